Source: an optimization exercise on an open RTL-to-GDS flow (aim: small area, a short achievable clock period and few clock cycles per item). Production flows keep margins and buffers that such runs may drop.
RTL that was checked went through simulation tests only; none was proved equivalent to the original.
The runs stand in the order in which they began. Some may have run side by side, so a run need not build on the results above it, and the first need not be the original design.
The series may have gaps, and a smaller design here may also do less where the tests do not look.
No functional check of the RTL was part of runs 1 and 11.
The flow treats the clock pin as an ideal source, which a real chip does not have.

$ cat flow/run.sh
#!/bin/bash
set -euo pipefail
HERE=$(pwd)
cat > my_synth.tcl <<TCL
proc abc {args} {
  set i [lsearch -exact \$args -script]
  if {\$i >= 0} { set args [lreplace \$args \$i [expr {\$i + 1}] -script $HERE/flow/abc_xor.script] }
  yosys abc {*}\$args
}
source $HERE/synth_recipe.tcl
TCL
bash standard.sh SYNTH_SCRIPT=$HERE/my_synth.tcl finish > flow_make.log 2>&1
$ cat flow/abc_xor.script
strash
&get -n
&fraig -x
&put
scorr
dc2
dretime
strash
&get -n
&dch -f
&nf {D}
&put
buffer -c
topo
stime -c
upsize -c
dnsize -c
$ cat standard.sh
#!/bin/bash
# synth_recipe.tcl (not shown) runs the flow's synth.tcl, then flattens the netlist and writes it again
# the make line also repeats each setting of config.mk as NAME=value (left out here)
make -C /OpenROAD-flow-scripts/flow DESIGN_CONFIG=/design/flow/config.mk WORK_HOME=/design/flow/orfs CLKGATE_MAP_FILE= SYNTH_SCRIPT=/design/flow/synth_recipe.tcl "${@:-finish}"
$ cat config.mk
export PLATFORM = sky130hd
export DESIGN_NAME = aes_round_engine
export DESIGN_NICKNAME = aes_round_engine
export VERILOG_FILES = /design/flow/design.v
export SDC_FILE = /design/flow/constraint.sdc
export NUM_CORES = 4
export LEC_CHECK = 0
export CAP_MARGIN = 20
export CORE_MARGIN = 2
export CORE_UTILIZATION = 30
export GPL_ROUTABILITY_DRIVEN = 1
export PLACE_DENSITY = 0.42
export SLEW_MARGIN = 20
$ cat constraint.sdc
create_clock -name core_clock -period 7.5 [get_ports {clk}]
set_input_delay 1.5000 -clock core_clock [delete_from_list [all_inputs] [get_ports {clk}]]
set_output_delay 1.5000 -clock core_clock [all_outputs]
set_load 0.01 [all_outputs]
$ cat design.v
module aes_sbox (
  input  logic [7:0] a,
  output logic [7:0] s
);
  logic U0, U1, U2, U3, U4, U5, U6, U7;
  assign {U0, U1, U2, U3, U4, U5, U6, U7} = a;
  logic T1, T2, T3, T4, T5, T6, T7, T8, T9, T10, T11, T12, T13, T14;
  logic T15, T16, T17, T18, T19, T20, T21, T22, T23, T24, T25, T26, T27;
  assign T1  = U0 ^ U3;   assign T2  = U0 ^ U5;   assign T3  = U0 ^ U6;
  assign T4  = U3 ^ U5;   assign T5  = U4 ^ U6;   assign T6  = T1 ^ T5;
  assign T7  = U1 ^ U2;   assign T8  = U7 ^ T6;   assign T9  = U7 ^ T7;
  assign T10 = T6 ^ T7;   assign T11 = U1 ^ U5;   assign T12 = U2 ^ U5;
  assign T13 = T3 ^ T4;   assign T14 = T6 ^ T11;  assign T15 = T5 ^ T11;
  assign T16 = T5 ^ T12;  assign T17 = T9 ^ T16;  assign T18 = U3 ^ U7;
  assign T19 = T7 ^ T18;  assign T20 = T1 ^ T19;  assign T21 = U6 ^ U7;
  assign T22 = T7 ^ T21;  assign T23 = T2 ^ T22;  assign T24 = T2 ^ T10;
  assign T25 = T20 ^ T17; assign T26 = T3 ^ T16;  assign T27 = T1 ^ T12;
  logic M1, M2, M3, M4, M5, M6, M7, M8, M9, M10, M11, M12, M13, M14, M15;
  logic M16, M17, M18, M19, M20, M21, M22, M23, M24, M25, M26, M27, M28;
  logic M29, M30, M31, M32, M33, M34, M35, M36, M37, M38, M39, M40, M41;
  logic M42, M43, M44, M45, M46, M47, M48, M49, M50, M51, M52, M53, M54;
  logic M55, M56, M57, M58, M59, M60, M61, M62, M63;
  assign M1  = T13 & T6;  assign M2  = T23 & T8;  assign M3  = T14 ^ M1;
  assign M4  = T19 & U7;  assign M5  = M4 ^ M1;   assign M6  = T3 & T16;
  assign M7  = T22 & T9;  assign M8  = T26 ^ M6;  assign M9  = T20 & T17;
  assign M10 = M9 ^ M6;   assign M11 = T1 & T15;  assign M12 = T4 & T27;
  assign M13 = M12 ^ M11; assign M14 = T2 & T10;  assign M15 = M14 ^ M11;
  assign M16 = M3 ^ M2;   assign M17 = M5 ^ T24;  assign M18 = M8 ^ M7;
  assign M19 = M10 ^ M15; assign M20 = M16 ^ M13; assign M21 = M17 ^ M15;
  assign M22 = M18 ^ M13; assign M23 = M19 ^ T25; assign M24 = M22 ^ M23;
  assign M25 = M22 & M20; assign M26 = M21 ^ M25; assign M27 = M20 ^ M21;
  assign M28 = M23 ^ M25; assign M29 = M28 & M27; assign M30 = M26 & M24;
  assign M31 = M20 & M23; assign M32 = M27 & M31; assign M33 = M27 ^ M25;
  assign M34 = M21 & M22; assign M35 = M24 & M34; assign M36 = M24 ^ M25;
  assign M37 = M21 ^ M29; assign M38 = M32 ^ M33; assign M39 = M23 ^ M30;
  assign M40 = M35 ^ M36; assign M41 = M38 ^ M40; assign M42 = M37 ^ M39;
  assign M43 = M37 ^ M38; assign M44 = M39 ^ M40; assign M45 = M42 ^ M41;
  assign M46 = M44 & T6;  assign M47 = M40 & T8;  assign M48 = M39 & U7;
  assign M49 = M43 & T16; assign M50 = M38 & T9;  assign M51 = M37 & T17;
  assign M52 = M42 & T15; assign M53 = M45 & T27; assign M54 = M41 & T10;
  assign M55 = M44 & T13; assign M56 = M40 & T23; assign M57 = M39 & T19;
  assign M58 = M43 & T3;  assign M59 = M38 & T22; assign M60 = M37 & T20;
  assign M61 = M42 & T1;  assign M62 = M45 & T4;  assign M63 = M41 & T2;
  logic L0, L1, L2, L3, L4, L5, L6, L7, L8, L9, L10, L11, L12, L13, L14;
  logic L15, L16, L17, L18, L19, L20, L21, L22, L23, L24, L25, L26, L27;
  logic L28, L29;
  assign L0  = M61 ^ M62; assign L1  = M50 ^ M56; assign L2  = M46 ^ M48;
  assign L3  = M47 ^ M55; assign L4  = M54 ^ M58; assign L5  = M49 ^ M61;
  assign L6  = M62 ^ L5;  assign L7  = M46 ^ L3;  assign L8  = M51 ^ M59;
  assign L9  = M52 ^ M53; assign L10 = M53 ^ L4;  assign L11 = M60 ^ L2;
  assign L12 = M48 ^ M51; assign L13 = M50 ^ L0;  assign L14 = M52 ^ M61;
  assign L15 = M55 ^ L1;  assign L16 = M56 ^ L0;  assign L17 = M57 ^ L1;
  assign L18 = M58 ^ L8;  assign L19 = M63 ^ L4;  assign L20 = L0 ^ L1;
  assign L21 = L1 ^ L7;   assign L22 = L3 ^ L12;  assign L23 = L18 ^ L2;
  assign L24 = L15 ^ L9;  assign L25 = L6 ^ L10;  assign L26 = L7 ^ L9;
  assign L27 = L8 ^ L10;  assign L28 = L11 ^ L14; assign L29 = L11 ^ L17;
  assign s[7] = L6 ^ L24;
  assign s[6] = ~(L16 ^ L26);
  assign s[5] = ~(L19 ^ L28);
  assign s[4] = L6 ^ L21;
  assign s[3] = L20 ^ L22;
  assign s[2] = L25 ^ L29;
  assign s[1] = ~(L13 ^ L27);
  assign s[0] = ~(L6 ^ L23);
endmodule
module aes_col_round (
  input  logic [31:0] a_i,
  input  logic        mc_i,
  output logic [31:0] col_o
);
  function automatic logic [7:0] xtime(input logic [7:0] b);
    xtime = {b[6:0], 1'b0} ^ (b[7] ? 8'h1b : 8'h00);
  endfunction
  logic [7:0] a0, a1, a2, a3, t;
  assign {a0, a1, a2, a3} = a_i;
  assign t = a0 ^ a1 ^ a2 ^ a3;
  assign col_o = {a0 ^ ({8{mc_i}} & (t ^ xtime(a0 ^ a1))),
                  a1 ^ ({8{mc_i}} & (t ^ xtime(a1 ^ a2))),
                  a2 ^ ({8{mc_i}} & (t ^ xtime(a2 ^ a3))),
                  a3 ^ ({8{mc_i}} & (t ^ xtime(a3 ^ a0)))};
endmodule
module aes_round_engine (
  input  logic         clk,
  input  logic         reset,
  input  logic         in_valid,
  output logic         in_ready,
  input  logic [127:0] in_data,
  output logic [3:0]   key_rnd,
  input  logic [127:0] key_in,
  output logic         out_valid,
  output logic [127:0] out_data,
  input  logic         out_ready,
  output logic         busy
);
  logic [127:0] a_q, b_q;
  logic         av_q, ad_q;   
  logic [3:0]   ar_q;         
  logic         bv_q;         
  logic [3:0]   br_q;         
  logic         blast_q;      
  logic [127:0] sb, sr, mc, nxt;
  logic         stall, accept;
  for (genvar i = 0; i < 16; i++) begin : g_sb
    aes_sbox u_sb (.a(a_q[127 - 8 * i -: 8]), .s(sb[127 - 8 * i -: 8]));
  end
  for (genvar c = 0; c < 4; c++) begin : g_col
    for (genvar r = 0; r < 4; r++) begin : g_row
      assign sr[127 - 32 * c - 8 * r -: 8] = b_q[127 - 32 * ((c + r) % 4) - 8 * r -: 8];
    end
    aes_col_round u_mc (
      .a_i   (sr[127 - 32 * c -: 32]),
      .mc_i  (!blast_q),
      .col_o (mc[127 - 32 * c -: 32])
    );
  end
  assign stall    = ad_q && !out_ready;
  assign in_ready = !bv_q && !stall;
  assign accept   = in_valid && in_ready;
  assign nxt      = (bv_q ? mc : in_data) ^ key_in;
  always_ff @(posedge clk) begin
    if (!stall) begin
      a_q <= nxt;
      b_q <= sb;
    end
  end
  always_ff @(posedge clk or negedge reset) begin
    if (!reset) begin
      av_q    <= 1'b0;
      ad_q    <= 1'b0;
      ar_q    <= 4'd0;
      bv_q    <= 1'b0;
      br_q    <= 4'd0;
      blast_q <= 1'b0;
    end else if (!stall) begin
      bv_q    <= av_q && !ad_q;
      br_q    <= ar_q;
      blast_q <= (ar_q == 4'd10);
      av_q    <= bv_q || accept;
      ad_q    <= bv_q && blast_q;
      ar_q    <= bv_q ? br_q + 4'd1 : 4'd1;
    end
  end
  assign busy      = av_q || bv_q;
  assign out_valid = ad_q;
  assign out_data  = a_q;
  assign key_rnd   = bv_q ? br_q : 4'd0;
endmodule
==> impl_table.tex, run 1 <==
\begin{tabular}{lr}
\hline
Metric & Value \\
\hline
\multicolumn{2}{l}{\textbf{STA}} \\
Maximum achievable frequency & 203 MHz \\
Final number of max-transition violations & 0 \\
Minimum clock period after layout & slightly below 5 ns \\
Final Setup Violations & 0 \\
Setup Skew & about 0.037 ns \\
Hold Fails Final Rpt & 0 \\
Post-route fraction of the period consumed by the critical path & 65.7\% \\
Least setup slack across all paths after layout & between 2 and 3 ns \\
Max\_slew headroom & 35.9\% \\
Setup TNS & 0 ns \\
Actual transition at the worst max-transition pin & just under 1 ns \\
RSZ-0062 raised after global routing & false \\
\multicolumn{2}{l}{\textbf{Logic synthesis}} \\
Top cells by area in the synthesized netlist & sky130\_fd\_sc\_hd\_\_edfxtp\_1, sky130\_fd\_sc\_hd\_\_xnor2\_1, sky130\_fd\_sc\_hd\_\_xor2\_1, sky130\_fd\_sc\_hd\_\_xnor3\_1, sky130\_fd\_sc\_hd\_\_a21oi\_1 \\
Library cell occupying the most area in the post-synthesis netlist & sky130\_fd\_sc\_hd\_\_edfxtp\_1 \\
Async set-reset flop share out of synthesis & between 4 and 5\% \\
Post-synth top area share & between 20 and 25\% \\
FF+latch count, synth & 268 \\
Fraction of the yosys area taken by sequential cells & 25.1\% \\
Net Count, Synth & around 3700 \\
Cell area after synthesis & 31800 um2 \\
Commonest register cell after synthesis & sky130\_fd\_sc\_hd\_\_edfxtp\_1 \\
Yosys warning total & 2 \\
Mean post-synth cell area & roughly 9.4 um2 \\
Post-Synthesis Cells & 3393 \\
Number of distinct standard cells referenced by the synthesized netlist & 79 \\
Number of synthesized flops with an enable pin & about 260 \\
\multicolumn{2}{l}{\textbf{Job}} \\
Count of maximum capacitance violations & 0 \\
\multicolumn{2}{l}{\textbf{Clocking}} \\
Gates resized, CTS repair & 0 \\
Clock tree from TritonCTS & built \\
Root Buffer Master & sky130\_fd\_sc\_hd\_\_clkbuf\_16 \\
Clock latency on the worst-skew pair & 0.61 ns \\
CTS buffer count & 42 \\
Quantity of hold-fixing buffers added after cts & 0 \\
Setup Fix Bufs, Post-CTS & 0 \\
Reg clk slew, reported paths & 0.06 ns \\
Buffers from clock root to sink, at most & 3 \\
Num Clock Sinks & 268 \\
H-tree levels & 2 \\
\multicolumn{2}{l}{\textbf{Worst setup path}} \\
Reg2Reg Launch Point & a\_q[33] \\
Worst reg2reg path depth & 14 \\
Worst setup slack for register-to-register paths & 2.57 ns \\
Data arrival, critical path & 5.27 ns \\
Worst-path maximum fanout & 8 \\
Kind of start point of the critical path & flop \\
Startpoint-to-endpoint class of the critical path & flop to flop \\
Endpoint of the most critical setup path & b\_q[34] \\
Required time of the worst setup path & 7.84 ns \\
Endpoint type of the worst setup path & flop \\
Reg-to-reg endpoint & b\_q[34] \\
Worst setup path startpoint & a\_q[33] \\
\multicolumn{2}{l}{\textbf{Placement}} \\
Placed Cells incl. Taps & between 5000 and 6000 \\
Port Buffer Count & 394 \\
Setup slack at placement & 2.62 ns \\
Weighted congestion reported at the end of routability-driven placement & 0.866 \\
Hpwl dp & 82.4 mm \\
\multicolumn{2}{l}{\textbf{Final layout}} \\
Filler instances & 10800 \\
Non-filler instance count after layout & between 5000 and 6000 \\
Signed area change from the synthesized netlist to the final layout & 21.7\% \\
Total number of nets in the final design & 4065 \\
Layout cell share with drive strength beyond 1 & 4.02\% \\
\multicolumn{2}{l}{\textbf{Global routing}} \\
Maximum number of pins on one net before global-route repair & 134 \\
GRT overflow & 0 \\
Wire length of the first global-routing pass & 151 mm \\
Number of antenna violations at the first check in global routing & 2 \\
Via count of the first global-routing pass & roughly 24000 \\
GRT Overall Usage & 18.4\% \\
\multicolumn{2}{l}{\textbf{Detailed routing}} \\
DR DRC count & 0 \\
Detailed-route via count & 24000 \\
Routed WL & 102 mm \\
Routed len/inst & roughly 20 um \\
Number of antenna-violating nets in the routed design & 0 \\
Number of violations reported at the end of detailed-routing iteration 0 & 1382 \\
Avg Vias per Cell & between 4 and 5 \\
Detailed-routing iteration count for the pre-antenna-repair pass & 5 \\
\multicolumn{2}{l}{\textbf{Floorplanning}} \\
Placeable core region & 105000 um2 \\
Starting density of the core & 30.2\% \\
Die footprint & roughly 110000 um2 \\
Vert. Die Dim & 329 um \\
Number of placement rows & roughly 120 \\
Boundary Pins & around 400 \\
Die boundary width & 329 um \\
\multicolumn{2}{l}{\textbf{Min path}} \\
Hold WC Path Type & flop to flop \\
\multicolumn{2}{l}{\textbf{Outcome}} \\
Run status & no timing/DRC/antenna violations \\
\hline
\end{tabular}
[layout make-up]
cell class                 instances  area (um2)  share of cell area, %
multi-input combinational       3027       23400                   60.5
sequential                       268        8000                   20.7
timing repair buffer             402        4020                   10.4
tap                             1391        1740                   4.50
clock buffer                      55        1160                   3.00
clock inverter                    19         224                  0.579
inverter                          31         129                  0.333
antenna                            1        2.50                0.00647
[registers in the layout, indices dropped and copies added (netlist names)]
| register | cells |
|---|---|
| br_q | 4 |
| bv_q | 1 |
| a_q | 128 |
| ad_q | 1 |
| av_q | 1 |
| blast_q | 1 |
| b_q | 128 |
| ar_q | 4 |
[cells by family after synthesis]
family	after synthesis	synth area share, %
buffers and inverters	98	1.24
multiplexers	3	0.0945
adder cells (fa/ha/maj)	33	1.30
flip-flops	268	25.1
AO/OA/AOI/OAI	615	11.4
XOR/XNOR	1672	51.4
AND/OR/NAND/NOR	704	9.49
[cell usage after synthesis (all sizes together) (12+ instances only)]
| cell | count |
|---|---|
| nor2 | 387 |
| a21oi | 296 |
| nand3 | 17 |
| nor2b | 21 |
| a211o | 13 |
| xnor3 | 76 |
| o211a | 16 |
| xor3 | 14 |
| o211ai | 27 |
| xor2 | 731 |
| or2 | 12 |
| nand2 | 176 |
| a21boi | 12 |
| and2 | 19 |
| clkbuf | 47 |
| edfxtp | 256 |
| dfrtp | 12 |
| o21a | 14 |
| nor3 | 16 |
| ha | 33 |
| inv | 30 |
| o21ai | 152 |
| nand2b | 17 |
| xnor2 | 851 |
| o22ai | 18 |
| buf | 20 |
[through the flow]
stage | cell area [um2] | hold WS (ns) | util (%)
after floorplan | 31800 | 0.460 | -
after global placement | 37300 | 0.497 | 35.5
after detailed placement | 37300 | 0.497 | 35.5
after CTS | 38700 | 0.509 | 36.8
after global routing | 38700 | 0.543 | 36.8
final | 38700 | 0.511 | 36.8
[routing by layer]
metal	vias to the layer above	global-route usage, %	part of all wire, %
met5	-	0	0.020
met4	2	4.48	2.1
met3	91	3.23	4.4
met2	417	30.8	47
met1	11200	24.5	46
li1	12200	-	-
[cell usage in the layout (no fill, tap or decap), drive strengths merged, types with 5 or more instances in the layout]
master / Yosys / final
xor2: 731 / 731
or3: 6 / 6
o22ai: 18 / 18
ha: 33 / 33
a21o: 6 / 6
xnor2: 851 / 851
inv: 30 / 31
o21a: 14 / 14
a21boi: 12 / 12
nor2: 387 / 387
a211oi: 9 / 9
xnor3: 76 / 76
a21oi: 296 / 296
o211ai: 27 / 27
clkbuf: 47 / 55
nand2: 176 / 176
a22o: 5 / 5
xor3: 14 / 14
nand3: 17 / 17
clkinv: 1 / 11
nor2b: 21 / 21
o221ai: 9 / 9
bufinv: 0 / 5
a31oi: 7 / 7
a211o: 13 / 13
buf: 20 / 8
nor4: 5 / 5
or2: 12 / 12
clkdlybuf4s50: 0 / 394
and3: 6 / 6
and2: 19 / 19
a22oi: 8 / 8
o211a: 16 / 16
nor3: 16 / 16
o2bb2ai: 6 / 6
o21ai: 152 / 152
dfrtp: 12 / 12
edfxtp: 256 / 256
nand2b: 17 / 17
[worst max-delay path, cell delays in order, from the launching register on]
cell	delay [ns]
sky130_fd_sc_hd__edfxtp_1	0.54
sky130_fd_sc_hd__xor2_2	0.40
sky130_fd_sc_hd__xor2_1	0.39
sky130_fd_sc_hd__xnor2_1	0.21
sky130_fd_sc_hd__ha_1	0.28
sky130_fd_sc_hd__xnor2_1	0.19
sky130_fd_sc_hd__xnor2_1	0.10
sky130_fd_sc_hd__xnor2_1	0.50
sky130_fd_sc_hd__a21oi_1	0.19
sky130_fd_sc_hd__or2_2	0.33
sky130_fd_sc_hd__mux2i_1	0.25
sky130_fd_sc_hd__nand2_1	0.14
sky130_fd_sc_hd__xor2_1	0.44
sky130_fd_sc_hd__xnor2_1	0.30
sky130_fd_sc_hd__xor3_1	0.40
[worst min-delay path by stage]
stage,from,to,slack (ns),cells after the start
5_1_grt,ad_q,bv_q,0.54,1
6_report,ar_q[1],ar_q[1],0.51,2
3_5_place_dp,ar_q[1],ar_q[1],0.50,2
4_1_cts,ar_q[1],ar_q[1],0.51,2
2_1_floorplan,ar_q[3],br_q[3],0.46,2
3_3_place_gp,ar_q[1],ar_q[1],0.50,2
Power of run 1 is not shown: default switching activity piles up to over one toggle a cycle in this logic, so the estimate is an artifact.
==> inputs of run 2 (changes only) <==
--- a/design.v
+++ b/design.v
@@ -116,12 +116,12 @@
   assign stall    = ad_q && !out_ready;
   assign in_ready = !bv_q && !stall;
   assign accept   = in_valid && in_ready;
-  assign nxt      = (bv_q ? mc : in_data) ^ key_in;
+  assign nxt = (stall ? 128'd0 : key_in) ^ (stall ? a_q : bv_q ? mc : in_data);
   always_ff @(posedge clk) begin
-    if (!stall) begin
-      a_q <= nxt;
-      b_q <= sb;
-    end
+    a_q <= nxt;
+  end
+  always_ff @(posedge clk) begin
+    if (!stall) b_q <= sb;
   end
   always_ff @(posedge clk or negedge reset) begin
     if (!reset) begin
--- a/config.mk
+++ b/config.mk
@@ -10,4 +10,5 @@
 export CORE_UTILIZATION = 30
 export GPL_ROUTABILITY_DRIVEN = 1
 export PLACE_DENSITY = 0.42
+export SETUP_SLACK_MARGIN = 3.5
 export SLEW_MARGIN = 20
==> impl_table.tex, run 2 <==
\begin{tabular}{lr}
\hline
Metric & Value \\
\hline
\multicolumn{2}{l}{\textbf{Outcome}} \\
Run status & no timing/DRC/antenna violations (unchanged) \\
\multicolumn{2}{l}{\textbf{Worst setup path}} \\
Data arrival, critical path & 4.47 ns (was 5.27 ns) \\
Family with the most delay on the worst path & XOR/XNOR gates (unchanged) \\
Master of the slowest instance on the critical path & sky130\_fd\_sc\_hd\_\_xnor3\_2 (was sky130\_fd\_sc\_hd\_\_edfxtp\_1) \\
Worst path bufs/invs & 0 (unchanged) \\
Reg2Reg Launch Point & a\_q[56] (was a\_q[33]) \\
Most common cell on crit path & sky130\_fd\_sc\_hd\_\_xnor2\_2 (was sky130\_fd\_sc\_hd\_\_xnor2\_1) \\
Startpoint-to-endpoint class of the critical path & flop to flop (unchanged) \\
Crit-path max cell delay & 0.51 ns (was 0.54 ns) \\
Reg-to-reg endpoint & b\_q[58] (was b\_q[34]) \\
Worst reg2reg path depth & 14 (unchanged) \\
Required time of the worst setup path & 7.84 ns (about the same) \\
Worst setup path startpoint & a\_q[56] (was a\_q[33]) \\
Endpoint type of the worst setup path & flop (unchanged) \\
Kind of start point of the critical path & flop (unchanged) \\
Worst-path maximum fanout & 6 (was 8) \\
Critical path cell sequence & xnor3\_2 > xnor2\_2 > ha\_1 > xor2\_2 > nand3\_2 > and4\_4 > or2\_4 > or3\_4 > a31oi\_4 > xnor2\_2 > nor2\_2 > xnor2\_2 > xnor2\_2 > xnor3\_1 (was xor2\_2 > xor2\_1 > xnor2\_1 > ha\_1 > xnor2\_1 > xnor2\_1 > xnor2\_1 > a21oi\_1 > or2\_2 > mux2i\_1 > nand2\_1 > xor2\_1 > xnor2\_1 > xor3\_1) \\
Worst setup slack for register-to-register paths & 3.37 ns (was 2.57 ns) \\
\multicolumn{2}{l}{\textbf{STA}} \\
Maximum achievable frequency & 242 MHz (was 203 MHz) \\
Post-route fraction of the period consumed by the critical path & 55.1\% (was 65.7\%) \\
Least setup slack across all paths after layout & 3.37 ns (was 2.57 ns) \\
Setup Skew & 0.0340 ns (was 0.0372 ns) \\
Hold Slack & 0.468 ns (was 0.511 ns) \\
Max\_slew headroom & 42.1\% (was 35.9\%) \\
Final Setup Violations & 0 (unchanged) \\
RSZ-0062 raised after global routing & true (was false) \\
Final number of max-transition violations & 0 (unchanged) \\
Minimum clock period after layout & 4.13 ns (was 4.93 ns) \\
Setup TNS & 0 ns (unchanged) \\
Hold Fails Final Rpt & 0 (unchanged) \\
Actual transition at the worst max-transition pin & 0.862 ns (was 0.961 ns) \\
\multicolumn{2}{l}{\textbf{Floorplanning}} \\
Boundary Pins & 395 (unchanged) \\
Vert. Die Dim & 332 um (was 329 um) \\
Number of placement rows & 120 (was 119) \\
Die footprint & 110000 um2 (was 109000 um2) \\
Starting density of the core & 30.2\% (about the same) \\
Die boundary width & 332 um (was 329 um) \\
Placeable core region & 107000 um2 (was 105000 um2) \\
\multicolumn{2}{l}{\textbf{Logic synthesis}} \\
Yosys warning total & 2 (unchanged) \\
Net Count, Synth & 4037 (was 3686) \\
Mean post-synth cell area & 8.63 um2 (was 9.37 um2) \\
Ranking of synthesized cells by instance count & sky130\_fd\_sc\_hd\_\_xnor2\_1, sky130\_fd\_sc\_hd\_\_xor2\_1, sky130\_fd\_sc\_hd\_\_nor2\_1, sky130\_fd\_sc\_hd\_\_a21oi\_1, sky130\_fd\_sc\_hd\_\_nand2\_1 (was sky130\_fd\_sc\_hd\_\_xnor2\_1, sky130\_fd\_sc\_hd\_\_xor2\_1, sky130\_fd\_sc\_hd\_\_nor2\_1, sky130\_fd\_sc\_hd\_\_a21oi\_1, sky130\_fd\_sc\_hd\_\_edfxtp\_1) \\
Fraction of the yosys area taken by sequential cells & 20.8\% (was 25.1\%) \\
Cell area after synthesis & 32300 um2 (was 31800 um2) \\
Commonest register cell after synthesis & sky130\_fd\_sc\_hd\_\_edfxtp\_1 (unchanged) \\
Cell with the most instances after synthesis & sky130\_fd\_sc\_hd\_\_xnor2\_1 (unchanged) \\
Number of synthesized flops with an enable pin & 128 (was 256) \\
FF+latch count, synth & 268 (unchanged) \\
Post-Synthesis Cells & 3744 (was 3393) \\
Post-synth top area share & 25.0\% (was 24.2\%) \\
Async set-reset flop share out of synthesis & 4.48\% (unchanged) \\
Top cells by area in the synthesized netlist & sky130\_fd\_sc\_hd\_\_xnor2\_1, sky130\_fd\_sc\_hd\_\_xor2\_1, sky130\_fd\_sc\_hd\_\_edfxtp\_1, sky130\_fd\_sc\_hd\_\_dfxtp\_1, sky130\_fd\_sc\_hd\_\_a21oi\_1 (was sky130\_fd\_sc\_hd\_\_edfxtp\_1, sky130\_fd\_sc\_hd\_\_xnor2\_1, sky130\_fd\_sc\_hd\_\_xor2\_1, sky130\_fd\_sc\_hd\_\_xnor3\_1, sky130\_fd\_sc\_hd\_\_a21oi\_1) \\
Library cell occupying the most area in the post-synthesis netlist & sky130\_fd\_sc\_hd\_\_xnor2\_1 (was sky130\_fd\_sc\_hd\_\_edfxtp\_1) \\
Number of distinct standard cells referenced by the synthesized netlist & 93 (was 79) \\
\multicolumn{2}{l}{\textbf{Detailed routing}} \\
Number of violations reported at the end of detailed-routing iteration 0 & 1397 (was 1382) \\
Detailed-route via count & 28000 (was 24000) \\
Avg Vias per Cell & 4.72 (was 4.61) \\
Detailed-routing iteration count for the pre-antenna-repair pass & 5 (unchanged) \\
Routed len/inst & 19.5 um (was 19.7 um) \\
Routed WL & 116 mm (was 102 mm) \\
Number of antenna-violating nets in the routed design & 0 (unchanged) \\
DR DRC count & 0 (unchanged) \\
\multicolumn{2}{l}{\textbf{Placement}} \\
Setup slack at placement & 2.69 ns (was 2.62 ns) \\
Weighted congestion reported at the end of routability-driven placement & 0.864 (was 0.866) \\
Hpwl dp & 85.6 mm (was 82.4 mm) \\
Post-DP Area & 38400 um2 (was 37300 um2) \\
Port Buffer Count & 394 (unchanged) \\
\multicolumn{2}{l}{\textbf{Final layout}} \\
Layout cell share with drive strength beyond 1 & 31.3\% (was 4.02\%) \\
Filler instances & 10300 (was 10800) \\
Total number of nets in the final design & 4777 (was 4065) \\
Area of combinational cells with multiple inputs & 30700 um2 (was 23400 um2) \\
FF/Latch Area & 7100 um2 (was 8000 um2) \\
Leading registers by flop count & a\_q: 128 flops, b\_q: 128 flops (unchanged) \\
Signed area change from the synthesized netlist to the final layout & 50.4\% (was 21.7\%) \\
Leading cell types in the layout, fill and taps excluded & sky130\_fd\_sc\_hd\_\_xnor2\_1, sky130\_fd\_sc\_hd\_\_nor2\_1, sky130\_fd\_sc\_hd\_\_xor2\_1, sky130\_fd\_sc\_hd\_\_clkdlybuf4s50\_1, sky130\_fd\_sc\_hd\_\_buf\_4 (was sky130\_fd\_sc\_hd\_\_xnor2\_1, sky130\_fd\_sc\_hd\_\_xor2\_1, sky130\_fd\_sc\_hd\_\_clkdlybuf4s50\_1, sky130\_fd\_sc\_hd\_\_nor2\_1, sky130\_fd\_sc\_hd\_\_a21oi\_1) \\
Fin area & 48600 um2 (was 38700 um2) \\
Leading cell type in the layout, fill and taps excluded & sky130\_fd\_sc\_hd\_\_xnor2\_1 (unchanged) \\
\multicolumn{2}{l}{\textbf{Global routing}} \\
Maximum number of pins on one net before global-route repair & 157 (was 134) \\
Wire length of the first global-routing pass & 169 mm (was 151 mm) \\
Number of antenna violations at the first check in global routing & 7 (was 2) \\
GRT overflow & 0 (unchanged) \\
GRT Overall Usage & 19.7\% (was 18.4\%) \\
Via count of the first global-routing pass & 27300 (was 24100) \\
\multicolumn{2}{l}{\textbf{Job}} \\
Count of maximum capacitance violations & 0 (unchanged) \\
\multicolumn{2}{l}{\textbf{Clocking}} \\
Clock tree from TritonCTS & built (unchanged) \\
Quantity of hold-fixing buffers added after cts & 0 (unchanged) \\
Reg clk slew, reported paths & 0.06 ns (about the same) \\
Root Buffer Master & sky130\_fd\_sc\_hd\_\_clkbuf\_16 (unchanged) \\
Buffers from clock root to sink, at most & 3 (unchanged) \\
Clock latency on the worst-skew pair & 0.61 ns (about the same) \\
H-tree levels & 2 (unchanged) \\
CTS buffer count & 41 (was 42) \\
Num Clock Sinks & 268 (unchanged) \\
\multicolumn{2}{l}{\textbf{Min path}} \\
Cell count of the worst hold path & 2 (unchanged) \\
Hold WC Path Type & flop to flop (unchanged) \\
WHS Endpoint & a\_q[0] (was ar\_q[1]) \\
Hold path start & a\_q[0] (was ar\_q[1]) \\
\hline
\end{tabular}
-- run 2: cell type report --
type                            instances  area share (%)
Multi-Input combinational cell       3313            63.2
Tap cell                             1403            3.61
Clock inverter                         16           0.263
Inverter                               32           0.263
Sequential cell                       268            14.6
Clock buffer                           60            2.59
Timing Repair Buffer                  828            15.5
Antenna cell                            2          0.0103
-- run 2: layer usage --
layer | routed length [um] | up-vias | GRT usage [%]
met5 | 23 | - | 0
met3 | 3660 | 95 | 2.50
li1 | - | 13900 | -
met4 | 1920 | 4 | 3.91
met2 | 58500 | 437 | 34.9
met1 | 51600 | 13500 | 25.6
-- run 2: cells by family (layout without fill, tap and decap cells) --
kind of cell    count (synthesis)  in the layout  synth area share, %
buf+inv                       166            936                 2.13
other cells                     0              2                    0
mux                             9              9                0.287
xor+xnor                     1612           1615                 49.5
simple gates                  896            896                 12.2
flops                         268            268                 20.8
fa+ha+maj                      33             33                 1.28
compound gates                760            760                 13.9
-- run 2: worst max path at each step --
stage	endpoint	cells past startpoint
3_5_place_dp	b_q[2]	14
5_1_grt	b_q[66]	14
2_1_floorplan	b_q[66]	14
4_1_cts	b_q[2]	14
3_3_place_gp	b_q[66]	15
6_report	b_q[58]	14
-- run 2: through the flow --
stage	util, %	instances
2_1_floorplan	-	3744
3_3_place_gp	35.9	5414
3_5_place_dp	35.9	5414
4_1_cts	40.9	5700
5_1_grt	45.4	5922
6_report	45.4	5922
-- run 2: worst min-delay path, stage by stage (launching register included) --
cell and delay [ns]:
sky130_fd_sc_hd__dfxtp_4 0.34, sky130_fd_sc_hd__nand2_1 0.04, sky130_fd_sc_hd__o21ai_0 0.05
-- run 2: what timing repair did --
item / CTS / global route
gates resized for setup: 451 / 539
setup buffers: 209 / 218
endpoints found under the setup margin: 129 / 123
pin swaps: 196 / 322
cloned: 1 / 2
Testbench counts for the RTL of run 2, summed over its fixed seeds: cycles 5,664, items 512.
Power of run 2 is left out for the same reason.
==> inputs of run 3 (changes only) <==
--- a/config.mk
+++ b/config.mk
@@ -10,5 +10,5 @@
 export CORE_UTILIZATION = 30
 export GPL_ROUTABILITY_DRIVEN = 1
 export PLACE_DENSITY = 0.42
-export SETUP_SLACK_MARGIN = 3.5
+export SETUP_SLACK_MARGIN = 2.5
 export SLEW_MARGIN = 20
==> impl_table.tex, run 3 <==
\begin{tabular}{lr}
\hline
Metric & Value \\
\hline
\multicolumn{2}{l}{\textbf{Worst setup path}} \\
Critical path cell sequence & xor2\_4 > xnor2\_1 > xnor2\_1 > ha\_1 > xor2\_1 > and3\_1 > or4\_1 > nand2\_2 > a211oi\_2 > a2111oi\_2 > o21ai\_2 > xor2\_2 > xor2\_1 > xnor2\_1 > xnor3\_1 (was xnor3\_2 > xnor2\_2 > ha\_1 > xor2\_2 > nand3\_2 > and4\_4 > or2\_4 > or3\_4 > a31oi\_4 > xnor2\_2 > nor2\_2 > xnor2\_2 > xnor2\_2 > xnor3\_1) \\
Family with the most delay on the worst path & XOR/XNOR gates (unchanged) \\
Worst path bufs/invs & 0 (unchanged) \\
Kind of start point of the critical path & flop (unchanged) \\
Required time of the worst setup path & 7.83 ns (was 7.84 ns) \\
Worst-path maximum fanout & 7 (was 6) \\
Startpoint-to-endpoint class of the critical path & flop to flop (unchanged) \\
Reg2Reg Launch Point & a\_q[65] (was a\_q[56]) \\
Most common cell on crit path & sky130\_fd\_sc\_hd\_\_xnor2\_1 (was sky130\_fd\_sc\_hd\_\_xnor2\_2) \\
Data arrival, critical path & 5.15 ns (was 4.47 ns) \\
Worst setup path startpoint & a\_q[65] (was a\_q[56]) \\
Endpoint type of the worst setup path & flop (unchanged) \\
Master of the slowest instance on the critical path & sky130\_fd\_sc\_hd\_\_or4\_1 (was sky130\_fd\_sc\_hd\_\_xnor3\_2) \\
Crit-path max cell delay & 0.58 ns (was 0.51 ns) \\
\multicolumn{2}{l}{\textbf{Outcome}} \\
Run status & no timing/DRC/antenna violations (unchanged) \\
\multicolumn{2}{l}{\textbf{Global routing}} \\
Via count of the first global-routing pass & 25400 (was 27300) \\
Number of antenna violations at the first check in global routing & 3 (was 7) \\
Wire length of the first global-routing pass & 158 mm (was 169 mm) \\
GRT Overall Usage & 18.4\% (was 19.7\%) \\
Maximum number of pins on one net before global-route repair & 164 (was 157) \\
Met3 Track Usage GR & 2.88\% (was 2.50\%) \\
Met1 layer usage reported by global route & 25.3\% (was 25.6\%) \\
GRT overflow & 0 (unchanged) \\
Busiest layer in global routing & met2 (unchanged) \\
Grt met2 use & 30.4\% (was 34.9\%) \\
\multicolumn{2}{l}{\textbf{Clocking}} \\
Clock latency on the worst-skew pair & 0.60 ns (was 0.61 ns) \\
H-tree levels & 2 (unchanged) \\
Buffers from clock root to sink, at most & 3 (unchanged) \\
Root Buffer Master & sky130\_fd\_sc\_hd\_\_clkbuf\_16 (unchanged) \\
Clock tree from TritonCTS & built (unchanged) \\
Num Clock Sinks & 268 (unchanged) \\
CTS buffer count & 40 (was 41) \\
Reg clk slew, reported paths & 0.06 ns (about the same) \\
\multicolumn{2}{l}{\textbf{STA}} \\
Final Setup Violations & 0 (unchanged) \\
Setup TNS & 0 ns (unchanged) \\
Least setup slack across all paths after layout & 2.68 ns (was 3.37 ns) \\
Actual transition at the worst max-transition pin & 1.01 ns (was 0.862 ns) \\
Setup Skew & 0.0292 ns (was 0.0340 ns) \\
Maximum achievable frequency & 207 MHz (was 242 MHz) \\
Minimum clock period after layout & 4.82 ns (was 4.13 ns) \\
Final number of max-transition violations & 0 (unchanged) \\
Hold Fails Final Rpt & 0 (unchanged) \\
RSZ-0062 raised after global routing & true (unchanged) \\
Post-route fraction of the period consumed by the critical path & 64.3\% (was 55.1\%) \\
Max\_slew headroom & 32.7\% (was 42.1\%) \\
\multicolumn{2}{l}{\textbf{Logic synthesis}} \\
Number of distinct standard cells referenced by the synthesized netlist & 93 (unchanged) \\
Commonest register cell after synthesis & sky130\_fd\_sc\_hd\_\_edfxtp\_1 (unchanged) \\
Net Count, Synth & 4037 (unchanged) \\
Post-synth top area share & 25.0\% (unchanged) \\
Top cells by area in the synthesized netlist & sky130\_fd\_sc\_hd\_\_xnor2\_1, sky130\_fd\_sc\_hd\_\_xor2\_1, sky130\_fd\_sc\_hd\_\_edfxtp\_1, sky130\_fd\_sc\_hd\_\_dfxtp\_1, sky130\_fd\_sc\_hd\_\_a21oi\_1 (unchanged) \\
Cell with the most instances after synthesis & sky130\_fd\_sc\_hd\_\_xnor2\_1 (unchanged) \\
Mean post-synth cell area & 8.63 um2 (unchanged) \\
Number of synthesized flops with an enable pin & 128 (unchanged) \\
Async set-reset flop share out of synthesis & 4.48\% (unchanged) \\
Post-Synthesis Cells & 3744 (unchanged) \\
Cell area after synthesis & 32300 um2 (unchanged) \\
Ranking of synthesized cells by instance count & sky130\_fd\_sc\_hd\_\_xnor2\_1, sky130\_fd\_sc\_hd\_\_xor2\_1, sky130\_fd\_sc\_hd\_\_nor2\_1, sky130\_fd\_sc\_hd\_\_a21oi\_1, sky130\_fd\_sc\_hd\_\_nand2\_1 (unchanged) \\
Library cell occupying the most area in the post-synthesis netlist & sky130\_fd\_sc\_hd\_\_xnor2\_1 (unchanged) \\
Fraction of the yosys area taken by sequential cells & 20.8\% (unchanged) \\
Yosys warning total & 2 (unchanged) \\
FF+latch count, synth & 268 (unchanged) \\
\multicolumn{2}{l}{\textbf{Floorplanning}} \\
Vert. Die Dim & 332 um (unchanged) \\
Die footprint & 110000 um2 (unchanged) \\
Die boundary width & 332 um (unchanged) \\
Starting density of the core & 30.2\% (unchanged) \\
Placeable core region & 107000 um2 (unchanged) \\
Boundary Pins & 395 (unchanged) \\
Number of placement rows & 120 (unchanged) \\
\multicolumn{2}{l}{\textbf{Final layout}} \\
FF/Latch Area & 6720 um2 (was 7100 um2) \\
Leading cell types in the layout, fill and taps excluded & sky130\_fd\_sc\_hd\_\_xnor2\_1, sky130\_fd\_sc\_hd\_\_xor2\_1, sky130\_fd\_sc\_hd\_\_nor2\_1, sky130\_fd\_sc\_hd\_\_clkdlybuf4s50\_1, sky130\_fd\_sc\_hd\_\_a21oi\_1 (was sky130\_fd\_sc\_hd\_\_xnor2\_1, sky130\_fd\_sc\_hd\_\_nor2\_1, sky130\_fd\_sc\_hd\_\_xor2\_1, sky130\_fd\_sc\_hd\_\_clkdlybuf4s50\_1, sky130\_fd\_sc\_hd\_\_buf\_4) \\
Leading cell type in the layout, fill and taps excluded & sky130\_fd\_sc\_hd\_\_xnor2\_1 (unchanged) \\
Filler instances & 11100 (was 10300) \\
Signed area change from the synthesized netlist to the final layout & 21.1\% (was 50.4\%) \\
Area of combinational cells with multiple inputs & 25200 um2 (was 30700 um2) \\
Core Util, Final & 36.6\% (was 45.4\%) \\
Total number of nets in the final design & 4348 (was 4777) \\
Layout cell share with drive strength beyond 1 & 5.63\% (was 31.3\%) \\
Leading registers by flop count & a\_q: 128 flops, b\_q: 128 flops (unchanged) \\
\multicolumn{2}{l}{\textbf{Detailed routing}} \\
Number of antenna-violating nets in the routed design & 0 (unchanged) \\
Number of violations reported at the end of detailed-routing iteration 0 & 1313 (was 1397) \\
Routed len/inst & 18.9 um (was 19.5 um) \\
Detailed-routing iteration count for the pre-antenna-repair pass & 5 (unchanged) \\
Routed WL & 104 mm (was 116 mm) \\
DR DRC count & 0 (unchanged) \\
Avg Vias per Cell & 4.67 (was 4.72) \\
Detailed-route via count & 25600 (was 28000) \\
\multicolumn{2}{l}{\textbf{Min path}} \\
Hold path start & ar\_q[2] (was a\_q[0]) \\
Hold WC Path Type & flop to flop (unchanged) \\
\multicolumn{2}{l}{\textbf{Placement}} \\
Setup slack at placement & 2.60 ns (was 2.69 ns) \\
Weighted congestion reported at the end of routability-driven placement & 0.859 (was 0.864) \\
Port Buffer Count & 394 (unchanged) \\
Hpwl dp & 82.8 mm (was 85.6 mm) \\
\multicolumn{2}{l}{\textbf{Job}} \\
Count of maximum capacitance violations & 0 (unchanged) \\
\hline
\end{tabular}
==> run 3: through the flow <==
stage	hold slack [ns]	instances	area [um2]
final	0.491	5492	39100
after global routing	0.546	5491	39100
after CTS	0.494	5488	38800
after detailed placement	0.481	5414	37500
after global placement	0.469	5414	37500
after floorplan	0.451	3744	32300
==> run 3: final cells by class <==
cell class / instances / share of cell area (%)
Multi-Input combinational cell: 3310 / 64.4
Sequential cell: 268 / 17.2
Timing Repair Buffer: 403 / 10.3
Tap cell: 1403 / 4.49
Clock buffer: 53 / 2.84
Clock inverter: 21 / 0.474
Inverter: 32 / 0.326
Antenna cell: 2 / 0.0128
==> run 3: what timing repair did <==
action,CTS,global route
endpoints found under the setup margin,0,43
hold buffers,0,0
resized for setup,0,44
setup buffers,0,2
==> run 3: final timing paths <==
check / to / slack (ns) / cells after the start
setup / recovery: b_q[66] / 2.68 / 15
hold / removal: ar_q[2] / 0.49 / 2
setup reg to reg: b_q[66] / 2.68 / 15
hold reg to reg: ar_q[2] / 0.49 / 2
max in group asynchronous: blast_q / 5.82 / 1
min in group asynchronous: av_q / 1.26 / 1
==> run 3: logic make-up (layout without fill, tap and decap cells) <==
family,Yosys count,count (layout),share of synthesized area [%]
XOR/XNOR,1612,1612,49.5
AND/OR/NAND/NOR,896,896,12.2
AO/OA/AOI/OAI,760,760,13.9
flip-flops,268,268,20.8
buffers and inverters,166,509,2.13
adder cells (fa/ha/maj),33,33,1.28
multiplexers,9,9,0.287
other,0,2,0
==> run 3: tightest hold or removal path, cell delays in order, from the launching register on <==
cell	delay [ns]
sky130_fd_sc_hd__dfrtp_1	0.35
sky130_fd_sc_hd__nand2_1	0.05
sky130_fd_sc_hd__o21ai_0	0.06
==> run 3: layer usage <==
metal	up-vias	routed length, um
li1	13200	-
met1	12000	49600
met2	445	48400
met3	84	4150
met4	4	1670
met5	-	22
Power of run 3 is left out for the same reason.
==> inputs of run 4 (changes only) <==
--- a/design.v
+++ b/design.v
@@ -1,6 +1,6 @@
 module aes_sbox (
   input  logic [7:0] a,
-  output logic [7:0] s
+  output logic [7:0] w
 );
   logic U0, U1, U2, U3, U4, U5, U6, U7;
   assign {U0, U1, U2, U3, U4, U5, U6, U7} = a;
@@ -41,27 +41,27 @@
   assign M55 = M44 & T13; assign M56 = M40 & T23; assign M57 = M39 & T19;
   assign M58 = M43 & T3;  assign M59 = M38 & T22; assign M60 = M37 & T20;
   assign M61 = M42 & T1;  assign M62 = M45 & T4;  assign M63 = M41 & T2;
-  logic L0, L1, L2, L3, L4, L5, L6, L7, L8, L9, L10, L11, L12, L13, L14;
-  logic L15, L16, L17, L18, L19, L20, L21, L22, L23, L24, L25, L26, L27;
-  logic L28, L29;
-  assign L0  = M61 ^ M62; assign L1  = M50 ^ M56; assign L2  = M46 ^ M48;
-  assign L3  = M47 ^ M55; assign L4  = M54 ^ M58; assign L5  = M49 ^ M61;
-  assign L6  = M62 ^ L5;  assign L7  = M46 ^ L3;  assign L8  = M51 ^ M59;
-  assign L9  = M52 ^ M53; assign L10 = M53 ^ L4;  assign L11 = M60 ^ L2;
-  assign L12 = M48 ^ M51; assign L13 = M50 ^ L0;  assign L14 = M52 ^ M61;
-  assign L15 = M55 ^ L1;  assign L16 = M56 ^ L0;  assign L17 = M57 ^ L1;
-  assign L18 = M58 ^ L8;  assign L19 = M63 ^ L4;  assign L20 = L0 ^ L1;
-  assign L21 = L1 ^ L7;   assign L22 = L3 ^ L12;  assign L23 = L18 ^ L2;
-  assign L24 = L15 ^ L9;  assign L25 = L6 ^ L10;  assign L26 = L7 ^ L9;
-  assign L27 = L8 ^ L10;  assign L28 = L11 ^ L14; assign L29 = L11 ^ L17;
-  assign s[7] = L6 ^ L24;
-  assign s[6] = ~(L16 ^ L26);
-  assign s[5] = ~(L19 ^ L28);
-  assign s[4] = L6 ^ L21;
-  assign s[3] = L20 ^ L22;
-  assign s[2] = L25 ^ L29;
-  assign s[1] = ~(L13 ^ L27);
-  assign s[0] = ~(L6 ^ L23);
+  assign w[0] = M46 ^ M48 ^ M49 ^ M51;
+  assign w[1] = M58 ^ M59 ^ M61 ^ M62;
+  assign w[2] = M50 ^ M51 ^ M53 ^ M54;
+  assign w[3] = M56 ^ M57 ^ M59 ^ M60;
+  assign w[4] = M49 ^ M50 ^ M52 ^ M53;
+  assign w[5] = M58 ^ M60 ^ M61 ^ M63;
+  assign w[6] = M46 ^ M47 ^ M49 ^ M50;
+  assign w[7] = M55 ^ M56 ^ M61 ^ M62;
+endmodule
+module aes_sbox_out (
+  input  logic [7:0] w,
+  output logic [7:0] s
+);
+  assign s = {w[4] ^ w[7],
+              w[4] ^ w[6] ^ w[7],
+              w[0] ^ w[2] ^ w[4] ^ w[5],
+              w[6] ^ w[7],
+              w[0] ^ w[6] ^ w[7],
+              w[0] ^ w[1] ^ w[2] ^ w[3],
+              w[1] ^ w[2],
+              w[0] ^ w[1]} ^ 8'h63;
 endmodule
 module aes_col_round (
   input  logic [31:0] a_i,
@@ -71,13 +71,17 @@
   function automatic logic [7:0] xtime(input logic [7:0] b);
     xtime = {b[6:0], 1'b0} ^ (b[7] ? 8'h1b : 8'h00);
   endfunction
-  logic [7:0] a0, a1, a2, a3, t;
+  logic [7:0] a0, a1, a2, a3, p0, p1, p2, p3, t;
   assign {a0, a1, a2, a3} = a_i;
-  assign t = a0 ^ a1 ^ a2 ^ a3;
-  assign col_o = {a0 ^ ({8{mc_i}} & (t ^ xtime(a0 ^ a1))),
-                  a1 ^ ({8{mc_i}} & (t ^ xtime(a1 ^ a2))),
-                  a2 ^ ({8{mc_i}} & (t ^ xtime(a2 ^ a3))),
-                  a3 ^ ({8{mc_i}} & (t ^ xtime(a3 ^ a0)))};
+  assign p0 = a0 ^ a1;
+  assign p1 = a1 ^ a2;
+  assign p2 = a2 ^ a3;
+  assign p3 = a3 ^ a0;
+  assign t  = p0 ^ p2;
+  assign col_o = {a0 ^ ({8{mc_i}} & (t ^ xtime(p0))),
+                  a1 ^ ({8{mc_i}} & (t ^ xtime(p1))),
+                  a2 ^ ({8{mc_i}} & (t ^ xtime(p2))),
+                  a3 ^ ({8{mc_i}} & (t ^ xtime(p3)))};
 endmodule
 module aes_round_engine (
   input  logic         clk,
@@ -98,14 +102,15 @@
   logic         bv_q;         
   logic [3:0]   br_q;         
   logic         blast_q;      
-  logic [127:0] sb, sr, mc, nxt;
+  logic [127:0] sb, so, sr, mc, nxt;
   logic         stall, accept;
   for (genvar i = 0; i < 16; i++) begin : g_sb
-    aes_sbox u_sb (.a(a_q[127 - 8 * i -: 8]), .s(sb[127 - 8 * i -: 8]));
+    aes_sbox u_sb (.a(a_q[127 - 8 * i -: 8]), .w(sb[127 - 8 * i -: 8]));
+    aes_sbox_out u_so (.w(b_q[127 - 8 * i -: 8]), .s(so[127 - 8 * i -: 8]));
   end
   for (genvar c = 0; c < 4; c++) begin : g_col
     for (genvar r = 0; r < 4; r++) begin : g_row
-      assign sr[127 - 32 * c - 8 * r -: 8] = b_q[127 - 32 * ((c + r) % 4) - 8 * r -: 8];
+      assign sr[127 - 32 * c - 8 * r -: 8] = so[127 - 32 * ((c + r) % 4) - 8 * r -: 8];
     end
     aes_col_round u_mc (
       .a_i   (sr[127 - 32 * c -: 32]),
--- a/flow/run.sh
+++ b/flow/run.sh
@@ -1,4 +1,15 @@
 #!/bin/bash
+# The standard layout (standard.sh) with three changes:
+#  - Yosys's technology mapping runs ABC with flow/abc_xor.script (keeps the
+#    XOR-rich S-box and MixColumns logic as XOR/XNOR cells) instead of ORFS's
+#    abc_speed.script; everything else, registers included, is the standard
+#    synthesis (synth_recipe.tcl);
+#  - port buffers are sky130_fd_sc_hd__buf_1 rather than the
+#    clkdlybuf4s50_1 that buffer_ports picks by default;
+#  - after CTS, flow/skew.tcl delays the clock of the b_q registers (useful
+#    skew between the two pipeline stages; b_q has no input or output paths).
+# Each tool's output is in orfs/logs/ as usual; make's output is in
+# flow_make.log.
 set -euo pipefail
 HERE=$(pwd)
 cat > my_synth.tcl <<TCL
@@ -9,4 +20,8 @@
 }
 source $HERE/synth_recipe.tcl
 TCL
-bash standard.sh SYNTH_SCRIPT=$HERE/my_synth.tcl finish > flow_make.log 2>&1
+bash standard.sh SYNTH_SCRIPT=$HERE/my_synth.tcl \
+  "BUFFER_PORTS_ARGS=-buffer_cell sky130_fd_sc_hd__buf_1" \
+  "POST_CTS_TCL=$HERE/flow/skew.tcl" \
+  "SKEW_CELLS=sky130_fd_sc_hd__clkdlybuf4s50_1 sky130_fd_sc_hd__clkbuf_4" \
+  finish > flow_make.log 2>&1
==> flow/skew.tcl (new file) <==
# Useful skew for the two-stage ring: after CTS, the clock of every b_q
# flip-flop (end of the long stage a_q -> b_q, start of the short stage
# b_q -> a_q) is taken from its leaf clock net through a chain of
# SKEW_CELLS, one chain per leaf net. No register on an input or output path
# is moved: b_q only feeds a_q.
set block [ord::get_db_block]
set db [ord::get_db]
set cells $::env(SKEW_CELLS)
set groups [dict create]
foreach inst [$block getInsts] {
  if {[string match {b_q\\\[*}  [$inst getName]]} {
    set it [$inst findITerm CLK]
    dict lappend groups [[$it getNet] getName] $it
  }
}
set k 0
dict for {netname its} $groups {
  set net [$block findNet $netname]
  set sx 0; set sy 0
  foreach it $its {
    set bb [[$it getInst] getBBox]
    incr sx [expr {([$bb xMin] + [$bb xMax]) / 2}]
    incr sy [expr {([$bb yMin] + [$bb yMax]) / 2}]
  }
  set cx [expr {$sx / [llength $its]}]
  set cy [expr {$sy / [llength $its]}]
  set drv $net
  set j 0
  foreach c $cells {
    set master [$db findMaster $c]
    set buf [odb::dbInst_create $block $master "skew_buf_${k}_$j"]
    set nn [odb::dbNet_create $block "skew_net_${k}_$j"]
    $nn setSigType CLOCK
    [$buf findITerm A] connect $drv
    [$buf findITerm X] connect $nn
    $buf setLocation $cx $cy
    $buf setPlacementStatus PLACED
    set drv $nn
    incr j
  }
  foreach it $its {
    $it disconnect
    $it connect $drv
  }
  incr k
}
puts "skew: [dict size $groups] b_q clock groups, chain $cells"
detailed_placement
check_placement -verbose
estimate_parasitics -placement
--- a/config.mk
+++ b/config.mk
@@ -8,7 +8,7 @@
 export CAP_MARGIN = 20
 export CORE_MARGIN = 2
 export CORE_UTILIZATION = 30
+export CTS_BUF_LIST = sky130_fd_sc_hd__clkbuf_4 sky130_fd_sc_hd__clkbuf_8
 export GPL_ROUTABILITY_DRIVEN = 1
 export PLACE_DENSITY = 0.42
-export SETUP_SLACK_MARGIN = 2.5
 export SLEW_MARGIN = 20
==> impl_table.tex, run 4 <==
\begin{tabular}{lr}
\hline
Metric & Value \\
\hline
\multicolumn{2}{l}{\textbf{Worst setup path}} \\
Family with the most delay on the worst path & XOR/XNOR gates (unchanged) \\
Crit-path max cell delay & 0.58 ns (about the same) \\
Reg-to-reg endpoint & a\_q[111] (was b\_q[66]) \\
Worst path bufs/invs & 0 (unchanged) \\
Required time of the worst setup path & 8.04 ns (was 7.83 ns) \\
Master of the slowest instance on the critical path & sky130\_fd\_sc\_hd\_\_xnor2\_1 (was sky130\_fd\_sc\_hd\_\_or4\_1) \\
Worst setup path startpoint & b\_q[44] (was a\_q[65]) \\
Data arrival, critical path & 4.82 ns (was 5.15 ns) \\
Reg2Reg Launch Point & b\_q[44] (was a\_q[65]) \\
Worst-path maximum fanout & 6 (was 7) \\
Worst setup slack for register-to-register paths & 3.22 ns (was 2.68 ns) \\
Critical path cell sequence & xor2\_1 > xor2\_1 > xnor2\_1 > xnor2\_1 > nor2\_1 > xnor2\_1 > a21oi\_1 > xnor2\_1 > o21ai\_0 (was xor2\_4 > xnor2\_1 > xnor2\_1 > ha\_1 > xor2\_1 > and3\_1 > or4\_1 > nand2\_2 > a211oi\_2 > a2111oi\_2 > o21ai\_2 > xor2\_2 > xor2\_1 > xnor2\_1 > xnor3\_1) \\
Worst reg2reg path depth & 9 (was 15) \\
Endpoint type of the worst setup path & flop (unchanged) \\
Startpoint-to-endpoint class of the critical path & flop to flop (unchanged) \\
Most common cell on crit path & sky130\_fd\_sc\_hd\_\_xnor2\_1 (unchanged) \\
Kind of start point of the critical path & flop (unchanged) \\
\multicolumn{2}{l}{\textbf{Logic synthesis}} \\
Commonest register cell after synthesis & sky130\_fd\_sc\_hd\_\_edfxtp\_1 (unchanged) \\
Fraction of the yosys area taken by sequential cells & 22.2\% (was 20.8\%) \\
Number of distinct standard cells referenced by the synthesized netlist & 58 (was 93) \\
Cell with the most instances after synthesis & sky130\_fd\_sc\_hd\_\_xnor2\_1 (unchanged) \\
Cell area after synthesis & 30300 um2 (was 32300 um2) \\
FF+latch count, synth & 268 (unchanged) \\
Yosys warning total & 2 (unchanged) \\
Net Count, Synth & 3956 (was 4037) \\
Async set-reset flop share out of synthesis & 4.48\% (unchanged) \\
Proportion of synthesized area in mux cells & 0.0372\% (was 0.287\%) \\
Mean post-synth cell area & 8.26 um2 (was 8.63 um2) \\
Ranking of synthesized cells by instance count & sky130\_fd\_sc\_hd\_\_xnor2\_1, sky130\_fd\_sc\_hd\_\_nor2\_1, sky130\_fd\_sc\_hd\_\_xor2\_1, sky130\_fd\_sc\_hd\_\_a21oi\_1, sky130\_fd\_sc\_hd\_\_nand2\_1 (was sky130\_fd\_sc\_hd\_\_xnor2\_1, sky130\_fd\_sc\_hd\_\_xor2\_1, sky130\_fd\_sc\_hd\_\_nor2\_1, sky130\_fd\_sc\_hd\_\_a21oi\_1, sky130\_fd\_sc\_hd\_\_nand2\_1) \\
Top cells by area in the synthesized netlist & sky130\_fd\_sc\_hd\_\_xnor2\_1, sky130\_fd\_sc\_hd\_\_xor2\_1, sky130\_fd\_sc\_hd\_\_edfxtp\_1, sky130\_fd\_sc\_hd\_\_dfxtp\_1, sky130\_fd\_sc\_hd\_\_nor2\_1 (was sky130\_fd\_sc\_hd\_\_xnor2\_1, sky130\_fd\_sc\_hd\_\_xor2\_1, sky130\_fd\_sc\_hd\_\_edfxtp\_1, sky130\_fd\_sc\_hd\_\_dfxtp\_1, sky130\_fd\_sc\_hd\_\_a21oi\_1) \\
Post-synth top area share & 33.6\% (was 25.0\%) \\
Synthesized-area fraction occupied by and/or/nand/nor cells & 13.4\% (was 12.2\%) \\
Number of synthesized flops with an enable pin & 128 (unchanged) \\
Largest family of logic cells by synthesized area & XOR/XNOR gates (unchanged) \\
Library cell occupying the most area in the post-synthesis netlist & sky130\_fd\_sc\_hd\_\_xnor2\_1 (unchanged) \\
Adder and majority cell fraction of the synthesized area & 1.36\% (was 1.28\%) \\
Xor and xnor area share after synthesis & 51.0\% (was 49.5\%) \\
Compound-Gate Fraction of Synth Area & 9.94\% (was 13.9\%) \\
Post-Synthesis Cells & 3663 (was 3744) \\
\multicolumn{2}{l}{\textbf{Detailed routing}} \\
Avg Vias per Cell & 4.49 (was 4.67) \\
Number of violations reported at the end of detailed-routing iteration 0 & 1132 (was 1313) \\
Detailed-route via count & 24300 (was 25600) \\
DR DRC count & 0 (unchanged) \\
Number of antenna-violating nets in the routed design & 0 (unchanged) \\
Detailed-routing iteration count for the pre-antenna-repair pass & 5 (unchanged) \\
Routed len/inst & 17.5 um (was 18.9 um) \\
Routed WL & 94.8 mm (was 104 mm) \\
\multicolumn{2}{l}{\textbf{STA}} \\
Hold Fails Final Rpt & 0 (unchanged) \\
RSZ-0062 raised after global routing & false (was true) \\
Final Setup Violations & 0 (unchanged) \\
Hold Slack & 0.226 ns (was 0.491 ns) \\
Actual transition at the worst max-transition pin & 1.06 ns (was 1.01 ns) \\
Setup Skew & 0.664 ns (was 0.0292 ns) \\
Maximum achievable frequency & 234 MHz (was 207 MHz) \\
Max\_slew headroom & 29.3\% (was 32.7\%) \\
Final number of max-transition violations & 0 (unchanged) \\
Post-route fraction of the period consumed by the critical path & 57.0\% (was 64.3\%) \\
Setup TNS & 0 ns (unchanged) \\
Minimum clock period after layout & 4.28 ns (was 4.82 ns) \\
\multicolumn{2}{l}{\textbf{Floorplanning}} \\
Die footprint & 103000 um2 (was 110000 um2) \\
Die boundary width & 322 um (was 332 um) \\
Number of placement rows & 116 (was 120) \\
Boundary Pins & 395 (unchanged) \\
Starting density of the core & 30.3\% (was 30.2\%) \\
Vert. Die Dim & 322 um (was 332 um) \\
Placeable core region & 100000 um2 (was 107000 um2) \\
\multicolumn{2}{l}{\textbf{Global routing}} \\
GRT Overall Usage & 17.9\% (was 18.4\%) \\
Via count of the first global-routing pass & 24500 (was 25400) \\
GRT overflow & 0 (unchanged) \\
Number of antenna violations at the first check in global routing & 2 (was 3) \\
Maximum number of pins on one net before global-route repair & 209 (was 164) \\
Wire length of the first global-routing pass & 143 mm (was 158 mm) \\
\multicolumn{2}{l}{\textbf{Final layout}} \\
FF/Latch Area & 6710 um2 (was 6720 um2) \\
Leading cell type in the layout, fill and taps excluded & sky130\_fd\_sc\_hd\_\_xnor2\_1 (unchanged) \\
Filler instances & 10700 (was 11100) \\
Leading cell types in the layout, fill and taps excluded & sky130\_fd\_sc\_hd\_\_xnor2\_1, sky130\_fd\_sc\_hd\_\_nor2\_1, sky130\_fd\_sc\_hd\_\_xor2\_1, sky130\_fd\_sc\_hd\_\_buf\_1, sky130\_fd\_sc\_hd\_\_a21oi\_1 (was sky130\_fd\_sc\_hd\_\_xnor2\_1, sky130\_fd\_sc\_hd\_\_xor2\_1, sky130\_fd\_sc\_hd\_\_nor2\_1, sky130\_fd\_sc\_hd\_\_clkdlybuf4s50\_1, sky130\_fd\_sc\_hd\_\_a21oi\_1) \\
Non-filler instance count after layout & 5415 (was 5492) \\
Layout cell share with drive strength beyond 1 & 4.59\% (was 5.63\%) \\
Signed area change from the synthesized netlist to the final layout & 15.1\% (was 21.1\%) \\
Leading registers by flop count & a\_q: 128 flops, b\_q: 128 flops (unchanged) \\
Area of combinational cells with multiple inputs & 22900 um2 (was 25200 um2) \\
Core Util, Final & 34.8\% (was 36.6\%) \\
Total number of nets in the final design & 4358 (was 4348) \\
\multicolumn{2}{l}{\textbf{Min path}} \\
WHS Endpoint & b\_q[88] (was ar\_q[2]) \\
Cell count of the worst hold path & 3 (was 2) \\
Hold WC Path Type & flop to flop (unchanged) \\
Hold path start & a\_q[88] (was ar\_q[2]) \\
\multicolumn{2}{l}{\textbf{Placement}} \\
Hpwl dp & 75.4 mm (was 82.8 mm) \\
Weighted congestion reported at the end of routability-driven placement & 0.840 (was 0.859) \\
Placed Cells incl. Taps & 5232 (was 5414) \\
Port Buffer Count & 394 (unchanged) \\
\multicolumn{2}{l}{\textbf{Outcome}} \\
Run status & no timing/DRC/antenna violations (unchanged) \\
\multicolumn{2}{l}{\textbf{Clocking}} \\
Clock latency on the worst-skew pair & 1.35 ns (was 0.60 ns) \\
Reg clk slew, reported paths & 0.08 ns (was 0.06 ns) \\
Clock tree from TritonCTS & built (unchanged) \\
Num Clock Sinks & 268 (unchanged) \\
\multicolumn{2}{l}{\textbf{Job}} \\
Count of maximum capacitance violations & 0 (unchanged) \\
\hline
\end{tabular}
run 4: worst min-delay path: cells and delay by family, from the launching register on:
kind | cells | cell delay (ns)
AND/OR/NAND/NOR | 1 | 0.12
XOR/XNOR | 2 | 0.21
flip-flops | 1 | 0.40
run 4: layout make-up, clock buffers not listed:
type | instances | share of cell area [%]
Antenna cell | 1 | 0.00718
Buffer | 70 | 1.76
Clock inverter | 20 | 0.467
Inverter | 25 | 0.291
Multi-Input combinational cell | 3240 | 65.8
Sequential cell | 268 | 19.3
Tap cell | 1298 | 4.66
Timing Repair Buffer | 401 | 4.43
run 4: logic make-up after synthesis:
| family | count (synthesis) |
|---|---|
| xor gates and xnor gates | 1676 |
| and+or+nand+nor | 968 |
| AOI/OAI and AO/OA | 562 |
| DFF | 268 |
| buffers and inverters | 155 |
| adders and majority gates | 33 |
| muxes | 1 |
run 4: layer usage:
metal  vias to the layer above  track usage, %  part of all wire (%)
li1                      12700               -                     -
met1                     11100            23.2                    46
met2                       380            30.7                    48
met3                       108            2.99                   3.6
met4                         0            4.97                   2.3
met5                         -               0                     0
run 4: how the worst max path moves through the flow:
stage	endpoint	cells after the start
after floorplan	b_q[0]	5
after global placement	b_q[41]	13
after global routing	a_q[2]	10
final	a_q[111]	9
after detailed placement	b_q[42]	13
run 4: stage by stage:
stage / worst slack (ns) / area (um2)
global placement: 3.31 / 32900
global route: 2.97 / 34800
floorplan: 1.20 / 30300
detailed placement: 3.32 / 32900
finish: 3.22 / 34800
Testbench counts for the RTL of run 4, summed over its fixed seeds: cycles 5,664, items 512.
Power of run 4 is left out for the same reason.
==> inputs of run 5 (changes only) <==
==> flow/run.sh (replaced) <==
#!/bin/bash
set -euo pipefail
HERE=$(pwd)
cat > my_synth.tcl <<TCL
proc abc {args} {
  set i [lsearch -exact \$args -script]
  if {\$i >= 0} { set args [lreplace \$args \$i [expr {\$i + 1}] -script $HERE/flow/abc_xor.script] }
  yosys abc {*}\$args
}
source $HERE/synth_recipe.tcl
TCL
# Port buffers: the smallest buffer instead of the clkdlybuf4s50_1 that
# buffer_ports picks by default (repair_design still resizes any that need it).
bash standard.sh SYNTH_SCRIPT=$HERE/my_synth.tcl \
  "BUFFER_PORTS_ARGS=-buffer_cell sky130_fd_sc_hd__buf_1" finish > flow_make.log 2>&1
removed: flow/skew.tcl
==> impl_table.tex, run 5 <==
\begin{tabular}{lr}
\hline
Metric & Value \\
\hline
\multicolumn{2}{l}{\textbf{Floorplanning}} \\
Vert. Die Dim & 322 um (unchanged) \\
Die boundary width & 322 um (unchanged) \\
Boundary Pins & 395 (unchanged) \\
Number of placement rows & 116 (unchanged) \\
Die footprint & 103000 um2 (unchanged) \\
Starting density of the core & 30.3\% (unchanged) \\
Placeable core region & 100000 um2 (unchanged) \\
\multicolumn{2}{l}{\textbf{STA}} \\
Maximum achievable frequency & 236 MHz (was 234 MHz) \\
Final number of max-transition violations & 0 (unchanged) \\
Setup Skew & 0.0526 ns (was 0.664 ns) \\
Minimum clock period after layout & 4.24 ns (was 4.28 ns) \\
Actual transition at the worst max-transition pin & 1.05 ns (was 1.06 ns) \\
RSZ-0062 raised after global routing & false (unchanged) \\
Hold Slack & 0.498 ns (was 0.226 ns) \\
Max\_slew headroom & 30.0\% (was 29.3\%) \\
Final Setup Violations & 0 (unchanged) \\
Post-route fraction of the period consumed by the critical path & 56.5\% (was 57.0\%) \\
Hold Fails Final Rpt & 0 (unchanged) \\
Setup TNS & 0 ns (unchanged) \\
\multicolumn{2}{l}{\textbf{Logic synthesis}} \\
Yosys warning total & 2 (unchanged) \\
Fraction of the yosys area taken by sequential cells & 22.2\% (unchanged) \\
Mean post-synth cell area & 8.26 um2 (unchanged) \\
Post-synth top area share & 33.6\% (unchanged) \\
Net Count, Synth & 3956 (unchanged) \\
Number of distinct standard cells referenced by the synthesized netlist & 58 (unchanged) \\
Top cells by area in the synthesized netlist & sky130\_fd\_sc\_hd\_\_xnor2\_1, sky130\_fd\_sc\_hd\_\_xor2\_1, sky130\_fd\_sc\_hd\_\_edfxtp\_1, sky130\_fd\_sc\_hd\_\_dfxtp\_1, sky130\_fd\_sc\_hd\_\_nor2\_1 (unchanged) \\
Commonest register cell after synthesis & sky130\_fd\_sc\_hd\_\_edfxtp\_1 (unchanged) \\
Async set-reset flop share out of synthesis & 4.48\% (unchanged) \\
Number of synthesized flops with an enable pin & 128 (unchanged) \\
Post-Synthesis Cells & 3663 (unchanged) \\
FF+latch count, synth & 268 (unchanged) \\
Cell with the most instances after synthesis & sky130\_fd\_sc\_hd\_\_xnor2\_1 (unchanged) \\
Ranking of synthesized cells by instance count & sky130\_fd\_sc\_hd\_\_xnor2\_1, sky130\_fd\_sc\_hd\_\_nor2\_1, sky130\_fd\_sc\_hd\_\_xor2\_1, sky130\_fd\_sc\_hd\_\_a21oi\_1, sky130\_fd\_sc\_hd\_\_nand2\_1 (unchanged) \\
Library cell occupying the most area in the post-synthesis netlist & sky130\_fd\_sc\_hd\_\_xnor2\_1 (unchanged) \\
Cell area after synthesis & 30300 um2 (unchanged) \\
\multicolumn{2}{l}{\textbf{Clocking}} \\
Buffers from clock root to sink, at most & 3 \\
Num Clock Sinks & 268 (unchanged) \\
Clock tree from TritonCTS & built (unchanged) \\
Setup Fix Bufs, Post-CTS & 0 \\
H-tree levels & 2 \\
Reg clk slew, reported paths & 0.06 ns (was 0.08 ns) \\
CTS buffer count & 59 \\
Root Buffer Master & sky130\_fd\_sc\_hd\_\_clkbuf\_8 \\
Clock latency on the worst-skew pair & 0.75 ns (was 1.35 ns) \\
Quantity of hold-fixing buffers added after cts & 0 \\
Gates resized, CTS repair & 0 \\
\multicolumn{2}{l}{\textbf{Worst setup path}} \\
Worst-path maximum fanout & 8 (was 6) \\
Required time of the worst setup path & 7.98 ns (was 8.04 ns) \\
Kind of start point of the critical path & flop (unchanged) \\
Reg-to-reg endpoint & b\_q[65] (was a\_q[111]) \\
Worst reg2reg path depth & 13 (was 9) \\
Worst setup path startpoint & a\_q[71] (was b\_q[44]) \\
Startpoint-to-endpoint class of the critical path & flop to flop (unchanged) \\
Reg2Reg Launch Point & a\_q[71] (was b\_q[44]) \\
Data arrival, critical path & 4.72 ns (was 4.82 ns) \\
Endpoint type of the worst setup path & flop (unchanged) \\
Worst setup slack for register-to-register paths & 3.26 ns (was 3.22 ns) \\
\multicolumn{2}{l}{\textbf{Detailed routing}} \\
Detailed-route via count & 24100 (was 24300) \\
Number of antenna-violating nets in the routed design & 0 (unchanged) \\
Avg Vias per Cell & 4.50 (was 4.49) \\
Number of violations reported at the end of detailed-routing iteration 0 & 1160 (was 1132) \\
Routed len/inst & 17.6 um (was 17.5 um) \\
DR DRC count & 0 (unchanged) \\
Routed WL & 94.0 mm (was 94.8 mm) \\
Detailed-routing iteration count for the pre-antenna-repair pass & 5 (unchanged) \\
\multicolumn{2}{l}{\textbf{Global routing}} \\
GRT Overall Usage & 17.8\% (was 17.9\%) \\
Number of antenna violations at the first check in global routing & 2 (unchanged) \\
Maximum number of pins on one net before global-route repair & 209 (unchanged) \\
Via count of the first global-routing pass & 23800 (was 24500) \\
GRT overflow & 0 (unchanged) \\
Wire length of the first global-routing pass & 142 mm (was 143 mm) \\
\multicolumn{2}{l}{\textbf{Final layout}} \\
Leading cell type in the layout, fill and taps excluded & sky130\_fd\_sc\_hd\_\_xnor2\_1 (unchanged) \\
Total number of nets in the final design & 4288 (was 4358) \\
Leading registers by flop count & a\_q: 128 flops, b\_q: 128 flops (unchanged) \\
Layout cell share with drive strength beyond 1 & 3.81\% (was 4.59\%) \\
Non-filler instance count after layout & 5345 (was 5415) \\
Signed area change from the synthesized netlist to the final layout & 13.1\% (was 15.1\%) \\
Core Util, Final & 34.2\% (was 34.8\%) \\
Leading cell types in the layout, fill and taps excluded & sky130\_fd\_sc\_hd\_\_xnor2\_1, sky130\_fd\_sc\_hd\_\_nor2\_1, sky130\_fd\_sc\_hd\_\_xor2\_1, sky130\_fd\_sc\_hd\_\_buf\_1, sky130\_fd\_sc\_hd\_\_a21oi\_1 (unchanged) \\
\multicolumn{2}{l}{\textbf{Placement}} \\
Hpwl dp & 75.4 mm (unchanged) \\
Weighted congestion reported at the end of routability-driven placement & 0.840 (unchanged) \\
Placed Cells incl. Taps & 5232 (unchanged) \\
Port Buffer Count & 394 (unchanged) \\
\multicolumn{2}{l}{\textbf{Min path}} \\
WHS Endpoint & br\_q[1] (was b\_q[88]) \\
Hold WC Path Type & flop to flop (unchanged) \\
Cell count of the worst hold path & 2 (was 3) \\
Hold path start & ar\_q[1] (was a\_q[88]) \\
\multicolumn{2}{l}{\textbf{Outcome}} \\
Run status & no timing/DRC/antenna violations (unchanged) \\
\multicolumn{2}{l}{\textbf{Job}} \\
Count of maximum capacitance violations & 0 (unchanged) \\
\hline
\end{tabular}
==> run 5: how the worst max path moves through the flow <==
stage | to | slack (ns) | cells past startpoint
2_1_floorplan | b_q[0] | 1.20 | 5
4_1_cts | b_q[71] | 3.31 | 13
3_5_place_dp | b_q[42] | 3.32 | 13
6_report | b_q[65] | 3.26 | 13
5_1_grt | b_q[65] | 2.83 | 13
3_3_place_gp | b_q[41] | 3.31 | 13
==> run 5: kinds of logic (layout without fill, tap and decap cells) <==
| logic type | Yosys count | count (layout) | share of synthesized area [%] |
|---|---|---|---|
| DFF | 268 | 268 | 22.2 |
| and+or+nand+nor | 968 | 968 | 13.4 |
| xor gates and xnor gates | 1676 | 1676 | 51.0 |
| buffers and inverters | 155 | 538 | 2.05 |
| AOI/OAI and AO/OA | 562 | 562 | 9.94 |
| adders and majority gates | 33 | 33 | 1.36 |
| muxes | 1 | 1 | 0.0372 |
| other | 0 | 1 | 0 |
==> run 5: cell type report <==
type	count	area, um2
Timing Repair Buffer	401	1540
Tap cell	1298	1620
Clock inverter	20	163
Sequential cell	268	6710
Multi-Input combinational cell	3240	22900
Clock buffer	92	1140
Antenna cell	1	2.50
Inverter	25	101
Fill cell	10700	65800
==> run 5: per-stage QoR <==
step | setup slack (ns) | instance area (um2)
finish | 3.26 | 34200
global route | 2.83 | 34200
CTS | 3.31 | 34200
detailed placement | 3.32 | 32900
global placement | 3.31 | 32900
floorplan | 1.20 | 30300
==> run 5: worst max-delay path, stage by stage, from the launching register on <==
cell and delay, ns:
sky130_fd_sc_hd__dfxtp_1 0.47, sky130_fd_sc_hd__xor2_1 0.57, sky130_fd_sc_hd__xor2_1 0.23, sky130_fd_sc_hd__xnor2_1 0.31
sky130_fd_sc_hd__ha_1 0.29, sky130_fd_sc_hd__xor2_1 0.17, sky130_fd_sc_hd__xnor2_1 0.15, sky130_fd_sc_hd__xnor2_1 0.55
sky130_fd_sc_hd__a21oi_1 0.09, sky130_fd_sc_hd__o22ai_1 0.32, sky130_fd_sc_hd__xor2_1 0.31, sky130_fd_sc_hd__nand2_1 0.19
sky130_fd_sc_hd__xnor2_1 0.21, sky130_fd_sc_hd__xnor2_1 0.13
==> run 5: per-layer routing <==
| layer | GRT usage, % | wire length, um |
|---|---|---|
| met1 | 23.1 | 43200 |
| met2 | 30.6 | 45000 |
| met3 | 2.81 | 3730 |
| met4 | 4.48 | 2150 |
| met5 | 0 | 0 |
Power of run 5 is left out for the same reason.
==> inputs of run 6 (changes only) <==
==> flow/run.sh (replaced) <==
#!/bin/bash
# The standard layout (standard.sh) with three changes:
#  - Yosys's technology mapping runs ABC with flow/abc_xor.script (keeps the
#    XOR-rich S-box and MixColumns logic as XOR/XNOR cells) instead of ORFS's
#    abc_speed.script; everything else, registers included, is the standard
#    synthesis (synth_recipe.tcl);
#  - port buffers are sky130_fd_sc_hd__buf_1 rather than the
#    clkdlybuf4s50_1 that buffer_ports picks by default;
#  - after CTS, flow/skew.tcl delays the clock of the b_q registers (useful
#    skew between the two pipeline stages; b_q has no input or output paths)
#    and repairs the out_ready -> in_ready path (see skew.tcl).
# Each tool's output is in orfs/logs/ as usual; make's output is in
# flow_make.log.
set -euo pipefail
HERE=$(pwd)
cat > my_synth.tcl <<TCL
proc abc {args} {
  set i [lsearch -exact \$args -script]
  if {\$i >= 0} { set args [lreplace \$args \$i [expr {\$i + 1}] -script $HERE/flow/abc_xor.script] }
  yosys abc {*}\$args
}
source $HERE/synth_recipe.tcl
TCL
bash standard.sh SYNTH_SCRIPT=$HERE/my_synth.tcl \
  "BUFFER_PORTS_ARGS=-buffer_cell sky130_fd_sc_hd__buf_1" \
  "POST_CTS_TCL=$HERE/flow/skew.tcl" \
  "SKEW_CELLS=sky130_fd_sc_hd__clkdlybuf4s15_1 sky130_fd_sc_hd__clkbuf_4" \
  FEEDTHROUGH_MAX_DELAY=3.2 \
  finish > flow_make.log 2>&1
==> flow/skew.tcl (new file) <==
# Useful skew for the two-stage ring: after CTS, the clock of every b_q
# flip-flop (end of the long stage a_q -> b_q, start of the short stage
# b_q -> a_q) is taken from its leaf clock net through a chain of
# SKEW_CELLS, one chain per leaf net. No register on an input or output path
# is moved: b_q only feeds a_q.
set block [ord::get_db_block]
set db [ord::get_db]
set cells $::env(SKEW_CELLS)
set groups [dict create]
foreach inst [$block getInsts] {
  if {[string match {b_q\\\[*}  [$inst getName]]} {
    set it [$inst findITerm CLK]
    dict lappend groups [[$it getNet] getName] $it
  }
}
set k 0
dict for {netname its} $groups {
  set net [$block findNet $netname]
  set sx 0; set sy 0
  foreach it $its {
    set bb [[$it getInst] getBBox]
    incr sx [expr {([$bb xMin] + [$bb xMax]) / 2}]
    incr sy [expr {([$bb yMin] + [$bb yMax]) / 2}]
  }
  set cx [expr {$sx / [llength $its]}]
  set cy [expr {$sy / [llength $its]}]
  set drv $net
  set j 0
  foreach c $cells {
    set master [$db findMaster $c]
    set buf [odb::dbInst_create $block $master "skew_buf_${k}_$j"]
    set nn [odb::dbNet_create $block "skew_net_${k}_$j"]
    $nn setSigType CLOCK
    [$buf findITerm A] connect $drv
    [$buf findITerm X] connect $nn
    $buf setLocation $cx $cy
    $buf setPlacementStatus PLACED
    set drv $nn
    incr j
  }
  foreach it $its {
    $it disconnect
    $it connect $drv
  }
  incr k
}
puts "skew: [dict size $groups] b_q clock groups, chain $cells"
detailed_placement
estimate_parasitics -placement

if {[info exists ::env(FEEDTHROUGH_MAX_DELAY)]} {
  set_max_delay $::env(FEEDTHROUGH_MAX_DELAY) -from [get_ports out_ready] -to [get_ports in_ready]
  report_checks -to [get_ports in_ready] -format end
  repair_timing -setup -setup_margin 0 -skip_last_gasp -verbose
  report_checks -to [get_ports in_ready] -format end
  unset_path_exceptions -from [get_ports out_ready] -to [get_ports in_ready]
  detailed_placement
  estimate_parasitics -placement
}
check_placement -verbose
report_checks -path_delay max -group_path_count 5 -format end
report_checks -path_delay min -group_path_count 5 -format end
==> impl_table.tex, run 6 <==
\begin{tabular}{lr}
\hline
Metric & Value \\
\hline
\multicolumn{2}{l}{\textbf{Outcome}} \\
Run status & no timing/DRC/antenna violations (unchanged) \\
\multicolumn{2}{l}{\textbf{Floorplanning}} \\
Starting density of the core & 30.3\% (unchanged) \\
Die footprint & 103000 um2 (unchanged) \\
Vert. Die Dim & 322 um (unchanged) \\
Boundary Pins & 395 (unchanged) \\
Die boundary width & 322 um (unchanged) \\
Placeable core region & 100000 um2 (unchanged) \\
Number of placement rows & 116 (unchanged) \\
\multicolumn{2}{l}{\textbf{Final layout}} \\
Leading registers by flop count & a\_q: 128 flops, b\_q: 128 flops (unchanged) \\
Signed area change from the synthesized netlist to the final layout & 15.4\% (was 13.1\%) \\
Core Util, Final & 34.9\% (was 34.2\%) \\
Leading cell types in the layout, fill and taps excluded & sky130\_fd\_sc\_hd\_\_xnor2\_1, sky130\_fd\_sc\_hd\_\_nor2\_1, sky130\_fd\_sc\_hd\_\_xor2\_1, sky130\_fd\_sc\_hd\_\_buf\_1, sky130\_fd\_sc\_hd\_\_a21oi\_1 (unchanged) \\
Layout cell share with drive strength beyond 1 & 4.73\% (was 3.81\%) \\
Non-filler instance count after layout & 5419 (was 5345) \\
Leading cell type in the layout, fill and taps excluded & sky130\_fd\_sc\_hd\_\_xnor2\_1 (unchanged) \\
FF/Latch Area & 6710 um2 (unchanged) \\
Total number of nets in the final design & 4362 (was 4288) \\
Filler instances & 10700 (about the same) \\
Area of combinational cells with multiple inputs & 22900 um2 (unchanged) \\
\multicolumn{2}{l}{\textbf{Logic synthesis}} \\
Net Count, Synth & 3956 (unchanged) \\
Number of distinct standard cells referenced by the synthesized netlist & 58 (unchanged) \\
Mean post-synth cell area & 8.26 um2 (unchanged) \\
Top cells by area in the synthesized netlist & sky130\_fd\_sc\_hd\_\_xnor2\_1, sky130\_fd\_sc\_hd\_\_xor2\_1, sky130\_fd\_sc\_hd\_\_edfxtp\_1, sky130\_fd\_sc\_hd\_\_dfxtp\_1, sky130\_fd\_sc\_hd\_\_nor2\_1 (unchanged) \\
Number of synthesized flops with an enable pin & 128 (unchanged) \\
Cell area after synthesis & 30300 um2 (unchanged) \\
Post-synth top area share & 33.6\% (unchanged) \\
Cell with the most instances after synthesis & sky130\_fd\_sc\_hd\_\_xnor2\_1 (unchanged) \\
Ranking of synthesized cells by instance count & sky130\_fd\_sc\_hd\_\_xnor2\_1, sky130\_fd\_sc\_hd\_\_nor2\_1, sky130\_fd\_sc\_hd\_\_xor2\_1, sky130\_fd\_sc\_hd\_\_a21oi\_1, sky130\_fd\_sc\_hd\_\_nand2\_1 (unchanged) \\
Library cell occupying the most area in the post-synthesis netlist & sky130\_fd\_sc\_hd\_\_xnor2\_1 (unchanged) \\
Async set-reset flop share out of synthesis & 4.48\% (unchanged) \\
FF+latch count, synth & 268 (unchanged) \\
Fraction of the yosys area taken by sequential cells & 22.2\% (unchanged) \\
Yosys warning total & 2 (unchanged) \\
Commonest register cell after synthesis & sky130\_fd\_sc\_hd\_\_edfxtp\_1 (unchanged) \\
Post-Synthesis Cells & 3663 (unchanged) \\
\multicolumn{2}{l}{\textbf{Worst setup path}} \\
Startpoint-to-endpoint class of the critical path & flop to flop (unchanged) \\
Master of the slowest instance on the critical path & sky130\_fd\_sc\_hd\_\_xnor2\_1 (was sky130\_fd\_sc\_hd\_\_xor2\_1) \\
Most common cell on crit path & sky130\_fd\_sc\_hd\_\_xnor2\_1 (unchanged) \\
Crit-path max cell delay & 0.58 ns (was 0.57 ns) \\
Family with the most delay on the worst path & XOR/XNOR gates (unchanged) \\
Endpoint type of the worst setup path & flop (unchanged) \\
Worst path bufs/invs & 0 (unchanged) \\
Worst setup slack for register-to-register paths & 3.51 ns (was 3.26 ns) \\
Kind of start point of the critical path & flop (unchanged) \\
Data arrival, critical path & 4.54 ns (was 4.72 ns) \\
Critical path cell sequence & xor2\_1 > xor2\_1 > xnor2\_1 > xnor2\_1 > nor2\_1 > xnor2\_1 > a21oi\_1 > xnor2\_1 > o21ai\_0 (was xor2\_1 > xor2\_1 > xnor2\_1 > ha\_1 > xor2\_1 > xnor2\_1 > xnor2\_1 > a21oi\_1 > o22ai\_1 > xor2\_1 > nand2\_1 > xnor2\_1 > xnor2\_1) \\
Worst-path maximum fanout & 6 (was 8) \\
Required time of the worst setup path & 8.05 ns (was 7.98 ns) \\
\multicolumn{2}{l}{\textbf{Placement}} \\
Hpwl dp & 75.4 mm (unchanged) \\
Weighted congestion reported at the end of routability-driven placement & 0.840 (unchanged) \\
Placed Cells incl. Taps & 5232 (unchanged) \\
Port Buffer Count & 394 (unchanged) \\
\multicolumn{2}{l}{\textbf{STA}} \\
Hold Fails Final Rpt & 0 (unchanged) \\
Final Setup Violations & 0 (unchanged) \\
RSZ-0062 raised after global routing & false (unchanged) \\
Maximum achievable frequency & 251 MHz (was 236 MHz) \\
Setup Skew & 0.363 ns (was 0.0526 ns) \\
Post-route fraction of the period consumed by the critical path & 53.2\% (was 56.5\%) \\
Actual transition at the worst max-transition pin & 1.07 ns (was 1.05 ns) \\
Minimum clock period after layout & 3.99 ns (was 4.24 ns) \\
Max\_slew headroom & 28.8\% (was 30.0\%) \\
Final number of max-transition violations & 0 (unchanged) \\
Setup TNS & 0 ns (unchanged) \\
\multicolumn{2}{l}{\textbf{Detailed routing}} \\
Number of antenna-violating nets in the routed design & 0 (unchanged) \\
Routed len/inst & 17.8 um (was 17.6 um) \\
Avg Vias per Cell & 4.52 (was 4.50) \\
DR DRC count & 0 (unchanged) \\
Routed WL & 96.3 mm (was 94.0 mm) \\
Detailed-route via count & 24500 (was 24100) \\
Number of violations reported at the end of detailed-routing iteration 0 & 1119 (was 1160) \\
Detailed-routing iteration count for the pre-antenna-repair pass & 5 (unchanged) \\
\multicolumn{2}{l}{\textbf{Clocking}} \\
Clock tree from TritonCTS & built (unchanged) \\
Num Clock Sinks & 268 (unchanged) \\
Reg clk slew, reported paths & 0.08 ns (was 0.06 ns) \\
Clock latency on the worst-skew pair & 1.05 ns (was 0.75 ns) \\
\multicolumn{2}{l}{\textbf{Global routing}} \\
Maximum number of pins on one net before global-route repair & 209 (unchanged) \\
Via count of the first global-routing pass & 24500 (was 23800) \\
GRT Overall Usage & 18.2\% (was 17.8\%) \\
Wire length of the first global-routing pass & 145 mm (was 142 mm) \\
Number of antenna violations at the first check in global routing & 2 (unchanged) \\
GRT overflow & 0 (unchanged) \\
\multicolumn{2}{l}{\textbf{Job}} \\
Count of maximum capacitance violations & 0 (unchanged) \\
\multicolumn{2}{l}{\textbf{Min path}} \\
Hold WC Path Type & flop to flop (unchanged) \\
\hline
\end{tabular}
[run 6: cell counts after synthesis]
No cell type changed its count.
[run 6: per-stage QoR]
stage	worst slack, ns	hold slack [ns]	instance area, um2
2_1_floorplan	1.20	0.450	30300
5_1_grt	3.18	0.511	34900
6_report	3.51	0.501	34900
3_3_place_gp	3.31	0.483	32900
3_5_place_dp	3.32	0.489	32900
[run 6: worst register-to-register path, stage by stage (launching register included)]
cell                       delay [ns]
sky130_fd_sc_hd__edfxtp_1        0.47
sky130_fd_sc_hd__xor2_1          0.48
sky130_fd_sc_hd__xor2_1          0.54
sky130_fd_sc_hd__xnor2_1         0.34
sky130_fd_sc_hd__xnor2_1         0.18
sky130_fd_sc_hd__nor2_1          0.07
sky130_fd_sc_hd__xnor2_1         0.50
sky130_fd_sc_hd__a21oi_1         0.17
sky130_fd_sc_hd__xnor2_1         0.58
sky130_fd_sc_hd__o21ai_0         0.16
[run 6: area by class of cell, clock buffers not listed]
| class | count | share of cell area (%) |
|---|---|---|
| plain buffers | 70 | 1.76 |
| flip-flops and latches | 268 | 19.2 |
| multi-input cells | 3240 | 65.7 |
| inverters | 25 | 0.290 |
| repair buffers | 405 | 4.67 |
| well taps | 1298 | 4.65 |
| diodes | 1 | 0.00716 |
| clock inverters | 20 | 0.466 |
[run 6: kinds of logic (layout without fill, tap and decap cells)]
family,count (synthesis),count (layout),synth area share [%]
xor gates and xnor gates,1676,1676,51.0
and+or+nand+nor,968,968,13.4
AOI/OAI and AO/OA,562,562,9.94
DFF,268,268,22.2
buffers and inverters,155,612,2.05
adders and majority gates,33,33,1.36
muxes,1,1,0.0372
other,0,1,0
[run 6: path summary, 6_finish.rpt]
| kind | startpoint | end | depth (start not counted) |
|---|---|---|---|
| setup reg to reg | b_q[44] | a_q[111] | 9 |
| min in group asynchronous | reset | br_q[3] | 1 |
| hold reg to reg | ar_q[3] | ar_q[3] | 2 |
| max in group asynchronous | reset | bv_q | 1 |
| setup / recovery | b_q[44] | a_q[111] | 9 |
| hold / removal | ar_q[3] | ar_q[3] | 2 |
[run 6: metal layers]
layer | GRT usage, % | wire length, um | up-vias
li1 | - | - | 12700
met1 | 23.5 | 44100 | 11200
met2 | 31.1 | 46100 | 411
met3 | 3.01 | 3580 | 110
met4 | 5.41 | 2490 | 0
met5 | 0 | 0 | -
Power of run 6 is left out for the same reason.
==> inputs of run 7 (changes only) <==
--- a/config.mk
+++ b/config.mk
@@ -7,8 +7,8 @@
 export LEC_CHECK = 0
 export CAP_MARGIN = 20
 export CORE_MARGIN = 2
-export CORE_UTILIZATION = 30
+export CORE_UTILIZATION = 50
 export CTS_BUF_LIST = sky130_fd_sc_hd__clkbuf_4 sky130_fd_sc_hd__clkbuf_8
 export GPL_ROUTABILITY_DRIVEN = 1
-export PLACE_DENSITY = 0.42
+export PLACE_DENSITY = 0.62
 export SLEW_MARGIN = 20
==> impl_table.tex, run 7 <==
\begin{tabular}{lr}
\hline
Metric & Value \\
\hline
\multicolumn{2}{l}{\textbf{Placement}} \\
Hpwl dp & 64.9 mm (was 75.4 mm) \\
Port Buffer Count & 394 (unchanged) \\
Weighted congestion reported at the end of routability-driven placement & 0.932 (was 0.840) \\
\multicolumn{2}{l}{\textbf{STA}} \\
Hold Fails Final Rpt & 0 (unchanged) \\
Actual transition at the worst max-transition pin & 1.13 ns (was 1.07 ns) \\
Maximum achievable frequency & 253 MHz (was 251 MHz) \\
Setup Skew & 0.366 ns (was 0.363 ns) \\
Setup TNS & 0 ns (unchanged) \\
Minimum clock period after layout & 3.96 ns (was 3.99 ns) \\
Final number of max-transition violations & 0 (unchanged) \\
RSZ-0062 raised after global routing & false (unchanged) \\
Final Setup Violations & 0 (unchanged) \\
Post-route fraction of the period consumed by the critical path & 52.8\% (was 53.2\%) \\
Max\_slew headroom & 24.8\% (was 28.8\%) \\
\multicolumn{2}{l}{\textbf{Logic synthesis}} \\
Commonest register cell after synthesis & sky130\_fd\_sc\_hd\_\_edfxtp\_1 (unchanged) \\
Number of distinct standard cells referenced by the synthesized netlist & 58 (unchanged) \\
Cell area after synthesis & 30300 um2 (unchanged) \\
Top cells by area in the synthesized netlist & sky130\_fd\_sc\_hd\_\_xnor2\_1, sky130\_fd\_sc\_hd\_\_xor2\_1, sky130\_fd\_sc\_hd\_\_edfxtp\_1, sky130\_fd\_sc\_hd\_\_dfxtp\_1, sky130\_fd\_sc\_hd\_\_nor2\_1 (unchanged) \\
Mean post-synth cell area & 8.26 um2 (unchanged) \\
Number of synthesized flops with an enable pin & 128 (unchanged) \\
Async set-reset flop share out of synthesis & 4.48\% (unchanged) \\
FF+latch count, synth & 268 (unchanged) \\
Net Count, Synth & 3956 (unchanged) \\
Post-Synthesis Cells & 3663 (unchanged) \\
Cell with the most instances after synthesis & sky130\_fd\_sc\_hd\_\_xnor2\_1 (unchanged) \\
Ranking of synthesized cells by instance count & sky130\_fd\_sc\_hd\_\_xnor2\_1, sky130\_fd\_sc\_hd\_\_nor2\_1, sky130\_fd\_sc\_hd\_\_xor2\_1, sky130\_fd\_sc\_hd\_\_a21oi\_1, sky130\_fd\_sc\_hd\_\_nand2\_1 (unchanged) \\
Fraction of the yosys area taken by sequential cells & 22.2\% (unchanged) \\
Post-synth top area share & 33.6\% (unchanged) \\
Library cell occupying the most area in the post-synthesis netlist & sky130\_fd\_sc\_hd\_\_xnor2\_1 (unchanged) \\
Yosys warning total & 2 (unchanged) \\
\multicolumn{2}{l}{\textbf{Detailed routing}} \\
Metal3 WL & 3.97 mm (was 3.58 mm) \\
Total length of routed met2 wires & 39.3 mm (was 46.1 mm) \\
Routed len/inst & 17.1 um (was 17.8 um) \\
Detailed-route via count & 24900 (was 24500) \\
Detailed-routing iteration count for the pre-antenna-repair pass & 6 (was 5) \\
Uppermost routed layer & met4 (unchanged) \\
Number of antenna-violating nets in the routed design & 0 (unchanged) \\
Routed WL & 83.5 mm (was 96.3 mm) \\
Avg Vias per Cell & 5.09 (was 4.52) \\
DR DRC count & 0 (unchanged) \\
Number of violations reported at the end of detailed-routing iteration 0 & 1610 (was 1119) \\
Post-Route M1 WL & 38.0 mm (was 44.1 mm) \\
\multicolumn{2}{l}{\textbf{Floorplanning}} \\
Placeable core region & 60100 um2 (was 100000 um2) \\
Die boundary width & 250 um (was 322 um) \\
Boundary Pins & 395 (unchanged) \\
Number of placement rows & 90 (was 116) \\
Starting density of the core & 50.3\% (was 30.3\%) \\
Vert. Die Dim & 250 um (was 322 um) \\
Die footprint & 62500 um2 (was 103000 um2) \\
\multicolumn{2}{l}{\textbf{Job}} \\
Count of maximum capacitance violations & 0 (unchanged) \\
\multicolumn{2}{l}{\textbf{Global routing}} \\
Via count of the first global-routing pass & 24000 (was 24500) \\
Number of antenna violations at the first check in global routing & 2 (unchanged) \\
GRT overflow & 0 (unchanged) \\
Wire length of the first global-routing pass & 130 mm (was 145 mm) \\
GRT Overall Usage & 26.0\% (was 18.2\%) \\
Maximum number of pins on one net before global-route repair & 156 (was 209) \\
\multicolumn{2}{l}{\textbf{Min path}} \\
Hold WC Path Type & flop to flop (unchanged) \\
Cell count of the worst hold path & 2 (unchanged) \\
Hold path start & ar\_q[3] (unchanged) \\
WHS Endpoint & br\_q[3] (was ar\_q[3]) \\
\multicolumn{2}{l}{\textbf{Clocking}} \\
Reg clk slew, reported paths & 0.08 ns (about the same) \\
Num Clock Sinks & 268 (unchanged) \\
Clock tree from TritonCTS & built (unchanged) \\
Clock latency on the worst-skew pair & 1.00 ns (was 1.05 ns) \\
\multicolumn{2}{l}{\textbf{Worst setup path}} \\
Kind of start point of the critical path & flop (unchanged) \\
Worst setup slack for register-to-register paths & 3.54 ns (was 3.51 ns) \\
Reg-to-reg endpoint & a\_q[67] (was a\_q[111]) \\
Worst-path maximum fanout & 8 (was 6) \\
Required time of the worst setup path & 8.00 ns (was 8.05 ns) \\
Data arrival, critical path & 4.45 ns (was 4.54 ns) \\
Endpoint type of the worst setup path & flop (unchanged) \\
Reg2Reg Launch Point & b\_q[55] (was b\_q[44]) \\
Startpoint-to-endpoint class of the critical path & flop to flop (unchanged) \\
Worst reg2reg path depth & 9 (unchanged) \\
\multicolumn{2}{l}{\textbf{Final layout}} \\
Area of combinational cells with multiple inputs & 23000 um2 (was 22900 um2) \\
Filler instances & 5713 (was 10700) \\
FF/Latch Area & 6710 um2 (unchanged) \\
Leading registers by flop count & a\_q: 128 flops, b\_q: 128 flops (unchanged) \\
Layout cell share with drive strength beyond 1 & 4.43\% (was 4.73\%) \\
Leading cell types in the layout, fill and taps excluded & sky130\_fd\_sc\_hd\_\_xnor2\_1, sky130\_fd\_sc\_hd\_\_nor2\_1, sky130\_fd\_sc\_hd\_\_xor2\_1, sky130\_fd\_sc\_hd\_\_buf\_1, sky130\_fd\_sc\_hd\_\_a21oi\_1 (unchanged) \\
Leading cell type in the layout, fill and taps excluded & sky130\_fd\_sc\_hd\_\_xnor2\_1 (unchanged) \\
Total number of nets in the final design & 4358 (was 4362) \\
Signed area change from the synthesized netlist to the final layout & 13.1\% (was 15.4\%) \\
\multicolumn{2}{l}{\textbf{Outcome}} \\
Run status & no timing/DRC/antenna violations (unchanged) \\
\hline
\end{tabular}
-- run 7: how the worst max path moves through the flow --
stage / depth (start not counted) / slack (ns) / from / end
2_1_floorplan: 5 / 1.20 / out_ready / b_q[0]
3_3_place_gp: 13 / 3.50 / a_q[71] / b_q[65]
3_5_place_dp: 13 / 3.30 / a_q[71] / b_q[71]
5_1_grt: 13 / 3.32 / a_q[71] / b_q[71]
6_report: 9 / 3.54 / b_q[55] / a_q[67]
-- run 7: critical path: stages (launching register included) --
cell and delay (ns):
sky130_fd_sc_hd__edfxtp_1 0.44, sky130_fd_sc_hd__xnor2_1 0.68, sky130_fd_sc_hd__xor2_1 0.52, sky130_fd_sc_hd__xnor2_1 0.24, sky130_fd_sc_hd__xor2_1 0.54, sky130_fd_sc_hd__o21ai_0 0.24, sky130_fd_sc_hd__xnor2_1 0.36, sky130_fd_sc_hd__a21oi_1 0.15
sky130_fd_sc_hd__xnor2_1 0.21, sky130_fd_sc_hd__a21oi_1 0.09
-- run 7: layout make-up, clock buffers not listed --
| cell class | instances | area share [%] |
|---|---|---|
| Clock inverter | 17 | 0.530 |
| Buffer | 70 | 1.79 |
| Tap cell | 782 | 2.86 |
| Multi-Input combinational cell | 3240 | 67.1 |
| Inverter | 25 | 0.296 |
| Sequential cell | 268 | 19.6 |
| Timing Repair Buffer | 407 | 4.79 |
| Antenna cell | 1 | 0.00731 |
-- run 7: per-layer routing --
layer,up-vias,GRT usage (%)
met3,130,4.23
met5,-,0
met1,11500,34.3
li1,12700,-
met4,0,8.31
met2,579,43.4
-- run 7: stage by stage --
step,utilization (%),hold slack [ns],area [um2],setup WS (ns),instances
2_1_floorplan,-,0.450,30300,1.20,3663
3_3_place_gp,53.7,0.475,32300,3.50,4717
3_5_place_dp,53.7,0.477,32300,3.30,4717
5_1_grt,56.9,0.520,34200,3.32,4891
6_report,56.9,0.470,34200,3.54,4891
-- run 7: kinds of logic (layout without fill, tap and decap cells) --
| kind of cell | Yosys count | in the layout | share of synthesized area, % |
|---|---|---|---|
| other cells | 0 | 1 | 0 |
| buf+inv | 155 | 600 | 2.05 |
| mux | 1 | 1 | 0.0372 |
| simple gates | 968 | 968 | 13.4 |
| xor+xnor | 1676 | 1676 | 51.0 |
| flops | 268 | 268 | 22.2 |
| fa+ha+maj | 33 | 33 | 1.36 |
| compound gates | 562 | 562 | 9.94 |
Power of run 7 is left out for the same reason.
==> inputs of run 8 (changes only) <==
--- a/flow/run.sh
+++ b/flow/run.sh
@@ -25,5 +25,5 @@
   "BUFFER_PORTS_ARGS=-buffer_cell sky130_fd_sc_hd__buf_1" \
   "POST_CTS_TCL=$HERE/flow/skew.tcl" \
   "SKEW_CELLS=sky130_fd_sc_hd__clkdlybuf4s15_1 sky130_fd_sc_hd__clkbuf_4" \
-  FEEDTHROUGH_MAX_DELAY=3.2 \
+  FEEDTHROUGH_MAX_DELAY=3.2 SKEW_REPAIR_MARGIN=3.9 \
   finish > flow_make.log 2>&1
--- a/flow/skew.tcl
+++ b/flow/skew.tcl
@@ -57,6 +57,12 @@
   detailed_placement
   estimate_parasitics -placement
 }
+# Optional timing repair with the skew in place (placement parasitics).
+if {[info exists ::env(SKEW_REPAIR_MARGIN)]} {
+  repair_timing -setup -setup_margin $::env(SKEW_REPAIR_MARGIN) -skip_last_gasp -verbose
+  detailed_placement
+  estimate_parasitics -placement
+}
 check_placement -verbose
 report_checks -path_delay max -group_path_count 5 -format end
 report_checks -path_delay min -group_path_count 5 -format end
--- a/config.mk
+++ b/config.mk
@@ -7,8 +7,8 @@
 export LEC_CHECK = 0
 export CAP_MARGIN = 20
 export CORE_MARGIN = 2
-export CORE_UTILIZATION = 50
+export CORE_UTILIZATION = 30
 export CTS_BUF_LIST = sky130_fd_sc_hd__clkbuf_4 sky130_fd_sc_hd__clkbuf_8
 export GPL_ROUTABILITY_DRIVEN = 1
-export PLACE_DENSITY = 0.62
+export PLACE_DENSITY = 0.42
 export SLEW_MARGIN = 20
==> impl_table.tex, run 8 <==
\begin{tabular}{lr}
\hline
Metric & Value \\
\hline
\multicolumn{2}{l}{\textbf{Worst setup path}} \\
Worst setup slack for register-to-register paths & 3.85 ns (was 3.54 ns) \\
Most common cell on crit path & sky130\_fd\_sc\_hd\_\_xnor2\_1 (unchanged) \\
Worst path bufs/invs & 0 (unchanged) \\
Data arrival, critical path & 4.23 ns (was 4.45 ns) \\
Family with the most delay on the worst path & XOR/XNOR gates (unchanged) \\
Reg2Reg Launch Point & b\_q[15] (was b\_q[55]) \\
Endpoint type of the worst setup path & flop (unchanged) \\
Reg-to-reg endpoint & a\_q[79] (was a\_q[67]) \\
Required time of the worst setup path & 8.07 ns (was 8.00 ns) \\
Kind of start point of the critical path & flop (unchanged) \\
Master of the slowest instance on the critical path & sky130\_fd\_sc\_hd\_\_xor2\_1 (was sky130\_fd\_sc\_hd\_\_xnor2\_1) \\
Worst-path maximum fanout & 6 (was 8) \\
Crit-path max cell delay & 0.60 ns (was 0.68 ns) \\
Critical path cell sequence & xor2\_1 > xor2\_1 > xnor2\_1 > xnor2\_1 > nor2\_1 > xnor2\_1 > a21oi\_1 > xnor2\_1 > a21oi\_1 (was xnor2\_1 > xor2\_1 > xnor2\_1 > xor2\_1 > o21ai\_0 > xnor2\_1 > a21oi\_1 > xnor2\_1 > a21oi\_1) \\
Worst reg2reg path depth & 9 (unchanged) \\
Startpoint-to-endpoint class of the critical path & flop to flop (unchanged) \\
\multicolumn{2}{l}{\textbf{STA}} \\
Post-route fraction of the period consumed by the critical path & 48.7\% (was 52.8\%) \\
Hold Fails Final Rpt & 0 (unchanged) \\
Final number of max-transition violations & 0 (unchanged) \\
Setup TNS & 0 ns (unchanged) \\
Minimum clock period after layout & 3.65 ns (was 3.96 ns) \\
Actual transition at the worst max-transition pin & 1.07 ns (was 1.13 ns) \\
Max\_slew headroom & 28.6\% (was 24.8\%) \\
RSZ-0062 raised after global routing & false (unchanged) \\
Final Setup Violations & 0 (unchanged) \\
Setup Skew & 0.363 ns (was 0.366 ns) \\
Maximum achievable frequency & 274 MHz (was 253 MHz) \\
\multicolumn{2}{l}{\textbf{Final layout}} \\
Leading cell type in the layout, fill and taps excluded & sky130\_fd\_sc\_hd\_\_xnor2\_1 (unchanged) \\
Total number of nets in the final design & 4364 (was 4358) \\
Leading cell types in the layout, fill and taps excluded & sky130\_fd\_sc\_hd\_\_xnor2\_1, sky130\_fd\_sc\_hd\_\_nor2\_1, sky130\_fd\_sc\_hd\_\_xor2\_1, sky130\_fd\_sc\_hd\_\_buf\_1, sky130\_fd\_sc\_hd\_\_a21oi\_1 (unchanged) \\
Layout cell share with drive strength beyond 1 & 6.33\% (was 4.43\%) \\
Leading registers by flop count & a\_q: 128 flops, b\_q: 128 flops (unchanged) \\
Signed area change from the synthesized netlist to the final layout & 17.0\% (was 13.1\%) \\
\multicolumn{2}{l}{\textbf{Logic synthesis}} \\
FF+latch count, synth & 268 (unchanged) \\
Cell with the most instances after synthesis & sky130\_fd\_sc\_hd\_\_xnor2\_1 (unchanged) \\
Ranking of synthesized cells by instance count & sky130\_fd\_sc\_hd\_\_xnor2\_1, sky130\_fd\_sc\_hd\_\_nor2\_1, sky130\_fd\_sc\_hd\_\_xor2\_1, sky130\_fd\_sc\_hd\_\_a21oi\_1, sky130\_fd\_sc\_hd\_\_nand2\_1 (unchanged) \\
Fraction of the yosys area taken by sequential cells & 22.2\% (unchanged) \\
Number of distinct standard cells referenced by the synthesized netlist & 58 (unchanged) \\
Mean post-synth cell area & 8.26 um2 (unchanged) \\
Post-Synthesis Cells & 3663 (unchanged) \\
Number of synthesized flops with an enable pin & 128 (unchanged) \\
Yosys warning total & 2 (unchanged) \\
Cell area after synthesis & 30300 um2 (unchanged) \\
Post-synth top area share & 33.6\% (unchanged) \\
Net Count, Synth & 3956 (unchanged) \\
Library cell occupying the most area in the post-synthesis netlist & sky130\_fd\_sc\_hd\_\_xnor2\_1 (unchanged) \\
Async set-reset flop share out of synthesis & 4.48\% (unchanged) \\
Commonest register cell after synthesis & sky130\_fd\_sc\_hd\_\_edfxtp\_1 (unchanged) \\
Top cells by area in the synthesized netlist & sky130\_fd\_sc\_hd\_\_xnor2\_1, sky130\_fd\_sc\_hd\_\_xor2\_1, sky130\_fd\_sc\_hd\_\_edfxtp\_1, sky130\_fd\_sc\_hd\_\_dfxtp\_1, sky130\_fd\_sc\_hd\_\_nor2\_1 (unchanged) \\
\multicolumn{2}{l}{\textbf{Global routing}} \\
Wire length of the first global-routing pass & 146 mm (was 130 mm) \\
Maximum number of pins on one net before global-route repair & 209 (was 156) \\
Number of antenna violations at the first check in global routing & 2 (unchanged) \\
GRT Overall Usage & 18.4\% (was 26.0\%) \\
Via count of the first global-routing pass & 24700 (was 24000) \\
GRT overflow & 0 (unchanged) \\
\multicolumn{2}{l}{\textbf{Detailed routing}} \\
Routed WL & 96.8 mm (was 83.5 mm) \\
Number of antenna-violating nets in the routed design & 0 (unchanged) \\
Number of violations reported at the end of detailed-routing iteration 0 & 1146 (was 1610) \\
DR DRC count & 0 (unchanged) \\
Detailed-route via count & 24500 (was 24900) \\
Avg Vias per Cell & 4.51 (was 5.09) \\
Detailed-routing iteration count for the pre-antenna-repair pass & 5 (was 6) \\
Routed len/inst & 17.9 um (was 17.1 um) \\
\multicolumn{2}{l}{\textbf{Floorplanning}} \\
Boundary Pins & 395 (unchanged) \\
Number of placement rows & 116 (was 90) \\
Placeable core region & 100000 um2 (was 60100 um2) \\
Vert. Die Dim & 322 um (was 250 um) \\
Starting density of the core & 30.3\% (was 50.3\%) \\
Die footprint & 103000 um2 (was 62500 um2) \\
Die boundary width & 322 um (was 250 um) \\
\multicolumn{2}{l}{\textbf{Clocking}} \\
Clock latency on the worst-skew pair & 1.05 ns (was 1.00 ns) \\
Clock tree from TritonCTS & built (unchanged) \\
Reg clk slew, reported paths & 0.07 ns (was 0.08 ns) \\
Num Clock Sinks & 268 (unchanged) \\
\multicolumn{2}{l}{\textbf{Outcome}} \\
Run status & no timing/DRC/antenna violations (unchanged) \\
\multicolumn{2}{l}{\textbf{Placement}} \\
Port Buffer Count & 394 (unchanged) \\
Weighted congestion reported at the end of routability-driven placement & 0.840 (was 0.932) \\
Hpwl dp & 75.4 mm (was 64.9 mm) \\
\multicolumn{2}{l}{\textbf{Min path}} \\
Hold WC Path Type & flop to flop (unchanged) \\
Hold path start & ar\_q[1] (was ar\_q[3]) \\
Cell count of the worst hold path & 2 (unchanged) \\
WHS Endpoint & br\_q[1] (was br\_q[3]) \\
\multicolumn{2}{l}{\textbf{Job}} \\
Count of maximum capacitance violations & 0 (unchanged) \\
\hline
\end{tabular}
[run 8: cell counts after synthesis]
No cell type changed its count.
[run 8: final cells by class, clock buffers not listed]
| cell class | instances | area (um2) |
|---|---|---|
| buffer | 70 | 613 |
| timing repair buffer | 407 | 1660 |
| inverter | 25 | 101 |
| antenna | 1 | 2.50 |
| multi-input combinational | 3240 | 23400 |
| clock inverter | 20 | 163 |
| sequential | 268 | 6720 |
| fill | 10600 | 64600 |
| tap | 1298 | 1620 |
[run 8: stage by stage]
stage          hold slack [ns]  instance area, um2  std cells  setup slack [ns]  util, %
2_1_floorplan            0.450               30300       3663              1.20        -
3_3_place_gp             0.483               32900       5232              3.31     32.9
3_5_place_dp             0.489               32900       5232              3.32     32.9
5_1_grt                  0.511               35400       5421              3.51     35.4
6_report                 0.498               35400       5421              3.85     35.4
[run 8: metal layers]
| layer | track usage, % | share of wire (%) |
|---|---|---|
| met1 | 23.6 | 46 |
| met2 | 31.4 | 48 |
| met3 | 3.02 | 3.7 |
| met4 | 5.43 | 2.6 |
| met5 | 0 | 0 |
[run 8: how the worst max path moves through the flow]
stage / start / to / slack [ns] / cells past startpoint
after floorplan: out_ready / b_q[0] / 1.20 / 5
after global routing: a_q[97] / b_q[100] / 3.51 / 14
after detailed placement: a_q[47] / b_q[42] / 3.32 / 13
final: b_q[15] / a_q[79] / 3.85 / 9
after global placement: a_q[47] / b_q[41] / 3.31 / 13
[run 8: worst register-to-register path, cell delays in order, from the launching register on]
cell and delay (ns):
sky130_fd_sc_hd__edfxtp_1 0.50, sky130_fd_sc_hd__xor2_1 0.53, sky130_fd_sc_hd__xor2_1 0.61, sky130_fd_sc_hd__xnor2_1 0.36, sky130_fd_sc_hd__xnor2_1 0.25, sky130_fd_sc_hd__nor2_1 0.07
sky130_fd_sc_hd__xnor2_1 0.41, sky130_fd_sc_hd__a21oi_1 0.15, sky130_fd_sc_hd__xnor2_1 0.24, sky130_fd_sc_hd__a21oi_1 0.09
[run 8: kinds of logic (layout without fill, tap and decap cells)]
logic type	Yosys count	after routing	share of synthesized area, %
flops	268	268	22.2
mux	1	1	0.0372
compound gates	562	562	9.94
fa+ha+maj	33	33	1.36
simple gates	968	968	13.4
other cells	0	1	0
buf+inv	155	614	2.05
xor+xnor	1676	1676	51.0
Power of run 8 is left out for the same reason.
==> inputs of run 9 (changes only) <==
--- a/config.mk
+++ b/config.mk
@@ -7,8 +7,8 @@
 export LEC_CHECK = 0
 export CAP_MARGIN = 20
 export CORE_MARGIN = 2
-export CORE_UTILIZATION = 30
+export CORE_UTILIZATION = 50
 export CTS_BUF_LIST = sky130_fd_sc_hd__clkbuf_4 sky130_fd_sc_hd__clkbuf_8
 export GPL_ROUTABILITY_DRIVEN = 1
-export PLACE_DENSITY = 0.42
+export PLACE_DENSITY = 0.62
 export SLEW_MARGIN = 20
==> impl_table.tex, run 9 <==
\begin{tabular}{lr}
\hline
Metric & Value \\
\hline
\multicolumn{2}{l}{\textbf{Outcome}} \\
Run status & no timing/DRC/antenna violations (unchanged) \\
\multicolumn{2}{l}{\textbf{Logic synthesis}} \\
Net Count, Synth & 3956 (unchanged) \\
Yosys warning total & 2 (unchanged) \\
Largest family of logic cells by synthesized area & XOR/XNOR gates (unchanged) \\
Fraction of the yosys area taken by sequential cells & 22.2\% (unchanged) \\
Post-Synthesis Cells & 3663 (unchanged) \\
Proportion of synthesized area in mux cells & 0.0372\% (unchanged) \\
Library cell occupying the most area in the post-synthesis netlist & sky130\_fd\_sc\_hd\_\_xnor2\_1 (unchanged) \\
Async set-reset flop share out of synthesis & 4.48\% (unchanged) \\
Xor and xnor area share after synthesis & 51.0\% (unchanged) \\
Number of distinct standard cells referenced by the synthesized netlist & 58 (unchanged) \\
FF+latch count, synth & 268 (unchanged) \\
Ranking of synthesized cells by instance count & sky130\_fd\_sc\_hd\_\_xnor2\_1, sky130\_fd\_sc\_hd\_\_nor2\_1, sky130\_fd\_sc\_hd\_\_xor2\_1, sky130\_fd\_sc\_hd\_\_a21oi\_1, sky130\_fd\_sc\_hd\_\_nand2\_1 (unchanged) \\
Synthesized-area fraction occupied by and/or/nand/nor cells & 13.4\% (unchanged) \\
Cell area after synthesis & 30300 um2 (unchanged) \\
Post-synth top area share & 33.6\% (unchanged) \\
Adder and majority cell fraction of the synthesized area & 1.36\% (unchanged) \\
Compound-Gate Fraction of Synth Area & 9.94\% (unchanged) \\
Cell with the most instances after synthesis & sky130\_fd\_sc\_hd\_\_xnor2\_1 (unchanged) \\
Mean post-synth cell area & 8.26 um2 (unchanged) \\
Top cells by area in the synthesized netlist & sky130\_fd\_sc\_hd\_\_xnor2\_1, sky130\_fd\_sc\_hd\_\_xor2\_1, sky130\_fd\_sc\_hd\_\_edfxtp\_1, sky130\_fd\_sc\_hd\_\_dfxtp\_1, sky130\_fd\_sc\_hd\_\_nor2\_1 (unchanged) \\
Number of synthesized flops with an enable pin & 128 (unchanged) \\
Commonest register cell after synthesis & sky130\_fd\_sc\_hd\_\_edfxtp\_1 (unchanged) \\
\multicolumn{2}{l}{\textbf{STA}} \\
Final number of max-transition violations & 0 (unchanged) \\
Final Setup Violations & 0 (unchanged) \\
Actual transition at the worst max-transition pin & 1.15 ns (was 1.07 ns) \\
RSZ-0062 raised after global routing & false (unchanged) \\
Setup Skew & 0.366 ns (was 0.363 ns) \\
Minimum clock period after layout & 3.69 ns (was 3.65 ns) \\
Setup TNS & 0 ns (unchanged) \\
Hold Fails Final Rpt & 0 (unchanged) \\
Maximum achievable frequency & 271 MHz (was 274 MHz) \\
Post-route fraction of the period consumed by the critical path & 49.2\% (was 48.7\%) \\
Max\_slew headroom & 23.5\% (was 28.6\%) \\
\multicolumn{2}{l}{\textbf{Job}} \\
Count of maximum capacitance violations & 0 (unchanged) \\
\multicolumn{2}{l}{\textbf{Floorplanning}} \\
Die footprint & 62500 um2 (was 103000 um2) \\
Placeable core region & 60100 um2 (was 100000 um2) \\
Starting density of the core & 50.3\% (was 30.3\%) \\
Boundary Pins & 395 (unchanged) \\
Number of placement rows & 90 (was 116) \\
Vert. Die Dim & 250 um (was 322 um) \\
Die boundary width & 250 um (was 322 um) \\
\multicolumn{2}{l}{\textbf{Global routing}} \\
Number of antenna violations at the first check in global routing & 2 (unchanged) \\
Maximum number of pins on one net before global-route repair & 156 (was 209) \\
Via count of the first global-routing pass & 24100 (was 24700) \\
Wire length of the first global-routing pass & 130 mm (was 146 mm) \\
GRT Overall Usage & 26.1\% (was 18.4\%) \\
GRT overflow & 0 (unchanged) \\
\multicolumn{2}{l}{\textbf{Clocking}} \\
Clock latency on the worst-skew pair & 1.00 ns (was 1.05 ns) \\
Num Clock Sinks & 268 (unchanged) \\
Reg clk slew, reported paths & 0.06 ns (was 0.07 ns) \\
Clock tree from TritonCTS & built (unchanged) \\
\multicolumn{2}{l}{\textbf{Final layout}} \\
Signed area change from the synthesized netlist to the final layout & 13.7\% (was 17.0\%) \\
Leading cell types in the layout, fill and taps excluded & sky130\_fd\_sc\_hd\_\_xnor2\_1, sky130\_fd\_sc\_hd\_\_nor2\_1, sky130\_fd\_sc\_hd\_\_xor2\_1, sky130\_fd\_sc\_hd\_\_buf\_1, sky130\_fd\_sc\_hd\_\_a21oi\_1 (unchanged) \\
Layout cell share with drive strength beyond 1 & 5.09\% (was 6.33\%) \\
Total number of nets in the final design & 4358 (was 4364) \\
Leading cell type in the layout, fill and taps excluded & sky130\_fd\_sc\_hd\_\_xnor2\_1 (unchanged) \\
Leading registers by flop count & a\_q: 128 flops, b\_q: 128 flops (unchanged) \\
\multicolumn{2}{l}{\textbf{Placement}} \\
Weighted congestion reported at the end of routability-driven placement & 0.932 (was 0.840) \\
Hpwl dp & 64.9 mm (was 75.4 mm) \\
Port Buffer Count & 394 (unchanged) \\
\multicolumn{2}{l}{\textbf{Worst setup path}} \\
Required time of the worst setup path & 8.18 ns (was 8.07 ns) \\
Master of the slowest instance on the critical path & sky130\_fd\_sc\_hd\_\_dfxtp\_1 (was sky130\_fd\_sc\_hd\_\_xor2\_1) \\
Startpoint-to-endpoint class of the critical path & flop to flop (unchanged) \\
Crit-path max cell delay & 0.63 ns (was 0.60 ns) \\
Most common cell on crit path & sky130\_fd\_sc\_hd\_\_xnor2\_1 (unchanged) \\
Kind of start point of the critical path & flop (unchanged) \\
Data arrival, critical path & 4.37 ns (was 4.23 ns) \\
Critical path cell sequence & xor2\_1 > xnor2\_1 > xnor2\_1 > ha\_1 > xor2\_1 > xnor2\_1 > xnor2\_1 > a21oi\_1 > xor2\_1 > nor2b\_1 > xnor2\_1 > xnor2\_1 > xnor2\_1 (was xor2\_1 > xor2\_1 > xnor2\_1 > xnor2\_1 > nor2\_1 > xnor2\_1 > a21oi\_1 > xnor2\_1 > a21oi\_1) \\
Endpoint type of the worst setup path & flop (unchanged) \\
Worst-path maximum fanout & 7 (was 6) \\
\multicolumn{2}{l}{\textbf{Detailed routing}} \\
DR DRC count & 0 (unchanged) \\
Routed len/inst & 17.1 um (was 17.9 um) \\
Avg Vias per Cell & 5.09 (was 4.51) \\
Number of antenna-violating nets in the routed design & 0 (unchanged) \\
Number of violations reported at the end of detailed-routing iteration 0 & 1641 (was 1146) \\
Detailed-routing iteration count for the pre-antenna-repair pass & 5 (unchanged) \\
Detailed-route via count & 24900 (was 24500) \\
Routed WL & 83.7 mm (was 96.8 mm) \\
\multicolumn{2}{l}{\textbf{Min path}} \\
Hold WC Path Type & flop to flop (unchanged) \\
\hline
\end{tabular}
[run 9: cell counts after synthesis]
Identical to the previous run, type by type.
[run 9: routing by layer]
layer | share of wire [%] | routed length (um) | global-route usage [%]
met5 | 0 | 0 | 0
met3 | 4.6 | 3850 | 3.95
met4 | 2.8 | 2330 | 8.47
met2 | 47 | 39500 | 43.5
met1 | 45 | 38100 | 34.6
[run 9: area by class of cell, clock buffers not listed]
type | instances | area [um2]
Inverter | 25 | 101
Sequential cell | 268 | 6710
Clock inverter | 17 | 181
Fill cell | 5703 | 25700
Antenna cell | 1 | 2.50
Multi-Input combinational cell | 3240 | 23200
Buffer | 70 | 613
Tap cell | 782 | 978
Timing Repair Buffer | 407 | 1640
[run 9: critical path: cells and delay by family (launching register included)]
kind | cells | cell delay [ns]
compound gates | 1 | 0.16
xor+xnor | 10 | 2.28
fa+ha+maj | 1 | 0.27
flops | 1 | 0.63
simple gates | 1 | 0.37
[run 9: final timing paths]
path | cells after the start | slack (ns) | to | from
worst max-delay path | 13 | 3.81 | b_q[10] | a_q[10]
worst min-delay path | 2 | 0.47 | br_q[3] | ar_q[3]
worst max register to register | 13 | 3.81 | b_q[10] | a_q[10]
worst min register to register | 2 | 0.47 | br_q[3] | ar_q[3]
max in group asynchronous | 1 | 6.20 | bv_q | reset
min in group asynchronous | 1 | 0.83 | br_q[2] | reset
[run 9: logic make-up (layout without fill, tap and decap cells)]
kind of cell	Yosys count	count (layout)
fa+ha+maj	33	33
xor+xnor	1676	1676
buf+inv	155	600
mux	1	1
compound gates	562	562
simple gates	968	968
flops	268	268
other cells	0	1
[run 9: per-stage QoR]
stage | area, um2 | cells | worst slack (ns) | hold slack (ns) | util, %
after floorplan | 30300 | 3663 | 1.20 | 0.450 | -
after global placement | 32300 | 4717 | 3.50 | 0.475 | 53.7
after detailed placement | 32300 | 4717 | 3.30 | 0.477 | 53.7
after global routing | 34400 | 4891 | 3.48 | 0.520 | 57.2
final | 34400 | 4891 | 3.81 | 0.469 | 57.2
Power of run 9 is left out for the same reason.
==> inputs of run 10 (changes only) <==
--- a/flow/run.sh
+++ b/flow/run.sh
@@ -25,5 +25,5 @@
   "BUFFER_PORTS_ARGS=-buffer_cell sky130_fd_sc_hd__buf_1" \
   "POST_CTS_TCL=$HERE/flow/skew.tcl" \
   "SKEW_CELLS=sky130_fd_sc_hd__clkdlybuf4s15_1 sky130_fd_sc_hd__clkbuf_4" \
-  FEEDTHROUGH_MAX_DELAY=3.2 SKEW_REPAIR_MARGIN=3.9 \
+  FEEDTHROUGH_MAX_DELAY=3.2 SKEW_REPAIR_MARGIN=4.1 \
   finish > flow_make.log 2>&1
==> impl_table.tex, run 10 <==
\begin{tabular}{lr}
\hline
Metric & Value \\
\hline
\multicolumn{2}{l}{\textbf{Outcome}} \\
Run status & no timing/DRC/antenna violations (unchanged) \\
\multicolumn{2}{l}{\textbf{Worst setup path}} \\
Worst setup slack for register-to-register paths & 3.91 ns (was 3.81 ns) \\
Required time of the worst setup path & 8.03 ns (was 8.18 ns) \\
Reg2Reg Launch Point & b\_q[106] (was a\_q[10]) \\
Endpoint type of the worst setup path & flop (unchanged) \\
Kind of start point of the critical path & flop (unchanged) \\
Family with the most delay on the worst path & XOR/XNOR gates (unchanged) \\
Startpoint-to-endpoint class of the critical path & flop to flop (unchanged) \\
Critical path cell sequence & xor2\_2 > xnor2\_1 > xnor2\_1 > xor2\_1 > xor2\_1 > nor2\_1 > xor2\_1 > a21oi\_1 > xnor2\_1 > o21ai\_0 (was xor2\_1 > xnor2\_1 > xnor2\_1 > ha\_1 > xor2\_1 > xnor2\_1 > xnor2\_1 > a21oi\_1 > xor2\_1 > nor2b\_1 > xnor2\_1 > xnor2\_1 > xnor2\_1) \\
Worst path bufs/invs & 0 (unchanged) \\
Crit-path max cell delay & 0.53 ns (was 0.63 ns) \\
Worst-path maximum fanout & 6 (was 7) \\
Master of the slowest instance on the critical path & sky130\_fd\_sc\_hd\_\_edfxtp\_1 (was sky130\_fd\_sc\_hd\_\_dfxtp\_1) \\
Data arrival, critical path & 4.12 ns (was 4.37 ns) \\
Worst setup path startpoint & b\_q[106] (was a\_q[10]) \\
\multicolumn{2}{l}{\textbf{STA}} \\
Setup Skew & 0.392 ns (was 0.366 ns) \\
Minimum clock period after layout & 3.59 ns (was 3.69 ns) \\
Hold Fails Final Rpt & 0 (unchanged) \\
Least setup slack across all paths after layout & 3.91 ns (was 3.81 ns) \\
Max\_slew headroom & 24.8\% (was 23.5\%) \\
Maximum achievable frequency & 279 MHz (was 271 MHz) \\
Actual transition at the worst max-transition pin & 1.13 ns (was 1.15 ns) \\
Final Setup Violations & 0 (unchanged) \\
Final number of max-transition violations & 0 (unchanged) \\
RSZ-0062 raised after global routing & false (unchanged) \\
Setup TNS & 0 ns (unchanged) \\
Post-route fraction of the period consumed by the critical path & 47.8\% (was 49.2\%) \\
\multicolumn{2}{l}{\textbf{Detailed routing}} \\
Number of antenna-violating nets in the routed design & 0 (unchanged) \\
Detailed-routing iteration count for the pre-antenna-repair pass & 5 (unchanged) \\
Routed WL & 84.4 mm (was 83.7 mm) \\
Avg Vias per Cell & 5.10 (was 5.09) \\
Routed len/inst & 17.2 um (was 17.1 um) \\
DR DRC count & 0 (unchanged) \\
Detailed-route via count & 25000 (was 24900) \\
Number of violations reported at the end of detailed-routing iteration 0 & 1687 (was 1641) \\
\multicolumn{2}{l}{\textbf{Global routing}} \\
Met3 Track Usage GR & 4.14\% (was 3.95\%) \\
Number of antenna violations at the first check in global routing & 3 (was 2) \\
Via count of the first global-routing pass & 24300 (was 24100) \\
Maximum number of pins on one net before global-route repair & 156 (unchanged) \\
GRT overflow & 0 (unchanged) \\
GRT Overall Usage & 26.3\% (was 26.1\%) \\
Busiest layer in global routing & met2 (unchanged) \\
Met1 layer usage reported by global route & 34.7\% (was 34.6\%) \\
Wire length of the first global-routing pass & 131 mm (was 130 mm) \\
Grt met2 use & 43.7\% (was 43.5\%) \\
\multicolumn{2}{l}{\textbf{Final layout}} \\
Leading cell type in the layout, fill and taps excluded & sky130\_fd\_sc\_hd\_\_xnor2\_1 (unchanged) \\
Leading registers by flop count & a\_q: 128 flops, b\_q: 128 flops (unchanged) \\
Total number of nets in the final design & 4363 (was 4358) \\
Layout cell share with drive strength beyond 1 & 8.19\% (was 5.09\%) \\
Signed area change from the synthesized netlist to the final layout & 16.3\% (was 13.7\%) \\
Leading cell types in the layout, fill and taps excluded & sky130\_fd\_sc\_hd\_\_xnor2\_1, sky130\_fd\_sc\_hd\_\_nor2\_1, sky130\_fd\_sc\_hd\_\_xor2\_1, sky130\_fd\_sc\_hd\_\_buf\_1, sky130\_fd\_sc\_hd\_\_a21oi\_1 (unchanged) \\
Filler instances & 5598 (was 5703) \\
\multicolumn{2}{l}{\textbf{Min path}} \\
Hold WC Path Type & flop to flop (unchanged) \\
Hold path start & ar\_q[3] (unchanged) \\
\multicolumn{2}{l}{\textbf{Logic synthesis}} \\
Top cells by area in the synthesized netlist & sky130\_fd\_sc\_hd\_\_xnor2\_1, sky130\_fd\_sc\_hd\_\_xor2\_1, sky130\_fd\_sc\_hd\_\_edfxtp\_1, sky130\_fd\_sc\_hd\_\_dfxtp\_1, sky130\_fd\_sc\_hd\_\_nor2\_1 (unchanged) \\
Post-synth top area share & 33.6\% (unchanged) \\
Cell with the most instances after synthesis & sky130\_fd\_sc\_hd\_\_xnor2\_1 (unchanged) \\
Ranking of synthesized cells by instance count & sky130\_fd\_sc\_hd\_\_xnor2\_1, sky130\_fd\_sc\_hd\_\_nor2\_1, sky130\_fd\_sc\_hd\_\_xor2\_1, sky130\_fd\_sc\_hd\_\_a21oi\_1, sky130\_fd\_sc\_hd\_\_nand2\_1 (unchanged) \\
Number of synthesized flops with an enable pin & 128 (unchanged) \\
Net Count, Synth & 3956 (unchanged) \\
Yosys warning total & 2 (unchanged) \\
Fraction of the yosys area taken by sequential cells & 22.2\% (unchanged) \\
Commonest register cell after synthesis & sky130\_fd\_sc\_hd\_\_edfxtp\_1 (unchanged) \\
Post-Synthesis Cells & 3663 (unchanged) \\
Library cell occupying the most area in the post-synthesis netlist & sky130\_fd\_sc\_hd\_\_xnor2\_1 (unchanged) \\
Cell area after synthesis & 30300 um2 (unchanged) \\
Async set-reset flop share out of synthesis & 4.48\% (unchanged) \\
Number of distinct standard cells referenced by the synthesized netlist & 58 (unchanged) \\
FF+latch count, synth & 268 (unchanged) \\
Mean post-synth cell area & 8.26 um2 (unchanged) \\
\multicolumn{2}{l}{\textbf{Floorplanning}} \\
Placeable core region & 60100 um2 (unchanged) \\
Boundary Pins & 395 (unchanged) \\
Number of placement rows & 90 (unchanged) \\
Vert. Die Dim & 250 um (unchanged) \\
Starting density of the core & 50.3\% (unchanged) \\
Die footprint & 62500 um2 (unchanged) \\
Die boundary width & 250 um (unchanged) \\
\multicolumn{2}{l}{\textbf{Placement}} \\
Setup slack at placement & 3.30 ns (unchanged) \\
Port Buffer Count & 394 (unchanged) \\
Hpwl dp & 64.9 mm (unchanged) \\
Weighted congestion reported at the end of routability-driven placement & 0.932 (unchanged) \\
\multicolumn{2}{l}{\textbf{Job}} \\
Count of maximum capacitance violations & 0 (unchanged) \\
\multicolumn{2}{l}{\textbf{Clocking}} \\
Clock latency on the worst-skew pair & 1.03 ns (was 1.00 ns) \\
Clock tree from TritonCTS & built (unchanged) \\
Reg clk slew, reported paths & 0.09 ns (was 0.06 ns) \\
Num Clock Sinks & 268 (unchanged) \\
\hline
\end{tabular}
run 10: cell counts after synthesis:
No cell type changed its count.
run 10: cells by family (layout without fill, tap and decap cells):
| family | count (synthesis) | in the layout | synth area share, % |
|---|---|---|---|
| AND/OR/NAND/NOR | 968 | 968 | 13.4 |
| other | 0 | 1 | 0 |
| XOR/XNOR | 1676 | 1676 | 51.0 |
| AO/OA/AOI/OAI | 562 | 562 | 9.94 |
| buffers and inverters | 155 | 605 | 2.05 |
| adder cells (fa/ha/maj) | 33 | 33 | 1.36 |
| flip-flops | 268 | 268 | 22.2 |
| multiplexers | 1 | 1 | 0.0372 |
run 10: path summary, 6_finish.rpt:
path | endpoint | cells past startpoint
setup / recovery | a_q[42] | 10
hold / removal | br_q[3] | 2
setup reg to reg | a_q[42] | 10
hold reg to reg | br_q[3] | 2
max in group asynchronous | bv_q | 1
min in group asynchronous | br_q[2] | 1
run 10: metrics by stage:
step                      utilization [%]  std cells  hold slack (ns)  area, um2
after floorplan                         -       3663            0.450      30300
after global placement               53.7       4717            0.475      32300
after detailed placement             53.7       4717            0.477      32300
after global routing                 58.5       4896            0.520      35200
final                                58.5       4896            0.471      35200
run 10: layout make-up, clock buffers not listed:
class	count	area, um2	area share [%]
clock inverters	17	181	0.515
multi-input cells	3240	23900	67.8
inverters	25	101	0.288
diodes	1	2.50	0.00711
repair buffers	412	1680	4.76
flip-flops and latches	268	6740	19.1
plain buffers	70	613	1.74
well taps	782	978	2.78
run 10: tightest hold or removal path: stages (launching register included):
cell and delay (ns):
sky130_fd_sc_hd__dfrtp_1 0.33, sky130_fd_sc_hd__nand2_1 0.07, sky130_fd_sc_hd__nand2_1 0.05
run 10: routing by layer:
| metal | routed length (um) | share of wire [%] |
|---|---|---|
| met4 | 2770 | 3.3 |
| met5 | 13 | 0.015 |
| met1 | 37800 | 45 |
| met3 | 4130 | 4.9 |
| met2 | 39700 | 47 |
Power of run 10 is left out for the same reason.
==> inputs of run 11 (changes only) <==
--- a/design.v
+++ b/design.v
@@ -121,9 +121,9 @@
   assign stall    = ad_q && !out_ready;
   assign in_ready = !bv_q && !stall;
   assign accept   = in_valid && in_ready;
-  assign nxt = (stall ? 128'd0 : key_in) ^ (stall ? a_q : bv_q ? mc : in_data);
+  assign nxt = (bv_q ? mc : in_data) ^ key_in;
   always_ff @(posedge clk) begin
-    a_q <= nxt;
+    if (!stall) a_q <= nxt;
   end
   always_ff @(posedge clk) begin
     if (!stall) b_q <= sb;
--- a/flow/run.sh
+++ b/flow/run.sh
@@ -25,5 +25,5 @@
   "BUFFER_PORTS_ARGS=-buffer_cell sky130_fd_sc_hd__buf_1" \
   "POST_CTS_TCL=$HERE/flow/skew.tcl" \
   "SKEW_CELLS=sky130_fd_sc_hd__clkdlybuf4s15_1 sky130_fd_sc_hd__clkbuf_4" \
-  FEEDTHROUGH_MAX_DELAY=3.2 SKEW_REPAIR_MARGIN=4.1 \
+  FEEDTHROUGH_MAX_DELAY=3.2 SKEW_REPAIR_MARGIN=3.9 \
   finish > flow_make.log 2>&1
==> impl_table.tex, run 11 <==
\begin{tabular}{lr}
\hline
Metric & Value \\
\hline
\multicolumn{2}{l}{\textbf{STA}} \\
Setup TNS & 0 ns (unchanged) \\
Setup Skew & 0.369 ns (was 0.392 ns) \\
Actual transition at the worst max-transition pin & 0.964 ns (was 1.13 ns) \\
Least setup slack across all paths after layout & 3.76 ns (was 3.91 ns) \\
Final number of max-transition violations & 0 (unchanged) \\
Final Setup Violations & 0 (unchanged) \\
Maximum achievable frequency & 267 MHz (was 279 MHz) \\
Hold Fails Final Rpt & 0 (unchanged) \\
Minimum clock period after layout & 3.74 ns (was 3.59 ns) \\
Post-route fraction of the period consumed by the critical path & 49.9\% (was 47.8\%) \\
RSZ-0062 raised after global routing & false (unchanged) \\
Max\_slew headroom & 35.7\% (was 24.8\%) \\
\multicolumn{2}{l}{\textbf{Outcome}} \\
Run status & no timing/DRC/antenna violations (unchanged) \\
\multicolumn{2}{l}{\textbf{Detailed routing}} \\
Detailed-routing iteration count for the pre-antenna-repair pass & 5 (unchanged) \\
Detailed-route via count & 24400 (was 25000) \\
Number of antenna-violating nets in the routed design & 0 (unchanged) \\
Routed WL & 84.7 mm (was 84.4 mm) \\
DR DRC count & 0 (unchanged) \\
Routed len/inst & 18.1 um (was 17.2 um) \\
Number of violations reported at the end of detailed-routing iteration 0 & 1913 (was 1687) \\
Avg Vias per Cell & 5.21 (was 5.10) \\
\multicolumn{2}{l}{\textbf{Placement}} \\
Port Buffer Count & 394 (unchanged) \\
Post-DP Area & 32700 um2 (was 32300 um2) \\
Setup slack at placement & 3.23 ns (was 3.30 ns) \\
Weighted congestion reported at the end of routability-driven placement & 0.946 (was 0.932) \\
Hpwl dp & 66.4 mm (was 64.9 mm) \\
\multicolumn{2}{l}{\textbf{Worst setup path}} \\
Endpoint type of the worst setup path & flop (unchanged) \\
Required time of the worst setup path & 8.19 ns (was 8.03 ns) \\
Kind of start point of the critical path & flop (unchanged) \\
Worst reg2reg path depth & 12 (was 10) \\
Reg2Reg Launch Point & a\_q[119] (was b\_q[106]) \\
Data arrival, critical path & 4.43 ns (was 4.12 ns) \\
Critical path cell sequence & xnor2\_1 > xnor2\_1 > o21ai\_0 > a22oi\_1 > o21ai\_0 > a31oi\_1 > mux2i\_2 > mux2\_2 > xnor2\_1 > nand2\_1 > xnor2\_1 > xnor2\_1 (was xor2\_2 > xnor2\_1 > xnor2\_1 > xor2\_1 > xor2\_1 > nor2\_1 > xor2\_1 > a21oi\_1 > xnor2\_1 > o21ai\_0) \\
Crit-path max cell delay & 0.59 ns (was 0.53 ns) \\
Most common cell on crit path & sky130\_fd\_sc\_hd\_\_xnor2\_1 \\
Reg-to-reg endpoint & b\_q[116] (was a\_q[42]) \\
Worst-path maximum fanout & 5 (was 6) \\
Startpoint-to-endpoint class of the critical path & flop to flop (unchanged) \\
Worst setup slack for register-to-register paths & 3.76 ns (was 3.91 ns) \\
Master of the slowest instance on the critical path & sky130\_fd\_sc\_hd\_\_xnor2\_1 (was sky130\_fd\_sc\_hd\_\_edfxtp\_1) \\
\multicolumn{2}{l}{\textbf{Clocking}} \\
Num Clock Sinks & 268 (unchanged) \\
Clock latency on the worst-skew pair & 0.99 ns (was 1.03 ns) \\
Clock tree from TritonCTS & built (unchanged) \\
Reg clk slew, reported paths & 0.08 ns (was 0.09 ns) \\
\multicolumn{2}{l}{\textbf{Logic synthesis}} \\
Async set-reset flop share out of synthesis & 4.48\% (unchanged) \\
Fraction of the yosys area taken by sequential cells & 26.3\% (was 22.2\%) \\
Number of distinct standard cells referenced by the synthesized netlist & 73 (was 58) \\
Post-Synthesis Cells & 3381 (was 3663) \\
Cell with the most instances after synthesis & sky130\_fd\_sc\_hd\_\_xnor2\_1 (unchanged) \\
Yosys warning total & 2 (unchanged) \\
Ranking of synthesized cells by instance count & sky130\_fd\_sc\_hd\_\_xnor2\_1, sky130\_fd\_sc\_hd\_\_xor2\_1, sky130\_fd\_sc\_hd\_\_nor2\_1, sky130\_fd\_sc\_hd\_\_a21oi\_1, sky130\_fd\_sc\_hd\_\_edfxtp\_1 (was sky130\_fd\_sc\_hd\_\_xnor2\_1, sky130\_fd\_sc\_hd\_\_nor2\_1, sky130\_fd\_sc\_hd\_\_xor2\_1, sky130\_fd\_sc\_hd\_\_a21oi\_1, sky130\_fd\_sc\_hd\_\_nand2\_1) \\
Top cells by area in the synthesized netlist & sky130\_fd\_sc\_hd\_\_xnor2\_1, sky130\_fd\_sc\_hd\_\_edfxtp\_1, sky130\_fd\_sc\_hd\_\_xor2\_1, sky130\_fd\_sc\_hd\_\_nor2\_1, sky130\_fd\_sc\_hd\_\_a21oi\_1 (was sky130\_fd\_sc\_hd\_\_xnor2\_1, sky130\_fd\_sc\_hd\_\_xor2\_1, sky130\_fd\_sc\_hd\_\_edfxtp\_1, sky130\_fd\_sc\_hd\_\_dfxtp\_1, sky130\_fd\_sc\_hd\_\_nor2\_1) \\
Net Count, Synth & 3674 (was 3956) \\
Number of synthesized flops with an enable pin & 256 (was 128) \\
Post-synth top area share & 29.3\% (was 33.6\%) \\
Library cell occupying the most area in the post-synthesis netlist & sky130\_fd\_sc\_hd\_\_xnor2\_1 (unchanged) \\
FF+latch count, synth & 268 (unchanged) \\
Mean post-synth cell area & 8.99 um2 (was 8.26 um2) \\
Commonest register cell after synthesis & sky130\_fd\_sc\_hd\_\_edfxtp\_1 (unchanged) \\
Cell area after synthesis & 30400 um2 (was 30300 um2) \\
\multicolumn{2}{l}{\textbf{Final layout}} \\
Total number of nets in the final design & 4146 (was 4363) \\
Leading cell type in the layout, fill and taps excluded & sky130\_fd\_sc\_hd\_\_xnor2\_1 (unchanged) \\
Leading registers by flop count & a\_q: 128 flops, b\_q: 128 flops (unchanged) \\
Filler instances & 5453 (was 5598) \\
Layout cell share with drive strength beyond 1 & 6.85\% (was 8.19\%) \\
Signed area change from the synthesized netlist to the final layout & 15.8\% (was 16.3\%) \\
Leading cell types in the layout, fill and taps excluded & sky130\_fd\_sc\_hd\_\_xnor2\_1, sky130\_fd\_sc\_hd\_\_xor2\_1, sky130\_fd\_sc\_hd\_\_nor2\_1, sky130\_fd\_sc\_hd\_\_buf\_1, sky130\_fd\_sc\_hd\_\_a21oi\_1 (was sky130\_fd\_sc\_hd\_\_xnor2\_1, sky130\_fd\_sc\_hd\_\_nor2\_1, sky130\_fd\_sc\_hd\_\_xor2\_1, sky130\_fd\_sc\_hd\_\_buf\_1, sky130\_fd\_sc\_hd\_\_a21oi\_1) \\
Fin area & 35200 um2 (about the same) \\
\multicolumn{2}{l}{\textbf{Floorplanning}} \\
Die boundary width & 250 um (about the same) \\
Boundary Pins & 395 (unchanged) \\
Placeable core region & 60200 um2 (was 60100 um2) \\
Die footprint & 62700 um2 (was 62500 um2) \\
Number of placement rows & 90 (unchanged) \\
Starting density of the core & 50.4\% (was 50.3\%) \\
Vert. Die Dim & 250 um (about the same) \\
\multicolumn{2}{l}{\textbf{Min path}} \\
Hold WC Path Type & flop to flop (unchanged) \\
Hold path start & ar\_q[3] (unchanged) \\
Cell count of the worst hold path & 2 (unchanged) \\
WHS Endpoint & ar\_q[3] (was br\_q[3]) \\
\multicolumn{2}{l}{\textbf{Global routing}} \\
Maximum number of pins on one net before global-route repair & 150 (was 156) \\
Number of antenna violations at the first check in global routing & 6 (was 3) \\
Via count of the first global-routing pass & 23800 (was 24300) \\
Wire length of the first global-routing pass & 130 mm (was 131 mm) \\
GRT Overall Usage & 26.4\% (was 26.3\%) \\
GRT overflow & 0 (unchanged) \\
\multicolumn{2}{l}{\textbf{Job}} \\
Count of maximum capacitance violations & 0 (unchanged) \\
\hline
\end{tabular}
[run 11: worst max-delay path by stage]
stage	from	endpoint	depth (start not counted)
5_1_grt	a_q[119]	b_q[114]	12
2_1_floorplan	out_ready	a_q[0]	2
3_5_place_dp	a_q[113]	b_q[114]	13
3_3_place_gp	a_q[113]	b_q[114]	13
6_report	a_q[119]	b_q[116]	12
[run 11: layout make-up, clock buffers not listed]
class / count / area, um2 / area share [%]
Timing Repair Buffer: 415 / 1650 / 4.70
Multi-Input combinational cell: 3023 / 22800 / 64.7
Buffer: 70 / 613 / 1.74
Clock inverter: 31 / 198 / 0.562
Antenna cell: 5 / 12.5 / 0.0356
Sequential cell: 268 / 8000 / 22.7
Inverter: 21 / 91.3 / 0.260
Tap cell: 782 / 978 / 2.78
[run 11: logic make-up (layout without fill, tap and decap cells)]
family,Yosys count,after routing,synth area share (%)
DFF,268,268,26.3
adders and majority gates,33,33,1.36
other,0,5,0
buffers and inverters,90,605,1.12
muxes,10,10,0.354
AOI/OAI and AO/OA,493,493,9.11
xor gates and xnor gates,1654,1654,49.7
and+or+nand+nor,833,833,12.0
[run 11: worst max-delay path: cells and delay by family (launching register included)]
kind,cells,cell delay [ns]
AND/OR/NAND/NOR,1,0.12
flip-flops,1,0.54
AO/OA/AOI/OAI,4,1.07
XOR/XNOR,5,1.34
multiplexers,2,0.69
[run 11: metrics by stage]
| stage | utilization, % | instances | hold slack (ns) |
|---|---|---|---|
| floorplan | - | 3381 | 0.450 |
| global placement | 54.2 | 4494 | 0.472 |
| detailed placement | 54.2 | 4494 | 0.479 |
| global route | 58.4 | 4679 | 0.531 |
| finish | 58.4 | 4683 | 0.486 |
[run 11: per-layer routing]
| layer | vias to the layer above | wire [um] | track usage [%] |
|---|---|---|---|
| li1 | 12200 | - | - |
| met5 | - | 0 | 0 |
| met1 | 11400 | 37900 | 35.6 |
| met2 | 752 | 38400 | 42.1 |
| met4 | 0 | 2140 | 7.99 |
| met3 | 117 | 6260 | 6.28 |
Power of run 11 is left out for the same reason.
==> inputs of run 12 (changes only) <==
--- a/design.v
+++ b/design.v
@@ -121,9 +121,9 @@
   assign stall    = ad_q && !out_ready;
   assign in_ready = !bv_q && !stall;
   assign accept   = in_valid && in_ready;
-  assign nxt = (bv_q ? mc : in_data) ^ key_in;
+  assign nxt = (stall ? 128'd0 : key_in) ^ (stall ? a_q : bv_q ? mc : in_data);
   always_ff @(posedge clk) begin
-    if (!stall) a_q <= nxt;
+    a_q <= nxt;
   end
   always_ff @(posedge clk) begin
     if (!stall) b_q <= sb;
--- a/flow/run.sh
+++ b/flow/run.sh
@@ -24,6 +24,6 @@
 bash standard.sh SYNTH_SCRIPT=$HERE/my_synth.tcl \
   "BUFFER_PORTS_ARGS=-buffer_cell sky130_fd_sc_hd__buf_1" \
   "POST_CTS_TCL=$HERE/flow/skew.tcl" \
-  "SKEW_CELLS=sky130_fd_sc_hd__clkdlybuf4s15_1 sky130_fd_sc_hd__clkbuf_4" \
-  FEEDTHROUGH_MAX_DELAY=3.2 SKEW_REPAIR_MARGIN=3.9 \
+  "SKEW_CELLS=sky130_fd_sc_hd__clkdlybuf4s15_1 sky130_fd_sc_hd__clkbuf_8" \
+  FEEDTHROUGH_MAX_DELAY=3.2 SKEW_REPAIR_MARGIN=4.1 \
   finish > flow_make.log 2>&1
--- a/config.mk
+++ b/config.mk
@@ -9,6 +9,8 @@
 export CORE_MARGIN = 2
 export CORE_UTILIZATION = 50
 export CTS_BUF_LIST = sky130_fd_sc_hd__clkbuf_4 sky130_fd_sc_hd__clkbuf_8
+export CTS_CLUSTER_DIAMETER = 100
+export CTS_CLUSTER_SIZE = 18
 export GPL_ROUTABILITY_DRIVEN = 1
 export PLACE_DENSITY = 0.62
 export SLEW_MARGIN = 20
==> impl_table.tex, run 12 <==
\begin{tabular}{lr}
\hline
Metric & Value \\
\hline
\multicolumn{2}{l}{\textbf{Outcome}} \\
Run status & no timing/DRC/antenna violations (unchanged) \\
\multicolumn{2}{l}{\textbf{Worst setup path}} \\
Critical path cell sequence & buf\_6 > nor2b\_4 > buf\_12 > nor2\_4 > buf\_6 (was xnor2\_1 > xnor2\_1 > o21ai\_0 > a22oi\_1 > o21ai\_0 > a31oi\_1 > mux2i\_2 > mux2\_2 > xnor2\_1 > nand2\_1 > xnor2\_1 > xnor2\_1) \\
Worst reg2reg path depth & 9 (was 12) \\
Worst setup slack for register-to-register paths & 4.01 ns (was 3.76 ns) \\
Most common cell on crit path & sky130\_fd\_sc\_hd\_\_buf\_6 (was sky130\_fd\_sc\_hd\_\_xnor2\_1) \\
Family with the most delay on the worst path & buffers and inverters (was XOR/XNOR gates) \\
Startpoint-to-endpoint class of the critical path & input port to primary output (was flop to flop) \\
Reg2Reg Launch Point & b\_q[79] (was a\_q[119]) \\
Master of the slowest instance on the critical path & sky130\_fd\_sc\_hd\_\_nor2b\_4 (was sky130\_fd\_sc\_hd\_\_xnor2\_1) \\
Data arrival, critical path & 2.00 ns (was 4.43 ns) \\
Kind of start point of the critical path & input port (was flop) \\
Endpoint type of the worst setup path & primary output (was flop) \\
Worst-path maximum fanout & 2 (was 5) \\
Reg-to-reg endpoint & a\_q[19] (was b\_q[116]) \\
Worst path bufs/invs & 3 (was 0) \\
Crit-path max cell delay & 0.14 ns (was 0.59 ns) \\
Required time of the worst setup path & 6.00 ns (was 8.19 ns) \\
\multicolumn{2}{l}{\textbf{Final layout}} \\
FF/Latch Area & 6750 um2 (was 8000 um2) \\
Signed area change from the synthesized netlist to the final layout & 13.4\% (was 15.8\%) \\
Leading cell type in the layout, fill and taps excluded & sky130\_fd\_sc\_hd\_\_xnor2\_1 (unchanged) \\
Leading registers by flop count & a\_q: 128 flops, b\_q: 128 flops (unchanged) \\
Filler instances & 5689 (was 5453) \\
Layout cell share with drive strength beyond 1 & 6.64\% (was 6.85\%) \\
Area of combinational cells with multiple inputs & 23900 um2 (was 22800 um2) \\
Total number of nets in the final design & 4299 (was 4146) \\
Leading cell types in the layout, fill and taps excluded & sky130\_fd\_sc\_hd\_\_xnor2\_1, sky130\_fd\_sc\_hd\_\_nor2\_1, sky130\_fd\_sc\_hd\_\_xor2\_1, sky130\_fd\_sc\_hd\_\_buf\_1, sky130\_fd\_sc\_hd\_\_a21oi\_1 (was sky130\_fd\_sc\_hd\_\_xnor2\_1, sky130\_fd\_sc\_hd\_\_xor2\_1, sky130\_fd\_sc\_hd\_\_nor2\_1, sky130\_fd\_sc\_hd\_\_buf\_1, sky130\_fd\_sc\_hd\_\_a21oi\_1) \\
\multicolumn{2}{l}{\textbf{STA}} \\
Final Setup Violations & 0 (unchanged) \\
Maximum achievable frequency & 286 MHz (was 267 MHz) \\
RSZ-0062 raised after global routing & false (unchanged) \\
Setup Skew & 0.405 ns (was 0.369 ns) \\
Post-route fraction of the period consumed by the critical path & 46.7\% (was 49.9\%) \\
Max\_slew headroom & 24.9\% (was 35.7\%) \\
Hold Fails Final Rpt & 0 (unchanged) \\
Setup TNS & 0 ns (unchanged) \\
Final number of max-transition violations & 0 (unchanged) \\
Minimum clock period after layout & 3.50 ns (was 3.74 ns) \\
Hold Slack & 0.453 ns (was 0.486 ns) \\
Actual transition at the worst max-transition pin & 1.13 ns (was 0.964 ns) \\
\multicolumn{2}{l}{\textbf{Floorplanning}} \\
Starting density of the core & 50.3\% (was 50.4\%) \\
Boundary Pins & 395 (unchanged) \\
Number of placement rows & 90 (unchanged) \\
Die footprint & 62500 um2 (was 62700 um2) \\
Vert. Die Dim & 250 um (about the same) \\
Placeable core region & 60100 um2 (was 60200 um2) \\
Die boundary width & 250 um (about the same) \\
\multicolumn{2}{l}{\textbf{Detailed routing}} \\
Number of violations reported at the end of detailed-routing iteration 0 & 1650 (was 1913) \\
Routed WL & 83.2 mm (was 84.7 mm) \\
Number of antenna-violating nets in the routed design & 0 (unchanged) \\
Detailed-routing iteration count for the pre-antenna-repair pass & 5 (unchanged) \\
Detailed-route via count & 24600 (was 24400) \\
DR DRC count & 0 (unchanged) \\
Routed len/inst & 17.3 um (was 18.1 um) \\
Avg Vias per Cell & 5.11 (was 5.21) \\
\multicolumn{2}{l}{\textbf{Global routing}} \\
GRT overflow & 0 (unchanged) \\
Via count of the first global-routing pass & 23700 (was 23800) \\
Number of antenna violations at the first check in global routing & 3 (was 6) \\
Wire length of the first global-routing pass & 130 mm (about the same) \\
GRT Overall Usage & 25.9\% (was 26.4\%) \\
Maximum number of pins on one net before global-route repair & 156 (was 150) \\
\multicolumn{2}{l}{\textbf{Logic synthesis}} \\
Post-Synthesis Cells & 3663 (was 3381) \\
Net Count, Synth & 3956 (was 3674) \\
FF+latch count, synth & 268 (unchanged) \\
Async set-reset flop share out of synthesis & 4.48\% (unchanged) \\
Mean post-synth cell area & 8.26 um2 (was 8.99 um2) \\
Post-synth top area share & 33.6\% (was 29.3\%) \\
Number of synthesized flops with an enable pin & 128 (was 256) \\
Ranking of synthesized cells by instance count & sky130\_fd\_sc\_hd\_\_xnor2\_1, sky130\_fd\_sc\_hd\_\_nor2\_1, sky130\_fd\_sc\_hd\_\_xor2\_1, sky130\_fd\_sc\_hd\_\_a21oi\_1, sky130\_fd\_sc\_hd\_\_nand2\_1 (was sky130\_fd\_sc\_hd\_\_xnor2\_1, sky130\_fd\_sc\_hd\_\_xor2\_1, sky130\_fd\_sc\_hd\_\_nor2\_1, sky130\_fd\_sc\_hd\_\_a21oi\_1, sky130\_fd\_sc\_hd\_\_edfxtp\_1) \\
Cell with the most instances after synthesis & sky130\_fd\_sc\_hd\_\_xnor2\_1 (unchanged) \\
Commonest register cell after synthesis & sky130\_fd\_sc\_hd\_\_edfxtp\_1 (unchanged) \\
Number of distinct standard cells referenced by the synthesized netlist & 58 (was 73) \\
Top cells by area in the synthesized netlist & sky130\_fd\_sc\_hd\_\_xnor2\_1, sky130\_fd\_sc\_hd\_\_xor2\_1, sky130\_fd\_sc\_hd\_\_edfxtp\_1, sky130\_fd\_sc\_hd\_\_dfxtp\_1, sky130\_fd\_sc\_hd\_\_nor2\_1 (was sky130\_fd\_sc\_hd\_\_xnor2\_1, sky130\_fd\_sc\_hd\_\_edfxtp\_1, sky130\_fd\_sc\_hd\_\_xor2\_1, sky130\_fd\_sc\_hd\_\_nor2\_1, sky130\_fd\_sc\_hd\_\_a21oi\_1) \\
Library cell occupying the most area in the post-synthesis netlist & sky130\_fd\_sc\_hd\_\_xnor2\_1 (unchanged) \\
Yosys warning total & 2 (unchanged) \\
Cell area after synthesis & 30300 um2 (was 30400 um2) \\
Fraction of the yosys area taken by sequential cells & 22.2\% (was 26.3\%) \\
\multicolumn{2}{l}{\textbf{Clocking}} \\
Clock tree from TritonCTS & built (unchanged) \\
Num Clock Sinks & 268 (unchanged) \\
Reg clk slew, reported paths & 0.08 ns (about the same) \\
Clock latency on the worst-skew pair & 0.97 ns (was 0.99 ns) \\
\multicolumn{2}{l}{\textbf{Placement}} \\
Port Buffer Count & 394 (unchanged) \\
Weighted congestion reported at the end of routability-driven placement & 0.932 (was 0.946) \\
Hpwl dp & 64.9 mm (was 66.4 mm) \\
\multicolumn{2}{l}{\textbf{Min path}} \\
Hold path start & a\_q[72] (was ar\_q[3]) \\
WHS Endpoint & b\_q[72] (was ar\_q[3]) \\
Hold WC Path Type & flop to flop (unchanged) \\
Cell count of the worst hold path & 3 (was 2) \\
\multicolumn{2}{l}{\textbf{Job}} \\
Count of maximum capacitance violations & 0 (unchanged) \\
\hline
\end{tabular}
## run 12: cells by family (layout without fill, tap and decap cells)
logic type / count (synthesis) / after routing / share of synthesized area [%]
xor gates and xnor gates: 1676 / 1676 / 51.0
and+or+nand+nor: 968 / 968 / 13.4
AOI/OAI and AO/OA: 562 / 562 / 9.94
DFF: 268 / 268 / 22.2
buffers and inverters: 155 / 512 / 2.05
adders and majority gates: 33 / 33 / 1.36
muxes: 1 / 1 / 0.0372
other: 0 / 1 / 0
## run 12: final cells by class, clock buffers not listed
| type | instances | share of cell area (%) |
|---|---|---|
| Timing Repair Buffer | 416 | 4.97 |
| Multi-Input combinational cell | 3240 | 69.7 |
| Buffer | 34 | 1.18 |
| Inverter | 25 | 0.295 |
| Antenna cell | 1 | 0.00729 |
| Clock inverter | 8 | 0.303 |
| Tap cell | 782 | 2.85 |
| Sequential cell | 268 | 19.7 |
## run 12: worst max path at each step
| stage | endpoint | from | cells after the start |
|---|---|---|---|
| finish | in_ready | out_ready | 5 |
| detailed placement | b_q[71] | a_q[71] | 13 |
| global route | b_q[97] | a_q[98] | 14 |
| global placement | b_q[65] | a_q[71] | 13 |
| floorplan | b_q[0] | out_ready | 5 |
## run 12: routing by layer
layer	global-route usage (%)	up-vias	wire (um)
met5	0	-	13
met4	7.46	2	2200
met3	2.46	102	3560
met2	43.9	546	39600
met1	35.0	11400	37800
li1	-	12500	-
## run 12: metrics by stage
stage | std cells | instance area (um2) | utilization [%] | setup slack [ns]
finish | 4803 | 34300 | 57.1 | 4.00
global route | 4803 | 34300 | 57.1 | 3.76
detailed placement | 4717 | 32300 | 53.7 | 3.30
global placement | 4717 | 32300 | 53.7 | 3.50
floorplan | 3663 | 30300 | - | 1.20
## run 12: tightest hold or removal path: stages (launching register included)
cell and delay [ns]:
sky130_fd_sc_hd__dfxtp_1 0.41, sky130_fd_sc_hd__nand2_1 0.11, sky130_fd_sc_hd__xor2_1 0.07, sky130_fd_sc_hd__xnor2_1 0.15
Testbench counts for the RTL of run 12, summed over its fixed seeds: cycles 5,664, items 512.
Power of run 12 is left out for the same reason.
==> inputs of run 13 (changes only) <==
--- a/flow/run.sh
+++ b/flow/run.sh
@@ -25,5 +25,5 @@
   "BUFFER_PORTS_ARGS=-buffer_cell sky130_fd_sc_hd__buf_1" \
   "POST_CTS_TCL=$HERE/flow/skew.tcl" \
   "SKEW_CELLS=sky130_fd_sc_hd__clkdlybuf4s15_1 sky130_fd_sc_hd__clkbuf_8" \
-  FEEDTHROUGH_MAX_DELAY=3.2 SKEW_REPAIR_MARGIN=4.1 \
+  FEEDTHROUGH_MAX_DELAY=3.0 SKEW_REPAIR_MARGIN=4.3 \
   finish > flow_make.log 2>&1
==> impl_table.tex, run 13 <==
\begin{tabular}{lr}
\hline
Metric & Value \\
\hline
\multicolumn{2}{l}{\textbf{Logic synthesis}} \\
FF+latch count, synth & 268 (unchanged) \\
Async set-reset flop share out of synthesis & 4.48\% (unchanged) \\
Mean post-synth cell area & 8.26 um2 (unchanged) \\
Yosys warning total & 2 (unchanged) \\
Commonest register cell after synthesis & sky130\_fd\_sc\_hd\_\_edfxtp\_1 (unchanged) \\
Cell area after synthesis & 30300 um2 (unchanged) \\
Top cells by area in the synthesized netlist & sky130\_fd\_sc\_hd\_\_xnor2\_1, sky130\_fd\_sc\_hd\_\_xor2\_1, sky130\_fd\_sc\_hd\_\_edfxtp\_1, sky130\_fd\_sc\_hd\_\_dfxtp\_1, sky130\_fd\_sc\_hd\_\_nor2\_1 (unchanged) \\
Net Count, Synth & 3956 (unchanged) \\
Fraction of the yosys area taken by sequential cells & 22.2\% (unchanged) \\
Post-Synthesis Cells & 3663 (unchanged) \\
Number of synthesized flops with an enable pin & 128 (unchanged) \\
Library cell occupying the most area in the post-synthesis netlist & sky130\_fd\_sc\_hd\_\_xnor2\_1 (unchanged) \\
Post-synth top area share & 33.6\% (unchanged) \\
Ranking of synthesized cells by instance count & sky130\_fd\_sc\_hd\_\_xnor2\_1, sky130\_fd\_sc\_hd\_\_nor2\_1, sky130\_fd\_sc\_hd\_\_xor2\_1, sky130\_fd\_sc\_hd\_\_a21oi\_1, sky130\_fd\_sc\_hd\_\_nand2\_1 (unchanged) \\
Cell with the most instances after synthesis & sky130\_fd\_sc\_hd\_\_xnor2\_1 (unchanged) \\
Number of distinct standard cells referenced by the synthesized netlist & 58 (unchanged) \\
\multicolumn{2}{l}{\textbf{Detailed routing}} \\
DR DRC count & 0 (unchanged) \\
Number of antenna-violating nets in the routed design & 0 (unchanged) \\
Detailed-routing iteration count for the pre-antenna-repair pass & 5 (unchanged) \\
Avg Vias per Cell & 5.16 (was 5.11) \\
Number of violations reported at the end of detailed-routing iteration 0 & 1522 (was 1650) \\
Routed WL & 85.8 mm (was 83.2 mm) \\
Detailed-route via count & 25100 (was 24600) \\
Routed len/inst & 17.7 um (was 17.3 um) \\
\multicolumn{2}{l}{\textbf{STA}} \\
Post-route fraction of the period consumed by the critical path & 46.4\% (was 46.7\%) \\
Actual transition at the worst max-transition pin & 1.14 ns (was 1.13 ns) \\
RSZ-0062 raised after global routing & false (unchanged) \\
Final Setup Violations & 0 (unchanged) \\
Max\_slew headroom & 24.3\% (was 24.9\%) \\
Setup Skew & 0.410 ns (was 0.405 ns) \\
Maximum achievable frequency & 288 MHz (was 286 MHz) \\
Setup TNS & 0 ns (unchanged) \\
Hold Fails Final Rpt & 0 (unchanged) \\
Minimum clock period after layout & 3.48 ns (was 3.50 ns) \\
Final number of max-transition violations & 0 (unchanged) \\
\multicolumn{2}{l}{\textbf{Clocking}} \\
Clock tree from TritonCTS & built (unchanged) \\
Reg clk slew, reported paths & 0.08 ns (about the same) \\
Clock latency on the worst-skew pair & 0.98 ns (was 0.97 ns) \\
Num Clock Sinks & 268 (unchanged) \\
\multicolumn{2}{l}{\textbf{Final layout}} \\
Filler instances & 5403 (was 5689) \\
Leading registers by flop count & a\_q: 128 flops, b\_q: 128 flops (unchanged) \\
Layout cell share with drive strength beyond 1 & 14.9\% (was 6.64\%) \\
Total number of nets in the final design & 4355 (was 4299) \\
Leading cell type in the layout, fill and taps excluded & sky130\_fd\_sc\_hd\_\_xnor2\_1 (unchanged) \\
Signed area change from the synthesized netlist to the final layout & 21.2\% (was 13.4\%) \\
Leading cell types in the layout, fill and taps excluded & sky130\_fd\_sc\_hd\_\_xnor2\_1, sky130\_fd\_sc\_hd\_\_nor2\_1, sky130\_fd\_sc\_hd\_\_buf\_1, sky130\_fd\_sc\_hd\_\_xor2\_1, sky130\_fd\_sc\_hd\_\_a21oi\_1 (was sky130\_fd\_sc\_hd\_\_xnor2\_1, sky130\_fd\_sc\_hd\_\_nor2\_1, sky130\_fd\_sc\_hd\_\_xor2\_1, sky130\_fd\_sc\_hd\_\_buf\_1, sky130\_fd\_sc\_hd\_\_a21oi\_1) \\
\multicolumn{2}{l}{\textbf{Worst setup path}} \\
Startpoint-to-endpoint class of the critical path & input port to primary output (unchanged) \\
Crit-path max cell delay & 0.13 ns (was 0.14 ns) \\
Kind of start point of the critical path & input port (unchanged) \\
Family with the most delay on the worst path & buffers and inverters (unchanged) \\
Required time of the worst setup path & 6.00 ns (about the same) \\
Worst-path maximum fanout & 2 (unchanged) \\
Worst path bufs/invs & 3 (unchanged) \\
Data arrival, critical path & 1.98 ns (was 2.00 ns) \\
Critical path cell sequence & buf\_6 > nor2b\_4 > buf\_12 > nor2\_4 > buf\_6 (unchanged) \\
Most common cell on crit path & sky130\_fd\_sc\_hd\_\_buf\_6 (unchanged) \\
Master of the slowest instance on the critical path & sky130\_fd\_sc\_hd\_\_nor2b\_4 (unchanged) \\
Endpoint type of the worst setup path & primary output (unchanged) \\
\multicolumn{2}{l}{\textbf{Min path}} \\
Hold WC Path Type & flop to flop (unchanged) \\
\multicolumn{2}{l}{\textbf{Global routing}} \\
GRT Overall Usage & 27.0\% (was 25.9\%) \\
GRT overflow & 0 (unchanged) \\
Maximum number of pins on one net before global-route repair & 156 (unchanged) \\
Wire length of the first global-routing pass & 135 mm (was 130 mm) \\
Number of antenna violations at the first check in global routing & 3 (unchanged) \\
Via count of the first global-routing pass & 24600 (was 23700) \\
\multicolumn{2}{l}{\textbf{Placement}} \\
Weighted congestion reported at the end of routability-driven placement & 0.932 (unchanged) \\
Port Buffer Count & 394 (unchanged) \\
Hpwl dp & 64.9 mm (unchanged) \\
\multicolumn{2}{l}{\textbf{Floorplanning}} \\
Vert. Die Dim & 250 um (unchanged) \\
Die footprint & 62500 um2 (unchanged) \\
Boundary Pins & 395 (unchanged) \\
Die boundary width & 250 um (unchanged) \\
Starting density of the core & 50.3\% (unchanged) \\
Placeable core region & 60100 um2 (unchanged) \\
Number of placement rows & 90 (unchanged) \\
\multicolumn{2}{l}{\textbf{Job}} \\
Count of maximum capacitance violations & 0 (unchanged) \\
\multicolumn{2}{l}{\textbf{Outcome}} \\
Run status & no timing/DRC/antenna violations (unchanged) \\
\hline
\end{tabular}
==> run 13: cell type report, clock buffers not listed <==
| type | instances | area, um2 | share of cell area (%) |
|---|---|---|---|
| Inverter | 25 | 101 | 0.276 |
| Antenna cell | 1 | 2.50 | 0.00682 |
| Sequential cell | 268 | 6860 | 18.7 |
| Clock inverter | 8 | 104 | 0.283 |
| Timing Repair Buffer | 472 | 2160 | 5.89 |
| Multi-Input combinational cell | 3240 | 25700 | 70.1 |
| Buffer | 34 | 404 | 1.10 |
| Tap cell | 782 | 978 | 2.67 |
==> run 13: through the flow <==
stage	utilization, %	area, um2	setup WS [ns]	std cells	hold slack, ns
2_1_floorplan	-	30300	1.20	3663	0.450
3_3_place_gp	53.7	32300	3.50	4717	0.475
3_5_place_dp	53.7	32300	3.30	4717	0.477
5_1_grt	61.0	36700	3.92	4859	0.436
6_report	61.0	36700	4.02	4859	0.394
==> run 13: tightest hold or removal path, cell delays in order, from the launching register on <==
cell	delay, ns
sky130_fd_sc_hd__dfxtp_2	0.38
sky130_fd_sc_hd__nand2_1	0.08
sky130_fd_sc_hd__xor2_1	0.07
sky130_fd_sc_hd__xnor2_1	0.15
==> run 13: logic make-up (layout without fill, tap and decap cells) <==
| logic type | Yosys count | count (layout) | share of synthesized area (%) |
|---|---|---|---|
| buffers and inverters | 155 | 568 | 2.05 |
| AO/OA/AOI/OAI | 562 | 562 | 9.94 |
| XOR/XNOR | 1676 | 1676 | 51.0 |
| flip-flops | 268 | 268 | 22.2 |
| other | 0 | 1 | 0 |
| multiplexers | 1 | 1 | 0.0372 |
| AND/OR/NAND/NOR | 968 | 968 | 13.4 |
| adder cells (fa/ha/maj) | 33 | 33 | 1.36 |
==> run 13: per-layer routing <==
layer | track usage (%) | wire [um]
met2 | 45.9 | 41100
met1 | 35.7 | 37700
met5 | 0 | 13
met4 | 9.15 | 2810
met3 | 3.10 | 4130
==> run 13: final timing paths <==
kind | startpoint | to | slack (ns) | cells past startpoint
min reg2reg | a_q[72] | b_q[72] | 0.39 | 3
min in group asynchronous | reset | br_q[2] | 0.90 | 1
max in group asynchronous | reset | blast_q | 6.11 | 1
max reg2reg | a_q[41] | b_q[41] | 4.18 | 14
min | a_q[72] | b_q[72] | 0.39 | 3
max | out_ready | in_ready | 4.02 | 5
Power of run 13 is left out for the same reason.
==> inputs of run 14 (changes only) <==
--- a/flow/run.sh
+++ b/flow/run.sh
@@ -25,5 +25,5 @@
   "BUFFER_PORTS_ARGS=-buffer_cell sky130_fd_sc_hd__buf_1" \
   "POST_CTS_TCL=$HERE/flow/skew.tcl" \
   "SKEW_CELLS=sky130_fd_sc_hd__clkdlybuf4s15_1 sky130_fd_sc_hd__clkbuf_8" \
-  FEEDTHROUGH_MAX_DELAY=3.0 SKEW_REPAIR_MARGIN=4.3 \
+  FEEDTHROUGH_MAX_DELAY=3.2 SKEW_REPAIR_MARGIN=4.1 \
   finish > flow_make.log 2>&1
--- a/config.mk
+++ b/config.mk
@@ -12,5 +12,6 @@
 export CTS_CLUSTER_DIAMETER = 100
 export CTS_CLUSTER_SIZE = 18
 export GPL_ROUTABILITY_DRIVEN = 1
+export GPL_TIMING_DRIVEN = 1
 export PLACE_DENSITY = 0.62
 export SLEW_MARGIN = 20
==> impl_table.tex, run 14 <==
\begin{tabular}{lr}
\hline
Metric & Value \\
\hline
\multicolumn{2}{l}{\textbf{Floorplanning}} \\
Die boundary width & 250 um (unchanged) \\
Boundary Pins & 395 (unchanged) \\
Starting density of the core & 50.3\% (unchanged) \\
Vert. Die Dim & 250 um (unchanged) \\
Die footprint & 62500 um2 (unchanged) \\
Placeable core region & 60100 um2 (unchanged) \\
Number of placement rows & 90 (unchanged) \\
\multicolumn{2}{l}{\textbf{Clocking}} \\
Reg clk slew, reported paths & 0.08 ns (about the same) \\
Clock latency on the worst-skew pair & 0.97 ns (was 0.98 ns) \\
Clock tree from TritonCTS & built (unchanged) \\
Num Clock Sinks & 268 (unchanged) \\
\multicolumn{2}{l}{\textbf{Global routing}} \\
Maximum number of pins on one net before global-route repair & 156 (unchanged) \\
Wire length of the first global-routing pass & 130 mm (was 135 mm) \\
Met1 layer usage reported by global route & 35.0\% (was 35.7\%) \\
GRT overflow & 0 (unchanged) \\
GRT Overall Usage & 25.9\% (was 27.0\%) \\
Busiest layer in global routing & met2 (unchanged) \\
Via count of the first global-routing pass & 23700 (was 24600) \\
Number of antenna violations at the first check in global routing & 3 (unchanged) \\
Met3 Track Usage GR & 2.46\% (was 3.10\%) \\
Grt met2 use & 43.9\% (was 45.9\%) \\
\multicolumn{2}{l}{\textbf{Logic synthesis}} \\
Post-Synthesis Cells & 3663 (unchanged) \\
Cell area after synthesis & 30300 um2 (unchanged) \\
Commonest register cell after synthesis & sky130\_fd\_sc\_hd\_\_edfxtp\_1 (unchanged) \\
FF+latch count, synth & 268 (unchanged) \\
Net Count, Synth & 3956 (unchanged) \\
Library cell occupying the most area in the post-synthesis netlist & sky130\_fd\_sc\_hd\_\_xnor2\_1 (unchanged) \\
Ranking of synthesized cells by instance count & sky130\_fd\_sc\_hd\_\_xnor2\_1, sky130\_fd\_sc\_hd\_\_nor2\_1, sky130\_fd\_sc\_hd\_\_xor2\_1, sky130\_fd\_sc\_hd\_\_a21oi\_1, sky130\_fd\_sc\_hd\_\_nand2\_1 (unchanged) \\
Async set-reset flop share out of synthesis & 4.48\% (unchanged) \\
Post-synth top area share & 33.6\% (unchanged) \\
Cell with the most instances after synthesis & sky130\_fd\_sc\_hd\_\_xnor2\_1 (unchanged) \\
Mean post-synth cell area & 8.26 um2 (unchanged) \\
Number of synthesized flops with an enable pin & 128 (unchanged) \\
Top cells by area in the synthesized netlist & sky130\_fd\_sc\_hd\_\_xnor2\_1, sky130\_fd\_sc\_hd\_\_xor2\_1, sky130\_fd\_sc\_hd\_\_edfxtp\_1, sky130\_fd\_sc\_hd\_\_dfxtp\_1, sky130\_fd\_sc\_hd\_\_nor2\_1 (unchanged) \\
Fraction of the yosys area taken by sequential cells & 22.2\% (unchanged) \\
Yosys warning total & 2 (unchanged) \\
Number of distinct standard cells referenced by the synthesized netlist & 58 (unchanged) \\
\multicolumn{2}{l}{\textbf{Placement}} \\
Weighted congestion reported at the end of routability-driven placement & 0.932 (unchanged) \\
Hpwl dp & 64.9 mm (unchanged) \\
Port Buffer Count & 394 (unchanged) \\
Post-DP Area & 32300 um2 (unchanged) \\
Setup slack at placement & 3.30 ns (unchanged) \\
\multicolumn{2}{l}{\textbf{Outcome}} \\
Run status & no timing/DRC/antenna violations (unchanged) \\
\multicolumn{2}{l}{\textbf{Final layout}} \\
Leading cell type in the layout, fill and taps excluded & sky130\_fd\_sc\_hd\_\_xnor2\_1 (unchanged) \\
Core Util, Final & 57.1\% (was 61.0\%) \\
Layout cell share with drive strength beyond 1 & 6.64\% (was 14.9\%) \\
Leading registers by flop count & a\_q: 128 flops, b\_q: 128 flops (unchanged) \\
Total number of nets in the final design & 4299 (was 4355) \\
Signed area change from the synthesized netlist to the final layout & 13.4\% (was 21.2\%) \\
Fin area & 34300 um2 (was 36700 um2) \\
Leading cell types in the layout, fill and taps excluded & sky130\_fd\_sc\_hd\_\_xnor2\_1, sky130\_fd\_sc\_hd\_\_nor2\_1, sky130\_fd\_sc\_hd\_\_xor2\_1, sky130\_fd\_sc\_hd\_\_buf\_1, sky130\_fd\_sc\_hd\_\_a21oi\_1 (was sky130\_fd\_sc\_hd\_\_xnor2\_1, sky130\_fd\_sc\_hd\_\_nor2\_1, sky130\_fd\_sc\_hd\_\_buf\_1, sky130\_fd\_sc\_hd\_\_xor2\_1, sky130\_fd\_sc\_hd\_\_a21oi\_1) \\
\multicolumn{2}{l}{\textbf{Detailed routing}} \\
Avg Vias per Cell & 5.11 (was 5.16) \\
Number of violations reported at the end of detailed-routing iteration 0 & 1650 (was 1522) \\
Routed len/inst & 17.3 um (was 17.7 um) \\
DR DRC count & 0 (unchanged) \\
Routed WL & 83.2 mm (was 85.8 mm) \\
Detailed-route via count & 24600 (was 25100) \\
Number of antenna-violating nets in the routed design & 0 (unchanged) \\
Detailed-routing iteration count for the pre-antenna-repair pass & 5 (unchanged) \\
\multicolumn{2}{l}{\textbf{STA}} \\
Final number of max-transition violations & 0 (unchanged) \\
Setup Skew & 0.405 ns (was 0.410 ns) \\
Hold Fails Final Rpt & 0 (unchanged) \\
RSZ-0062 raised after global routing & false (unchanged) \\
Post-route fraction of the period consumed by the critical path & 46.7\% (was 46.4\%) \\
Setup TNS & 0 ns (unchanged) \\
Final Setup Violations & 0 (unchanged) \\
Actual transition at the worst max-transition pin & 1.13 ns (was 1.14 ns) \\
Maximum achievable frequency & 286 MHz (was 288 MHz) \\
Max\_slew headroom & 24.9\% (was 24.3\%) \\
Least setup slack across all paths after layout & 4.00 ns (was 4.02 ns) \\
Minimum clock period after layout & 3.50 ns (was 3.48 ns) \\
\multicolumn{2}{l}{\textbf{Min path}} \\
Hold WC Path Type & flop to flop (unchanged) \\
\multicolumn{2}{l}{\textbf{Worst setup path}} \\
Worst-path maximum fanout & 2 (unchanged) \\
Data arrival, critical path & 2.00 ns (was 1.98 ns) \\
Master of the slowest instance on the critical path & sky130\_fd\_sc\_hd\_\_nor2b\_4 (unchanged) \\
Critical path cell sequence & buf\_6 > nor2b\_4 > buf\_12 > nor2\_4 > buf\_6 (unchanged) \\
Required time of the worst setup path & 6.00 ns (about the same) \\
Crit-path max cell delay & 0.14 ns (was 0.13 ns) \\
Startpoint-to-endpoint class of the critical path & input port to primary output (unchanged) \\
Worst setup slack for register-to-register paths & 4.01 ns (was 4.18 ns) \\
Kind of start point of the critical path & input port (unchanged) \\
Most common cell on crit path & sky130\_fd\_sc\_hd\_\_buf\_6 (unchanged) \\
Endpoint type of the worst setup path & primary output (unchanged) \\
\multicolumn{2}{l}{\textbf{Job}} \\
Count of maximum capacitance violations & 0 (unchanged) \\
\hline
\end{tabular}
[run 14: cell types whose count changed in the layout (fill, tap and decap cells not counted), sizes merged]
cell  delta
buf     -56
[run 14: layer usage]
layer  part of all wire, %  wire [um]  vias up
li1                      -          -    12500
met3                   4.3       3560      102
met5                 0.016         13        -
met2                    48      39600      546
met1                    45      37800    11400
met4                   2.6       2200        2
[run 14: logic make-up (layout without fill, tap and decap cells)]
group           Yosys count  after routing  synth area share [%]
compound gates          562            562                  9.94
buf+inv                 155            512                  2.05
simple gates            968            968                  13.4
mux                       1              1                0.0372
other cells               0              1                     0
fa+ha+maj                33             33                  1.36
flops                   268            268                  22.2
xor+xnor               1676           1676                  51.0
[run 14: area by class of cell, clock buffers not listed]
type                       count  area [um2]
fill                        5689       25800
multi-input combinational   3240       23900
clock inverter                 8         104
timing repair buffer         416        1710
inverter                      25         101
tap                          782         978
buffer                        34         404
sequential                   268        6750
antenna                        1        2.50
[run 14: worst max-delay path: cells and delay by family]
family | cells | cell delay [ns]
AND/OR/NAND/NOR | 2 | 0.17
buffers and inverters | 3 | 0.34
[run 14: worst paths after layout]
path / from / end / depth (start not counted)
setup / recovery: out_ready / in_ready / 5
hold / removal: a_q[72] / b_q[72] / 3
setup reg to reg: b_q[79] / a_q[19] / 9
hold reg to reg: a_q[72] / b_q[72] / 3
max in group asynchronous: reset / blast_q / 1
min in group asynchronous: reset / br_q[2] / 1
[run 14: per-stage QoR]
| step | std cells | hold WS [ns] |
|---|---|---|
| 5_1_grt | 4803 | 0.501 |
| 3_5_place_dp | 4717 | 0.477 |
| 6_report | 4803 | 0.453 |
| 3_3_place_gp | 4717 | 0.475 |
| 2_1_floorplan | 3663 | 0.450 |
Power of run 14 is left out for the same reason.
==> inputs of run 15 (changes only) <==
==> flow/abc_xor.script (replaced) <==
strash
&get -n
&fraig -x
&put
scorr
dc2
strash
&get -n
&dch -f
&nf -p {D}
&put
buffer -c
topo
stime -c
upsize -c
dnsize -c
--- a/config.mk
+++ b/config.mk
@@ -12,6 +12,5 @@
 export CTS_CLUSTER_DIAMETER = 100
 export CTS_CLUSTER_SIZE = 18
 export GPL_ROUTABILITY_DRIVEN = 1
-export GPL_TIMING_DRIVEN = 1
 export PLACE_DENSITY = 0.62
 export SLEW_MARGIN = 20
==> impl_table.tex, run 15 <==
\begin{tabular}{lr}
\hline
Metric & Value \\
\hline
\multicolumn{2}{l}{\textbf{Floorplanning}} \\
Number of placement rows & 90 (unchanged) \\
Boundary Pins & 395 (unchanged) \\
Placeable core region & 60000 um2 (was 60100 um2) \\
Die footprint & 62300 um2 (was 62500 um2) \\
Vert. Die Dim & 250 um (about the same) \\
Die boundary width & 250 um (about the same) \\
Starting density of the core & 50.2\% (was 50.3\%) \\
\multicolumn{2}{l}{\textbf{Logic synthesis}} \\
Commonest register cell after synthesis & sky130\_fd\_sc\_hd\_\_edfxtp\_1 (unchanged) \\
FF+latch count, synth & 268 (unchanged) \\
Ranking of synthesized cells by instance count & sky130\_fd\_sc\_hd\_\_xnor2\_1, sky130\_fd\_sc\_hd\_\_xor2\_1, sky130\_fd\_sc\_hd\_\_nor2\_1, sky130\_fd\_sc\_hd\_\_a21oi\_1, sky130\_fd\_sc\_hd\_\_nand2\_1 (was sky130\_fd\_sc\_hd\_\_xnor2\_1, sky130\_fd\_sc\_hd\_\_nor2\_1, sky130\_fd\_sc\_hd\_\_xor2\_1, sky130\_fd\_sc\_hd\_\_a21oi\_1, sky130\_fd\_sc\_hd\_\_nand2\_1) \\
Fraction of the yosys area taken by sequential cells & 22.2\% (about the same) \\
Number of synthesized flops with an enable pin & 128 (unchanged) \\
Post-synth top area share & 32.6\% (was 33.6\%) \\
Yosys warning total & 2 (unchanged) \\
Cell area after synthesis & 30100 um2 (was 30300 um2) \\
Net Count, Synth & 3912 (was 3956) \\
Top cells by area in the synthesized netlist & sky130\_fd\_sc\_hd\_\_xnor2\_1, sky130\_fd\_sc\_hd\_\_xor2\_1, sky130\_fd\_sc\_hd\_\_edfxtp\_1, sky130\_fd\_sc\_hd\_\_dfxtp\_1, sky130\_fd\_sc\_hd\_\_a21oi\_1 (was sky130\_fd\_sc\_hd\_\_xnor2\_1, sky130\_fd\_sc\_hd\_\_xor2\_1, sky130\_fd\_sc\_hd\_\_edfxtp\_1, sky130\_fd\_sc\_hd\_\_dfxtp\_1, sky130\_fd\_sc\_hd\_\_nor2\_1) \\
Number of distinct standard cells referenced by the synthesized netlist & 57 (was 58) \\
Mean post-synth cell area & 8.33 um2 (was 8.26 um2) \\
Post-Synthesis Cells & 3619 (was 3663) \\
Library cell occupying the most area in the post-synthesis netlist & sky130\_fd\_sc\_hd\_\_xnor2\_1 (unchanged) \\
Cell with the most instances after synthesis & sky130\_fd\_sc\_hd\_\_xnor2\_1 (unchanged) \\
Async set-reset flop share out of synthesis & 4.48\% (unchanged) \\
\multicolumn{2}{l}{\textbf{STA}} \\
Post-route fraction of the period consumed by the critical path & 47.7\% (was 46.7\%) \\
RSZ-0062 raised after global routing & false (unchanged) \\
Setup TNS & 0 ns (unchanged) \\
Minimum clock period after layout & 3.57 ns (was 3.50 ns) \\
Final Setup Violations & 0 (unchanged) \\
Hold Fails Final Rpt & 0 (unchanged) \\
Maximum achievable frequency & 280 MHz (was 286 MHz) \\
Hold Slack & 0.435 ns (was 0.453 ns) \\
Least setup slack across all paths after layout & 3.93 ns (was 4.00 ns) \\
Setup Skew & 0.402 ns (was 0.405 ns) \\
Max\_slew headroom & 23.6\% (was 24.9\%) \\
Final number of max-transition violations & 0 (unchanged) \\
Actual transition at the worst max-transition pin & 1.15 ns (was 1.13 ns) \\
\multicolumn{2}{l}{\textbf{Final layout}} \\
Core Util, Final & 57.1\% (about the same) \\
Leading cell types in the layout, fill and taps excluded & sky130\_fd\_sc\_hd\_\_xnor2\_1, sky130\_fd\_sc\_hd\_\_nor2\_1, sky130\_fd\_sc\_hd\_\_xor2\_1, sky130\_fd\_sc\_hd\_\_buf\_1, sky130\_fd\_sc\_hd\_\_a21oi\_1 (unchanged) \\
Signed area change from the synthesized netlist to the final layout & 13.7\% (was 13.4\%) \\
Leading cell type in the layout, fill and taps excluded & sky130\_fd\_sc\_hd\_\_xnor2\_1 (unchanged) \\
Layout cell share with drive strength beyond 1 & 7.42\% (was 6.64\%) \\
Total number of nets in the final design & 4255 (was 4299) \\
Leading registers by flop count & a\_q: 128 flops, b\_q: 128 flops (unchanged) \\
\multicolumn{2}{l}{\textbf{Worst setup path}} \\
Kind of start point of the critical path & flop (was input port) \\
Worst-path maximum fanout & 6 (was 2) \\
Reg2Reg Launch Point & b\_q[119] (was b\_q[79]) \\
Endpoint type of the worst setup path & flop (was primary output) \\
Required time of the worst setup path & 7.98 ns (was 6.00 ns) \\
Worst setup path startpoint & b\_q[119] (was out\_ready) \\
Startpoint-to-endpoint class of the critical path & flop to flop (was input port to primary output) \\
Worst setup slack for register-to-register paths & 3.93 ns (was 4.01 ns) \\
Data arrival, critical path & 4.06 ns (was 2.00 ns) \\
\multicolumn{2}{l}{\textbf{Clocking}} \\
Reg clk slew, reported paths & 0.09 ns (was 0.08 ns) \\
Clock tree from TritonCTS & built (unchanged) \\
Num Clock Sinks & 268 (unchanged) \\
Clock latency on the worst-skew pair & 0.99 ns (was 0.97 ns) \\
\multicolumn{2}{l}{\textbf{Global routing}} \\
Number of antenna violations at the first check in global routing & 1 (was 3) \\
GRT overflow & 0 (unchanged) \\
Via count of the first global-routing pass & 23500 (was 23700) \\
GRT Overall Usage & 26.5\% (was 25.9\%) \\
Maximum number of pins on one net before global-route repair & 153 (was 156) \\
Wire length of the first global-routing pass & 132 mm (was 130 mm) \\
\multicolumn{2}{l}{\textbf{Placement}} \\
Weighted congestion reported at the end of routability-driven placement & 0.951 (was 0.932) \\
Port Buffer Count & 394 (unchanged) \\
Setup slack at placement & 3.48 ns (was 3.30 ns) \\
Hpwl dp & 65.8 mm (was 64.9 mm) \\
\multicolumn{2}{l}{\textbf{Detailed routing}} \\
Detailed-route via count & 24500 (was 24600) \\
Avg Vias per Cell & 5.14 (was 5.11) \\
Routed WL & 84.8 mm (was 83.2 mm) \\
Number of violations reported at the end of detailed-routing iteration 0 & 1678 (was 1650) \\
Routed len/inst & 17.8 um (was 17.3 um) \\
DR DRC count & 0 (unchanged) \\
Detailed-routing iteration count for the pre-antenna-repair pass & 5 (unchanged) \\
Number of antenna-violating nets in the routed design & 0 (unchanged) \\
\multicolumn{2}{l}{\textbf{Job}} \\
Count of maximum capacitance violations & 0 (unchanged) \\
\multicolumn{2}{l}{\textbf{Min path}} \\
Hold path start & a\_q[40] (was a\_q[72]) \\
Hold WC Path Type & flop to flop (unchanged) \\
\multicolumn{2}{l}{\textbf{Outcome}} \\
Run status & no timing/DRC/antenna violations (unchanged) \\
\hline
\end{tabular}
==> run 15: cell types whose count changed after synthesis, sizes merged, moves of 16 or more <==
cell | previous run | this run
o22a | 0 | 16
nand2b | 18 | 35
nor4 | 0 | 16
nor2 | 482 | 454
nand3 | 26 | 6
nor2b | 33 | 59
xnor2 | 1170 | 1143
==> run 15: routing by layer <==
metal  track usage (%)  vias up  part of all wire [%]
met5                 0        -                     0
met4              5.47        0                   1.8
met3              2.57       81                   4.7
met2              45.5      589                    48
met1              36.3    11400                    46
li1                  -    12400                     -
==> run 15: cells by family after synthesis <==
| family | after synthesis | share of synthesized area [%] |
|---|---|---|
| AO/OA/AOI/OAI | 563 | 9.96 |
| XOR/XNOR | 1661 | 51.0 |
| adder cells (fa/ha/maj) | 33 | 1.37 |
| buffers and inverters | 139 | 1.92 |
| flip-flops | 268 | 22.2 |
| multiplexers | 1 | 0.0374 |
| AND/OR/NAND/NOR | 954 | 13.4 |
==> run 15: layout make-up, clock buffers not listed <==
cell class / count / area [um2]
fill: 5540 / 25700
multi-input combinational: 3212 / 23900
sequential: 268 / 6740
timing repair buffer: 413 / 1700
tap: 782 / 978
buffer: 34 / 404
clock inverter: 11 / 120
inverter: 11 / 48.8
antenna: 1 / 2.50
==> run 15: worst paths after layout <==
kind,to,cells after the start
setup / recovery,a_q[6],10
hold / removal,b_q[40],3
setup reg to reg,a_q[6],10
hold reg to reg,b_q[40],3
max in group asynchronous,bv_q,1
min in group asynchronous,ar_q[3],1
==> run 15: metrics by stage <==
step | instances | cell area (um2)
global route | 4761 | 34300
finish | 4761 | 34300
detailed placement | 4674 | 32100
floorplan | 3619 | 30100
global placement | 4674 | 32100
==> run 15: critical path: stages (launching register included) <==
cell	delay [ns]
sky130_fd_sc_hd__edfxtp_1	0.55
sky130_fd_sc_hd__xor2_2	0.47
sky130_fd_sc_hd__xnor2_1	0.24
sky130_fd_sc_hd__xnor2_1	0.41
sky130_fd_sc_hd__xor2_2	0.32
sky130_fd_sc_hd__a21oi_1	0.10
sky130_fd_sc_hd__o21ai_0	0.17
sky130_fd_sc_hd__xor2_1	0.24
sky130_fd_sc_hd__a21oi_1	0.11
sky130_fd_sc_hd__xnor2_1	0.34
sky130_fd_sc_hd__o21ai_0	0.14
Power of run 15 is left out for the same reason.
==> inputs of run 16 (changes only) <==
==> flow/abc_xor.script (replaced) <==
strash
&get -n
&fraig -x
&put
scorr
dc2
dretime
strash
&get -n
&dch -f
&nf
&put
==> impl_table.tex, run 16 <==
\begin{tabular}{lr}
\hline
Metric & Value \\
\hline
\multicolumn{2}{l}{\textbf{Outcome}} \\
Run status & no timing/DRC/antenna violations (unchanged) \\
\multicolumn{2}{l}{\textbf{Detailed routing}} \\
Detailed-route via count & 24600 (was 24500) \\
Routed WL & 82.8 mm (was 84.8 mm) \\
Number of antenna-violating nets in the routed design & 0 (unchanged) \\
Detailed-routing iteration count for the pre-antenna-repair pass & 5 (unchanged) \\
DR DRC count & 0 (unchanged) \\
Routed len/inst & 17.3 um (was 17.8 um) \\
Number of violations reported at the end of detailed-routing iteration 0 & 1424 (was 1678) \\
Avg Vias per Cell & 5.13 (was 5.14) \\
\multicolumn{2}{l}{\textbf{Worst setup path}} \\
Startpoint-to-endpoint class of the critical path & flop to flop (unchanged) \\
Kind of start point of the critical path & flop (unchanged) \\
Data arrival, critical path & 3.96 ns (was 4.06 ns) \\
Worst setup slack for register-to-register paths & 3.99 ns (was 3.93 ns) \\
Worst reg2reg path depth & 9 (was 10) \\
Reg-to-reg endpoint & a\_q[107] (was a\_q[6]) \\
Endpoint type of the worst setup path & flop (unchanged) \\
Required time of the worst setup path & 7.95 ns (was 7.98 ns) \\
Worst-path maximum fanout & 4 (was 6) \\
Reg2Reg Launch Point & b\_q[7] (was b\_q[119]) \\
\multicolumn{2}{l}{\textbf{Final layout}} \\
Layout cell share with drive strength beyond 1 & 7.49\% (was 7.42\%) \\
Signed area change from the synthesized netlist to the final layout & 17.1\% (was 13.7\%) \\
Leading registers by flop count & a\_q: 128 flops, b\_q: 128 flops (unchanged) \\
Leading cell type in the layout, fill and taps excluded & sky130\_fd\_sc\_hd\_\_xnor2\_1 (unchanged) \\
Leading cell types in the layout, fill and taps excluded & sky130\_fd\_sc\_hd\_\_xnor2\_1, sky130\_fd\_sc\_hd\_\_nor2\_1, sky130\_fd\_sc\_hd\_\_xor2\_1, sky130\_fd\_sc\_hd\_\_buf\_1, sky130\_fd\_sc\_hd\_\_a21oi\_1 (unchanged) \\
Total number of nets in the final design & 4296 (was 4255) \\
\multicolumn{2}{l}{\textbf{STA}} \\
Post-route fraction of the period consumed by the critical path & 46.8\% (was 47.7\%) \\
RSZ-0062 raised after global routing & false (unchanged) \\
Maximum achievable frequency & 285 MHz (was 280 MHz) \\
Hold Fails Final Rpt & 0 (unchanged) \\
Final Setup Violations & 0 (unchanged) \\
Hold Slack & 0.417 ns (was 0.435 ns) \\
Actual transition at the worst max-transition pin & 1.06 ns (was 1.15 ns) \\
Setup Skew & 0.415 ns (was 0.402 ns) \\
Max\_slew headroom & 29.5\% (was 23.6\%) \\
Setup TNS & 0 ns (unchanged) \\
Minimum clock period after layout & 3.51 ns (was 3.57 ns) \\
Final number of max-transition violations & 0 (unchanged) \\
\multicolumn{2}{l}{\textbf{Logic synthesis}} \\
Fraction of the yosys area taken by sequential cells & 22.7\% (was 22.2\%) \\
Number of distinct standard cells referenced by the synthesized netlist & 37 (was 57) \\
Cell area after synthesis & 29500 um2 (was 30100 um2) \\
Ranking of synthesized cells by instance count & sky130\_fd\_sc\_hd\_\_xnor2\_1, sky130\_fd\_sc\_hd\_\_nor2\_1, sky130\_fd\_sc\_hd\_\_xor2\_1, sky130\_fd\_sc\_hd\_\_a21oi\_1, sky130\_fd\_sc\_hd\_\_nand2\_1 (was sky130\_fd\_sc\_hd\_\_xnor2\_1, sky130\_fd\_sc\_hd\_\_xor2\_1, sky130\_fd\_sc\_hd\_\_nor2\_1, sky130\_fd\_sc\_hd\_\_a21oi\_1, sky130\_fd\_sc\_hd\_\_nand2\_1) \\
Post-Synthesis Cells & 3533 (was 3619) \\
Number of synthesized flops with an enable pin & 128 (unchanged) \\
Yosys warning total & 2 (unchanged) \\
Mean post-synth cell area & 8.36 um2 (was 8.33 um2) \\
Commonest register cell after synthesis & sky130\_fd\_sc\_hd\_\_edfxtp\_1 (unchanged) \\
Post-synth top area share & 34.7\% (was 32.6\%) \\
Cell with the most instances after synthesis & sky130\_fd\_sc\_hd\_\_xnor2\_1 (unchanged) \\
Top cells by area in the synthesized netlist & sky130\_fd\_sc\_hd\_\_xnor2\_1, sky130\_fd\_sc\_hd\_\_xor2\_1, sky130\_fd\_sc\_hd\_\_edfxtp\_1, sky130\_fd\_sc\_hd\_\_dfxtp\_1, sky130\_fd\_sc\_hd\_\_nor2\_1 (was sky130\_fd\_sc\_hd\_\_xnor2\_1, sky130\_fd\_sc\_hd\_\_xor2\_1, sky130\_fd\_sc\_hd\_\_edfxtp\_1, sky130\_fd\_sc\_hd\_\_dfxtp\_1, sky130\_fd\_sc\_hd\_\_a21oi\_1) \\
FF+latch count, synth & 268 (unchanged) \\
Async set-reset flop share out of synthesis & 4.48\% (unchanged) \\
Library cell occupying the most area in the post-synthesis netlist & sky130\_fd\_sc\_hd\_\_xnor2\_1 (unchanged) \\
Net Count, Synth & 3826 (was 3912) \\
\multicolumn{2}{l}{\textbf{Floorplanning}} \\
Starting density of the core & 50.3\% (was 50.2\%) \\
Die boundary width & 247 um (was 250 um) \\
Number of placement rows & 89 (was 90) \\
Boundary Pins & 395 (unchanged) \\
Die footprint & 61000 um2 (was 62300 um2) \\
Vert. Die Dim & 247 um (was 250 um) \\
Placeable core region & 58700 um2 (was 60000 um2) \\
\multicolumn{2}{l}{\textbf{Job}} \\
Count of maximum capacitance violations & 0 (unchanged) \\
\multicolumn{2}{l}{\textbf{Min path}} \\
WHS Endpoint & b\_q[72] (was b\_q[40]) \\
Hold WC Path Type & flop to flop (unchanged) \\
Hold path start & a\_q[72] (was a\_q[40]) \\
Cell count of the worst hold path & 3 (unchanged) \\
\multicolumn{2}{l}{\textbf{Clocking}} \\
Clock latency on the worst-skew pair & 0.97 ns (was 0.99 ns) \\
Clock tree from TritonCTS & built (unchanged) \\
Num Clock Sinks & 268 (unchanged) \\
Reg clk slew, reported paths & 0.11 ns (was 0.09 ns) \\
\multicolumn{2}{l}{\textbf{Placement}} \\
Hpwl dp & 64.1 mm (was 65.8 mm) \\
Port Buffer Count & 394 (unchanged) \\
Weighted congestion reported at the end of routability-driven placement & 0.934 (was 0.951) \\
\multicolumn{2}{l}{\textbf{Global routing}} \\
Maximum number of pins on one net before global-route repair & 219 (was 153) \\
Via count of the first global-routing pass & 23700 (was 23500) \\
GRT Overall Usage & 26.5\% (about the same) \\
GRT overflow & 0 (unchanged) \\
Number of antenna violations at the first check in global routing & 2 (was 1) \\
Wire length of the first global-routing pass & 129 mm (was 132 mm) \\
\hline
\end{tabular}
run 16: changes by cell type in the layout (fill, tap and decap cells not counted), moves of 20 or more:
cell / change
sky130_fd_sc_hd__clkinv_1: +24
sky130_fd_sc_hd__nor2_1: +31
sky130_fd_sc_hd__nand3_1: +20
sky130_fd_sc_hd__nor2b_1: -26
sky130_fd_sc_hd__and2_0: +29
sky130_fd_sc_hd__xnor2_1: +27
run 16: cell type report, clock buffers not listed:
class	count	area, um2
buffer	34	404
inverter	25	106
antenna	1	2.50
sequential	268	6760
tap	773	967
timing repair buffer	412	1690
fill	5478	24100
multi-input combinational	3240	24200
clock inverter	9	85.1
run 16: metal layers:
metal / up-vias / global-route usage (%) / part of all wire, %
met1: 11400 / 35.6 / 45
li1: 12500 / - / -
met4: 2 / 5.23 / 1.6
met3: 83 / 2.46 / 4.6
met5: - / 0 / 0.016
met2: 575 / 46.4 / 49
run 16: worst max-delay path by stage:
stage                     cells past startpoint        to      start  slack, ns
after global placement                       13   b_q[41]    a_q[47]       3.32
after floorplan                               2    b_q[0]  out_ready       1.11
final                                         9  a_q[107]     b_q[7]       3.99
after detailed placement                     13   b_q[41]    a_q[47]       3.32
after global routing                         13   b_q[65]    a_q[71]       3.72
run 16: worst max-delay path, cell delays in order, from the launching register on:
cell and delay (ns):
sky130_fd_sc_hd__edfxtp_1 0.55, sky130_fd_sc_hd__xnor2_4 0.36, sky130_fd_sc_hd__xor2_2 0.42, sky130_fd_sc_hd__xor2_2 0.28, sky130_fd_sc_hd__xor2_1 0.28, sky130_fd_sc_hd__o21ai_0 0.19, sky130_fd_sc_hd__xnor2_1 0.32, sky130_fd_sc_hd__a21oi_1 0.16
sky130_fd_sc_hd__xnor2_2 0.31, sky130_fd_sc_hd__a21oi_1 0.11
run 16: through the flow:
step	util, %	setup slack (ns)	cells	instance area [um2]
2_1_floorplan	-	1.11	3533	29500
3_3_place_gp	54.6	3.32	4707	32100
3_5_place_dp	54.6	3.32	4707	32100
5_1_grt	58.9	3.72	4793	34600
6_report	58.9	3.99	4793	34600
run 16: logic make-up (layout without fill, tap and decap cells):
| logic type | count (synthesis) | count (layout) | share of synthesized area (%) |
|---|---|---|---|
| AOI/OAI and AO/OA | 562 | 562 | 10.1 |
| xor gates and xnor gates | 1676 | 1676 | 51.8 |
| adders and majority gates | 33 | 33 | 1.40 |
| buffers and inverters | 25 | 511 | 0.318 |
| DFF | 268 | 268 | 22.7 |
| muxes | 1 | 1 | 0.0381 |
| other | 0 | 1 | 0 |
| and+or+nand+nor | 968 | 968 | 13.6 |
Power of run 16 is left out for the same reason.
==> inputs of run 17 (changes only) <==
==> flow/abc_xor.script (replaced) <==
strash
&get -n
&fraig -x
&put
scorr
dc2
dretime
strash
&get -n
&dch -f
&nf {D}
&put
buffer -c
topo
stime -c
upsize -c
dnsize -c
--- a/config.mk
+++ b/config.mk
@@ -7,10 +7,10 @@
 export LEC_CHECK = 0
 export CAP_MARGIN = 20
 export CORE_MARGIN = 2
-export CORE_UTILIZATION = 50
+export CORE_UTILIZATION = 56
 export CTS_BUF_LIST = sky130_fd_sc_hd__clkbuf_4 sky130_fd_sc_hd__clkbuf_8
-export CTS_CLUSTER_DIAMETER = 100
-export CTS_CLUSTER_SIZE = 18
+export CTS_CLUSTER_DIAMETER = 90
+export CTS_CLUSTER_SIZE = 16
 export GPL_ROUTABILITY_DRIVEN = 1
-export PLACE_DENSITY = 0.62
+export PLACE_DENSITY = 0.66
 export SLEW_MARGIN = 20
==> impl_table.tex, run 17 <==
\begin{tabular}{lr}
\hline
Metric & Value \\
\hline
\multicolumn{2}{l}{\textbf{Detailed routing}} \\
Avg Vias per Cell & 5.23 (was 5.13) \\
Number of antenna-violating nets in the routed design & 0 (unchanged) \\
Detailed-routing iteration count for the pre-antenna-repair pass & 6 (was 5) \\
Routed WL & 81.8 mm (was 82.8 mm) \\
DR DRC count & 0 (unchanged) \\
Routed len/inst & 17.3 um (about the same) \\
Detailed-route via count & 24700 (was 24600) \\
Number of violations reported at the end of detailed-routing iteration 0 & 1536 (was 1424) \\
\multicolumn{2}{l}{\textbf{Placement}} \\
Hpwl dp & 63.2 mm (was 64.1 mm) \\
Port Buffer Count & 394 (unchanged) \\
Weighted congestion reported at the end of routability-driven placement & 0.939 (was 0.934) \\
\multicolumn{2}{l}{\textbf{Floorplanning}} \\
Die footprint & 55900 um2 (was 61000 um2) \\
Placeable core region & 53600 um2 (was 58700 um2) \\
Starting density of the core & 56.5\% (was 50.3\%) \\
Number of placement rows & 85 (was 89) \\
Boundary Pins & 395 (unchanged) \\
Vert. Die Dim & 236 um (was 247 um) \\
Die boundary width & 236 um (was 247 um) \\
\multicolumn{2}{l}{\textbf{Final layout}} \\
Layout cell share with drive strength beyond 1 & 6.48\% (was 7.49\%) \\
Leading registers by flop count & a\_q: 128 flops, b\_q: 128 flops (unchanged) \\
Filler instances & 4806 (was 5478) \\
Area of combinational cells with multiple inputs & 23800 um2 (was 24200 um2) \\
Signed area change from the synthesized netlist to the final layout & 13.2\% (was 17.1\%) \\
Leading cell types in the layout, fill and taps excluded & sky130\_fd\_sc\_hd\_\_xnor2\_1, sky130\_fd\_sc\_hd\_\_nor2\_1, sky130\_fd\_sc\_hd\_\_xor2\_1, sky130\_fd\_sc\_hd\_\_buf\_1, sky130\_fd\_sc\_hd\_\_a21oi\_1 (unchanged) \\
Total number of nets in the final design & 4304 (was 4296) \\
FF/Latch Area & 6740 um2 (was 6760 um2) \\
Leading cell type in the layout, fill and taps excluded & sky130\_fd\_sc\_hd\_\_xnor2\_1 (unchanged) \\
\multicolumn{2}{l}{\textbf{Logic synthesis}} \\
FF+latch count, synth & 268 (unchanged) \\
Net Count, Synth & 3956 (was 3826) \\
Fraction of the yosys area taken by sequential cells & 22.2\% (was 22.7\%) \\
Number of synthesized flops with an enable pin & 128 (unchanged) \\
Post-synth top area share & 33.6\% (was 34.7\%) \\
Commonest register cell after synthesis & sky130\_fd\_sc\_hd\_\_edfxtp\_1 (unchanged) \\
Cell with the most instances after synthesis & sky130\_fd\_sc\_hd\_\_xnor2\_1 (unchanged) \\
Cell area after synthesis & 30300 um2 (was 29500 um2) \\
Ranking of synthesized cells by instance count & sky130\_fd\_sc\_hd\_\_xnor2\_1, sky130\_fd\_sc\_hd\_\_nor2\_1, sky130\_fd\_sc\_hd\_\_xor2\_1, sky130\_fd\_sc\_hd\_\_a21oi\_1, sky130\_fd\_sc\_hd\_\_nand2\_1 (unchanged) \\
Library cell occupying the most area in the post-synthesis netlist & sky130\_fd\_sc\_hd\_\_xnor2\_1 (unchanged) \\
Mean post-synth cell area & 8.26 um2 (was 8.36 um2) \\
Yosys warning total & 2 (unchanged) \\
Number of distinct standard cells referenced by the synthesized netlist & 58 (was 37) \\
Async set-reset flop share out of synthesis & 4.48\% (unchanged) \\
Top cells by area in the synthesized netlist & sky130\_fd\_sc\_hd\_\_xnor2\_1, sky130\_fd\_sc\_hd\_\_xor2\_1, sky130\_fd\_sc\_hd\_\_edfxtp\_1, sky130\_fd\_sc\_hd\_\_dfxtp\_1, sky130\_fd\_sc\_hd\_\_nor2\_1 (unchanged) \\
Post-Synthesis Cells & 3663 (was 3533) \\
\multicolumn{2}{l}{\textbf{Worst setup path}} \\
Kind of start point of the critical path & flop (unchanged) \\
Worst reg2reg path depth & 10 (was 9) \\
Startpoint-to-endpoint class of the critical path & flop to flop (unchanged) \\
Reg-to-reg endpoint & a\_q[44] (was a\_q[107]) \\
Worst setup path startpoint & b\_q[111] (was b\_q[7]) \\
Required time of the worst setup path & 7.96 ns (was 7.95 ns) \\
Reg2Reg Launch Point & b\_q[111] (was b\_q[7]) \\
Worst-path maximum fanout & 4 (unchanged) \\
Endpoint type of the worst setup path & flop (unchanged) \\
Data arrival, critical path & 4.02 ns (was 3.96 ns) \\
Worst setup slack for register-to-register paths & 3.95 ns (was 3.99 ns) \\
\multicolumn{2}{l}{\textbf{Min path}} \\
WHS Endpoint & b\_q[40] (was b\_q[72]) \\
Hold WC Path Type & flop to flop (unchanged) \\
Cell count of the worst hold path & 3 (unchanged) \\
Hold path start & a\_q[40] (was a\_q[72]) \\
\multicolumn{2}{l}{\textbf{STA}} \\
Final number of max-transition violations & 0 (unchanged) \\
Max\_slew headroom & 44.2\% (was 29.5\%) \\
Actual transition at the worst max-transition pin & 0.838 ns (was 1.06 ns) \\
Hold Fails Final Rpt & 0 (unchanged) \\
Minimum clock period after layout & 3.55 ns (was 3.51 ns) \\
Setup TNS & 0 ns (unchanged) \\
Maximum achievable frequency & 282 MHz (was 285 MHz) \\
RSZ-0062 raised after global routing & false (unchanged) \\
Post-route fraction of the period consumed by the critical path & 47.3\% (was 46.8\%) \\
Setup Skew & 0.409 ns (was 0.415 ns) \\
Final Setup Violations & 0 (unchanged) \\
\multicolumn{2}{l}{\textbf{Clocking}} \\
Clock latency on the worst-skew pair & 1.00 ns (was 0.97 ns) \\
Reg clk slew, reported paths & 0.09 ns (was 0.11 ns) \\
Clock tree from TritonCTS & built (unchanged) \\
Num Clock Sinks & 268 (unchanged) \\
\multicolumn{2}{l}{\textbf{Job}} \\
Count of maximum capacitance violations & 0 (unchanged) \\
\multicolumn{2}{l}{\textbf{Global routing}} \\
Via count of the first global-routing pass & 23900 (was 23700) \\
GRT Overall Usage & 28.7\% (was 26.5\%) \\
Maximum number of pins on one net before global-route repair & 166 (was 219) \\
Number of antenna violations at the first check in global routing & 1 (was 2) \\
Wire length of the first global-routing pass & 129 mm (about the same) \\
GRT overflow & 0 (unchanged) \\
\multicolumn{2}{l}{\textbf{Outcome}} \\
Run status & no timing/DRC/antenna violations (unchanged) \\
\hline
\end{tabular}
-- run 17: cell types whose count changed in the layout (fill, tap and decap cells not counted), sizes merged, moves of 2 or more --
cell           before  now
inv                 5   31
clkinv             28    3
clkbuf             50   55
and2b               0    2
bufinv              0    2
clkdlybuf4s15      17   19
nor2b              35   33
-- run 17: layer usage --
metal	wire length, um	track usage, %	vias to the layer above
met5	0	0	-
met4	2780	9.26	0
met3	3880	3.30	129
met2	38500	47.8	578
met1	36700	38.9	11500
li1	-	-	12500
-- run 17: through the flow --
| stage | instances | instance area (um2) | worst slack (ns) | hold slack [ns] | utilization, % |
|---|---|---|---|---|---|
| global placement | 4630 | 32200 | 3.41 | 0.478 | 60.0 |
| global route | 4727 | 34300 | 3.76 | 0.517 | 63.9 |
| floorplan | 3663 | 30300 | 1.20 | 0.450 | - |
| finish | 4727 | 34300 | 3.95 | 0.458 | 63.9 |
| detailed placement | 4630 | 32200 | 3.36 | 0.478 | 60.0 |
-- run 17: worst max path at each step --
stage                    to  slack, ns  cells after the start
floorplan            b_q[0]       1.20                      5
global placement    b_q[71]       3.41                     13
detailed placement  b_q[71]       3.36                     13
global route        b_q[23]       3.76                     12
finish              a_q[44]       3.95                     10
-- run 17: layout make-up, clock buffers not listed --
cell class / count / area share, %
Antenna cell: 1 / 0.00731
Clock inverter: 12 / 0.475
Tap cell: 696 / 2.54
Buffer: 38 / 1.32
Inverter: 25 / 0.296
Multi-Input combinational cell: 3240 / 69.6
Timing Repair Buffer: 413 / 4.93
Sequential cell: 268 / 19.7
-- run 17: cell families (layout without fill, tap and decap cells) --
group | count (synthesis) | after routing | synth area share, %
DFF | 268 | 268 | 22.2
AOI/OAI and AO/OA | 562 | 562 | 9.94
adders and majority gates | 33 | 33 | 1.36
xor gates and xnor gates | 1676 | 1676 | 51.0
and+or+nand+nor | 968 | 968 | 13.4
other | 0 | 1 | 0
buffers and inverters | 155 | 522 | 2.05
muxes | 1 | 1 | 0.0372
-- run 17: critical path: stages, from the launching register on --
cell	delay, ns
sky130_fd_sc_hd__edfxtp_1	0.53
sky130_fd_sc_hd__xnor2_2	0.42
sky130_fd_sc_hd__xor2_1	0.44
sky130_fd_sc_hd__xnor2_1	0.23
sky130_fd_sc_hd__xor2_1	0.20
sky130_fd_sc_hd__a21oi_1	0.17
sky130_fd_sc_hd__o21ai_0	0.13
sky130_fd_sc_hd__xnor2_1	0.30
sky130_fd_sc_hd__a21oi_1	0.16
sky130_fd_sc_hd__xnor2_1	0.36
sky130_fd_sc_hd__a21oi_1	0.12
Power of run 17 is left out for the same reason.
==> inputs of run 18 (changes only) <==
--- a/config.mk
+++ b/config.mk
@@ -7,10 +7,10 @@
 export LEC_CHECK = 0
 export CAP_MARGIN = 20
 export CORE_MARGIN = 2
-export CORE_UTILIZATION = 56
+export CORE_UTILIZATION = 44
 export CTS_BUF_LIST = sky130_fd_sc_hd__clkbuf_4 sky130_fd_sc_hd__clkbuf_8
-export CTS_CLUSTER_DIAMETER = 90
-export CTS_CLUSTER_SIZE = 16
+export CTS_CLUSTER_DIAMETER = 100
+export CTS_CLUSTER_SIZE = 18
 export GPL_ROUTABILITY_DRIVEN = 1
-export PLACE_DENSITY = 0.66
+export PLACE_DENSITY = 0.55
 export SLEW_MARGIN = 20
==> impl_table.tex, run 18 <==
\begin{tabular}{lr}
\hline
Metric & Value \\
\hline
\multicolumn{2}{l}{\textbf{Detailed routing}} \\
Routed WL & 87.0 mm (was 81.8 mm) \\
Avg Vias per Cell & 4.99 (was 5.23) \\
Number of violations reported at the end of detailed-routing iteration 0 & 1379 (was 1536) \\
Detailed-route via count & 24500 (was 24700) \\
Routed len/inst & 17.7 um (was 17.3 um) \\
Detailed-routing iteration count for the pre-antenna-repair pass & 5 (was 6) \\
DR DRC count & 0 (unchanged) \\
Number of antenna-violating nets in the routed design & 0 (unchanged) \\
\multicolumn{2}{l}{\textbf{STA}} \\
Actual transition at the worst max-transition pin & 1.05 ns (was 0.838 ns) \\
Least setup slack across all paths after layout & 4.00 ns (was 3.95 ns) \\
Max\_slew headroom & 30.2\% (was 44.2\%) \\
RSZ-0062 raised after global routing & false (unchanged) \\
Minimum clock period after layout & 3.50 ns (was 3.55 ns) \\
Hold Fails Final Rpt & 0 (unchanged) \\
Maximum achievable frequency & 286 MHz (was 282 MHz) \\
Setup Skew & 0.420 ns (was 0.409 ns) \\
Setup TNS & 0 ns (unchanged) \\
Final number of max-transition violations & 0 (unchanged) \\
Final Setup Violations & 0 (unchanged) \\
Post-route fraction of the period consumed by the critical path & 46.6\% (was 47.3\%) \\
\multicolumn{2}{l}{\textbf{Worst setup path}} \\
Endpoint type of the worst setup path & primary output (was flop) \\
Worst setup slack for register-to-register paths & 4.01 ns (was 3.95 ns) \\
Worst reg2reg path depth & 14 (was 10) \\
Startpoint-to-endpoint class of the critical path & input port to primary output (was flop to flop) \\
Worst-path maximum fanout & 2 (was 4) \\
Data arrival, critical path & 2.00 ns (was 4.02 ns) \\
Endpoint of the most critical setup path & in\_ready (was a\_q[44]) \\
Kind of start point of the critical path & input port (was flop) \\
Required time of the worst setup path & 6.00 ns (was 7.96 ns) \\
Reg-to-reg endpoint & b\_q[108] (was a\_q[44]) \\
Reg2Reg Launch Point & a\_q[106] (was b\_q[111]) \\
Worst setup path startpoint & out\_ready (was b\_q[111]) \\
\multicolumn{2}{l}{\textbf{Logic synthesis}} \\
Post-synth top area share & 33.6\% (unchanged) \\
Number of synthesized flops with an enable pin & 128 (unchanged) \\
Yosys warning total & 2 (unchanged) \\
Ranking of synthesized cells by instance count & sky130\_fd\_sc\_hd\_\_xnor2\_1, sky130\_fd\_sc\_hd\_\_nor2\_1, sky130\_fd\_sc\_hd\_\_xor2\_1, sky130\_fd\_sc\_hd\_\_a21oi\_1, sky130\_fd\_sc\_hd\_\_nand2\_1 (unchanged) \\
Top cells by area in the synthesized netlist & sky130\_fd\_sc\_hd\_\_xnor2\_1, sky130\_fd\_sc\_hd\_\_xor2\_1, sky130\_fd\_sc\_hd\_\_edfxtp\_1, sky130\_fd\_sc\_hd\_\_dfxtp\_1, sky130\_fd\_sc\_hd\_\_nor2\_1 (unchanged) \\
Async set-reset flop share out of synthesis & 4.48\% (unchanged) \\
Commonest register cell after synthesis & sky130\_fd\_sc\_hd\_\_edfxtp\_1 (unchanged) \\
Cell with the most instances after synthesis & sky130\_fd\_sc\_hd\_\_xnor2\_1 (unchanged) \\
Mean post-synth cell area & 8.26 um2 (unchanged) \\
Post-Synthesis Cells & 3663 (unchanged) \\
Net Count, Synth & 3956 (unchanged) \\
Library cell occupying the most area in the post-synthesis netlist & sky130\_fd\_sc\_hd\_\_xnor2\_1 (unchanged) \\
Cell area after synthesis & 30300 um2 (unchanged) \\
Number of distinct standard cells referenced by the synthesized netlist & 58 (unchanged) \\
Fraction of the yosys area taken by sequential cells & 22.2\% (unchanged) \\
FF+latch count, synth & 268 (unchanged) \\
\multicolumn{2}{l}{\textbf{Final layout}} \\
Layout cell share with drive strength beyond 1 & 6.84\% (was 6.48\%) \\
Filler instances & 6680 (was 4806) \\
Total number of nets in the final design & 4298 (was 4304) \\
Leading registers by flop count & a\_q: 128 flops, b\_q: 128 flops (unchanged) \\
Non-filler instance count after layout & 4905 (was 4727) \\
FF/Latch Area & 6740 um2 (about the same) \\
Area of combinational cells with multiple inputs & 24000 um2 (was 23800 um2) \\
Core Util, Final & 50.5\% (was 63.9\%) \\
Leading cell types in the layout, fill and taps excluded & sky130\_fd\_sc\_hd\_\_xnor2\_1, sky130\_fd\_sc\_hd\_\_nor2\_1, sky130\_fd\_sc\_hd\_\_xor2\_1, sky130\_fd\_sc\_hd\_\_buf\_1, sky130\_fd\_sc\_hd\_\_a21oi\_1 (unchanged) \\
Signed area change from the synthesized netlist to the final layout & 14.2\% (was 13.2\%) \\
Leading cell type in the layout, fill and taps excluded & sky130\_fd\_sc\_hd\_\_xnor2\_1 (unchanged) \\
\multicolumn{2}{l}{\textbf{Floorplanning}} \\
Starting density of the core & 44.3\% (was 56.5\%) \\
Die boundary width & 266 um (was 236 um) \\
Number of placement rows & 96 (was 85) \\
Die footprint & 70900 um2 (was 55900 um2) \\
Placeable core region & 68300 um2 (was 53600 um2) \\
Vert. Die Dim & 266 um (was 236 um) \\
Boundary Pins & 395 (unchanged) \\
\multicolumn{2}{l}{\textbf{Clocking}} \\
Clock tree from TritonCTS & built (unchanged) \\
Num Clock Sinks & 268 (unchanged) \\
Reg clk slew, reported paths & 0.08 ns (was 0.09 ns) \\
Clock latency on the worst-skew pair & 1.00 ns (about the same) \\
\multicolumn{2}{l}{\textbf{Placement}} \\
Weighted congestion reported at the end of routability-driven placement & 0.923 (was 0.939) \\
Hpwl dp & 68.0 mm (was 63.2 mm) \\
Port Buffer Count & 394 (unchanged) \\
Setup slack at placement & 3.40 ns (was 3.36 ns) \\
Placed Cells incl. Taps & 4816 (was 4630) \\
\multicolumn{2}{l}{\textbf{Global routing}} \\
Wire length of the first global-routing pass & 134 mm (was 129 mm) \\
GRT Overall Usage & 23.9\% (was 28.7\%) \\
GRT overflow & 0 (unchanged) \\
Maximum number of pins on one net before global-route repair & 189 (was 166) \\
Via count of the first global-routing pass & 23700 (was 23900) \\
Number of antenna violations at the first check in global routing & 3 (was 1) \\
\multicolumn{2}{l}{\textbf{Job}} \\
Count of maximum capacitance violations & 0 (unchanged) \\
\multicolumn{2}{l}{\textbf{Outcome}} \\
Run status & no timing/DRC/antenna violations (unchanged) \\
\multicolumn{2}{l}{\textbf{Min path}} \\
Hold WC Path Type & flop to flop (unchanged) \\
\hline
\end{tabular}
run 18: per-stage QoR:
step	hold slack (ns)	area, um2
detailed placement	0.480	32400
finish	0.421	34500
global route	0.442	34500
floorplan	0.450	30300
global placement	0.468	32400
run 18: kinds of logic (layout without fill, tap and decap cells):
group	after synthesis	after routing	synth area share, %
xor gates and xnor gates	1676	1676	51.0
and+or+nand+nor	968	968	13.4
buffers and inverters	155	512	2.05
AOI/OAI and AO/OA	562	562	9.94
DFF	268	268	22.2
other	0	3	0
muxes	1	1	0.0372
adders and majority gates	33	33	1.36
run 18: layout make-up, clock buffers not listed:
type | count | area share, %
buffer | 34 | 1.17
multi-input combinational | 3240 | 69.5
tap | 882 | 3.19
timing repair buffer | 414 | 4.91
sequential | 268 | 19.5
antenna | 3 | 0.0217
inverter | 25 | 0.293
clock inverter | 11 | 0.351
run 18: layer usage:
layer  GRT usage, %  part of all wire (%)  vias to the layer above
met5              0                     0                        -
met3           2.42                   4.0                       78
met2           40.3                    47                      449
met4           5.74                   2.3                        0
li1               -                     -                    12500
met1           32.9                    47                    11400
run 18: worst max-delay path: stages:
cell	delay (ns)
sky130_fd_sc_hd__buf_6	0.10
sky130_fd_sc_hd__nor2b_4	0.13
sky130_fd_sc_hd__buf_12	0.11
sky130_fd_sc_hd__nor2_1	0.03
sky130_fd_sc_hd__buf_2	0.14
run 18: how the worst min path moves through the flow:
stage | from | end | slack [ns] | cells past startpoint
after global placement | ar_q[3] | ar_q[3] | 0.47 | 2
after floorplan | ar_q[3] | ar_q[3] | 0.45 | 2
after detailed placement | ar_q[3] | ar_q[3] | 0.48 | 2
after global routing | a_q[56] | b_q[56] | 0.44 | 3
final | a_q[56] | b_q[56] | 0.42 | 3
Power of run 18 is left out for the same reason.
==> inputs of run 19 (changes only) <==
--- a/flow/run.sh
+++ b/flow/run.sh
@@ -7,8 +7,10 @@
 #  - port buffers are sky130_fd_sc_hd__buf_1 rather than the
 #    clkdlybuf4s50_1 that buffer_ports picks by default;
 #  - after CTS, flow/skew.tcl delays the clock of the b_q registers (useful
-#    skew between the two pipeline stages; b_q has no input or output paths)
-#    and repairs the out_ready -> in_ready path (see skew.tcl).
+#    skew between the two pipeline stages: b_q feeds only a_q, and its only
+#    path from an input port, out_ready to its enable, is far from critical),
+#    repairs the out_ready -> in_ready path, and runs a timing repair with the
+#    skew in place (see skew.tcl).
 # Each tool's output is in orfs/logs/ as usual; make's output is in
 # flow_make.log.
 set -euo pipefail
--- a/flow/skew.tcl
+++ b/flow/skew.tcl
@@ -1,8 +1,9 @@
 # Useful skew for the two-stage ring: after CTS, the clock of every b_q
 # flip-flop (end of the long stage a_q -> b_q, start of the short stage
 # b_q -> a_q) is taken from its leaf clock net through a chain of
-# SKEW_CELLS, one chain per leaf net. No register on an input or output path
-# is moved: b_q only feeds a_q.
+# SKEW_CELLS, one chain per leaf net. b_q only feeds a_q; its only path from
+# an input port (out_ready to its enable) is far from critical, and no
+# register that launches an output path is moved.
 set block [ord::get_db_block]
 set db [ord::get_db]
 set cells $::env(SKEW_CELLS)
--- a/config.mk
+++ b/config.mk
@@ -7,10 +7,10 @@
 export LEC_CHECK = 0
 export CAP_MARGIN = 20
 export CORE_MARGIN = 2
-export CORE_UTILIZATION = 44
+export CORE_UTILIZATION = 50
 export CTS_BUF_LIST = sky130_fd_sc_hd__clkbuf_4 sky130_fd_sc_hd__clkbuf_8
 export CTS_CLUSTER_DIAMETER = 100
 export CTS_CLUSTER_SIZE = 18
 export GPL_ROUTABILITY_DRIVEN = 1
-export PLACE_DENSITY = 0.55
+export PLACE_DENSITY = 0.62
 export SLEW_MARGIN = 20
==> impl_table.tex, run 19 <==
\begin{tabular}{lr}
\hline
Metric & Value \\
\hline
\multicolumn{2}{l}{\textbf{Clocking}} \\
Clock tree from TritonCTS & built (unchanged) \\
Clock latency on the worst-skew pair & 0.97 ns (was 1.00 ns) \\
Reg clk slew, reported paths & 0.08 ns (about the same) \\
Num Clock Sinks & 268 (unchanged) \\
\multicolumn{2}{l}{\textbf{Logic synthesis}} \\
Cell with the most instances after synthesis & sky130\_fd\_sc\_hd\_\_xnor2\_1 (unchanged) \\
Ranking of synthesized cells by instance count & sky130\_fd\_sc\_hd\_\_xnor2\_1, sky130\_fd\_sc\_hd\_\_nor2\_1, sky130\_fd\_sc\_hd\_\_xor2\_1, sky130\_fd\_sc\_hd\_\_a21oi\_1, sky130\_fd\_sc\_hd\_\_nand2\_1 (unchanged) \\
Net Count, Synth & 3956 (unchanged) \\
Commonest register cell after synthesis & sky130\_fd\_sc\_hd\_\_edfxtp\_1 (unchanged) \\
Yosys warning total & 2 (unchanged) \\
Largest family of logic cells by synthesized area & XOR/XNOR gates (unchanged) \\
Cell area after synthesis & 30300 um2 (unchanged) \\
FF+latch count, synth & 268 (unchanged) \\
Post-Synthesis Cells & 3663 (unchanged) \\
Post-synth top area share & 33.6\% (unchanged) \\
Number of distinct standard cells referenced by the synthesized netlist & 58 (unchanged) \\
Number of synthesized flops with an enable pin & 128 (unchanged) \\
Async set-reset flop share out of synthesis & 4.48\% (unchanged) \\
Compound-Gate Fraction of Synth Area & 9.94\% (unchanged) \\
Library cell occupying the most area in the post-synthesis netlist & sky130\_fd\_sc\_hd\_\_xnor2\_1 (unchanged) \\
Mean post-synth cell area & 8.26 um2 (unchanged) \\
Top cells by area in the synthesized netlist & sky130\_fd\_sc\_hd\_\_xnor2\_1, sky130\_fd\_sc\_hd\_\_xor2\_1, sky130\_fd\_sc\_hd\_\_edfxtp\_1, sky130\_fd\_sc\_hd\_\_dfxtp\_1, sky130\_fd\_sc\_hd\_\_nor2\_1 (unchanged) \\
Xor and xnor area share after synthesis & 51.0\% (unchanged) \\
Fraction of the yosys area taken by sequential cells & 22.2\% (unchanged) \\
Proportion of synthesized area in mux cells & 0.0372\% (unchanged) \\
Synthesized-area fraction occupied by and/or/nand/nor cells & 13.4\% (unchanged) \\
Adder and majority cell fraction of the synthesized area & 1.36\% (unchanged) \\
\multicolumn{2}{l}{\textbf{STA}} \\
Final number of max-transition violations & 0 (unchanged) \\
Setup TNS & 0 ns (unchanged) \\
Actual transition at the worst max-transition pin & 1.13 ns (was 1.05 ns) \\
RSZ-0062 raised after global routing & false (unchanged) \\
Final Setup Violations & 0 (unchanged) \\
Minimum clock period after layout & 3.50 ns (about the same) \\
Hold Fails Final Rpt & 0 (unchanged) \\
Post-route fraction of the period consumed by the critical path & 46.7\% (was 46.6\%) \\
Max\_slew headroom & 24.9\% (was 30.2\%) \\
Hold Slack & 0.453 ns (was 0.421 ns) \\
Setup Skew & 0.405 ns (was 0.420 ns) \\
Maximum achievable frequency & 286 MHz (about the same) \\
\multicolumn{2}{l}{\textbf{Worst setup path}} \\
Worst setup slack for register-to-register paths & 4.01 ns (about the same) \\
Endpoint type of the worst setup path & primary output (unchanged) \\
Data arrival, critical path & 2.00 ns (about the same) \\
Reg-to-reg endpoint & a\_q[19] (was b\_q[108]) \\
Worst reg2reg path depth & 9 (was 14) \\
Required time of the worst setup path & 6.00 ns (about the same) \\
Startpoint-to-endpoint class of the critical path & input port to primary output (unchanged) \\
Worst-path maximum fanout & 2 (unchanged) \\
Reg2Reg Launch Point & b\_q[79] (was a\_q[106]) \\
Kind of start point of the critical path & input port (unchanged) \\
\multicolumn{2}{l}{\textbf{Global routing}} \\
Via count of the first global-routing pass & 23700 (about the same) \\
GRT Overall Usage & 25.9\% (was 23.9\%) \\
Wire length of the first global-routing pass & 130 mm (was 134 mm) \\
Maximum number of pins on one net before global-route repair & 156 (was 189) \\
GRT overflow & 0 (unchanged) \\
Number of antenna violations at the first check in global routing & 3 (unchanged) \\
\multicolumn{2}{l}{\textbf{Final layout}} \\
Signed area change from the synthesized netlist to the final layout & 13.4\% (was 14.2\%) \\
Total number of nets in the final design & 4299 (was 4298) \\
Leading registers by flop count & a\_q: 128 flops, b\_q: 128 flops (unchanged) \\
Layout cell share with drive strength beyond 1 & 6.64\% (was 6.84\%) \\
Leading cell type in the layout, fill and taps excluded & sky130\_fd\_sc\_hd\_\_xnor2\_1 (unchanged) \\
Leading cell types in the layout, fill and taps excluded & sky130\_fd\_sc\_hd\_\_xnor2\_1, sky130\_fd\_sc\_hd\_\_nor2\_1, sky130\_fd\_sc\_hd\_\_xor2\_1, sky130\_fd\_sc\_hd\_\_buf\_1, sky130\_fd\_sc\_hd\_\_a21oi\_1 (unchanged) \\
\multicolumn{2}{l}{\textbf{Detailed routing}} \\
Routed WL & 83.2 mm (was 87.0 mm) \\
Detailed-route via count & 24600 (was 24500) \\
Routed len/inst & 17.3 um (was 17.7 um) \\
Detailed-routing iteration count for the pre-antenna-repair pass & 5 (unchanged) \\
Number of antenna-violating nets in the routed design & 0 (unchanged) \\
Avg Vias per Cell & 5.11 (was 4.99) \\
DR DRC count & 0 (unchanged) \\
Number of violations reported at the end of detailed-routing iteration 0 & 1650 (was 1379) \\
\multicolumn{2}{l}{\textbf{Min path}} \\
Cell count of the worst hold path & 3 (unchanged) \\
WHS Endpoint & b\_q[72] (was b\_q[56]) \\
Hold WC Path Type & flop to flop (unchanged) \\
Hold path start & a\_q[72] (was a\_q[56]) \\
\multicolumn{2}{l}{\textbf{Placement}} \\
Weighted congestion reported at the end of routability-driven placement & 0.932 (was 0.923) \\
Port Buffer Count & 394 (unchanged) \\
Hpwl dp & 64.9 mm (was 68.0 mm) \\
\multicolumn{2}{l}{\textbf{Floorplanning}} \\
Starting density of the core & 50.3\% (was 44.3\%) \\
Vert. Die Dim & 250 um (was 266 um) \\
Die boundary width & 250 um (was 266 um) \\
Boundary Pins & 395 (unchanged) \\
Placeable core region & 60100 um2 (was 68300 um2) \\
Die footprint & 62500 um2 (was 70900 um2) \\
Number of placement rows & 90 (was 96) \\
\multicolumn{2}{l}{\textbf{Outcome}} \\
Run status & no timing/DRC/antenna violations (unchanged) \\
\multicolumn{2}{l}{\textbf{Job}} \\
Count of maximum capacitance violations & 0 (unchanged) \\
\hline
\end{tabular}
==> run 19: cell counts after synthesis <==
No cell type changed its count.
==> run 19: cell type report, clock buffers not listed <==
type | instances | area (um2)
antenna | 1 | 2.50
buffer | 34 | 404
clock inverter | 8 | 104
fill | 5689 | 25800
inverter | 25 | 101
multi-input combinational | 3240 | 23900
sequential | 268 | 6750
tap | 782 | 978
timing repair buffer | 416 | 1710
==> run 19: critical path: stages <==
cell                      delay (ns)
sky130_fd_sc_hd__buf_6          0.10
sky130_fd_sc_hd__nor2b_4        0.14
sky130_fd_sc_hd__buf_12         0.11
sky130_fd_sc_hd__nor2_4         0.03
sky130_fd_sc_hd__buf_6          0.13
==> run 19: per-layer routing <==
metal  wire length (um)  up-vias  track usage, %
met5                 13        -               0
met4               2200        2            7.46
met3               3560      102            2.46
met2              39600      546            43.9
met1              37800    11400            35.0
li1                   -    12500               -
==> run 19: per-stage QoR <==
stage               setup slack (ns)  instances  utilization (%)  cell area, um2
floorplan                       1.20       3663                -           30300
global placement                3.50       4717             53.7           32300
detailed placement              3.30       4717             53.7           32300
finish                          4.00       4803             57.1           34300
global route                    3.76       4803             57.1           34300
==> run 19: logic make-up after synthesis <==
kind of cell / count (synthesis)
AO/OA/AOI/OAI: 562
multiplexers: 1
adder cells (fa/ha/maj): 33
XOR/XNOR: 1676
AND/OR/NAND/NOR: 968
buffers and inverters: 155
flip-flops: 268
==> run 19: how the worst max path moves through the flow <==
| stage | start | endpoint | depth (start not counted) |
|---|---|---|---|
| after global placement | a_q[71] | b_q[65] | 13 |
| final | out_ready | in_ready | 5 |
| after detailed placement | a_q[71] | b_q[71] | 13 |
| after floorplan | out_ready | b_q[0] | 5 |
| after global routing | a_q[98] | b_q[97] | 14 |
Power of run 19 is left out for the same reason.

==> re-timing with driven ports <==
Ports are ideal in the flow. The routed layouts listed here were re-timed in OpenROAD.
Step 1 (the two cells are an assumption about what drives the block):
set clk [get_ports {clk}]
set_driving_cell -lib_cell sky130_fd_sc_hd__clkbuf_16 $clk
set_driving_cell -lib_cell sky130_fd_sc_hd__buf_2 [delete_from_list [all_inputs] $clk]
Step 2, shift: input delay + t, output delay - t, t = (earliest + latest rising clock arrival at the registers) / 2. This alone moves slack from input paths to output paths.
a / b / c = ideal / step 1 / step 2; a / b = the first two.
run	shift t [ns]	setup WS [ns]	hold slack, ns	latest minus earliest clock arrival (ns)	slew at the worst register clock pin (ns)
run 1	0.667	2.569 / 2.569 / 2.569	0.511 / 0.511 / 0.511	0.038 / 0.037	0.06 / 0.06
run 2	0.659	3.369 / 3.369 / 3.303	0.468 / 0.468 / 0.468	0.034 / 0.035	0.07 / 0.07
run 3	0.651	2.677 / 2.677 / 2.677	0.491 / 0.491 / 0.491	0.030 / 0.030	0.06 / 0.06
run 4	1.086	3.224 / 3.224 / 3.224	0.226 / 0.226 / 0.226	0.673 / 0.672	0.08 / 0.08
run 5	0.787	3.261 / 3.261 / 3.261	0.498 / 0.498 / 0.498	0.061 / 0.061	0.07 / 0.07
run 6	0.939	3.510 / 3.510 / 3.510	0.501 / 0.501 / 0.501	0.374 / 0.373	0.08 / 0.08
run 7	0.873	3.541 / 3.541 / 3.541	0.470 / 0.470 / 0.470	0.366 / 0.366	0.09 / 0.09
run 8	0.935	3.846 / 3.846 / 3.507	0.498 / 0.498 / 0.498	0.370 / 0.371	0.08 / 0.08
run 9	0.873	3.812 / 3.812 / 3.594	0.469 / 0.469 / 0.469	0.367 / 0.366	0.09 / 0.09
run 10	0.888	3.913 / 3.913 / 3.571	0.471 / 0.471 / 0.471	0.392 / 0.392	0.09 / 0.09
run 11	0.858	3.760 / 3.760 / 3.722	0.486 / 0.486 / 0.486	0.370 / 0.370	0.08 / 0.08
run 12	0.830	4.000 / 3.967 / 3.568	0.453 / 0.453 / 0.453	0.406 / 0.406	0.12 / 0.12
run 13	0.835	4.022 / 3.990 / 3.512	0.394 / 0.394 / 0.394	0.409 / 0.410	0.12 / 0.12
run 14	0.830	4.000 / 3.967 / 3.568	0.453 / 0.453 / 0.453	0.406 / 0.406	0.12 / 0.12
run 15	0.843	3.925 / 3.925 / 3.259	0.435 / 0.435 / 0.435	0.410 / 0.410	0.11 / 0.11
run 16	0.817	3.988 / 3.963 / 3.295	0.417 / 0.417 / 0.417	0.415 / 0.415	0.11 / 0.11
run 17	0.847	3.949 / 3.949 / 3.733	0.458 / 0.458 / 0.458	0.424 / 0.423	0.11 / 0.11
run 18	0.848	4.003 / 3.970 / 3.604	0.421 / 0.421 / 0.421	0.425 / 0.425	0.12 / 0.12
run 19	0.830	4.000 / 3.967 / 3.568	0.453 / 0.453 / 0.453	0.406 / 0.406	0.12 / 0.12
Clock arrivals are far apart in 15 of these runs, so t is only a midpoint there and step 2 fits no single register. The setup slack of run 16, which loses most, moves by -0.025 ns with the drivers and by -0.693 ns with both steps.
